What follows belongs to an exercise in optimizing a design on an open flow for small area and a short achievable clock period; a production flow would make more cautious choices. Where RTL was checked, it was by simulation tests only, not by an equivalence proof against the original. Order is by start time. A run may have started before the one above it ended, and the first run may already hold edits. Not every run is shown, and edits may drop behaviour that the tests do not exercise. No functional check of the RTL was part of run 2. Power and IR drop assume default switching activity.

==> flow/config.mk <==
export PLATFORM = sky130hd
export DESIGN_NAME = branch_predictor_gshare
export DESIGN_NICKNAME = branch_predictor_gshare
export VERILOG_FILES = /design/flow/design.v
export SDC_FILE = /design/flow/constraint.sdc
export NUM_CORES = 4
export LEC_CHECK = 0
export CAP_MARGIN = 20
export CORE_MARGIN = 2
export CORE_UTILIZATION = 40
export SLEW_MARGIN = 20
==> flow/constraint.sdc <==
create_clock -name core_clock -period 7.0 [get_ports {clk}]
set_input_delay 1.4000 -clock core_clock [delete_from_list [all_inputs] [get_ports {clk}]]
set_output_delay 1.4000 -clock core_clock [all_outputs]
set_load 0.01 [all_outputs]
==> flow/design.v <==
module branch_predictor_gshare #(
  parameter int PC_WIDTH       = 32,
  parameter int INSTR_ALIGN    = 2,
  parameter int PHT_INDEX_BITS = 8,
  parameter int BHR_WIDTH      = 8,
  parameter int CTR_WIDTH      = 2,
  parameter int BTB_INDEX_BITS = 4,
  parameter int MODE           = 1,
  parameter int STAT_WIDTH     = 16
) (
  input  logic                  clk,
  input  logic                  reset_n,
  input  logic                  lookup_valid,
  input  logic [PC_WIDTH-1:0]   lookup_pc,
  output logic                  pred_taken,
  output logic [PC_WIDTH-1:0]   pred_target,
  output logic                  pred_btb_hit,
  output logic [BHR_WIDTH-1:0]  pred_bhr,
  input  logic                  upd_valid,
  input  logic [PC_WIDTH-1:0]   upd_pc,
  input  logic                  upd_taken,
  input  logic [PC_WIDTH-1:0]   upd_target,
  input  logic [BHR_WIDTH-1:0]  upd_bhr,
  input  logic                  upd_mispredict,
  output logic [STAT_WIDTH-1:0] stat_lookups,
  output logic [STAT_WIDTH-1:0] stat_mispredicts
);
  localparam int PHT_DEPTH = 1 << PHT_INDEX_BITS;
  localparam int BTB_DEPTH = 1 << BTB_INDEX_BITS;
  localparam int TAG_WIDTH = PC_WIDTH - INSTR_ALIGN - BTB_INDEX_BITS;
  localparam logic [CTR_WIDTH-1:0] CTR_INIT = CTR_WIDTH'((1 << (CTR_WIDTH - 1)) - 1);
  localparam logic [PC_WIDTH-1:0]  PC_STEP  = PC_WIDTH'(1) << INSTR_ALIGN;
  logic [CTR_WIDTH-1:0] pht_q [PHT_DEPTH];
  logic [BTB_DEPTH-1:0] btb_valid_q;
  logic [TAG_WIDTH-1:0] btb_tag_q [BTB_DEPTH];
  logic [PC_WIDTH-1:0]  btb_target_q [BTB_DEPTH];
  logic [BHR_WIDTH-1:0] bhr_q;
  function automatic logic [PHT_INDEX_BITS-1:0] pht_index(
    input logic [PC_WIDTH-1:0]  pc,
    input logic [BHR_WIDTH-1:0] hist
  );
    logic [PHT_INDEX_BITS-1:0] hist_ext;
    hist_ext = '0;
    hist_ext[BHR_WIDTH-1:0] = hist;
    if (MODE == 0) pht_index = pc[INSTR_ALIGN +: PHT_INDEX_BITS];
    else           pht_index = pc[INSTR_ALIGN +: PHT_INDEX_BITS] ^ hist_ext;
  endfunction
  logic [PHT_INDEX_BITS-1:0] lk_pht_idx;
  logic [BTB_INDEX_BITS-1:0] lk_btb_idx;
  logic [TAG_WIDTH-1:0]      lk_tag;
  logic [CTR_WIDTH-1:0]      lk_ctr;
  always_comb begin
    lk_pht_idx   = pht_index(lookup_pc, bhr_q);
    lk_btb_idx   = lookup_pc[INSTR_ALIGN +: BTB_INDEX_BITS];
    lk_tag       = lookup_pc[PC_WIDTH-1 -: TAG_WIDTH];
    lk_ctr       = pht_q[lk_pht_idx];
    pred_btb_hit = btb_valid_q[lk_btb_idx] && (btb_tag_q[lk_btb_idx] == lk_tag);
    pred_taken   = pred_btb_hit && lk_ctr[CTR_WIDTH-1];
    pred_target  = pred_taken ? btb_target_q[lk_btb_idx] : lookup_pc + PC_STEP;
    pred_bhr     = bhr_q;
  end
  logic [PHT_INDEX_BITS-1:0] up_pht_idx;
  logic [BTB_INDEX_BITS-1:0] up_btb_idx;
  logic [TAG_WIDTH-1:0]      up_tag;
  logic [BHR_WIDTH:0]        bhr_shift;
  logic                      upd_pc_unused;
  always_comb begin
    up_pht_idx    = pht_index(upd_pc, upd_bhr);
    up_btb_idx    = upd_pc[INSTR_ALIGN +: BTB_INDEX_BITS];
    up_tag        = upd_pc[PC_WIDTH-1 -: TAG_WIDTH];
    bhr_shift     = {bhr_q, upd_taken};
    upd_pc_unused = &{1'b0, upd_pc[INSTR_ALIGN-1:0]};
  end
  always_ff @(posedge clk or negedge reset_n) begin
    if (!reset_n) begin
      for (int i = 0; i < PHT_DEPTH; i++) pht_q[i] <= CTR_INIT;
      btb_valid_q <= '0;
      bhr_q       <= '0;
    end else if (upd_valid) begin
      if (upd_taken) begin
        if (pht_q[up_pht_idx] != '1) pht_q[up_pht_idx] <= pht_q[up_pht_idx] + CTR_WIDTH'(1);
        btb_valid_q[up_btb_idx] <= 1'b1;
      end else if (pht_q[up_pht_idx] != '0) begin
        pht_q[up_pht_idx] <= pht_q[up_pht_idx] - CTR_WIDTH'(1);
      end
      bhr_q <= bhr_shift[BHR_WIDTH-1:0];
    end
  end
  always_ff @(posedge clk) begin
    if (upd_valid && upd_taken) begin
      btb_tag_q[up_btb_idx]    <= up_tag;
      btb_target_q[up_btb_idx] <= upd_target;
    end
  end
  always_ff @(posedge clk or negedge reset_n) begin
    if (!reset_n) begin
      stat_lookups     <= '0;
      stat_mispredicts <= '0;
    end else begin
      if (lookup_valid && (stat_lookups != '1))
        stat_lookups <= stat_lookups + STAT_WIDTH'(1);
      if (upd_valid && upd_mispredict && (stat_mispredicts != '1))
        stat_mispredicts <= stat_mispredicts + STAT_WIDTH'(1);
    end
  end
endmodule
==> flow/run.sh <==
#!/bin/bash
# synth_recipe.tcl (not shown) runs the flow's synth.tcl, then flattens the netlist and writes it again
# the make line also repeats each setting of config.mk as NAME=value (left out here)
make -C /OpenROAD-flow-scripts/flow DESIGN_CONFIG=/design/flow/config.mk WORK_HOME=/design/flow/orfs CLKGATE_MAP_FILE= SYNTH_SCRIPT=/design/flow/synth_recipe.tcl finish
==> impl_metrics.sql, run 1 <==
INSERT INTO impl_metrics (metric_group, metric, value, unit) VALUES
('setup_path', 'crit-reg2reg-capture', 'pht_q[99][1]', ''),
('yosys', 'synth_sequential_area_ratio', '62.0', '%'),
('finish', 'filler_cell_count', '14300', ''),
('yosys', 'synth.largest_area_cell', 'edfxtp_1', ''),
('power_and_ir_drop', 'power.leakage', '0.0318', 'uW'),
('yosys', 'yosys_most_used_dff', 'edfxtp_1', ''),
('floorplanning', 'top_level_ports', '184', ''),
('outcome', 'status', 'timing/DRC/antenna clean', ''),
('setup_path', 'biggest_fanout_along_the_worst_timing_path', '9', ''),
('setup_path', 'crit_chain', 'dlygate4sd2_1, buf_12, xor2_1, buf_4, nand2_2, nor2_2, buf_4, a22o_1, a221oi_1, nand3_1, a32oi_1, nand2_1, or4_4, o31a_4, buf_12, buf_12, mux2_2, dlygate4sd2_1', ''),
('clock_network', 'cts_max_level', '4', ''),
('global_routing', 'use_met2', '52.8', '%'),
('global_routing', 'grt.met3_usage', '9.47', '%'),
('setup_path', 'crit_path_max_delay_cell_type', 'or4_4', ''),
('clock_network', 'ctsRootBufferMaster', 'clkbuf_16', ''),
('floorplanning', 'core_area', '169000', 'sq um'),
('worst_hold_path', 'min_from', 'btb_valid_q[1]', ''),
('setup_path', 'crit_path_frequent_cell', 'buf_12', ''),
('clock_network', 'cts_num_sinks', '1496', ''),
('timing', 'clock_skew', '0.0658', 'ns'),
('timing', 'timing_worst_slew_pin_value', '1.24', 'ns'),
('floorplanning', 'row_count', '151', ''),
('global_routing', 'use_met1', '50.1', '%'),
('floorplanning', 'die-height', '417', 'um'),
('global_routing', 'grt-busiest-layer', 'met2', ''),
('power_and_ir_drop', 'cellPowerDensity', '279', 'nW/um^2'),
('finish', 'ff_latch_area', '42400', 'sq um'),
('clock_network', 'cts.reportedPaths.clkPinSlew', '0.06', 'ns'),
('setup_path', 'regToRegSetupSlack', '2.30', 'ns'),
('yosys', 'async_reset_ff_share', '38.0', '%'),
('yosys', 'yosys-top-cells-area', 'edfxtp_1 41%, dfrtp_1 11%, dfstp_2 9.8%, mux4_2 9.8%, mux2_2 7.3%', ''),
('drt', 'first_pass_iters', '6', ''),
('placed_design', 'detailed_place_hpwl', '238000', 'um'),
('floorplanning', 'die_width', '417', 'um'),
('finish', 'share_of_layout_cells_above_drive_strength_1', '41.1', '%'),
('drt', 'vias_per_cell', '6.53', ''),
('floorplanning', 'full_die_area', '174000', 'sq um'),
('worst_hold_path', 'hold_path_depth', '1', ''),
('yosys', 'synth_edf_count', '928', ''),
('global_routing', 'antenna_violations_before_repair', '30', ''),
('finish', 'summed_area_of_non_filler_cells_in_the_final_layout', '86200', 'sq um'),
('global_routing', 'global_route.usage.total', '36.4', '%'),
('setup_path', 'reg2reg_depth', '17', ''),
('power_and_ir_drop', 'ir_drop', '0.251', 'mV'),
('clock_network', 'tritoncts', 'done', ''),
('clock_network', 'cts_max_path_buffers', '3', ''),
('setup_path', 'buffers_and_inverters_on_the_worst_path', '7', ''),
('timing', 'period_minus_slack', '6.93', 'ns'),
('timing', 'slew_headroom', '16.9', '%'),
('finish', 'multi_input_comb_area', '25200', 'sq um'),
('setup_path', 'regToRegStartpoint', 'pht_q[66][1]', ''),
('yosys', 'synthesis.yosys.warnings', '2', ''),
('drt', 'routed_wire_length_per_instance', '40.8', 'um'),
('setup_path', 'cpLargestDelayFamily', 'buffers and inverters', ''),
('drt', 'drt.antenna.violating_nets', '0', ''),
('yosys', 'synth_seq_cells', '1496', ''),
('floorplanning', 'initial_cell_density_of_the_core', '40.3', '%'),
('yosys', 'syn_area_per_cell', '15.0', 'sq um'),
('timing', 'timing.final.setup_violations', '0', ''),
('finish', 'areaGrowthSynthToFinish', '26.2', '%'),
('yosys', 'synth.top_cell.area_share', '40.8', '%'),
('clock_network', 'cts-buffers-inserted', '160', ''),
('finish', 'num-nets-final', '5577', ''),
('yosys', 'syn_inst', '4565', ''),
('worst_hold_path', 'hold-path-endpoint', 'btb_valid_q[1]', ''),
('setup_path', 'critical_path_class', 'input pin to primary output', ''),
('clock_network', 'worst_skew_pair.late_latency', '0.85', 'ns'),
('timing', 'final-max-slew-violation-count', '0', ''),
('setup_path', 'critical_path.max_stage_delay', '0.58', 'ns'),
('drt', 'vias', '51100', ''),
('yosys', 'mappedNetlistArea', '68300', 'sq um');
## layer usage
metal / routed length, um / vias to the layer above
li1: - / 20300
met1: 129000 / 26900
met2: 138000 / 3069
met3: 32300 / 755
met4: 19800 / 16
met5: 93 / -
## power breakdown
group / switching, uW / internal, uW
logic: 2920 / 1790
registers: 624 / 9990
clock network: 3730 / 4970
total: 7270 / 16700
## placed cells by master (no fill, tap or decap), types with 33 or more instances in the layout
master / Yosys / routed
dfrtp_1: 312 / 312
nor2_1: 143 / 127
nor4_1: 81 / 39
clkbuf_16: 0 / 162
a221oi_1: 38 / 33
mux4_2: 297 / 297
o22ai_1: 36 / 36
a21oi_1: 85 / 85
edfxtp_1: 928 / 928
a22o_1: 41 / 41
mux2_1: 114 / 114
o21ai_0: 70 / 70
and3_1: 37 / 37
a22oi_1: 136 / 135
buf_12: 0 / 120
xnor2_1: 89 / 80
mux2_2: 445 / 445
nor4_2: 0 / 35
nand4_1: 330 / 330
clkdlybuf4s50_1: 0 / 143
buf_4: 4 / 810
dfstp_2: 256 / 256
nand2_1: 197 / 195
nor3_1: 52 / 41
nand3_1: 189 / 189
## metrics by stage
stage	worst slack [ns]	util, %	setup TNS, ns	cells
6_report	0.0738	50.9	0	7824
5_1_grt	0.00199	50.9	0	7812
4_1_cts	0.00700	50.8	0	7811
3_5_place_dp	-0.587	47.5	-88.71	7510
3_3_place_gp	-0.697	47.5	-108.58	7510
2_1_floorplan	0.0346	-	0	4565
## worst max-delay path by stage
stage,cells past startpoint,slack (ns),end,from
3_5_place_dp,19,-0.59,pred_target[29],lookup_pc[5]
5_1_grt,19,0.002,pred_target[5],lookup_pc[5]
4_1_cts,14,0.007,pred_target[0],lookup_pc[7]
2_1_floorplan,14,0.03,pred_target[10],lookup_pc[2]
6_report,18,0.07,pred_target[25],lookup_pc[5]
3_3_place_gp,19,-0.70,pred_target[25],lookup_pc[5]
## registers in the layout, summed over array words and instances (netlist names)
signal	count
btb_target_q	512
stat_lookups	16
bhr_q	8
btb_tag_q	416
btb_valid_q	16
stat_mispredicts	16
pht_q	512
## cells by family (layout without fill, tap and decap cells)
logic type	Yosys count	after routing	synth area share, %
AOI/OAI and AO/OA	605	605	6.40
and+or+nand+nor	1055	1055	8.01
adders and majority gates	8	8	0.146
other	0	13	0
buffers and inverters	393	1421	2.35
muxes	881	881	19.4
xor gates and xnor gates	127	127	1.68
DFF	1496	1496	62.0
## layout make-up
cell class / instances / area share [%]
Multi-Input combinational cell: 2676 / 29.2
Antenna cell: 13 / 0.0377
Sequential cell: 1496 / 49.2
Clock buffer: 206 / 5.05
Timing Repair Buffer: 1115 / 12.0
Clock inverter: 90 / 1.21
Tap cell: 2218 / 3.22
Inverter: 10 / 0.0523
## timing repair
action,4_1_cts,5_1_grt
hold endpoints to repair,0,0
endpoints found under the setup margin,33,24
pin swaps,9,7
setup buffers,2,0
gates resized for setup,54,43
gates cloned,3,0
==> run 2: changes to the inputs <==
--- a/flow/design.v
+++ b/flow/design.v
@@ -32,7 +32,2 @@
   localparam logic [PC_WIDTH-1:0]  PC_STEP  = PC_WIDTH'(1) << INSTR_ALIGN;
-  logic [CTR_WIDTH-1:0] pht_q [PHT_DEPTH];
-  logic [BTB_DEPTH-1:0] btb_valid_q;
-  logic [TAG_WIDTH-1:0] btb_tag_q [BTB_DEPTH];
-  logic [PC_WIDTH-1:0]  btb_target_q [BTB_DEPTH];
-  logic [BHR_WIDTH-1:0] bhr_q;
   function automatic logic [PHT_INDEX_BITS-1:0] pht_index(
@@ -47,2 +42,47 @@
   endfunction
+  logic [PHT_DEPTH*CTR_WIDTH-1:0] pht_q;
+  logic                           pht_clr_q;
+  logic                           wb_v_q;
+  logic [PHT_INDEX_BITS-1:0]      wb_idx_q;
+  logic                           wb_t_q;
+  logic [BTB_DEPTH-1:0]           btb_valid_q;
+  logic [TAG_WIDTH-1:0]           btb_tag_q    [BTB_DEPTH];
+  logic [PC_WIDTH-1:0]            btb_target_q [BTB_DEPTH];
+  logic [BHR_WIDTH-1:0]           bhr_q;
+  logic [CTR_WIDTH-1:0] wb_cur, wb_new;
+  always_comb begin
+    wb_cur = pht_q[wb_idx_q*CTR_WIDTH +: CTR_WIDTH];
+    if (wb_t_q) wb_new = (wb_cur == '1) ? wb_cur : wb_cur + CTR_WIDTH'(1);
+    else        wb_new = (wb_cur == '0) ? wb_cur : wb_cur - CTR_WIDTH'(1);
+  end
+  always_ff @(posedge clk or negedge reset_n) begin
+    if (!reset_n) pht_clr_q <= 1'b1;
+    else          pht_clr_q <= 1'b0;
+  end
+  always_ff @(posedge clk or negedge reset_n) begin
+    if (!reset_n) wb_v_q <= 1'b0;
+    else          wb_v_q <= upd_valid;
+  end
+  always_ff @(posedge clk) begin
+    wb_idx_q <= pht_index(upd_pc, upd_bhr);
+    wb_t_q   <= upd_taken;
+  end
+  localparam int PHT_LO_BITS = PHT_INDEX_BITS / 2;
+  localparam int PHT_HI_BITS = PHT_INDEX_BITS - PHT_LO_BITS;
+  logic [(1<<PHT_LO_BITS)-1:0] wr_col;
+  logic [(1<<PHT_HI_BITS)-1:0] wr_row;
+  logic [CTR_WIDTH-1:0]        wr_data;
+  always_comb begin
+    for (int c = 0; c < (1 << PHT_LO_BITS); c++)
+      wr_col[c] = pht_clr_q || (wb_idx_q[PHT_LO_BITS-1:0] == PHT_LO_BITS'(c));
+    for (int r = 0; r < (1 << PHT_HI_BITS); r++)
+      wr_row[r] = pht_clr_q || (wb_v_q && wb_idx_q[PHT_INDEX_BITS-1:PHT_LO_BITS] == PHT_HI_BITS'(r));
+    wr_data = pht_clr_q ? CTR_INIT : wb_new;
+  end
+  for (genvar k = 0; k < PHT_DEPTH; k++) begin : g_pht
+    always_ff @(posedge clk) begin
+      if (wr_row[k >> PHT_LO_BITS] && wr_col[k % (1 << PHT_LO_BITS)])
+        pht_q[k*CTR_WIDTH +: CTR_WIDTH] <= wr_data;
+    end
+  end
   logic [PHT_INDEX_BITS-1:0] lk_pht_idx;
@@ -50,3 +90,4 @@
   logic [TAG_WIDTH-1:0]      lk_tag;
-  logic [CTR_WIDTH-1:0]      lk_ctr;
+  logic                      lk_byp;
+  logic                      lk_dir;
   always_comb begin
@@ -55,5 +96,8 @@
     lk_tag       = lookup_pc[PC_WIDTH-1 -: TAG_WIDTH];
-    lk_ctr       = pht_q[lk_pht_idx];
+    lk_byp       = wb_v_q && (lookup_pc[INSTR_ALIGN +: PHT_INDEX_BITS] == pht_index(
+                     {{(PC_WIDTH-INSTR_ALIGN-PHT_INDEX_BITS){1'b0}}, wb_idx_q, {INSTR_ALIGN{1'b0}}},
+                     bhr_q));
+    lk_dir       = lk_byp ? wb_new[CTR_WIDTH-1] : pht_q[lk_pht_idx*CTR_WIDTH + CTR_WIDTH-1];
     pred_btb_hit = btb_valid_q[lk_btb_idx] && (btb_tag_q[lk_btb_idx] == lk_tag);
-    pred_taken   = pred_btb_hit && lk_ctr[CTR_WIDTH-1];
+    pred_taken   = pred_btb_hit && lk_dir;
     pred_target  = pred_taken ? btb_target_q[lk_btb_idx] : lookup_pc + PC_STEP;
@@ -61,17 +105,8 @@
   end
-  logic [PHT_INDEX_BITS-1:0] up_pht_idx;
   logic [BTB_INDEX_BITS-1:0] up_btb_idx;
   logic [TAG_WIDTH-1:0]      up_tag;
-  logic [BHR_WIDTH:0]        bhr_shift;
-  logic                      upd_pc_unused;
-  always_comb begin
-    up_pht_idx    = pht_index(upd_pc, upd_bhr);
-    up_btb_idx    = upd_pc[INSTR_ALIGN +: BTB_INDEX_BITS];
-    up_tag        = upd_pc[PC_WIDTH-1 -: TAG_WIDTH];
-    bhr_shift     = {bhr_q, upd_taken};
-    upd_pc_unused = &{1'b0, upd_pc[INSTR_ALIGN-1:0]};
-  end
+  assign up_btb_idx = upd_pc[INSTR_ALIGN +: BTB_INDEX_BITS];
+  assign up_tag     = upd_pc[PC_WIDTH-1 -: TAG_WIDTH];
   always_ff @(posedge clk or negedge reset_n) begin
     if (!reset_n) begin
-      for (int i = 0; i < PHT_DEPTH; i++) pht_q[i] <= CTR_INIT;
       btb_valid_q <= '0;
@@ -79,9 +114,4 @@
     end else if (upd_valid) begin
-      if (upd_taken) begin
-        if (pht_q[up_pht_idx] != '1) pht_q[up_pht_idx] <= pht_q[up_pht_idx] + CTR_WIDTH'(1);
-        btb_valid_q[up_btb_idx] <= 1'b1;
-      end else if (pht_q[up_pht_idx] != '0) begin
-        pht_q[up_pht_idx] <= pht_q[up_pht_idx] - CTR_WIDTH'(1);
-      end
-      bhr_q <= bhr_shift[BHR_WIDTH-1:0];
+      if (upd_taken) btb_valid_q[up_btb_idx] <= 1'b1;
+      bhr_q <= {bhr_q[BHR_WIDTH-2:0], upd_taken};
     end
--- a/flow/config.mk
+++ b/flow/config.mk
@@ -10,2 +10,3 @@
 export CORE_UTILIZATION = 40
+export SETUP_SLACK_MARGIN = 2.5
 export SLEW_MARGIN = 20
==> run 2 against run 1 <==
Clock skew fell by 0.0039 ns. Via count fell by 36%. Total power fell by 8.9%. Combinational power fell by 39%. Critical path depth did not move. Cell area fell by 13%. Core utilization fell by 2.6 points. Critical endpoint is now pred_target[4]. Highest routed layer unchanged.
==> impl_metrics.sql, run 2 <==
INSERT INTO impl_metrics (metric_group, metric, value, unit) VALUES
('finish', 'layout.cells.most_common_list', '1440 x edfxtp_1, 459 x mux4_2, 291 x nor2_1', ''),
('finish', 'areaGrowthSynthToFinish', '19.7', '%'),
('drt', 'drt.antenna.violating_nets', '0', ''),
('timing', 'clock_skew', '0.0619', 'ns'),
('yosys', 'async_reset_ff_share', '3.85', '%'),
('drt', 'vias_per_cell', '5.78', ''),
('power_and_ir_drop', 'ir_drop', '0.232', 'mV'),
('yosys', 'syn_area_per_cell', '19.9', 'sq um'),
('timing', 'layout_worst_path_cycle_share', '91.3', '%'),
('global_routing', 'grt.met3_usage', '4.47', '%'),
('global_routing', 'grt_start_max_net_pins', '145', ''),
('yosys', 'yosys-top-cells-area', 'edfxtp_1 69%, mux4_2 16%, dfrtp_1 2.3%, nor2_1 1.9%, xnor2_1 1.1%', ''),
('yosys', 'synth.top_cell.area_share', '69.4', '%'),
('timing', 'timing_worst_slew_pin_value', '1.21', 'ns'),
('placed_design', 'routability_congestion_estimate_from_global_placement', '0.851', ''),
('yosys', 'yosysMostFrequentCell', 'edfxtp_1', ''),
('drt', 'drt-total-wl', '169000', 'um'),
('finish', 'filler_cell_count', '12600', ''),
('drt', 'detail_route.iter0.violations', '3278', ''),
('yosys', 'mappedNetlistArea', '62300', 'sq um'),
('timing', 'slew_headroom', '18.9', '%'),
('global_routing', 'grt-busiest-layer', 'met2', ''),
('floorplanning', 'die-height', '399', 'um'),
('yosys', 'postSynthNetCount', '3250', ''),
('global_routing', 'global_route_wire_length_before_repair', '243000', 'um'),
('yosys', 'yosys_most_used_dff', 'edfxtp_1', ''),
('worst_hold_path', 'worst_hold_path_type', 'flip-flop to flip-flop', ''),
('timing', 'grt_setup_unrepaired', 'true', ''),
('finish', 'num-nets-final', '3639', ''),
('global_routing', 'grt-ovfl-total', '0', ''),
('outcome', 'status', 'timing/DRC/antenna clean', ''),
('placed_design', 'detailed_place_hpwl', '98000', 'um'),
('yosys', 'synth_seq_cells', '1507', ''),
('clock_network', 'cts.reportedPaths.clkPinSlew', '0.06', 'ns'),
('power_and_ir_drop', 'cellPowerDensity', '294', 'nW/um^2'),
('finish', 'share_of_layout_cells_above_drive_strength_1', '30.2', '%'),
('clock_network', 'cts-buffers-inserted', '156', ''),
('clock_network', 'cts_max_path_buffers', '3', ''),
('floorplanning', 'top_level_ports', '184', ''),
('floorplanning', 'core_area', '154000', 'sq um'),
('yosys', 'yosys.cell_types.count', '69', ''),
('timing', 'timing.final.setup_violations', '0', ''),
('setup_path', 'biggest_fanout_along_the_worst_timing_path', '8', ''),
('setup_path', 'critical_path_class', 'input pin to primary output', ''),
('global_routing', 'vias_in_the_first_global_route', '33800', ''),
('placed_design', 'port_buffer_cells', '181', ''),
('yosys', 'synthesis.yosys.warnings', '1', ''),
('placed_design', 'placed_area', '68000', 'sq um'),
('global_routing', 'use_met1', '29.4', '%'),
('setup_path', 'worst-endpoint-required', '5.60', 'ns'),
('clock_network', 'ctsRootBufferMaster', 'clkbuf_16', ''),
('drt', 'first_pass_iters', '5', ''),
('drt', 'routed_wire_length_per_instance', '29.7', 'um'),
('timing', 'period_minus_slack', '6.39', 'ns'),
('finish', 'mostFrequentLayoutCell', 'edfxtp_1', ''),
('floorplanning', 'row_count', '144', ''),
('global_routing', 'antenna_violations_before_repair', '17', ''),
('timing', 'final-max-slew-violation-count', '0', ''),
('clock_network', 'cts_max_level', '4', ''),
('timing', 'final-hold-violation-count', '0', ''),
('drt', 'drc_errors', '0', ''),
('floorplanning', 'initial_cell_density_of_the_core', '40.3', '%'),
('run', 'maxCapViolCount', '0', ''),
('yosys', 'synth_top_cells_by_count', '1440 x edfxtp_1, 455 x mux4_2, 308 x nor2_1', ''),
('timing', 'final.setup.worst_slack', '0.611', 'ns'),
('power_and_ir_drop', 'power.leakage', '0.0245', 'uW'),
('clock_network', 'tritoncts', 'done', ''),
('setup_path', 'end_kind', 'primary output', ''),
('clock_network', 'cts_num_sinks', '1507', ''),
('yosys', 'synth_sequential_area_ratio', '72.0', '%'),
('finish', 'summed_area_of_non_filler_cells_in_the_final_layout', '74600', 'sq um'),
('yosys', 'synth_edf_count', '1440', ''),
('timing', 'maxClockFrequency', '157', 'MHz'),
('placed_design', 'post-place-ws', '-0.0235', 'ns'),
('setup_path', 'worst-endpoint-arrival', '4.99', 'ns'),
('yosys', 'synth.largest_area_cell', 'edfxtp_1', ''),
('floorplanning', 'die_width', '399', 'um'),
('floorplanning', 'full_die_area', '159000', 'sq um'),
('yosys', 'syn_inst', '3132', ''),
('finish', 'biggestRegsByFlops', 'btb_target_q x512, pht_q x512, btb_tag_q x416', ''),
('setup_path', 'cp-start-kind', 'input pin', ''),
('global_routing', 'use_met2', '34.8', '%'),
('drt', 'vias', '32900', ''),
('global_routing', 'global_route.usage.total', '21.3', '%'),
('clock_network', 'worst_skew_pair.late_latency', '0.79', 'ns'),
('clock_network', 'postCtsHoldBufs', '0', '');
[run 2: what timing repair did]
item / CTS / global route
setup endpoints to repair: 186 / 174
pin swaps: 19 / 6
gates resized for setup: 268 / 25
setup buffers: 40 / 11
gates cloned: 12 / 2
[run 2: report_power, final]
group / switching (uW) / total (uW) / leakage [uW] / internal [uW]
clock network: 3580 / 8280 / 0.00253 / 4700
registers: 229 / 10700 / 0.0139 / 10500
logic: 1610 / 2870 / 0.00802 / 1260
total: 5420 / 21900 / 0.0245 / 16500
[run 2: logic make-up (layout without fill, tap and decap cells)]
kind of cell    count (synthesis)  in the layout  synth area share (%)
fa+ha+maj                      10             10                 0.193
compound gates                257            257                  2.96
xor+xnor                      114            114                  1.60
other cells                     1              2               0.00602
flops                        1507           1507                  72.0
simple gates                  481            482                  3.31
mux                           541            541                  18.2
buf+inv                       221            738                  1.66
[run 2: area by class of cell]
type                            count  area (sq um)  area share (%)
Tap cell                         2044          2560            3.43
Multi-Input combinational cell   1405         17000            22.8
Antenna cell                        1          2.50         0.00336
Clock buffer                      193          4180            5.60
Clock inverter                     94           987            1.32
Timing Repair inverter              1          8.76          0.0117
Sequential cell                  1507         44900            60.2
Inverter                           27           119           0.159
Timing Repair Buffer              423          4810            6.45
[run 2: path summary, 6_finish.rpt]
| path | startpoint | endpoint | slack, ns | depth (start not counted) |
|---|---|---|---|---|
| setup / recovery | lookup_pc[2] | pred_target[4] | 0.61 | 18 |
| hold / removal | btb_valid_q[10] | btb_valid_q[10] | 0.46 | 1 |
| setup reg to reg | wb_idx_q[1] | pht_q[340] | 2.74 | 11 |
| hold reg to reg | btb_valid_q[10] | btb_valid_q[10] | 0.46 | 1 |
| max in group asynchronous | reset_n | stat_mispredicts[2] | 5.67 | 2 |
| min in group asynchronous | reset_n | stat_lookups[4] | 0.79 | 2 |
[run 2: critical path: stages]
cell and delay, ns:
buf_16 0.14, buf_12 0.15, buf_12 0.13, buf_12 0.10
mux4_2 0.49, mux4_2 0.54, xnor2_2 0.16, nand4_1 0.11
buf_4 0.17, nor4_4 0.26, buf_4 0.17, a21boi_4 0.19
buf_12 0.16, buf_12 0.13, buf_12 0.11, buf_16 0.12
mux2_4 0.30, buf_6 0.12
[run 2: layer usage]
layer / vias up / part of all wire, % / wire [um]
li1: 13700 / - / -
met1: 17600 / 41 / 68800
met2: 1267 / 49 / 83600
met3: 260 / 7.7 / 12900
met4: 24 / 2.0 / 3430
met5: - / 0.095 / 160
[run 2: through the flow]
step	hold slack, ns	instances	TNS [ns]	total power, uW	util (%)
floorplan	0.423	3132	0	12400	-
global placement	0.432	5342	-0.428	13600	44.0
detailed placement	0.440	5342	-0.148	13600	44.0
CTS	0.458	5681	0	22000	48.2
global route	0.479	5694	0	22600	48.3
finish	0.455	5695	0	21900	48.3
==> run 3: changes to the inputs <==
--- a/flow/design.v
+++ b/flow/design.v
@@ -51,5 +51,24 @@
   logic [BHR_WIDTH-1:0]           bhr_q;
+  localparam int PHT_LO_BITS = PHT_INDEX_BITS / 2;
+  localparam int PHT_HI_BITS = PHT_INDEX_BITS - PHT_LO_BITS;
+  localparam int PHT_COLS    = 1 << PHT_LO_BITS;
+  localparam int PHT_ROWS    = 1 << PHT_HI_BITS;
+  logic [PHT_COLS-1:0] wr_col;
+  logic [PHT_ROWS-1:0] wr_row;
+  always_comb begin
+    for (int c = 0; c < PHT_COLS; c++)
+      wr_col[c] = pht_clr_q || (wb_idx_q[PHT_LO_BITS-1:0] == PHT_LO_BITS'(c));
+    for (int r = 0; r < PHT_ROWS; r++)
+      wr_row[r] = pht_clr_q || (wb_v_q && wb_idx_q[PHT_INDEX_BITS-1:PHT_LO_BITS] == PHT_HI_BITS'(r));
+  end
   logic [CTR_WIDTH-1:0] wb_cur, wb_new;
   always_comb begin
-    wb_cur = pht_q[wb_idx_q*CTR_WIDTH +: CTR_WIDTH];
+    wb_cur = '0;
+    for (int r = 0; r < PHT_ROWS; r++) begin
+      logic [CTR_WIDTH-1:0] row_rd;
+      row_rd = '0;
+      for (int c = 0; c < PHT_COLS; c++)
+        row_rd |= {CTR_WIDTH{wr_col[c]}} & pht_q[(r*PHT_COLS+c)*CTR_WIDTH +: CTR_WIDTH];
+      wb_cur |= {CTR_WIDTH{wr_row[r]}} & row_rd;
+    end
     if (wb_t_q) wb_new = (wb_cur == '1) ? wb_cur : wb_cur + CTR_WIDTH'(1);
@@ -69,17 +88,7 @@
   end
-  localparam int PHT_LO_BITS = PHT_INDEX_BITS / 2;
-  localparam int PHT_HI_BITS = PHT_INDEX_BITS - PHT_LO_BITS;
-  logic [(1<<PHT_LO_BITS)-1:0] wr_col;
-  logic [(1<<PHT_HI_BITS)-1:0] wr_row;
-  logic [CTR_WIDTH-1:0]        wr_data;
-  always_comb begin
-    for (int c = 0; c < (1 << PHT_LO_BITS); c++)
-      wr_col[c] = pht_clr_q || (wb_idx_q[PHT_LO_BITS-1:0] == PHT_LO_BITS'(c));
-    for (int r = 0; r < (1 << PHT_HI_BITS); r++)
-      wr_row[r] = pht_clr_q || (wb_v_q && wb_idx_q[PHT_INDEX_BITS-1:PHT_LO_BITS] == PHT_HI_BITS'(r));
-    wr_data = pht_clr_q ? CTR_INIT : wb_new;
-  end
+  logic [CTR_WIDTH-1:0] wr_data;
+  assign wr_data = pht_clr_q ? CTR_INIT : wb_new;
   for (genvar k = 0; k < PHT_DEPTH; k++) begin : g_pht
     always_ff @(posedge clk) begin
-      if (wr_row[k >> PHT_LO_BITS] && wr_col[k % (1 << PHT_LO_BITS)])
+      if (wr_row[k / PHT_COLS] && wr_col[k % PHT_COLS])
         pht_q[k*CTR_WIDTH +: CTR_WIDTH] <= wr_data;
@@ -88,4 +97,10 @@
   logic [PHT_INDEX_BITS-1:0] lk_pht_idx;
-  logic [BTB_INDEX_BITS-1:0] lk_btb_idx;
+  logic [PHT_COLS-1:0]       lk_col;
+  logic [PHT_ROWS-1:0]       lk_row;
+  logic [BTB_DEPTH-1:0]      lk_sel;
   logic [TAG_WIDTH-1:0]      lk_tag;
+  logic [TAG_WIDTH-1:0]      lk_tag_rd;
+  logic [PC_WIDTH-1:0]       lk_tgt_rd;
+  logic                      lk_vld_rd;
+  logic                      lk_dir_rd;
   logic                      lk_byp;
@@ -93,5 +108,23 @@
   always_comb begin
-    lk_pht_idx   = pht_index(lookup_pc, bhr_q);
-    lk_btb_idx   = lookup_pc[INSTR_ALIGN +: BTB_INDEX_BITS];
-    lk_tag       = lookup_pc[PC_WIDTH-1 -: TAG_WIDTH];
+    lk_pht_idx = pht_index(lookup_pc, bhr_q);
+    lk_tag     = lookup_pc[PC_WIDTH-1 -: TAG_WIDTH];
+    for (int c = 0; c < PHT_COLS; c++) lk_col[c] = lk_pht_idx[PHT_LO_BITS-1:0] == PHT_LO_BITS'(c);
+    for (int r = 0; r < PHT_ROWS; r++) lk_row[r] = lk_pht_idx[PHT_INDEX_BITS-1:PHT_LO_BITS] == PHT_HI_BITS'(r);
+    for (int i = 0; i < BTB_DEPTH; i++) lk_sel[i] = lookup_pc[INSTR_ALIGN +: BTB_INDEX_BITS] == BTB_INDEX_BITS'(i);
+    lk_dir_rd = 1'b0;
+    for (int r = 0; r < PHT_ROWS; r++) begin
+      logic row_rd;
+      row_rd = 1'b0;
+      for (int c = 0; c < PHT_COLS; c++)
+        row_rd |= lk_col[c] & pht_q[(r*PHT_COLS+c)*CTR_WIDTH + CTR_WIDTH-1];
+      lk_dir_rd |= lk_row[r] & row_rd;
+    end
+    lk_tag_rd = '0;
+    lk_tgt_rd = '0;
+    lk_vld_rd = 1'b0;
+    for (int i = 0; i < BTB_DEPTH; i++) begin
+      lk_tag_rd |= {TAG_WIDTH{lk_sel[i]}} & btb_tag_q[i];
+      lk_tgt_rd |= {PC_WIDTH{lk_sel[i]}} & btb_target_q[i];
+      lk_vld_rd |= lk_sel[i] & btb_valid_q[i];
+    end
     lk_byp       = wb_v_q && (lookup_pc[INSTR_ALIGN +: PHT_INDEX_BITS] == pht_index(
@@ -99,6 +132,6 @@
                      bhr_q));
-    lk_dir       = lk_byp ? wb_new[CTR_WIDTH-1] : pht_q[lk_pht_idx*CTR_WIDTH + CTR_WIDTH-1];
-    pred_btb_hit = btb_valid_q[lk_btb_idx] && (btb_tag_q[lk_btb_idx] == lk_tag);
+    lk_dir       = lk_byp ? wb_new[CTR_WIDTH-1] : lk_dir_rd;
+    pred_btb_hit = lk_vld_rd && (lk_tag_rd == lk_tag);
     pred_taken   = pred_btb_hit && lk_dir;
-    pred_target  = pred_taken ? btb_target_q[lk_btb_idx] : lookup_pc + PC_STEP;
+    pred_target  = pred_taken ? lk_tgt_rd : lookup_pc + PC_STEP;
     pred_bhr     = bhr_q;
--- a/flow/config.mk
+++ b/flow/config.mk
@@ -10,2 +10,4 @@
 export CORE_UTILIZATION = 40
+export CTS_BUF_LIST = sky130_fd_sc_hd__clkbuf_8
+export CTS_CLUSTER_SIZE = 20
 export SETUP_SLACK_MARGIN = 2.5
==> run 3 against run 2 <==
Critical path depth down 2. Sequential cell count unchanged. Core utilization up 1.2 points. Routed wire length up 26%. Sequential share of layout area up 0.21 points. Final cell count up 18%. Sequential power about the same. Total power down 6.9%. Cell area down 0.32%. Critical endpoint is now pred_target[1]. Highest routed layer unchanged.
==> impl_metrics.sql, run 3 <==
INSERT INTO impl_metrics (metric_group, metric, value, unit) VALUES
('global_routing', 'grt-ovfl-total', '0', ''),
('yosys', 'yosys-top-cells-area', 'edfxtp_1 71%, a22oi_1 4.1%, dfrtp_1 2.4%, nor2_1 2.1%, a22o_1 1.9%', ''),
('power_and_ir_drop', 'power.leakage', '0.0253', 'uW'),
('timing', 'final.setup.worst_slack', '0.376', 'ns'),
('yosys', 'yosys_most_used_dff', 'edfxtp_1', ''),
('finish', 'num-nets-final', '4646', ''),
('yosys', 'synth_sequential_area_ratio', '74.0', '%'),
('run', 'maxCapViolCount', '0', ''),
('floorplanning', 'core_area', '150000', 'sq um'),
('yosys', 'synth_edf_count', '1440', ''),
('yosys', 'yosys.cell_types.count', '87', ''),
('finish', 'multi_input_comb_area', '15900', 'sq um'),
('floorplanning', 'row_count', '142', ''),
('floorplanning', 'top_level_ports', '184', ''),
('finish', 'layout.cells.most_common_list', '1440 x edfxtp_1, 366 x buf_4, 322 x a22oi_1', ''),
('placed_design', 'post-place-ws', '-0.513', 'ns'),
('global_routing', 'global_route.usage.total', '26.8', '%'),
('yosys', 'postSynthNetCount', '4030', ''),
('global_routing', 'grt_start_max_net_pins', '209', ''),
('clock_network', 'cts-buffers-inserted', '235', ''),
('finish', 'mostFrequentLayoutCell', 'edfxtp_1', ''),
('setup_path', 'cp-start-kind', 'input pin', ''),
('clock_network', 'worst_skew_pair.late_latency', '1.02', 'ns'),
('timing', 'final-max-slew-violation-count', '0', ''),
('finish', 'share_of_layout_cells_above_drive_strength_1', '22.8', '%'),
('floorplanning', 'full_die_area', '155000', 'sq um'),
('setup_path', 'worst-endpoint-arrival', '5.22', 'ns'),
('drt', 'vias', '41600', ''),
('yosys', 'synthesis.yosys.warnings', '1', ''),
('timing', 'clock_skew', '0.0828', 'ns'),
('clock_network', 'ctsRootBufferMaster', 'clkbuf_8', ''),
('worst_hold_path', 'worst_hold_path_type', 'flip-flop to flip-flop', ''),
('finish', 'areaGrowthSynthToFinish', '22.5', '%'),
('timing', 'maxClockFrequency', '151', 'MHz'),
('floorplanning', 'die_width', '393', 'um'),
('floorplanning', 'initial_cell_density_of_the_core', '40.4', '%'),
('drt', 'drc_errors', '0', ''),
('yosys', 'syn_area_per_cell', '15.5', 'sq um'),
('placed_design', 'detailed_place_hpwl', '129000', 'um'),
('yosys', 'synth_top_cells_by_count', '1440 x edfxtp_1, 346 x nor2_1, 330 x a22oi_1', ''),
('setup_path', 'crit_chain', 'buf_6, xor2_4, buf_4, mux2i_1, o22ai_1, a221oi_1, a31oi_1, a211oi_1, nand4_1, or3b_4, o211a_4, buf_12, buf_12, buf_6, mux2_4, buf_6', ''),
('setup_path', 'regToRegSetupSlack', '2.52', 'ns'),
('clock_network', 'tritoncts', 'done', ''),
('timing', 'layout_worst_path_cycle_share', '94.6', '%'),
('floorplanning', 'die-height', '393', 'um'),
('finish', 'filler_cell_count', '12900', ''),
('drt', 'first_pass_iters', '9', ''),
('clock_network', 'cts_max_level', '4', ''),
('drt', 'routed_wire_length_per_instance', '31.6', 'um'),
('outcome', 'status', 'timing/DRC/antenna clean', ''),
('power_and_ir_drop', 'ir_drop', '0.188', 'mV'),
('timing', 'timing.final.setup_violations', '0', ''),
('finish', 'ff_latch_area', '44900', 'sq um'),
('yosys', 'synth_seq_cells', '1507', ''),
('global_routing', 'global_route_wire_length_before_repair', '299000', 'um'),
('setup_path', 'crit-reg2reg-capture', 'pht_q[60]', ''),
('timing', 'slew_headroom', '22.8', '%'),
('timing', 'final-hold-violation-count', '0', ''),
('setup_path', 'worst-endpoint-required', '5.60', 'ns'),
('placed_design', 'routability_congestion_estimate_from_global_placement', '0.964', ''),
('global_routing', 'vias_in_the_first_global_route', '40700', ''),
('worst_hold_path', 'min_from', 'btb_valid_q[4]', ''),
('power_and_ir_drop', 'cellPowerDensity', '274', 'nW/um^2'),
('drt', 'drt.antenna.violating_nets', '0', ''),
('yosys', 'synth.largest_area_cell', 'edfxtp_1', ''),
('setup_path', 'crit_path_max_delay_cell_type', 'mux2i_1', ''),
('setup_path', 'critical_path.max_stage_delay', '0.45', 'ns'),
('drt', 'drt-total-wl', '213000', 'um'),
('worst_hold_path', 'hold_path_depth', '1', ''),
('setup_path', 'reg2reg_depth', '12', ''),
('setup_path', 'regToRegStartpoint', 'wb_idx_q[3]', ''),
('drt', 'detail_route.iter0.violations', '6054', ''),
('timing', 'timing_worst_slew_pin_value', '1.16', 'ns'),
('clock_network', 'cts.reportedPaths.clkPinSlew', '0.05', 'ns'),
('worst_hold_path', 'hold-path-endpoint', 'btb_valid_q[4]', ''),
('setup_path', 'biggest_fanout_along_the_worst_timing_path', '13', ''),
('timing', 'grt_setup_unrepaired', 'true', ''),
('yosys', 'syn_inst', '3909', ''),
('setup_path', 'crit_path_frequent_cell', 'buf_6', ''),
('timing', 'period_minus_slack', '6.62', 'ns'),
('yosys', 'async_reset_ff_share', '3.85', '%'),
('clock_network', 'cts_num_sinks', '1507', ''),
('clock_network', 'cts_max_path_buffers', '3', ''),
('yosys', 'yosysMostFrequentCell', 'edfxtp_1', ''),
('global_routing', 'antenna_violations_before_repair', '13', ''),
('yosys', 'synth.top_cell.area_share', '71.3', '%'),
('power_and_ir_drop', 'power_after_layout', '20400', 'uW'),
('setup_path', 'critical_path_class', 'input pin to primary output', ''),
('yosys', 'mappedNetlistArea', '60700', 'sq um'),
('setup_path', 'end_kind', 'primary output', ''),
('drt', 'vias_per_cell', '6.17', ''),
('placed_design', 'port_buffer_cells', '181', ''),
('finish', 'biggestRegsByFlops', 'btb_target_q x512, pht_q x512, btb_tag_q x416', '');
[run 3: power by group]
part | leakage, uW | internal (uW) | switching (uW)
Clock | 0.00256 | 3400 | 3630
Combinational | 0.00877 | 1130 | 1770
Sequential | 0.0140 | 10200 | 214
[run 3: how the worst max path moves through the flow]
stage | start | to | cells after the start
after floorplan | lookup_pc[2] | pred_target[11] | 17
after global placement | lookup_pc[3] | pred_target[31] | 18
after detailed placement | lookup_pc[3] | pred_target[31] | 18
after CTS | wb_idx_q[3] | pred_target[4] | 17
after global routing | wb_idx_q[0] | pred_target[1] | 15
final | lookup_pc[4] | pred_target[1] | 16
[run 3: cell type report]
type                       count  share of cell area, %
clock inverter               194                   1.58
timing repair buffer         651                   8.65
multi-input combinational   2106                   21.4
inverter                      24                  0.133
antenna                        6                 0.0202
tap                         2016                   3.39
clock buffer                 237                   4.39
sequential                  1507                   60.4
[run 3: routing by layer]
layer	GRT usage, %	share of wire [%]	vias to the layer above
met3	5.87	11	527
met2	41.3	45	2864
met4	12.3	4.6	14
li1	-	-	17100
met5	0	0.044	-
met1	36.2	39	21100
[run 3: cell families (layout without fill, tap and decap cells)]
group | after synthesis | after routing | share of synthesized area [%]
AOI/OAI and AO/OA | 999 | 1001 | 12.6
xor gates and xnor gates | 115 | 115 | 1.67
adders and majority gates | 12 | 12 | 0.245
buffers and inverters | 300 | 1106 | 2.12
DFF | 1507 | 1507 | 74.0
muxes | 141 | 141 | 2.89
other | 1 | 7 | 0.00618
and+or+nand+nor | 834 | 836 | 6.53
[run 3: metrics by stage]
stage	util [%]	cell area, sq um	instances	hold WS [ns]	TNS [ns]
global placement	45.2	67900	6203	0.440	-13.90
detailed placement	45.2	68000	6205	0.446	-12.97
finish	49.5	74300	6741	0.460	0
CTS	49.0	73600	6702	0.458	0
global route	49.5	74300	6737	0.477	0
floorplan	-	61300	3909	0.427	0
[run 3: worst max-delay path: cells and delay by family]
kind	cells	cell delay (ns)
AOI/OAI and AO/OA	5	1.09
xor gates and xnor gates	1	0.28
buffers and inverters	6	1.10
muxes	2	0.74
and+or+nand+nor	2	0.56
[run 3: what timing repair did]
action,in CTS,in global routing
cloned,6,3
resized for setup,271,77
setup endpoints to repair,546,158
pin swaps,54,41
hold buffers,0,0
setup buffers,60,30
==> run 4: changes to the inputs <==
--- a/flow/config.mk
+++ b/flow/config.mk
@@ -9,6 +9,8 @@
 export CORE_MARGIN = 2
-export CORE_UTILIZATION = 40
-export CTS_BUF_LIST = sky130_fd_sc_hd__clkbuf_8
-export CTS_CLUSTER_SIZE = 20
-export SETUP_SLACK_MARGIN = 2.5
+export CORE_UTILIZATION = 65
+export CTS_BUF_LIST = sky130_fd_sc_hd__clkbuf_16
+export CTS_CLUSTER_DIAMETER = 60
+export CTS_CLUSTER_SIZE = 25
+export PLACE_DENSITY = 0.75
+export SETUP_SLACK_MARGIN = 1.5
 export SLEW_MARGIN = 20
==> run 4 against run 3 <==
Still clean on timing, DRC and antenna. Register-to-register slack got worse by 0.55 ns. Core utilization rose by 27 points. Worst hold slack improved by 0.0034 ns. Critical path type unchanged.
==> impl_metrics.sql, run 4 <==
INSERT INTO impl_metrics (metric_group, metric, value, unit) VALUES
('clock_network', 'worst_skew_pair.late_latency', '0.71', 'ns'),
('yosys', 'yosys.cell_types.count', '87', ''),
('timing', 'final-hold-violation-count', '0', ''),
('clock_network', 'ctsRootBufferMaster', 'clkbuf_16', ''),
('finish', 'areaGrowthSynthToFinish', '17.3', '%'),
('yosys', 'synth_comb_area_leader', 'compound AO/OA/AOI/OAI gates', ''),
('timing', 'timing_worst_slew_pin_value', '1.20', 'ns'),
('worst_hold_path', 'worst_hold_path_type', 'flip-flop to flip-flop', ''),
('outcome', 'status', 'timing/DRC/antenna clean', ''),
('worst_hold_path', 'hold_path_depth', '1', ''),
('yosys', 'syn_area_per_cell', '15.5', 'sq um'),
('floorplanning', 'full_die_area', '95800', 'sq um'),
('yosys', 'synth.top_cell.area_share', '71.3', '%'),
('clock_network', 'cts_max_path_buffers', '3', ''),
('setup_path', 'critical_path_class', 'input pin to primary output', ''),
('setup_path', 'biggest_fanout_along_the_worst_timing_path', '7', ''),
('finish', 'summed_area_of_non_filler_cells_in_the_final_layout', '71200', 'sq um'),
('setup_path', 'reg2reg_depth', '13', ''),
('setup_path', 'worst-endpoint-arrival', '5.39', 'ns'),
('timing', 'timing.final.setup_violations', '0', ''),
('global_routing', 'global_route_wire_length_before_repair', '278000', 'um'),
('finish', 'share_of_layout_cells_above_drive_strength_1', '18.4', '%'),
('global_routing', 'grt-ovfl-total', '0', ''),
('timing', 'layout_worst_path_cycle_share', '97.0', '%'),
('yosys', 'synthesis.yosys.warnings', '1', ''),
('finish', 'biggestRegsByFlops', 'btb_target_q x512, pht_q x512, btb_tag_q x416', ''),
('timing', 'period_minus_slack', '6.79', 'ns'),
('power_and_ir_drop', 'power.leakage', '0.0239', 'uW'),
('timing', 'grt_setup_unrepaired', 'true', ''),
('finish', 'layout.cells.most_common_list', '1440 x edfxtp_1, 330 x a22oi_1, 323 x nor2_1', ''),
('clock_network', 'cts-buffers-inserted', '101', ''),
('yosys', 'postSynthNetCount', '4030', ''),
('yosys', 'synth-adder-area-share', '0.245', '%'),
('setup_path', 'worst-endpoint-required', '5.60', 'ns'),
('drt', 'drc_errors', '0', ''),
('floorplanning', 'die_width', '310', 'um'),
('global_routing', 'grt_start_max_net_pins', '257', ''),
('clock_network', 'tritoncts', 'done', ''),
('drt', 'drt.antenna.violating_nets', '0', ''),
('power_and_ir_drop', 'ir_drop', '0.218', 'mV'),
('placed_design', 'placed_area', '66800', 'sq um'),
('timing', 'clock_skew', '0.0306', 'ns'),
('drt', 'drt-total-wl', '197000', 'um'),
('yosys', 'yosys_most_used_dff', 'edfxtp_1', ''),
('yosys', 'synth-compound-area-share', '12.6', '%'),
('placed_design', 'routability_congestion_estimate_from_global_placement', '1.07', ''),
('global_routing', 'vias_in_the_first_global_route', '40000', ''),
('yosys', 'share_of_synthesized_cell_area_in_and_or_nand_and_nor_gates', '6.53', '%'),
('timing', 'timing.setup.tns', '0', 'ns'),
('yosys', 'synth_top_cells_by_count', '1440 x edfxtp_1, 346 x nor2_1, 330 x a22oi_1', ''),
('yosys', 'yosys-top-cells-area', 'edfxtp_1 71%, a22oi_1 4.1%, dfrtp_1 2.4%, nor2_1 2.1%, a22o_1 1.9%', ''),
('placed_design', 'port_buffer_cells', '181', ''),
('setup_path', 'end_kind', 'primary output', ''),
('floorplanning', 'top_level_ports', '184', ''),
('global_routing', 'antenna_violations_before_repair', '10', ''),
('yosys', 'syn_inst', '3909', ''),
('yosys', 'post_synth_mux_area_share', '2.89', '%'),
('floorplanning', 'core_area', '92900', 'sq um'),
('timing', 'final-max-slew-violation-count', '0', ''),
('clock_network', 'cts.reportedPaths.clkPinSlew', '0.07', 'ns'),
('power_and_ir_drop', 'cellPowerDensity', '273', 'nW/um^2'),
('placed_design', 'detailed_place_hpwl', '119000', 'um'),
('yosys', 'synth_sequential_area_ratio', '74.0', '%'),
('drt', 'routed_wire_length_per_instance', '34.8', 'um'),
('yosys', 'async_reset_ff_share', '3.85', '%'),
('yosys', 'synth.largest_area_cell', 'edfxtp_1', ''),
('global_routing', 'global_route.usage.total', '41.2', '%'),
('floorplanning', 'die-height', '310', 'um'),
('drt', 'vias_per_cell', '7.32', ''),
('clock_network', 'postCtsHoldBufs', '0', ''),
('drt', 'vias', '41500', ''),
('timing', 'slew_headroom', '19.9', '%'),
('yosys', 'synth-xor-area-share', '1.67', '%'),
('drt', 'first_pass_iters', '7', ''),
('finish', 'mostFrequentLayoutCell', 'edfxtp_1', ''),
('timing', 'maxClockFrequency', '147', 'MHz'),
('yosys', 'yosysMostFrequentCell', 'edfxtp_1', ''),
('finish', 'num-nets-final', '4438', ''),
('clock_network', 'cts_max_level', '3', ''),
('floorplanning', 'initial_cell_density_of_the_core', '65.3', '%'),
('drt', 'detail_route.iter0.violations', '7177', ''),
('floorplanning', 'row_count', '112', ''),
('yosys', 'mappedNetlistArea', '60700', 'sq um'),
('yosys', 'synth_edf_count', '1440', ''),
('run', 'maxCapViolCount', '0', ''),
('yosys', 'synth_seq_cells', '1507', ''),
('setup_path', 'cp-start-kind', 'input pin', ''),
('clock_network', 'cts_num_sinks', '1507', '');
-- run 4: cell count changes in the layout (fill, tap and decap cells not counted), sizes merged, moves of 3 or more --
cell,change
inv,-47
buf,-72
clkinvlp,+8
clkinv,-66
clkbuf,-137
bufinv,-4
bufbuf,+3
-- run 4: power breakdown --
part	leakage (uW)	total, uW	switching (uW)	internal, uW
Clock	0.00170	6340	3410	2930
Combinational	0.00824	2690	1660	1030
Sequential	0.0140	10400	220	10200
Total	0.0239	19500	5290	14200
-- run 4: cell families after synthesis --
group                      Yosys count
DFF                               1507
muxes                              141
xor gates and xnor gates           115
AOI/OAI and AO/OA                  999
and+or+nand+nor                    834
buffers and inverters              300
adders and majority gates           12
other                                1
-- run 4: layer usage --
metal / share of wire, % / wire (um) / up-vias / track usage [%]
met5: 0.024 / 47 / - / 0
met4: 7.1 / 13900 / 8 / 24.6
met3: 13 / 25700 / 781 / 9.90
met2: 46 / 91000 / 3578 / 64.1
met1: 34 / 66100 / 20400 / 53.3
li1: - / - / 16700 / -
-- run 4: per-stage QoR --
stage / utilization [%] / worst slack (ns) / cells / power, uW / hold WS [ns]
2_1_floorplan: - / 1.34 / 3909 / 11800 / 0.427
3_3_place_gp: 71.9 / -0.390 / 5428 / 13100 / 0.438
3_5_place_dp: 71.9 / -0.417 / 5428 / 13100 / 0.446
4_1_cts: 76.3 / 0.385 / 5645 / 19300 / 0.463
5_1_grt: 76.6 / 0.166 / 5659 / 19900 / 0.476
6_report: 76.6 / 0.210 / 5662 / 19500 / 0.463
-- run 4: worst paths after layout --
check                      slack, ns             from                    to
setup / recovery                0.21     lookup_pc[3]        pred_target[7]
hold / removal                  0.46  btb_valid_q[12]       btb_valid_q[12]
setup reg to reg                1.97      wb_idx_q[2]              pht_q[7]
hold reg to reg                 0.46  btb_valid_q[12]       btb_valid_q[12]
max in group asynchronous       5.55          reset_n       btb_valid_q[11]
min in group asynchronous       0.87          reset_n  stat_mispredicts[10]
-- run 4: final cells by class --
cell class / count / area (sq um)
Timing Repair Buffer: 581 / 5740
Clock buffer: 102 / 2550
Inverter: 24 / 101
Multi-Input combinational cell: 2102 / 15300
Antenna cell: 7 / 17.5
Fill cell: 5400 / 21700
Clock inverter: 85 / 976
Tap cell: 1254 / 1570
Sequential cell: 1507 / 44900
-- run 4: worst max-delay path, stage by stage --
cell and delay, ns:
buf_8 0.10, buf_12 0.13, buf_12 0.14, buf_4 0.14, ha_4 0.21, bufbuf_16 0.29
a22o_1 0.22, a22oi_1 0.19, o21ai_1 0.13, a221o_1 0.36, xnor2_1 0.19, o2111a_1 0.22
and4_4 0.26, and4_4 0.29, o211a_4 0.25, buf_6 0.13, buf_12 0.12, mux2i_4 0.38
buf_2 0.20
-- run 4: timing repair --
| item | in CTS | in global routing |
|---|---|---|
| endpoints found under the setup margin | 34 | 34 |
| pin swaps | 11 | 20 |
| cloned | 7 | 1 |
| setup buffers | 23 | 9 |
| resized for setup | 194 | 50 |
==> run 5: changes to the inputs <==
--- a/flow/config.mk
+++ b/flow/config.mk
@@ -14,3 +14,4 @@
 export PLACE_DENSITY = 0.75
-export SETUP_SLACK_MARGIN = 1.5
+export SETUP_SLACK_MARGIN = 2.5
 export SLEW_MARGIN = 20
+export TNS_END_PERCENT = 5
==> run 5 against run 4 <==
Still clean on timing, DRC and antenna. Final cell count is essentially flat. Total power grew 1.3%. Count of clock-buffer cells in the layout shrank 2. Non-clock buffer count shrank 9. Die area is the same. First-iteration DRC count shrank 2.2%. Synthesized cell count is the same. Via count grew 0.48%. Area after synthesis is the same. Sequential cell count is the same. Critical endpoint is now pred_target[2]. Highest routed layer unchanged.
==> impl_metrics.sql, run 5 <==
INSERT INTO impl_metrics (metric_group, metric, value, unit) VALUES
('finish', 'num-nets-final', '4429', ''),
('worst_hold_path', 'min_from', 'btb_valid_q[10]', ''),
('clock_network', 'cts_max_level', '3', ''),
('clock_network', 'worst_skew_pair.late_latency', '0.74', 'ns'),
('yosys', 'mappedNetlistArea', '60700', 'sq um'),
('floorplanning', 'full_die_area', '95800', 'sq um'),
('global_routing', 'global_route.usage.total', '41.1', '%'),
('clock_network', 'tritoncts', 'done', ''),
('timing', 'maxClockFrequency', '153', 'MHz'),
('finish', 'summed_area_of_non_filler_cells_in_the_final_layout', '71500', 'sq um'),
('global_routing', 'global_route_wire_length_before_repair', '278000', 'um'),
('setup_path', 'biggest_fanout_along_the_worst_timing_path', '12', ''),
('placed_design', 'detailed_place_hpwl', '119000', 'um'),
('yosys', 'syn_inst', '3909', ''),
('drt', 'detail_route.iter0.violations', '7017', ''),
('drt', 'vias_per_cell', '7.36', ''),
('setup_path', 'crit_chain', 'buf_6, buf_12, ha_4, buf_4, buf_6, a222oi_1, a311oi_1, a211oi_2, xnor2_1, a211o_1, nor4_2, and4_4, o211a_4, buf_12, buf_8, buf_6, mux2i_2, buf_4, buf_6', ''),
('drt', 'drc_errors', '0', ''),
('placed_design', 'placed_area', '66500', 'sq um'),
('placed_design', 'routability_congestion_estimate_from_global_placement', '1.03', ''),
('placed_design', 'port_buffer_cells', '181', ''),
('timing', 'timing.hold.ws', '0.467', 'ns'),
('clock_network', 'cts_num_sinks', '1507', ''),
('floorplanning', 'row_count', '112', ''),
('finish', 'layout.cells.most_common_list', '1440 x edfxtp_1, 329 x a22oi_1, 314 x nor2_1', ''),
('drt', 'wl_met1', '65600', 'um'),
('setup_path', 'regToRegStartpoint', 'wb_idx_q[1]', ''),
('yosys', 'synth.top_cell.area_share', '71.3', '%'),
('clock_network', 'ctsRootBufferMaster', 'clkbuf_16', ''),
('clock_network', 'cts.reportedPaths.clkPinSlew', '0.09', 'ns'),
('timing', 'layout_worst_path_cycle_share', '93.3', '%'),
('yosys', 'yosys_most_used_dff', 'edfxtp_1', ''),
('setup_path', 'worst-endpoint-arrival', '5.13', 'ns'),
('timing', 'grt_setup_unrepaired', 'true', ''),
('drt', 'vias', '41700', ''),
('drt', 'routed.top_layer', 'met5', ''),
('floorplanning', 'die_width', '310', 'um'),
('power_and_ir_drop', 'ir_drop', '0.235', 'mV'),
('yosys', 'postSynthNetCount', '4030', ''),
('timing', 'period_minus_slack', '6.53', 'ns'),
('power_and_ir_drop', 'cellPowerDensity', '276', 'nW/um^2'),
('yosys', 'synth_edf_count', '1440', ''),
('yosys', 'synth_seq_cells', '1507', ''),
('floorplanning', 'top_level_ports', '184', ''),
('run', 'maxCapViolCount', '0', ''),
('finish', 'share_of_layout_cells_above_drive_strength_1', '18.7', '%'),
('setup_path', 'cp-start-kind', 'input pin', ''),
('yosys', 'synth.largest_area_cell', 'edfxtp_1', ''),
('drt', 'routed_wire_length_per_instance', '34.9', 'um'),
('drt', 'drt-total-wl', '197000', 'um'),
('global_routing', 'grt_start_max_net_pins', '113', ''),
('setup_path', 'worst-endpoint-required', '5.60', 'ns'),
('yosys', 'synth_top_cells_by_count', '1440 x edfxtp_1, 346 x nor2_1, 330 x a22oi_1', ''),
('drt', 'drt.antenna.violating_nets', '0', ''),
('setup_path', 'end_kind', 'primary output', ''),
('setup_path', 'crit_path_max_delay_cell_type', 'a222oi_1', ''),
('setup_path', 'critical_path_class', 'input pin to primary output', ''),
('finish', 'areaGrowthSynthToFinish', '17.8', '%'),
('timing', 'final-max-slew-violation-count', '0', ''),
('drt', 'first_pass_iters', '9', ''),
('clock_network', 'postCtsHoldBufs', '0', ''),
('timing', 'slew_headroom', '25.8', '%'),
('drt', 'met3RoutedLength', '27200', 'um'),
('finish', 'mostFrequentLayoutCell', 'edfxtp_1', ''),
('floorplanning', 'die-height', '310', 'um'),
('yosys', 'syn_area_per_cell', '15.5', 'sq um'),
('setup_path', 'crit_path_frequent_cell', 'buf_6', ''),
('floorplanning', 'initial_cell_density_of_the_core', '65.3', '%'),
('floorplanning', 'core_area', '92900', 'sq um'),
('timing', 'timing_worst_slew_pin_value', '1.11', 'ns'),
('setup_path', 'critical_path.max_stage_delay', '0.33', 'ns'),
('yosys', 'synthesis.yosys.warnings', '1', ''),
('placed_design', 'cell_count_post_placement', '5394', ''),
('power_and_ir_drop', 'power.leakage', '0.0240', 'uW'),
('worst_hold_path', 'worst_hold_path_type', 'flip-flop to flip-flop', ''),
('global_routing', 'vias_in_the_first_global_route', '39700', ''),
('global_routing', 'grt-ovfl-total', '0', ''),
('yosys', 'synth_sequential_area_ratio', '74.0', '%'),
('yosys', 'async_reset_ff_share', '3.85', '%'),
('yosys', 'yosys-top-cells-area', 'edfxtp_1 71%, a22oi_1 4.1%, dfrtp_1 2.4%, nor2_1 2.1%, a22o_1 1.9%', ''),
('outcome', 'status', 'timing/DRC/antenna clean', ''),
('setup_path', 'cpLargestDelayFamily', 'compound AO/OA/AOI/OAI gates', ''),
('global_routing', 'antenna_violations_before_repair', '13', ''),
('yosys', 'yosys.cell_types.count', '87', ''),
('finish', 'layout.cells.non_filler', '5658', ''),
('clock_network', 'cts_max_path_buffers', '3', ''),
('finish', 'biggestRegsByFlops', 'btb_target_q x512, pht_q x512, btb_tag_q x416', ''),
('timing', 'clock_skew', '0.0369', 'ns'),
('setup_path', 'buffers_and_inverters_on_the_worst_path', '9', ''),
('timing', 'final-hold-violation-count', '0', ''),
('drt', 'met2WireLength', '90400', 'um'),
('timing', 'timing.final.setup_violations', '0', ''),
('yosys', 'yosysMostFrequentCell', 'edfxtp_1', ''),
('clock_network', 'cts-buffers-inserted', '100', ''),
('setup_path', 'worst_setup_path_startpoint', 'lookup_pc[2]', '');
## run 5: cell counts after synthesis
Identical to the previous run, type by type.
## run 5: worst paths after layout
check	endpoint	slack, ns	cells past startpoint
max	pred_target[2]	0.47	19
min	btb_valid_q[10]	0.47	1
max reg2reg	pht_q[310]	2.45	12
min reg2reg	btb_valid_q[10]	0.47	1
max in group asynchronous	btb_valid_q[12]	5.58	2
min in group asynchronous	bhr_q[4]	0.83	2
## run 5: layout make-up
cell class / instances / area [sq um]
antenna: 12 / 30.0
clock buffer: 100 / 2500
clock inverter: 86 / 1150
fill: 5361 / 21400
inverter: 24 / 97.6
multi-input combinational: 2103 / 15500
sequential: 1507 / 44900
tap: 1254 / 1570
timing repair buffer: 572 / 5680
## run 5: worst reg2reg max path, cell delays in order (launching register included)
cell and delay (ns):
dfxtp_4 0.44, buf_4 0.20, nor4b_4 0.33, or2_4 0.57, buf_4 0.34, a22oi_1 0.09
and4_1 0.20, a31oi_1 0.53, a2111oi_4 0.10, and4_1 0.25, o21ai_0 0.21, a21o_4 0.48
buf_12 0.44
## run 5: per-layer routing
metal,track usage (%),up-vias
li1,-,16600
met1,53.0,20500
met2,63.1,3694
met3,10.6,811
met4,26.1,10
met5,0,-
## run 5: per-stage QoR
step | power (uW) | worst slack, ns | utilization [%] | setup TNS, ns
6_report | 19700 | 0.466 | 76.9 | 0
5_1_grt | 20100 | 0.381 | 76.9 | 0
4_1_cts | 19600 | 0.600 | 76.7 | 0
3_5_place_dp | 13100 | -0.355 | 71.5 | -9.01
3_3_place_gp | 13100 | -0.350 | 71.5 | -8.64
2_1_floorplan | 11800 | 1.35 | - | 0
## run 5: kinds of logic after synthesis
family / share of synthesized area [%]
XOR/XNOR: 1.67
adder cells (fa/ha/maj): 0.245
AO/OA/AOI/OAI: 12.6
flip-flops: 74.0
multiplexers: 2.89
buffers and inverters: 2.12
AND/OR/NAND/NOR: 6.53
other: 0.00618
## run 5: where the power goes
group / internal [uW] / switching, uW / total (uW)
clock: 3120 / 3390 / 6510
sequential: 10200 / 218 / 10400
combinational: 1060 / 1710 / 2760
## run 5: what timing repair did
action,CTS,global route
setup endpoints to repair,546,242
setup buffers,50,5
pin swaps,29,11
gates cloned,9,1
resized for setup,248,13
==> run 6: changes to the inputs <==
==> flow/flow/run.sh (new file) <==
#!/bin/bash
set -euo pipefail
export CTS_ARGS="-sink_clustering_enable -repair_clock_nets -dont_use_dummy_load -sink_clustering_size 25 -sink_clustering_max_diameter 60 -buf_list sky130_fd_sc_hd__clkbuf_16"
export BUFFER_PORTS_ARGS="-buffer_cell sky130_fd_sc_hd__buf_2"
bash standard.sh finish > flow_make.log 2>&1
==> flow/standard.sh (new file) <==
#!/bin/bash
# synth_recipe.tcl (not shown) runs the flow's synth.tcl, then flattens the netlist and writes it again
# the make line also repeats each setting of config.mk as NAME=value (left out here)
make -C /OpenROAD-flow-scripts/flow DESIGN_CONFIG=/design/flow/config.mk WORK_HOME=/design/flow/orfs CLKGATE_MAP_FILE= SYNTH_SCRIPT=/design/flow/synth_recipe.tcl "${@:-finish}"
removed: flow/run.sh
==> run 6 against run 5 <==
Still clean on timing, DRC and antenna. Die area did not move. First-iteration DRC count rose by 9.9%. Total power fell by 7.4%. Highest routed layer unchanged.
==> impl_metrics.sql, run 6 <==
INSERT INTO impl_metrics (metric_group, metric, value, unit) VALUES
('outcome', 'status', 'timing/DRC/antenna clean', ''),
('drt', 'wl_met1', '64600', 'um'),
('setup_path', 'biggest_fanout_along_the_worst_timing_path', '14', ''),
('timing', 'layout_worst_path_cycle_share', '93.8', '%'),
('drt', 'first_pass_iters', '8', ''),
('timing', 'timing_worst_slew_pin_value', '1.16', 'ns'),
('yosys', 'synth.largest_area_cell', 'edfxtp_1', ''),
('global_routing', 'antenna_violations_before_repair', '18', ''),
('placed_design', 'cell_count_post_placement', '5289', ''),
('setup_path', 'critical_path_class', 'input pin to primary output', ''),
('global_routing', 'global_route.usage.total', '41.0', '%'),
('finish', 'summed_area_of_non_filler_cells_in_the_final_layout', '68900', 'sq um'),
('finish', 'post-route-util', '74.2', '%'),
('run', 'maxCapViolCount', '0', ''),
('placed_design', 'routability_congestion_estimate_from_global_placement', '1.07', ''),
('global_routing', 'global_route_wire_length_before_repair', '275000', 'um'),
('timing', 'timing.final.setup_violations', '0', ''),
('timing', 'maxClockFrequency', '152', 'MHz'),
('yosys', 'async_reset_ff_share', '3.85', '%'),
('placed_design', 'port_buffer_cells', '181', ''),
('floorplanning', 'die_width', '310', 'um'),
('floorplanning', 'core_area', '92900', 'sq um'),
('yosys', 'synth_edf_count', '1440', ''),
('power_and_ir_drop', 'switching_power', '4670', 'uW'),
('finish', 'biggestRegsByFlops', 'btb_target_q x512, pht_q x512, btb_tag_q x416', ''),
('drt', 'routed.top_layer', 'met5', ''),
('floorplanning', 'row_count', '112', ''),
('setup_path', 'reg2reg_depth', '12', ''),
('drt', 'detail_route.iter0.violations', '7712', ''),
('yosys', 'synth_sequential_area_ratio', '74.0', '%'),
('drt', 'vias', '41300', ''),
('drt', 'drt-total-wl', '198000', 'um'),
('finish', 'layout.cells.most_common_list', '1440 x edfxtp_1, 328 x a22oi_1, 318 x nor2_1', ''),
('setup_path', 'critical_path.max_stage_delay', '0.36', 'ns'),
('clock_network', 'cts-buffers-inserted', '98', ''),
('yosys', 'synthesis.yosys.warnings', '1', ''),
('worst_hold_path', 'worst_hold_path_type', 'flip-flop to flip-flop', ''),
('setup_path', 'cp-start-kind', 'input pin', ''),
('global_routing', 'vias_in_the_first_global_route', '38800', ''),
('yosys', 'syn_inst', '3909', ''),
('setup_path', 'worst-endpoint-required', '5.60', 'ns'),
('timing', 'timing.setup.tns', '0', 'ns'),
('clock_network', 'worst_skew_pair.late_latency', '0.75', 'ns'),
('clock_network', 'postCtsHoldBufs', '0', ''),
('yosys', 'postSynthNetCount', '4030', ''),
('drt', 'met3RoutedLength', '28600', 'um'),
('clock_network', 'cts_max_level', '3', ''),
('finish', 'mostFrequentLayoutCell', 'edfxtp_1', ''),
('yosys', 'synth_seq_cells', '1507', ''),
('drt', 'drc_errors', '0', ''),
('timing', 'period_minus_slack', '6.57', 'ns'),
('yosys', 'synth.top_cell.area_share', '71.3', '%'),
('yosys', 'yosys.cell_types.count', '87', ''),
('power_and_ir_drop', 'clock_power_share', '28.6', '%'),
('floorplanning', 'initial_cell_density_of_the_core', '65.3', '%'),
('power_and_ir_drop', 'share_comb_of_total_power', '14.2', '%'),
('power_and_ir_drop', 'seqPwrFrac', '57.2', '%'),
('yosys', 'synth_top_cells_by_count', '1440 x edfxtp_1, 346 x nor2_1, 330 x a22oi_1', ''),
('global_routing', 'grt_start_max_net_pins', '151', ''),
('finish', 'filler_cell_count', '5564', ''),
('finish', 'num-nets-final', '4344', ''),
('floorplanning', 'full_die_area', '95800', 'sq um'),
('placed_design', 'placed_area', '64600', 'sq um'),
('timing', 'clock_skew', '0.107', 'ns'),
('yosys', 'yosys_most_used_dff', 'edfxtp_1', ''),
('finish', 'areaGrowthSynthToFinish', '13.6', '%'),
('setup_path', 'end_kind', 'primary output', ''),
('finish', 'layout.cells.non_filler', '5488', ''),
('power_and_ir_drop', 'swShare', '25.6', '%'),
('timing', 'final-hold-violation-count', '0', ''),
('power_and_ir_drop', 'internal-power', '13600', 'uW'),
('worst_hold_path', 'hold_path_depth', '1', ''),
('clock_network', 'cts_num_sinks', '1507', ''),
('drt', 'vias_per_cell', '7.52', ''),
('setup_path', 'crit_path_frequent_cell', 'buf_12', ''),
('timing', 'final-max-slew-violation-count', '0', ''),
('clock_network', 'ctsRootBufferMaster', 'clkbuf_16', ''),
('floorplanning', 'top_level_ports', '184', ''),
('setup_path', 'worst-endpoint-arrival', '5.17', 'ns'),
('drt', 'drt.antenna.violating_nets', '0', ''),
('power_and_ir_drop', 'ir_drop', '0.249', 'mV'),
('clock_network', 'cts.reportedPaths.clkPinSlew', '0.05', 'ns'),
('power_and_ir_drop', 'cellPowerDensity', '265', 'nW/um^2'),
('timing', 'slew_headroom', '22.7', '%'),
('clock_network', 'cts_max_path_buffers', '3', ''),
('setup_path', 'crit_path_max_delay_cell_type', 'and4_4', ''),
('global_routing', 'grt-ovfl-total', '0', ''),
('yosys', 'yosysMostFrequentCell', 'edfxtp_1', ''),
('clock_network', 'tritoncts', 'done', ''),
('drt', 'met2WireLength', '89900', 'um'),
('yosys', 'mappedNetlistArea', '60700', 'sq um'),
('finish', 'share_of_layout_cells_above_drive_strength_1', '19.3', '%'),
('setup_path', 'regToRegSetupSlack', '2.23', 'ns'),
('yosys', 'yosys-top-cells-area', 'edfxtp_1 71%, a22oi_1 4.1%, dfrtp_1 2.4%, nor2_1 2.1%, a22o_1 1.9%', ''),
('floorplanning', 'die-height', '310', 'um'),
('yosys', 'syn_area_per_cell', '15.5', 'sq um'),
('timing', 'timing.hold.ws', '0.458', 'ns'),
('setup_path', 'crit_chain', 'buf_12, buf_12, ha_4, buf_6, buf_12, buf_12, and3b_2, a22o_1, a221oi_2, nand4_1, xor2_1, nor4_2, and4_4, o211a_4, buf_12, buf_4, mux2i_4, buf_2', ''),
('power_and_ir_drop', 'power.leakage', '0.0231', 'uW'),
('placed_design', 'detailed_place_hpwl', '117000', 'um'),
('drt', 'routed_wire_length_per_instance', '36.1', 'um'),
('timing', 'grt_setup_unrepaired', 'true', '');
[run 6: cell types whose count changed in the layout (fill, tap and decap cells not counted), moves of 10 or more]
cell and delta:
clkdlybuf4s50_1 -143, clkinv_8 -18, buf_2 +151, inv_6 -10
inv_8 -15, buf_12 -13, buf_4 -75
[run 6: kinds of logic after synthesis]
| family | synth area share [%] |
|---|---|
| muxes | 2.89 |
| AOI/OAI and AO/OA | 12.6 |
| DFF | 74.0 |
| other | 0.00618 |
| buffers and inverters | 2.12 |
| and+or+nand+nor | 6.53 |
| xor gates and xnor gates | 1.67 |
| adders and majority gates | 0.245 |
[run 6: per-stage QoR]
step / power [uW] / setup WS [ns]
after floorplan: 11800 / 1.35
after global placement: 12900 / 0.250
after detailed placement: 12900 / 0.159
after CTS: 18000 / 0.610
after global routing: 18600 / 0.465
final: 18300 / 0.434
[run 6: final cells by class]
| class | instances | area, sq um | share of cell area, % |
|---|---|---|---|
| clock buffers | 98 | 2450 | 3.56 |
| inverters | 24 | 106 | 0.154 |
| well taps | 1254 | 1570 | 2.28 |
| flip-flops and latches | 1507 | 44900 | 65.1 |
| multi-input cells | 2103 | 15600 | 22.6 |
| diodes | 13 | 32.5 | 0.0472 |
| repair buffers | 489 | 4270 | 6.20 |
[run 6: worst max-delay path, delay by kind of cell]
kind | cells | cell delay (ns)
and+or+nand+nor | 4 | 1.17
buffers and inverters | 8 | 1.17
adders and majority gates | 1 | 0.18
AOI/OAI and AO/OA | 3 | 0.69
muxes | 1 | 0.32
xor gates and xnor gates | 1 | 0.21
[run 6: worst paths after layout]
kind	startpoint	endpoint
max	lookup_pc[3]	pred_target[7]
min	btb_valid_q[9]	btb_valid_q[9]
max reg2reg	wb_idx_q[1]	pht_q[330]
min reg2reg	btb_valid_q[9]	btb_valid_q[9]
max in group asynchronous	reset_n	bhr_q[0]
min in group asynchronous	reset_n	stat_mispredicts[11]
[run 6: metal layers]
metal,GRT usage (%),vias up
met4,26.4,12
li1,-,16400
met5,0,-
met2,62.7,3854
met1,53.0,20100
met3,10.2,897
[run 6: repair_timing]
item                                   CTS  global route
pin swaps                               29            34
endpoints found under the hold margin    0             0
setup buffers                           50            21
gates cloned                            12             5
gates resized for setup                111            50
setup endpoints to repair              546           245
[run 6: power by group through the flow]
stage	registers (uW)	clock network (uW)	logic [uW]
after floorplan	10600	0	1260
after global placement	10600	0	2250
after detailed placement	10600	0	2280
after CTS	10400	5190	2420
after global routing	10500	5510	2650
final	10400	5230	2590
==> run 7: changes to the inputs <==
--- a/flow/design.v
+++ b/flow/design.v
@@ -101,6 +101,9 @@
   logic [TAG_WIDTH-1:0]      lk_tag;
-  logic [TAG_WIDTH-1:0]      lk_tag_rd;
+  localparam int BTB_LO_BITS = BTB_INDEX_BITS / 2;
+  localparam int BTB_GSIZE   = 1 << BTB_LO_BITS;
+  localparam int BTB_GROUPS  = BTB_DEPTH / BTB_GSIZE;
+  logic [BTB_GSIZE-1:0]      lk_lo;
+  logic [BTB_GROUPS-1:0]     lk_hi;
   logic [PC_WIDTH-1:0]       lk_tgt_rd;
-  logic                      lk_vld_rd;
-  logic                      lk_dir_rd;
+  logic                      lk_hit;
   logic                      lk_byp;
@@ -113,3 +116,8 @@
     for (int i = 0; i < BTB_DEPTH; i++) lk_sel[i] = lookup_pc[INSTR_ALIGN +: BTB_INDEX_BITS] == BTB_INDEX_BITS'(i);
-    lk_dir_rd = 1'b0;
+    for (int j = 0; j < BTB_GSIZE; j++) lk_lo[j] = lookup_pc[INSTR_ALIGN +: BTB_LO_BITS] == BTB_LO_BITS'(j);
+    for (int g = 0; g < BTB_GROUPS; g++) lk_hi[g] = lookup_pc[INSTR_ALIGN+BTB_LO_BITS +: BTB_INDEX_BITS-BTB_LO_BITS] == (BTB_INDEX_BITS-BTB_LO_BITS)'(g);
+    lk_byp = wb_v_q && (lookup_pc[INSTR_ALIGN +: PHT_INDEX_BITS] == pht_index(
+               {{(PC_WIDTH-INSTR_ALIGN-PHT_INDEX_BITS){1'b0}}, wb_idx_q, {INSTR_ALIGN{1'b0}}},
+               bhr_q));
+    lk_dir = lk_byp & wb_new[CTR_WIDTH-1];
     for (int r = 0; r < PHT_ROWS; r++) begin
@@ -119,17 +127,20 @@
         row_rd |= lk_col[c] & pht_q[(r*PHT_COLS+c)*CTR_WIDTH + CTR_WIDTH-1];
-      lk_dir_rd |= lk_row[r] & row_rd;
+      lk_dir |= lk_row[r] & !lk_byp & row_rd;
     end
-    lk_tag_rd = '0;
     lk_tgt_rd = '0;
-    lk_vld_rd = 1'b0;
-    for (int i = 0; i < BTB_DEPTH; i++) begin
-      lk_tag_rd |= {TAG_WIDTH{lk_sel[i]}} & btb_tag_q[i];
+    for (int i = 0; i < BTB_DEPTH; i++)
       lk_tgt_rd |= {PC_WIDTH{lk_sel[i]}} & btb_target_q[i];
-      lk_vld_rd |= lk_sel[i] & btb_valid_q[i];
+    lk_hit = 1'b0;
+    for (int g = 0; g < BTB_GROUPS; g++) begin
+      logic [TAG_WIDTH-1:0] grp_tag;
+      logic                 grp_vld;
+      grp_tag = '0;
+      grp_vld = 1'b0;
+      for (int j = 0; j < BTB_GSIZE; j++) begin
+        grp_tag |= {TAG_WIDTH{lk_lo[j]}} & btb_tag_q[g*BTB_GSIZE+j];
+        grp_vld |= lk_lo[j] & btb_valid_q[g*BTB_GSIZE+j];
+      end
+      lk_hit |= lk_hi[g] & grp_vld & (grp_tag == lk_tag);
     end
-    lk_byp       = wb_v_q && (lookup_pc[INSTR_ALIGN +: PHT_INDEX_BITS] == pht_index(
-                     {{(PC_WIDTH-INSTR_ALIGN-PHT_INDEX_BITS){1'b0}}, wb_idx_q, {INSTR_ALIGN{1'b0}}},
-                     bhr_q));
-    lk_dir       = lk_byp ? wb_new[CTR_WIDTH-1] : lk_dir_rd;
-    pred_btb_hit = lk_vld_rd && (lk_tag_rd == lk_tag);
+    pred_btb_hit = lk_hit;
     pred_taken   = pred_btb_hit && lk_dir;
--- a/flow/flow/run.sh
+++ b/flow/flow/run.sh
@@ -2,2 +2,3 @@
 set -euo pipefail
+export IO_CONSTRAINTS="$(pwd)/flow/io.tcl"
 export CTS_ARGS="-sink_clustering_enable -repair_clock_nets -dont_use_dummy_load -sink_clustering_size 25 -sink_clustering_max_diameter 60 -buf_list sky130_fd_sc_hd__clkbuf_16"
==> flow/flow/io.tcl (new file) <==
# Keep the combinational lookup path's ports together on one edge.
set lookup_pins {}
foreach p [get_ports {lookup_pc[*] pred_*}] {
  lappend lookup_pins [get_name $p]
}
set_io_pin_constraint -pin_names $lookup_pins -region left:*
==> run 7 against run 6 <==
Still clean on timing, DRC and antenna. Critical path depth shrank 2. Area after synthesis shrank 0.24%. Fmax rose by 3.0%. Combinational power is about 10% higher. Largest cell class unchanged.
==> impl_metrics.sql, run 7 <==
INSERT INTO impl_metrics (metric_group, metric, value, unit) VALUES
('timing', 'timing.final.setup_violations', '0', ''),
('drt', 'drc_errors', '0', ''),
('finish', 'ff_latch_area', '44900', 'sq um'),
('power_and_ir_drop', 'power_after_layout', '18500', 'uW'),
('setup_path', 'end_kind', 'primary output', ''),
('timing', 'timing_worst_slew_pin_value', '1.19', 'ns'),
('drt', 'first_pass_iters', '8', ''),
('clock_network', 'cts-buffers-inserted', '98', ''),
('yosys', 'synth.top_cell.area_share', '71.4', '%'),
('floorplanning', 'die-height', '309', 'um'),
('power_and_ir_drop', 'power.leakage', '0.0235', 'uW'),
('setup_path', 'worst_setup_path_startpoint', 'lookup_pc[3]', ''),
('power_and_ir_drop', 'swShare', '25.8', '%'),
('global_routing', 'global_route.usage.total', '41.0', '%'),
('clock_network', 'cts_max_path_buffers', '3', ''),
('floorplanning', 'core_area', '91900', 'sq um'),
('global_routing', 'grt_start_max_net_pins', '181', ''),
('clock_network', 'worst_skew_pair.late_latency', '0.70', 'ns'),
('timing', 'maxClockFrequency', '157', 'MHz'),
('floorplanning', 'row_count', '111', ''),
('worst_hold_path', 'min_from', 'btb_valid_q[14]', ''),
('power_and_ir_drop', 'share_comb_of_total_power', '15.4', '%'),
('setup_path', 'biggest_fanout_along_the_worst_timing_path', '8', ''),
('drt', 'detail_route.iter0.violations', '7494', ''),
('finish', 'areaGrowthSynthToFinish', '14.3', '%'),
('clock_network', 'cts.reportedPaths.clkPinSlew', '0.09', 'ns'),
('finish', 'share_of_layout_cells_above_drive_strength_1', '21.3', '%'),
('timing', 'final-max-slew-violation-count', '0', ''),
('clock_network', 'cts_max_level', '3', ''),
('worst_hold_path', 'worst_hold_path_type', 'flip-flop to flip-flop', ''),
('setup_path', 'cp-start-kind', 'input pin', ''),
('clock_network', 'postCtsHoldBufs', '0', ''),
('power_and_ir_drop', 'internal-power', '13700', 'uW'),
('yosys', 'synth_edf_count', '1440', ''),
('finish', 'layout.cells.most_common_list', '1440 x edfxtp_1, 305 x nor2_1, 279 x buf_4', ''),
('setup_path', 'worst-endpoint-arrival', '4.97', 'ns'),
('timing', 'slew_headroom', '20.9', '%'),
('yosys', 'syn_area_per_cell', '15.7', 'sq um'),
('yosys', 'syn_inst', '3852', ''),
('finish', 'filler_cell_count', '5506', ''),
('placed_design', 'placed_area', '64300', 'sq um'),
('global_routing', 'global_route_wire_length_before_repair', '275000', 'um'),
('outcome', 'status', 'timing/DRC/antenna clean', ''),
('clock_network', 'cts_num_sinks', '1507', ''),
('power_and_ir_drop', 'clock_power_share', '28.1', '%'),
('timing', 'period_minus_slack', '6.37', 'ns'),
('floorplanning', 'full_die_area', '95600', 'sq um'),
('placed_design', 'post-place-ws', '0.147', 'ns'),
('yosys', 'yosys_most_used_dff', 'edfxtp_1', ''),
('yosys', 'synth_sequential_area_ratio', '74.1', '%'),
('yosys', 'yosysMostFrequentCell', 'edfxtp_1', ''),
('yosys', 'synth.largest_area_cell', 'edfxtp_1', ''),
('placed_design', 'detailed_place_hpwl', '116000', 'um'),
('finish', 'mostFrequentLayoutCell', 'edfxtp_1', ''),
('clock_network', 'ctsRootBufferMaster', 'clkbuf_16', ''),
('timing', 'final.setup.worst_slack', '0.627', 'ns'),
('timing', 'timing.setup.tns', '0', 'ns'),
('yosys', 'synthesis.yosys.warnings', '1', ''),
('drt', 'vias', '40600', ''),
('yosys', 'async_reset_ff_share', '3.85', '%'),
('setup_path', 'regToRegStartpoint', 'wb_idx_q[0]', ''),
('global_routing', 'grt-ovfl-total', '0', ''),
('floorplanning', 'die_width', '309', 'um'),
('placed_design', 'routability_congestion_estimate_from_global_placement', '1.02', ''),
('floorplanning', 'initial_cell_density_of_the_core', '65.8', '%'),
('power_and_ir_drop', 'ir_drop', '0.231', 'mV'),
('yosys', 'yosys.cell_types.count', '82', ''),
('drt', 'vias_per_cell', '7.45', ''),
('power_and_ir_drop', 'cellPowerDensity', '268', 'nW/um^2'),
('run', 'maxCapViolCount', '0', ''),
('yosys', 'yosys-top-cells-area', 'edfxtp_1 71%, a22o_1 3.7%, a221oi_1 3.4%, a22oi_1 3.1%, dfrtp_1 2.4%', ''),
('timing', 'layout_worst_path_cycle_share', '91.0', '%'),
('yosys', 'synth_seq_cells', '1507', ''),
('clock_network', 'tritoncts', 'done', ''),
('timing', 'final-hold-violation-count', '0', ''),
('yosys', 'mappedNetlistArea', '60500', 'sq um'),
('floorplanning', 'top_level_ports', '184', ''),
('setup_path', 'worst-endpoint-required', '5.60', 'ns'),
('finish', 'num-nets-final', '4325', ''),
('setup_path', 'critical_path_class', 'input pin to primary output', ''),
('placed_design', 'port_buffer_cells', '181', ''),
('finish', 'post-route-util', '75.3', '%'),
('drt', 'drt-total-wl', '197000', 'um'),
('timing', 'grt_setup_unrepaired', 'true', ''),
('drt', 'routed_wire_length_per_instance', '36.2', 'um'),
('finish', 'biggestRegsByFlops', 'btb_target_q x512, pht_q x512, btb_tag_q x416', ''),
('global_routing', 'vias_in_the_first_global_route', '39100', ''),
('yosys', 'synth_top_cells_by_count', '1440 x edfxtp_1, 343 x nor2_1, 257 x a22o_1', ''),
('power_and_ir_drop', 'switching_power', '4770', 'uW'),
('global_routing', 'antenna_violations_before_repair', '14', ''),
('timing', 'clock_skew', '0.0841', 'ns'),
('finish', 'summed_area_of_non_filler_cells_in_the_final_layout', '69200', 'sq um'),
('finish', 'multi_input_comb_area', '15700', 'sq um'),
('power_and_ir_drop', 'seqPwrFrac', '56.5', '%'),
('drt', 'drt.antenna.violating_nets', '0', ''),
('yosys', 'postSynthNetCount', '3973', '');
## run 7: cell count changes after synthesis, moves of 34 or more
| cell | before | now |
|---|---|---|
| a222oi_1 | 56 | 0 |
| o21ai_0 | 117 | 76 |
| a221oi_1 | 126 | 236 |
| a22o_1 | 134 | 257 |
| mux2i_1 | 80 | 36 |
| buf_2 | 53 | 17 |
| nand2_1 | 162 | 120 |
| clkbuf_1 | 170 | 204 |
| nand3_1 | 90 | 53 |
| xor2_1 | 46 | 97 |
| a22oi_1 | 330 | 246 |
## run 7: cell type report
class	count	share of cell area [%]
Sequential cell	1507	64.9
Timing Repair Buffer	536	6.55
Inverter	19	0.114
Tap cell	1243	2.25
Clock buffer	98	3.54
Antenna cell	8	0.0289
Multi-Input combinational cell	2042	22.6
## run 7: power by group through the flow
stage / logic (uW) / clock network (uW) / registers, uW
4_1_cts: 2650 / 5200 / 10400
3_3_place_gp: 2340 / 0 / 10600
3_5_place_dp: 2370 / 0 / 10700
6_report: 2860 / 5210 / 10500
2_1_floorplan: 1260 / 0 / 10600
5_1_grt: 2900 / 5480 / 10500
## run 7: cells by family after synthesis
kind of cell | count (synthesis) | share of synthesized area [%]
simple gates | 763 | 5.98
compound gates | 986 | 12.9
xor+xnor | 191 | 2.76
other cells | 1 | 0.00620
fa+ha+maj | 12 | 0.246
buf+inv | 305 | 2.11
mux | 87 | 1.80
flops | 1507 | 74.1
## run 7: repair_timing
action | 4_1_cts | 5_1_grt
pin swaps | 57 | 40
setup buffers | 89 | 33
gates cloned | 7 | 1
resized for setup | 163 | 53
endpoints found under the setup margin | 546 | 130
## run 7: layer usage
| layer | wire length (um) | part of all wire [%] | track usage (%) | vias to the layer above |
|---|---|---|---|---|
| met1 | 65200 | 33 | 53.1 | 20000 |
| met4 | 14900 | 7.5 | 24.3 | 8 |
| met5 | 56 | 0.028 | 0 | - |
| met3 | 27600 | 14 | 12.1 | 884 |
| li1 | - | - | - | 16200 |
| met2 | 89500 | 45 | 62.3 | 3496 |
## run 7: critical path: stages
cell and delay (ns):
buf_12 0.13, xnor2_4 0.50, buf_4 0.21, buf_6 0.12, nor3_2 0.11, a32o_1 0.22
a21oi_1 0.13, o2111ai_1 0.18, o211ai_1 0.30, nand3_2 0.13, or4_4 0.54, o211a_4 0.22
buf_6 0.13, buf_12 0.15, mux2_4 0.33, buf_6 0.13
## run 7: final timing paths
path                                            end  slack (ns)  depth (start not counted)
worst max-delay path                 pred_target[3]        0.63                         16
worst min-delay path                btb_valid_q[14]        0.46                          1
worst max register to register           pht_q[187]        2.35                         13
worst min register to register      btb_valid_q[14]        0.46                          1
max in group asynchronous                  bhr_q[3]        5.45                          2
min in group asynchronous       stat_mispredicts[3]        0.90                          2
## run 7: metrics by stage
step                      std cells  hold WS, ns
after floorplan                3852        0.428
after CTS                      5411        0.465
after detailed placement       5217        0.445
after global routing           5450        0.479
after global placement         5216        0.438
final                          5453        0.463
==> run 8: changes to the inputs <==
--- a/flow/config.mk
+++ b/flow/config.mk
@@ -14,3 +14,3 @@
 export PLACE_DENSITY = 0.75
-export SETUP_SLACK_MARGIN = 2.5
+export SETUP_SLACK_MARGIN = 4.0
 export SLEW_MARGIN = 20
==> run 8 against run 7 <==
Still clean. Synthesized cell count is the same. Global-route usage grew 0.27 points. Register-to-register slack gained 0.11 ns. Total power grew 0.40%. Sequential share of layout area shrank 0.53 points. Setup slack lost 0.010 ns. Die area is the same. Sequential cell count is the same. Worst hold slack gained 0.00061 ns. Cell area grew 0.82%. Critical endpoint is now pred_target[10]. Largest cell class unchanged. Highest routed layer unchanged.
==> impl_metrics.sql, run 8 <==
INSERT INTO impl_metrics (metric_group, metric, value, unit) VALUES
('setup_path', 'cp-start-kind', 'flip-flop', ''),
('yosys', 'synth_seq_cells', '1507', ''),
('finish', 'layout.cells.most_common_list', '1440 x edfxtp_1, 305 x nor2_1, 271 x buf_4', ''),
('setup_path', 'biggest_fanout_along_the_worst_timing_path', '10', ''),
('drt', 'vias', '40900', ''),
('floorplanning', 'top_level_ports', '184', ''),
('yosys', 'synth_edf_count', '1440', ''),
('finish', 'num-nets-final', '4342', ''),
('global_routing', 'antenna_violations_before_repair', '13', ''),
('placed_design', 'routability_congestion_estimate_from_global_placement', '1.02', ''),
('global_routing', 'grt_start_max_net_pins', '181', ''),
('setup_path', 'reg2reg_depth', '13', ''),
('global_routing', 'global_route.usage.total', '41.3', '%'),
('yosys', 'synth_top_cells_by_count', '1440 x edfxtp_1, 343 x nor2_1, 257 x a22o_1', ''),
('setup_path', 'worst-endpoint-arrival', '4.98', 'ns'),
('drt', 'first_pass_iters', '10', ''),
('global_routing', 'grt-ovfl-total', '0', ''),
('timing', 'clock_skew', '0.0792', 'ns'),
('finish', 'summed_area_of_non_filler_cells_in_the_final_layout', '69800', 'sq um'),
('drt', 'drt-total-wl', '199000', 'um'),
('worst_hold_path', 'worst_hold_path_type', 'flip-flop to flip-flop', ''),
('yosys', 'syn_inst', '3852', ''),
('clock_network', 'tritoncts', 'done', ''),
('finish', 'areaGrowthSynthToFinish', '15.3', '%'),
('yosys', 'yosysMostFrequentCell', 'edfxtp_1', ''),
('clock_network', 'cts.reportedPaths.clkPinSlew', '0.09', 'ns'),
('timing', 'timing.hold.ws', '0.464', 'ns'),
('floorplanning', 'full_die_area', '95600', 'sq um'),
('global_routing', 'grt.met3_usage', '12.4', '%'),
('floorplanning', 'core_area', '91900', 'sq um'),
('timing', 'timing.setup.tns', '0', 'ns'),
('global_routing', 'use_met1', '53.6', '%'),
('clock_network', 'worst_skew_pair.late_latency', '0.70', 'ns'),
('power_and_ir_drop', 'power_after_layout', '18600', 'uW'),
('yosys', 'async_reset_ff_share', '3.85', '%'),
('outcome', 'status', 'timing/DRC/antenna clean', ''),
('clock_network', 'cts_max_path_buffers', '3', ''),
('setup_path', 'worst-endpoint-required', '5.60', 'ns'),
('yosys', 'synthesis.yosys.warnings', '1', ''),
('timing', 'slew_headroom', '19.4', '%'),
('yosys', 'synth_sequential_area_ratio', '74.1', '%'),
('placed_design', 'placed_area', '64300', 'sq um'),
('power_and_ir_drop', 'power.leakage', '0.0237', 'uW'),
('yosys', 'yosys.cell_types.count', '82', ''),
('yosys', 'yosys-top-cells-area', 'edfxtp_1 71%, a22o_1 3.7%, a221oi_1 3.4%, a22oi_1 3.1%, dfrtp_1 2.4%', ''),
('yosys', 'yosys_most_used_dff', 'edfxtp_1', ''),
('drt', 'routed_wire_length_per_instance', '36.4', 'um'),
('yosys', 'syn_area_per_cell', '15.7', 'sq um'),
('timing', 'period_minus_slack', '6.38', 'ns'),
('placed_design', 'port_buffer_cells', '181', ''),
('clock_network', 'cts_num_sinks', '1507', ''),
('global_routing', 'grt-busiest-layer', 'met2', ''),
('global_routing', 'global_route_wire_length_before_repair', '277000', 'um'),
('floorplanning', 'initial_cell_density_of_the_core', '65.8', '%'),
('timing', 'final-hold-violation-count', '0', ''),
('timing', 'timing_worst_slew_pin_value', '1.21', 'ns'),
('floorplanning', 'die-height', '309', 'um'),
('run', 'maxCapViolCount', '0', ''),
('timing', 'grt_setup_unrepaired', 'true', ''),
('clock_network', 'cts-buffers-inserted', '98', ''),
('global_routing', 'vias_in_the_first_global_route', '39300', ''),
('timing', 'maxClockFrequency', '157', 'MHz'),
('drt', 'drc_errors', '0', ''),
('drt', 'detail_route.iter0.violations', '7556', ''),
('placed_design', 'detailed_place_hpwl', '116000', 'um'),
('worst_hold_path', 'hold_path_depth', '1', ''),
('timing', 'timing.final.setup_violations', '0', ''),
('yosys', 'mappedNetlistArea', '60500', 'sq um'),
('timing', 'final-max-slew-violation-count', '0', ''),
('timing', 'layout_worst_path_cycle_share', '91.2', '%'),
('finish', 'biggestRegsByFlops', 'btb_target_q x512, pht_q x512, btb_tag_q x416', ''),
('yosys', 'synth.top_cell.area_share', '71.4', '%'),
('setup_path', 'critical_path_class', 'flip-flop to primary output', ''),
('floorplanning', 'row_count', '111', ''),
('setup_path', 'end_kind', 'primary output', ''),
('global_routing', 'use_met2', '62.6', '%'),
('clock_network', 'postCtsHoldBufs', '0', ''),
('floorplanning', 'die_width', '309', 'um'),
('power_and_ir_drop', 'ir_drop', '0.251', 'mV'),
('finish', 'mostFrequentLayoutCell', 'edfxtp_1', ''),
('clock_network', 'ctsRootBufferMaster', 'clkbuf_16', ''),
('finish', 'share_of_layout_cells_above_drive_strength_1', '22.1', '%'),
('yosys', 'postSynthNetCount', '3973', ''),
('drt', 'vias_per_cell', '7.48', ''),
('clock_network', 'cts_max_level', '3', ''),
('power_and_ir_drop', 'cellPowerDensity', '267', 'nW/um^2'),
('drt', 'drt.antenna.violating_nets', '0', ''),
('finish', 'post-route-util', '75.9', '%'),
('yosys', 'synth.largest_area_cell', 'edfxtp_1', '');
run 8: routing by layer:
metal | share of wire (%) | vias to the layer above
li1 | - | 16200
met1 | 33 | 20100
met2 | 45 | 3690
met3 | 14 | 859
met4 | 6.9 | 10
met5 | 0.042 | -
run 8: cell families after synthesis:
logic type               share of synthesized area (%)
flip-flops                                        74.1
buffers and inverters                             2.11
other                                          0.00620
AO/OA/AOI/OAI                                     12.9
AND/OR/NAND/NOR                                   5.98
adder cells (fa/ha/maj)                          0.246
XOR/XNOR                                          2.76
multiplexers                                      1.80
run 8: power by group:
part | switching (uW) | total (uW) | internal [uW]
Combinational | 1850 | 2910 | 1060
Sequential | 209 | 10500 | 10200
Clock | 2760 | 5230 | 2470
Total | 4820 | 18600 | 13800
run 8: cell type report:
class | count | area [sq um]
tap | 1243 | 1560
multi-input combinational | 2042 | 15800
inverter | 19 | 78.8
antenna | 11 | 27.5
sequential | 1507 | 44900
timing repair buffer | 553 | 4930
clock buffer | 98 | 2450
fill | 5424 | 22200
run 8: final timing paths:
| path | startpoint | to | slack (ns) |
|---|---|---|---|
| worst min register to register | btb_valid_q[14] | btb_valid_q[14] | 0.46 |
| min in group asynchronous | reset_n | stat_mispredicts[8] | 0.89 |
| worst max-delay path | pht_clr_q | pred_target[10] | 0.62 |
| max in group asynchronous | reset_n | bhr_q[3] | 5.46 |
| worst max register to register | pht_clr_q | pht_q[446] | 2.46 |
| worst min-delay path | btb_valid_q[14] | btb_valid_q[14] | 0.46 |
run 8: stage by stage:
stage               instances  setup slack (ns)
detailed placement       5217             0.147
CTS                      5431             0.781
floorplan                3852              1.60
finish                   5473             0.617
global route             5467             0.578
global placement         5216             0.227
run 8: critical path, cell delays in order (launching register included):
cell	delay, ns
dfstp_4	0.53
buf_12	0.17
or2_4	0.33
buf_12	0.16
buf_6	0.15
a22oi_2	0.19
nand3_1	0.09
o31a_1	0.43
a2111oi_2	0.32
buf_4	0.19
nand4_1	0.21
maj3_2	0.41
o211a_4	0.32
buf_6	0.13
buf_12	0.15
mux2_4	0.32
buf_2	0.15
run 8: what timing repair did:
item	CTS	global route
gates cloned	12	6
setup buffers	104	25
setup endpoints to repair	772	829
pin swaps	62	49
resized for setup	195	79
==> run 9: changes to the inputs <==
--- a/flow/config.mk
+++ b/flow/config.mk
@@ -9,3 +9,3 @@
 export CORE_MARGIN = 2
-export CORE_UTILIZATION = 65
+export CORE_UTILIZATION = 72
 export CTS_BUF_LIST = sky130_fd_sc_hd__clkbuf_16
@@ -13,4 +13,4 @@
 export CTS_CLUSTER_SIZE = 25
-export PLACE_DENSITY = 0.75
-export SETUP_SLACK_MARGIN = 4.0
+export PLACE_DENSITY = 0.82
+export SETUP_SLACK_MARGIN = 2.5
 export SLEW_MARGIN = 20
==> run 9 against run 8 <==
Core utilization is 7.1 points higher. Synthesized cell count unchanged. Largest power group unchanged. Clock skew is 0.0076 ns lower. Routed wire length is 2.1% higher. Still clean. Largest cell class unchanged.
==> impl_metrics.sql, run 9 <==
INSERT INTO impl_metrics (metric_group, metric, value, unit) VALUES
('outcome', 'status', 'timing/DRC/antenna clean', ''),
('run', 'maxCapViolCount', '0', ''),
('clock_network', 'cts_max_level', '3', ''),
('setup_path', 'biggest_fanout_along_the_worst_timing_path', '8', ''),
('drt', 'detail_route.iter0.violations', '8524', ''),
('clock_network', 'cts-buffers-inserted', '89', ''),
('global_routing', 'grt_start_max_net_pins', '82', ''),
('setup_path', 'critical_path_class', 'input pin to primary output', ''),
('yosys', 'synth_edf_count', '1440', ''),
('finish', 'areaGrowthSynthToFinish', '14.4', '%'),
('power_and_ir_drop', 'ir_drop', '0.233', 'mV'),
('timing', 'maxClockFrequency', '153', 'MHz'),
('clock_network', 'ctsRootBufferMaster', 'clkbuf_16', ''),
('floorplanning', 'full_die_area', '86400', 'sq um'),
('timing', 'period_minus_slack', '6.54', 'ns'),
('yosys', 'synth.largest_area_cell', 'edfxtp_1', ''),
('timing', 'final.setup.worst_slack', '0.457', 'ns'),
('global_routing', 'global_route_wire_length_before_repair', '284000', 'um'),
('floorplanning', 'die-height', '294', 'um'),
('yosys', 'mappedNetlistArea', '60500', 'sq um'),
('drt', 'vias_per_cell', '7.97', ''),
('floorplanning', 'top_level_ports', '184', ''),
('setup_path', 'cp-start-kind', 'input pin', ''),
('drt', 'drt-total-wl', '204000', 'um'),
('global_routing', 'vias_in_the_first_global_route', '41200', ''),
('yosys', 'synth_top_cells_by_count', '1440 x edfxtp_1, 343 x nor2_1, 257 x a22o_1', ''),
('finish', 'biggestRegsByFlops', 'btb_target_q x512, pht_q x512, btb_tag_q x416', ''),
('timing', 'final-hold-violation-count', '0', ''),
('drt', 'drc_errors', '0', ''),
('placed_design', 'routability_congestion_estimate_from_global_placement', '1.06', ''),
('floorplanning', 'core_area', '83400', 'sq um'),
('finish', 'num-nets-final', '4356', ''),
('finish', 'mostFrequentLayoutCell', 'edfxtp_1', ''),
('yosys', 'synthesis.yosys.warnings', '1', ''),
('yosys', 'yosys-top-cells-area', 'edfxtp_1 71%, a22o_1 3.7%, a221oi_1 3.4%, a22oi_1 3.1%, dfrtp_1 2.4%', ''),
('yosys', 'synth.top_cell.area_share', '71.4', '%'),
('floorplanning', 'die_width', '294', 'um'),
('setup_path', 'worst-endpoint-arrival', '5.14', 'ns'),
('floorplanning', 'initial_cell_density_of_the_core', '72.6', '%'),
('setup_path', 'critical_path.max_stage_delay', '0.36', 'ns'),
('yosys', 'yosys_most_used_dff', 'edfxtp_1', ''),
('yosys', 'yosys.cell_types.count', '82', ''),
('placed_design', 'post-place-ws', '-0.0600', 'ns'),
('setup_path', 'regToRegSetupSlack', '2.50', 'ns'),
('floorplanning', 'row_count', '106', ''),
('clock_network', 'cts_num_sinks', '1507', ''),
('drt', 'first_pass_iters', '10', ''),
('setup_path', 'cpLargestDelayFamily', 'buffers and inverters', ''),
('yosys', 'postSynthNetCount', '3973', ''),
('setup_path', 'buffers_and_inverters_on_the_worst_path', '8', ''),
('finish', 'layout.cells.most_common_list', '1440 x edfxtp_1, 312 x buf_4, 311 x nor2_1', ''),
('yosys', 'synth_seq_cells', '1507', ''),
('power_and_ir_drop', 'power_after_layout', '18300', 'uW'),
('timing', 'timing.final.setup_violations', '0', ''),
('timing', 'timing.setup.tns', '0', 'ns'),
('yosys', 'syn_inst', '3852', ''),
('setup_path', 'crit_chain', 'buf_12, clkinvlp_4, ha_4, buf_12, buf_16, a22o_1, a221oi_2, xor2_1, nand4_1, nor4_2, nand4_1, nand4_1, buf_6, o211a_4, buf_12, buf_16, mux2_4, buf_6', ''),
('timing', 'layout_worst_path_cycle_share', '93.5', '%'),
('yosys', 'synth_comb_area_leader', 'compound AO/OA/AOI/OAI gates', ''),
('yosys', 'synth_sequential_area_ratio', '74.1', '%'),
('global_routing', 'grt-ovfl-total', '0', ''),
('setup_path', 'worst-endpoint-required', '5.60', 'ns'),
('setup_path', 'end_kind', 'primary output', ''),
('global_routing', 'antenna_violations_before_repair', '16', ''),
('clock_network', 'worst_skew_pair.late_latency', '0.69', 'ns'),
('setup_path', 'crit_path_max_delay_cell_type', 'nor4_2', ''),
('yosys', 'synth-compound-area-share', '12.9', '%'),
('yosys', 'share_of_synthesized_cell_area_in_and_or_nand_and_nor_gates', '5.98', '%'),
('yosys', 'synth-adder-area-share', '0.246', '%'),
('clock_network', 'tritoncts', 'done', ''),
('placed_design', 'detailed_place_hpwl', '118000', 'um'),
('yosys', 'yosysMostFrequentCell', 'edfxtp_1', ''),
('worst_hold_path', 'worst_hold_path_type', 'flip-flop to flip-flop', ''),
('clock_network', 'cts.reportedPaths.clkPinSlew', '0.06', 'ns'),
('yosys', 'syn_area_per_cell', '15.7', 'sq um'),
('yosys', 'async_reset_ff_share', '3.85', '%'),
('timing', 'timing_worst_slew_pin_value', '1.26', 'ns'),
('power_and_ir_drop', 'power.leakage', '0.0236', 'uW'),
('drt', 'drt.antenna.violating_nets', '0', ''),
('timing', 'final-max-slew-violation-count', '0', ''),
('placed_design', 'port_buffer_cells', '181', ''),
('finish', 'filler_cell_count', '3831', ''),
('clock_network', 'cts_max_path_buffers', '3', ''),
('timing', 'grt_setup_unrepaired', 'true', ''),
('finish', 'share_of_layout_cells_above_drive_strength_1', '22.0', '%'),
('drt', 'routed_wire_length_per_instance', '38.2', 'um'),
('drt', 'vias', '42500', ''),
('yosys', 'post_synth_mux_area_share', '1.80', '%'),
('timing', 'slew_headroom', '16.2', '%'),
('timing', 'clock_skew', '0.0717', 'ns'),
('yosys', 'synth-xor-area-share', '2.76', '%'),
('global_routing', 'global_route.usage.total', '46.8', '%'),
('power_and_ir_drop', 'cellPowerDensity', '265', 'nW/um^2');
## run 9: cell type report
class / instances / area [sq um] / area share (%)
Antenna cell: 16 / 40.0 / 0.0578
Sequential cell: 1507 / 44900 / 64.8
Multi-Input combinational cell: 2043 / 15700 / 22.7
Clock buffer: 89 / 2230 / 3.22
Tap cell: 1080 / 1350 / 1.95
Inverter: 19 / 78.8 / 0.114
Timing Repair Buffer: 575 / 4940 / 7.13
## run 9: worst paths after layout
path,end,cells past startpoint,from
min in group asynchronous,btb_valid_q[3],2,reset_n
worst min-delay path,btb_valid_q[5],1,btb_valid_q[5]
max in group asynchronous,bhr_q[3],2,reset_n
worst max-delay path,pred_target[12],18,lookup_pc[2]
worst min register to register,btb_valid_q[5],1,btb_valid_q[5]
worst max register to register,pht_q[358],14,pht_clr_q
## run 9: report_power, final
group | internal [uW] | leakage, uW | switching [uW] | total, uW
clock network | 2250 | 0.00110 | 2730 | 4980
registers | 10200 | 0.0142 | 224 | 10500
logic | 1030 | 0.00835 | 1860 | 2890
## run 9: logic make-up after synthesis
kind of cell / after synthesis
adders and majority gates: 12
other: 1
AOI/OAI and AO/OA: 986
DFF: 1507
muxes: 87
and+or+nand+nor: 763
buffers and inverters: 305
xor gates and xnor gates: 191
## run 9: metal layers
layer | vias to the layer above | wire, um | track usage, %
li1 | 16200 | - | -
met1 | 20200 | 61200 | 57.7
met2 | 4782 | 90800 | 70.9
met3 | 1259 | 33400 | 15.2
met4 | 4 | 18200 | 32.7
met5 | - | 47 | 0.397
## run 9: timing repair
item                       CTS  global route
resized for setup          187            50
setup buffers               84            61
gates cloned                 7             2
hold buffers                 0             0
setup endpoints to repair  546           256
pin swaps                   53            43
## run 9: per-stage QoR
step	instances	hold slack [ns]	util [%]	instance area (sq um)
floorplan	3852	0.428	-	60900
detailed placement	5068	0.444	77.0	64200
global route	5320	0.477	83.0	69200
global placement	5068	0.438	77.0	64200
CTS	5248	0.461	82.0	68400
finish	5329	0.466	83.0	69300
==> run 10: changes to the inputs <==
==> flow/flow/run.sh (replaced) <==
#!/bin/bash
set -euo pipefail
export IO_CONSTRAINTS="$(pwd)/flow/io.tcl"
export CTS_ARGS="-sink_clustering_enable -repair_clock_nets -dont_use_dummy_load -sink_clustering_size 30 -sink_clustering_max_diameter 50 -buf_list sky130_fd_sc_hd__clkbuf_16"
export BUFFER_PORTS_ARGS="-buffer_cell sky130_fd_sc_hd__buf_2"
bash standard.sh finish > flow_make.log 2>&1
--- a/flow/config.mk
+++ b/flow/config.mk
@@ -9,7 +9,7 @@
 export CORE_MARGIN = 2
-export CORE_UTILIZATION = 72
+export CORE_UTILIZATION = 65
 export CTS_BUF_LIST = sky130_fd_sc_hd__clkbuf_16
-export CTS_CLUSTER_DIAMETER = 60
-export CTS_CLUSTER_SIZE = 25
-export PLACE_DENSITY = 0.82
+export CTS_CLUSTER_DIAMETER = 50
+export CTS_CLUSTER_SIZE = 30
+export PLACE_DENSITY = 0.75
 export SETUP_SLACK_MARGIN = 2.5
==> run 10 against run 9 <==
Still clean on timing, DRC and antenna. Critical path type is now flip-flop to primary output. Combinational power decreased by 2%. Final cell count increased by 3.1%. First-iteration DRC count decreased by 11%. Cell area increased by 1.0%. Largest power group unchanged. Non-clock buffer count decreased by 40.
==> impl_metrics.sql, run 10 <==
INSERT INTO impl_metrics (metric_group, metric, value, unit) VALUES
('global_routing', 'vias_in_the_first_global_route', '39600', ''),
('yosys', 'synth_edf_count', '1440', ''),
('timing', 'timing.setup.tns', '0', 'ns'),
('drt', 'drt-total-wl', '201000', 'um'),
('drt', 'first_pass_iters', '9', ''),
('setup_path', 'destination_of_the_critical_timing_path', 'pred_target[12]', ''),
('yosys', 'yosys.cell_types.count', '82', ''),
('drt', 'wl_met1', '65600', 'um'),
('placed_design', 'cell_count_post_placement', '5217', ''),
('placed_design', 'post-place-ws', '0.147', 'ns'),
('drt', 'vias_per_cell', '7.53', ''),
('drt', 'drc_errors', '0', ''),
('floorplanning', 'top_level_ports', '184', ''),
('global_routing', 'grt-ovfl-total', '0', ''),
('yosys', 'yosys_most_used_dff', 'edfxtp_1', ''),
('timing', 'final-hold-violation-count', '0', ''),
('yosys', 'synth_sequential_area_ratio', '74.1', '%'),
('timing', 'period_minus_slack', '6.97', 'ns'),
('floorplanning', 'core_area', '91900', 'sq um'),
('yosys', 'syn_inst', '3852', ''),
('placed_design', 'port_buffer_cells', '181', ''),
('floorplanning', 'row_count', '111', ''),
('clock_network', 'cts_max_path_buffers', '3', ''),
('setup_path', 'reg2reg_depth', '14', ''),
('timing', 'final-max-slew-violation-count', '0', ''),
('timing', 'grt_setup_unrepaired', 'true', ''),
('finish', 'multi_input_comb_area', '15500', 'sq um'),
('yosys', 'async_reset_ff_share', '3.85', '%'),
('finish', 'layout.cells.non_filler', '5492', ''),
('drt', 'routed.top_layer', 'met5', ''),
('drt', 'met2WireLength', '90400', 'um'),
('placed_design', 'detailed_place_hpwl', '116000', 'um'),
('yosys', 'synth_seq_cells', '1507', ''),
('setup_path', 'critical_path_class', 'flip-flop to primary output', ''),
('setup_path', 'worst-endpoint-arrival', '5.57', 'ns'),
('setup_path', 'worst-endpoint-required', '5.60', 'ns'),
('power_and_ir_drop', 'power.leakage', '0.0239', 'uW'),
('setup_path', 'biggest_fanout_along_the_worst_timing_path', '11', ''),
('yosys', 'yosysMostFrequentCell', 'edfxtp_1', ''),
('setup_path', 'regToRegStartpoint', 'wb_idx_q[2]', ''),
('worst_hold_path', 'worst_hold_path_type', 'flip-flop to flip-flop', ''),
('floorplanning', 'die_width', '309', 'um'),
('finish', 'biggestRegsByFlops', 'btb_target_q x512, pht_q x512, btb_tag_q x416', ''),
('floorplanning', 'full_die_area', '95600', 'sq um'),
('yosys', 'synth_top_cells_by_count', '1440 x edfxtp_1, 343 x nor2_1, 257 x a22o_1', ''),
('drt', 'met3RoutedLength', '30500', 'um'),
('outcome', 'status', 'timing/DRC/antenna clean', ''),
('yosys', 'yosys-top-cells-area', 'edfxtp_1 71%, a22o_1 3.7%, a221oi_1 3.4%, a22oi_1 3.1%, dfrtp_1 2.4%', ''),
('global_routing', 'global_route.usage.total', '41.4', '%'),
('finish', 'areaGrowthSynthToFinish', '15.6', '%'),
('yosys', 'mappedNetlistArea', '60500', 'sq um'),
('timing', 'maxClockFrequency', '143', 'MHz'),
('power_and_ir_drop', 'power_after_layout', '19600', 'uW'),
('drt', 'detail_route.iter0.violations', '7547', ''),
('power_and_ir_drop', 'ir_drop', '0.236', 'mV'),
('setup_path', 'end_kind', 'primary output', ''),
('yosys', 'synth.top_cell.area_share', '71.4', '%'),
('clock_network', 'cts_num_sinks', '1507', ''),
('timing', 'timing_worst_slew_pin_value', '1.18', 'ns'),
('floorplanning', 'die-height', '309', 'um'),
('setup_path', 'regToRegSetupSlack', '1.79', 'ns'),
('clock_network', 'postCtsHoldBufs', '0', ''),
('finish', 'ff_latch_area', '44900', 'sq um'),
('power_and_ir_drop', 'cellPowerDensity', '280', 'nW/um^2'),
('timing', 'timing.final.setup_violations', '0', ''),
('timing', 'slew_headroom', '21.0', '%'),
('drt', 'vias', '41300', ''),
('yosys', 'synth.largest_area_cell', 'edfxtp_1', ''),
('yosys', 'synthesis.yosys.warnings', '1', ''),
('finish', 'summed_area_of_non_filler_cells_in_the_final_layout', '70000', 'sq um'),
('floorplanning', 'initial_cell_density_of_the_core', '65.8', '%'),
('clock_network', 'cts.reportedPaths.clkPinSlew', '0.05', 'ns'),
('setup_path', 'worst_setup_path_startpoint', 'wb_idx_q[0]', ''),
('setup_path', 'crit-reg2reg-capture', 'pht_q[447]', ''),
('drt', 'routed_wire_length_per_instance', '36.5', 'um'),
('finish', 'filler_cell_count', '5379', ''),
('setup_path', 'cp-start-kind', 'flip-flop', ''),
('placed_design', 'routability_congestion_estimate_from_global_placement', '1.02', ''),
('finish', 'layout.cells.most_common_list', '1440 x edfxtp_1, 309 x nor2_1, 273 x buf_4', ''),
('global_routing', 'antenna_violations_before_repair', '14', ''),
('clock_network', 'cts-buffers-inserted', '133', ''),
('clock_network', 'ctsRootBufferMaster', 'clkbuf_16', ''),
('global_routing', 'global_route_wire_length_before_repair', '277000', 'um'),
('drt', 'drt.antenna.violating_nets', '0', ''),
('clock_network', 'cts_max_level', '4', ''),
('finish', 'mostFrequentLayoutCell', 'edfxtp_1', ''),
('timing', 'final.setup.worst_slack', '0.0261', 'ns'),
('finish', 'share_of_layout_cells_above_drive_strength_1', '21.4', '%'),
('clock_network', 'worst_skew_pair.late_latency', '0.78', 'ns'),
('placed_design', 'placed_area', '64300', 'sq um'),
('global_routing', 'grt_start_max_net_pins', '181', ''),
('finish', 'num-nets-final', '4361', ''),
('clock_network', 'tritoncts', 'done', ''),
('yosys', 'syn_area_per_cell', '15.7', 'sq um'),
('run', 'maxCapViolCount', '0', ''),
('timing', 'clock_skew', '0.0826', 'ns'),
('yosys', 'postSynthNetCount', '3973', ''),
('timing', 'layout_worst_path_cycle_share', '99.6', '%');
run 10: cell types whose count changed in the layout (fill, tap and decap cells not counted), moves of 5 or more:
cell	delta
diode_2	-5
nor2_4	+6
a221oi_2	-18
a221oi_1	+21
a22oi_2	+12
clkbuf_16	+43
buf_4	-39
buf_6	-8
mux2i_1	+5
buf_2	+8
a22oi_1	-12
run 10: critical path: stages (launching register included):
cell and delay (ns):
dfxtp_4 0.36, buf_12 0.13, buf_4 0.14, and4b_1 0.20
or2_1 0.28, buf_6 0.19, a22o_1 0.26, nor3_2 0.18
a41oi_2 0.58, a2111oi_4 0.52, buf_4 0.22, nand4b_1 0.25
maj3_2 0.42, o211a_4 0.33, buf_12 0.15, buf_16 0.15
mux2_4 0.31, buf_6 0.13
run 10: metrics by stage:
stage / utilization, % / hold WS (ns)
CTS: 75.5 / 0.458
floorplan: - / 0.428
global route: 76.1 / 0.472
detailed placement: 70.0 / 0.445
global placement: 70.0 / 0.438
finish: 76.1 / 0.455
run 10: cell type report:
class                      instances  area share (%)
sequential                      1507            64.2
multi-input combinational       2044            22.2
timing repair buffer             535            6.55
clock buffer                     133            4.76
tap                             1243            2.22
inverter                          19           0.113
antenna                           11          0.0393
run 10: power by group:
group / switching, uW / total, uW / internal (uW)
registers: 210 / 10500 / 10300
logic: 1830 / 2840 / 1010
clock network: 2960 / 6290 / 3330
run 10: logic make-up (layout without fill, tap and decap cells):
family,after synthesis,count (layout),synth area share [%]
DFF,1507,1507,74.1
AOI/OAI and AO/OA,986,986,12.9
and+or+nand+nor,763,766,5.98
buffers and inverters,305,687,2.11
xor gates and xnor gates,191,192,2.76
muxes,87,87,1.80
adders and majority gates,12,12,0.246
other,1,12,0.00620
run 10: how the worst min path moves through the flow:
stage	cells after the start	from	slack [ns]	end
final	1	btb_valid_q[14]	0.46	btb_valid_q[14]
after global routing	1	btb_valid_q[7]	0.47	btb_valid_q[7]
after CTS	1	btb_valid_q[12]	0.46	btb_valid_q[12]
after detailed placement	1	btb_valid_q[12]	0.44	btb_valid_q[12]
after global placement	1	btb_valid_q[9]	0.44	btb_valid_q[9]
after floorplan	1	btb_valid_q[4]	0.43	btb_valid_q[4]
run 10: metal layers:
layer  track usage (%)  vias to the layer above
met5                 0                        -
met4              24.7                        6
met3              12.4                      956
met2              62.5                     3830
met1              53.7                    20300
li1                  -                    16300
run 10: repair_timing:
action,in CTS,in global routing
endpoints found under the setup margin,546,130
pin swaps,43,31
cloned,6,3
resized for setup,133,55
setup buffers,93,29
==> run 11: changes to the inputs <==
--- a/flow/design.v
+++ b/flow/design.v
@@ -146,3 +146,3 @@
     pred_taken   = pred_btb_hit && lk_dir;
-    pred_target  = pred_taken ? lk_tgt_rd : lookup_pc + PC_STEP;
+    pred_target  = lk_hit ? (lk_dir ? lk_tgt_rd : lookup_pc + PC_STEP) : lookup_pc + PC_STEP;
     pred_bhr     = bhr_q;
==> flow/flow/run.sh (replaced) <==
#!/bin/bash
set -euo pipefail
export IO_CONSTRAINTS="$(pwd)/flow/io.tcl"
export CTS_ARGS="-sink_clustering_enable -repair_clock_nets -dont_use_dummy_load -sink_clustering_size 25 -sink_clustering_max_diameter 60 -buf_list sky130_fd_sc_hd__clkbuf_16"
export BUFFER_PORTS_ARGS="-buffer_cell sky130_fd_sc_hd__buf_2"
bash standard.sh finish > flow_make.log 2>&1
--- a/flow/config.mk
+++ b/flow/config.mk
@@ -11,4 +11,4 @@
 export CTS_BUF_LIST = sky130_fd_sc_hd__clkbuf_16
-export CTS_CLUSTER_DIAMETER = 50
-export CTS_CLUSTER_SIZE = 30
+export CTS_CLUSTER_DIAMETER = 60
+export CTS_CLUSTER_SIZE = 25
 export PLACE_DENSITY = 0.75
==> run 11 against run 10 <==
Clock skew rose by 0.0058 ns. Total power shrank 5.6%. Register-to-register slack improved by 0.48 ns. Sequential cell count did not move. Non-clock buffer count fell by 26. Sequential share of layout area up 1.1 points. Area after synthesis is 0.16% lower. Highest routed layer unchanged. Core utilization fell by 1.3 points. Still clean. Via count decreased by 1.8%. Largest power group unchanged. Setup slack better by 0.64 ns. Fmax is 10% higher. Critical endpoint is now pred_target[0]. Clock power decreased by 16%.
==> impl_metrics.sql, run 11 <==
INSERT INTO impl_metrics (metric_group, metric, value, unit) VALUES
('yosys', 'async_reset_ff_share', '3.85', '%'),
('timing', 'slew_headroom', '21.2', '%'),
('power_and_ir_drop', 'swShare', '25.7', '%'),
('clock_network', 'cts_num_sinks', '1507', ''),
('yosys', 'synthesis.yosys.warnings', '1', ''),
('worst_hold_path', 'min_from', 'btb_valid_q[5]', ''),
('floorplanning', 'top_level_ports', '184', ''),
('power_and_ir_drop', 'internal-power', '13700', 'uW'),
('power_and_ir_drop', 'power.leakage', '0.0233', 'uW'),
('power_and_ir_drop', 'ir_drop', '0.258', 'mV'),
('yosys', 'mappedNetlistArea', '60400', 'sq um'),
('yosys', 'synth.largest_area_cell', 'edfxtp_1', ''),
('finish', 'mostFrequentLayoutCell', 'edfxtp_1', ''),
('clock_network', 'tritoncts', 'done', ''),
('placed_design', 'post-place-ws', '0.278', 'ns'),
('setup_path', 'end_kind', 'primary output', ''),
('placed_design', 'detailed_place_hpwl', '115000', 'um'),
('worst_hold_path', 'hold_path_depth', '1', ''),
('global_routing', 'global_route_wire_length_before_repair', '270000', 'um'),
('drt', 'routed.top_layer', 'met5', ''),
('yosys', 'yosysMostFrequentCell', 'edfxtp_1', ''),
('global_routing', 'grt-ovfl-total', '0', ''),
('floorplanning', 'full_die_area', '95400', 'sq um'),
('yosys', 'yosys-top-cells-area', 'edfxtp_1 72%, a22o_1 3.6%, a22oi_1 3.4%, a221oi_1 3.3%, dfrtp_1 2.4%', ''),
('power_and_ir_drop', 'switching_power', '4750', 'uW'),
('floorplanning', 'die_width', '309', 'um'),
('clock_network', 'cts_max_level', '3', ''),
('power_and_ir_drop', 'seqPwrFrac', '56.5', '%'),
('floorplanning', 'core_area', '91900', 'sq um'),
('timing', 'timing_worst_slew_pin_value', '1.18', 'ns'),
('drt', 'wl_met1', '64700', 'um'),
('timing', 'final-max-slew-violation-count', '0', ''),
('setup_path', 'cp-start-kind', 'flip-flop', ''),
('setup_path', 'biggest_fanout_along_the_worst_timing_path', '19', ''),
('drt', 'met2WireLength', '87600', 'um'),
('finish', 'layout.cells.non_filler', '5439', ''),
('drt', 'detail_route.iter0.violations', '7068', ''),
('floorplanning', 'initial_cell_density_of_the_core', '65.7', '%'),
('drt', 'vias_per_cell', '7.46', ''),
('timing', 'final.setup.worst_slack', '0.665', 'ns'),
('drt', 'drt-total-wl', '192000', 'um'),
('setup_path', 'reg2reg_depth', '15', ''),
('drt', 'drt.antenna.violating_nets', '0', ''),
('placed_design', 'routability_congestion_estimate_from_global_placement', '1.04', ''),
('run', 'maxCapViolCount', '0', ''),
('yosys', 'syn_inst', '3863', ''),
('worst_hold_path', 'hold-path-endpoint', 'btb_valid_q[5]', ''),
('global_routing', 'global_route.usage.total', '40.1', '%'),
('global_routing', 'antenna_violations_before_repair', '10', ''),
('floorplanning', 'row_count', '111', ''),
('setup_path', 'worst-endpoint-required', '5.60', 'ns'),
('clock_network', 'postCtsHoldBufs', '0', ''),
('setup_path', 'critical_path_class', 'flip-flop to primary output', ''),
('yosys', 'yosys.cell_types.count', '80', ''),
('power_and_ir_drop', 'cellPowerDensity', '269', 'nW/um^2'),
('global_routing', 'grt_start_max_net_pins', '162', ''),
('yosys', 'synth.top_cell.area_share', '71.6', '%'),
('clock_network', 'cts.reportedPaths.clkPinSlew', '0.07', 'ns'),
('finish', 'areaGrowthSynthToFinish', '13.8', '%'),
('drt', 'first_pass_iters', '9', ''),
('yosys', 'synth_edf_count', '1440', ''),
('power_and_ir_drop', 'clock_power_share', '28.5', '%'),
('floorplanning', 'die-height', '309', 'um'),
('timing', 'period_minus_slack', '6.34', 'ns'),
('yosys', 'yosys_most_used_dff', 'edfxtp_1', ''),
('finish', 'num-nets-final', '4309', ''),
('outcome', 'status', 'timing/DRC/antenna clean', ''),
('setup_path', 'regToRegStartpoint', 'wb_idx_q[2]', ''),
('yosys', 'synth_sequential_area_ratio', '74.3', '%'),
('drt', 'vias', '40600', ''),
('worst_hold_path', 'worst_hold_path_type', 'flip-flop to flip-flop', ''),
('clock_network', 'worst_skew_pair.late_latency', '0.72', 'ns'),
('yosys', 'syn_area_per_cell', '15.6', 'sq um'),
('placed_design', 'port_buffer_cells', '181', ''),
('setup_path', 'worst-endpoint-arrival', '4.94', 'ns'),
('placed_design', 'cell_count_post_placement', '5229', ''),
('yosys', 'postSynthNetCount', '3984', ''),
('finish', 'post-route-util', '74.8', '%'),
('timing', 'timing.setup.tns', '0', 'ns'),
('timing', 'layout_worst_path_cycle_share', '90.5', '%'),
('clock_network', 'cts_max_path_buffers', '3', ''),
('finish', 'share_of_layout_cells_above_drive_strength_1', '20.2', '%'),
('timing', 'maxClockFrequency', '158', 'MHz'),
('clock_network', 'cts-buffers-inserted', '100', ''),
('global_routing', 'vias_in_the_first_global_route', '38500', ''),
('timing', 'grt_setup_unrepaired', 'true', ''),
('finish', 'biggestRegsByFlops', 'btb_target_q x512, pht_q x512, btb_tag_q x416', ''),
('setup_path', 'regToRegSetupSlack', '2.27', 'ns'),
('clock_network', 'ctsRootBufferMaster', 'clkbuf_16', ''),
('timing', 'final-hold-violation-count', '0', ''),
('drt', 'drc_errors', '0', ''),
('timing', 'timing.final.setup_violations', '0', ''),
('power_and_ir_drop', 'share_comb_of_total_power', '15.0', '%'),
('yosys', 'synth_top_cells_by_count', '1440 x edfxtp_1, 357 x nor2_1, 272 x a22oi_1', ''),
('timing', 'clock_skew', '0.0885', 'ns'),
('setup_path', 'crit-reg2reg-capture', 'pht_q[312]', ''),
('yosys', 'synth_seq_cells', '1507', ''),
('drt', 'met3RoutedLength', '26500', 'um'),
('drt', 'routed_wire_length_per_instance', '35.4', 'um'),
('finish', 'layout.cells.most_common_list', '1440 x edfxtp_1, 323 x nor2_1, 268 x a22oi_1', '');
run 11: changes by cell type after synthesis, sizes merged, moves of 9 or more:
| cell | previous run | this run |
|---|---|---|
| a22oi | 247 | 272 |
| buf | 82 | 73 |
| clkbuf | 204 | 215 |
| nand3 | 53 | 67 |
| nand4 | 93 | 84 |
| nor2 | 343 | 357 |
| o21ai | 76 | 58 |
run 11: stage by stage:
stage | hold WS [ns] | power (uW) | area, sq um
final | 0.463 | 18500 | 68800
after global routing | 0.477 | 18800 | 68700
after CTS | 0.460 | 18300 | 68200
after detailed placement | 0.445 | 13000 | 64400
after global placement | 0.438 | 13000 | 64400
after floorplan | 0.428 | 11900 | 61000
run 11: per-layer routing:
layer  track usage (%)  vias to the layer above
met4              23.4                        8
met5                 0                        -
met1              52.0                    19900
met2              61.5                     3628
li1                  -                    16200
met3              11.0                      827
run 11: timing repair:
item                                    4_1_cts  5_1_grt
endpoints found under the setup margin      546      242
pin swaps                                    38       26
setup buffers                                68       24
cloned                                        6        2
resized for setup                           112       43
run 11: worst max-delay path by stage:
stage / startpoint / end / slack, ns / depth (start not counted)
4_1_cts: lookup_pc[2] / pred_target[28] / 0.77 / 17
5_1_grt: lookup_pc[2] / pred_target[28] / 0.58 / 17
3_5_place_dp: lookup_pc[2] / pred_target[28] / 0.28 / 16
2_1_floorplan: lookup_pc[4] / pred_target[0] / 1.67 / 14
3_3_place_gp: lookup_pc[2] / pred_target[28] / 0.29 / 16
6_report: wb_idx_q[2] / pred_target[0] / 0.66 / 16
run 11: cell families (layout without fill, tap and decap cells):
kind of cell | Yosys count | count (layout) | synth area share (%)
adders and majority gates | 12 | 12 | 0.246
AOI/OAI and AO/OA | 980 | 980 | 12.9
DFF | 1507 | 1507 | 74.3
buffers and inverters | 307 | 628 | 2.06
xor gates and xnor gates | 192 | 193 | 2.78
other | 1 | 11 | 0.00621
and+or+nand+nor | 784 | 785 | 6.17
muxes | 80 | 80 | 1.54
run 11: cell type report:
cell class,instances,area (sq um)
repair buffers,509,4170
flip-flops and latches,1507,44900
inverters,19,71.3
multi-input cells,2051,15500
well taps,1243,1560
clock buffers,100,2500
fillers,5522,23200
diodes,10,25.0
run 11: worst max-delay path: stages (launching register included):
cell      delay (ns)
dfxtp_4         0.39
buf_4           0.18
and4b_1         0.22
or2_4           0.30
buf_4           0.19
buf_12          0.17
a22o_1          0.25
a221oi_1        0.27
a41oi_1         0.25
nor4_2          0.31
nand4_1         0.33
maj3_2          0.40
o211a_4         0.25
buf_12          0.15
buf_12          0.15
mux2_4          0.30
buf_2           0.14
run 11: power groups by stage:
stage,registers [uW],clock network (uW),logic [uW]
2_1_floorplan,10600,0,1280
3_3_place_gp,10600,0,2350
3_5_place_dp,10600,0,2380
4_1_cts,10400,5260,2580
5_1_grt,10500,5520,2830
6_report,10500,5280,2770
==> run 12: changes to the inputs <==
--- a/flow/design.v
+++ b/flow/design.v
@@ -146,3 +146,3 @@
     pred_taken   = pred_btb_hit && lk_dir;
-    pred_target  = lk_hit ? (lk_dir ? lk_tgt_rd : lookup_pc + PC_STEP) : lookup_pc + PC_STEP;
+    pred_target  = pred_taken ? lk_tgt_rd : lookup_pc + PC_STEP;
     pred_bhr     = bhr_q;
==> flow/flow/run.sh (replaced) <==
#!/bin/bash
set -euo pipefail
export IO_CONSTRAINTS="$(pwd)/flow/io.tcl"
export CTS_ARGS="-sink_clustering_enable -repair_clock_nets -dont_use_dummy_load -sink_clustering_size 25 -sink_clustering_max_diameter 80 -buf_list sky130_fd_sc_hd__clkbuf_16"
export BUFFER_PORTS_ARGS="-buffer_cell sky130_fd_sc_hd__buf_2"
bash standard.sh finish > flow_make.log 2>&1
--- a/flow/config.mk
+++ b/flow/config.mk
@@ -11,3 +11,3 @@
 export CTS_BUF_LIST = sky130_fd_sc_hd__clkbuf_16
-export CTS_CLUSTER_DIAMETER = 60
+export CTS_CLUSTER_DIAMETER = 80
 export CTS_CLUSTER_SIZE = 25
==> run 12 against run 11 <==
Count of clock-buffer cells in the layout fell by 29. Final cell count fell by 0.55%. Global-route usage rose by 0.48 points. Core utilization fell by 0.40 points. Critical path type is now input pin to primary output. Critical endpoint is now pred_target[3].
==> impl_metrics.sql, run 12 <==
INSERT INTO impl_metrics (metric_group, metric, value, unit) VALUES
('outcome', 'status', 'timing/DRC/antenna clean', ''),
('yosys', 'synth_top_cells_by_count', '1440 x edfxtp_1, 343 x nor2_1, 257 x a22o_1', ''),
('clock_network', 'cts_num_sinks', '1507', ''),
('setup_path', 'cpLargestDelayFamily', 'compound AO/OA/AOI/OAI gates', ''),
('timing', 'grt_setup_unrepaired', 'true', ''),
('finish', 'num-nets-final', '4280', ''),
('yosys', 'postSynthNetCount', '3973', ''),
('placed_design', 'post-place-ws', '0.147', 'ns'),
('setup_path', 'worst_setup_path_startpoint', 'lookup_pc[4]', ''),
('yosys', 'synth_sequential_area_ratio', '74.1', '%'),
('floorplanning', 'initial_cell_density_of_the_core', '65.8', '%'),
('global_routing', 'antenna_violations_before_repair', '15', ''),
('setup_path', 'worst-endpoint-required', '5.60', 'ns'),
('setup_path', 'biggest_fanout_along_the_worst_timing_path', '14', ''),
('drt', 'first_pass_iters', '8', ''),
('global_routing', 'global_route_wire_length_before_repair', '272000', 'um'),
('finish', 'layout.cells.most_common_list', '1440 x edfxtp_1, 304 x nor2_1, 265 x buf_4', ''),
('drt', 'vias', '40200', ''),
('setup_path', 'reg2reg_depth', '13', ''),
('yosys', 'synthesis.yosys.warnings', '1', ''),
('clock_network', 'cts-buffers-inserted', '71', ''),
('floorplanning', 'core_area', '91900', 'sq um'),
('clock_network', 'tritoncts', 'done', ''),
('global_routing', 'grt-ovfl-total', '0', ''),
('global_routing', 'grt_start_max_net_pins', '181', ''),
('setup_path', 'crit_path_frequent_cell', 'buf_12', ''),
('yosys', 'yosys-top-cells-area', 'edfxtp_1 71%, a22o_1 3.7%, a221oi_1 3.4%, a22oi_1 3.1%, dfrtp_1 2.4%', ''),
('setup_path', 'worst-endpoint-arrival', '4.98', 'ns'),
('floorplanning', 'die-height', '309', 'um'),
('clock_network', 'cts_max_level', '3', ''),
('yosys', 'yosys_most_used_dff', 'edfxtp_1', ''),
('floorplanning', 'die_width', '309', 'um'),
('drt', 'vias_per_cell', '7.44', ''),
('yosys', 'synth.largest_area_cell', 'edfxtp_1', ''),
('drt', 'routed_wire_length_per_instance', '36.2', 'um'),
('timing', 'timing.setup.tns', '0', 'ns'),
('yosys', 'yosys.cell_types.count', '82', ''),
('setup_path', 'crit-reg2reg-capture', 'pht_q[446]', ''),
('drt', 'detail_route.iter0.violations', '7173', ''),
('clock_network', 'postCtsHoldBufs', '0', ''),
('timing', 'period_minus_slack', '6.38', 'ns'),
('placed_design', 'detailed_place_hpwl', '116000', 'um'),
('power_and_ir_drop', 'power.leakage', '0.0231', 'uW'),
('drt', 'drt.antenna.violating_nets', '0', ''),
('yosys', 'mappedNetlistArea', '60500', 'sq um'),
('yosys', 'synth_seq_cells', '1507', ''),
('yosys', 'synth.top_cell.area_share', '71.4', '%'),
('timing', 'slew_headroom', '21.3', '%'),
('timing', 'final.setup.worst_slack', '0.619', 'ns'),
('yosys', 'syn_inst', '3852', ''),
('floorplanning', 'row_count', '111', ''),
('timing', 'layout_worst_path_cycle_share', '91.2', '%'),
('timing', 'timing_worst_slew_pin_value', '1.18', 'ns'),
('timing', 'clock_skew', '0.0975', 'ns'),
('setup_path', 'end_kind', 'primary output', ''),
('worst_hold_path', 'worst_hold_path_type', 'flip-flop to flip-flop', ''),
('finish', 'mostFrequentLayoutCell', 'edfxtp_1', ''),
('finish', 'post-route-util', '74.4', '%'),
('finish', 'biggestRegsByFlops', 'btb_target_q x512, pht_q x512, btb_tag_q x416', ''),
('setup_path', 'critical_path_class', 'input pin to primary output', ''),
('placed_design', 'routability_congestion_estimate_from_global_placement', '1.02', ''),
('floorplanning', 'top_level_ports', '184', ''),
('setup_path', 'crit_path_max_delay_cell_type', 'or4_4', ''),
('drt', 'drt-total-wl', '196000', 'um'),
('setup_path', 'regToRegSetupSlack', '2.43', 'ns'),
('floorplanning', 'full_die_area', '95600', 'sq um'),
('clock_network', 'cts.reportedPaths.clkPinSlew', '0.10', 'ns'),
('run', 'maxCapViolCount', '0', ''),
('setup_path', 'regToRegStartpoint', 'wb_idx_q[0]', ''),
('yosys', 'syn_area_per_cell', '15.7', 'sq um'),
('setup_path', 'destination_of_the_critical_timing_path', 'pred_target[3]', ''),
('power_and_ir_drop', 'ir_drop', '0.221', 'mV'),
('setup_path', 'buffers_and_inverters_on_the_worst_path', '5', ''),
('yosys', 'synth_edf_count', '1440', ''),
('placed_design', 'port_buffer_cells', '181', ''),
('clock_network', 'cts_max_path_buffers', '3', ''),
('drt', 'drc_errors', '0', ''),
('finish', 'filler_cell_count', '5572', ''),
('yosys', 'yosysMostFrequentCell', 'edfxtp_1', ''),
('power_and_ir_drop', 'cellPowerDensity', '260', 'nW/um^2'),
('yosys', 'async_reset_ff_share', '3.85', '%'),
('timing', 'maxClockFrequency', '157', 'MHz'),
('global_routing', 'vias_in_the_first_global_route', '38600', ''),
('clock_network', 'ctsRootBufferMaster', 'clkbuf_16', ''),
('global_routing', 'global_route.usage.total', '40.6', '%'),
('finish', 'share_of_layout_cells_above_drive_strength_1', '20.4', '%'),
('setup_path', 'crit_cells', '15', ''),
('finish', 'areaGrowthSynthToFinish', '13.0', '%'),
('worst_hold_path', 'min_from', 'btb_valid_q[14]', ''),
('timing', 'final-hold-violation-count', '0', ''),
('setup_path', 'cp-start-kind', 'input pin', ''),
('setup_path', 'crit_chain', 'buf_12, xnor2_4, buf_12, nor2_1, a22oi_1, o21ai_1, a221o_1, o211ai_1, nand3_2, or4_4, o211a_4, buf_6, buf_12, mux2_4, buf_6', ''),
('setup_path', 'critical_path.max_stage_delay', '0.55', 'ns'),
('timing', 'timing.final.setup_violations', '0', ''),
('clock_network', 'worst_skew_pair.late_latency', '0.69', 'ns'),
('timing', 'final-max-slew-violation-count', '0', '');
[run 12: cell types whose count changed in the layout (fill, tap and decap cells not counted), sizes merged, moves of 8 or more]
| cell | delta |
|---|---|
| nor2 | -14 |
| clkbuf | -26 |
| nand4 | +9 |
| buf | +10 |
| a41oi | -8 |
| nand2 | +8 |
| a22oi | -25 |
| o21ai | +18 |
| nand3 | -14 |
[run 12: cell families after synthesis]
group           count (synthesis)  share of synthesized area [%]
compound gates                986                           12.9
buf+inv                       305                           2.11
fa+ha+maj                      12                          0.246
simple gates                  763                           5.98
mux                            87                           1.80
other cells                     1                        0.00620
xor+xnor                      191                           2.76
flops                        1507                           74.1
[run 12: per-stage QoR]
| stage | cells | hold slack, ns | area [sq um] | total power (uW) |
|---|---|---|---|---|
| 3_3_place_gp | 5216 | 0.438 | 64300 | 13000 |
| 5_1_grt | 5405 | 0.481 | 68400 | 18100 |
| 2_1_floorplan | 3852 | 0.428 | 60900 | 11900 |
| 6_report | 5409 | 0.465 | 68400 | 17800 |
| 4_1_cts | 5367 | 0.466 | 67700 | 17500 |
| 3_5_place_dp | 5217 | 0.445 | 64300 | 13000 |
[run 12: area by class of cell]
| type | count | area, sq um | share of cell area (%) |
|---|---|---|---|
| inverters | 19 | 78.8 | 0.115 |
| flip-flops and latches | 1507 | 44900 | 65.6 |
| multi-input cells | 2041 | 15700 | 22.9 |
| well taps | 1243 | 1560 | 2.27 |
| diodes | 9 | 22.5 | 0.0329 |
| repair buffers | 519 | 4400 | 6.44 |
| clock buffers | 71 | 1780 | 2.60 |
[run 12: worst min-delay path by stage]
stage	to	cells past startpoint
2_1_floorplan	btb_valid_q[4]	1
3_3_place_gp	btb_valid_q[9]	1
3_5_place_dp	btb_valid_q[12]	1
4_1_cts	btb_valid_q[12]	1
5_1_grt	btb_valid_q[7]	1
6_report	btb_valid_q[14]	1
[run 12: power breakdown]
part	internal [uW]	total [uW]	switching [uW]
clock network	1820	4450	2630
registers	10200	10500	208
logic	1050	2880	1830
[run 12: routing by layer]
metal  track usage [%]  part of all wire, %  vias to the layer above
met5                 0                0.036                        -
met1              53.0                   34                    19900
met3              11.3                   14                      831
met2              61.8                   45                     3385
met4              23.4                  7.2                       10
li1                  -                    -                    16100
[run 12: repair_timing]
item | CTS | global route
pin swaps | 51 | 40
setup buffers | 74 | 29
hold endpoints to repair | 0 | 0
cloned | 5 | 4
gates resized for setup | 148 | 68
setup endpoints to repair | 546 | 130
==> run 13: changes to the inputs <==
--- a/flow/design.v
+++ b/flow/design.v
@@ -146,3 +146,3 @@
     pred_taken   = pred_btb_hit && lk_dir;
-    pred_target  = pred_taken ? lk_tgt_rd : lookup_pc + PC_STEP;
+    pred_target  = lk_hit ? (lk_dir ? lk_tgt_rd : lookup_pc + PC_STEP) : lookup_pc + PC_STEP;
     pred_bhr     = bhr_q;
==> run 13 against run 12 <==
Clock power hardly changed. Critical path type is now flip-flop to primary output. Setup slack better by 0.035 ns. Non-clock buffer count is 37 higher.
==> impl_metrics.sql, run 13 <==
INSERT INTO impl_metrics (metric_group, metric, value, unit) VALUES
('outcome', 'status', 'timing/DRC/antenna clean', ''),
('power_and_ir_drop', 'switching_power', '4690', 'uW'),
('setup_path', 'crit_path_frequent_cell', 'buf_12', ''),
('timing', 'final.setup.worst_slack', '0.654', 'ns'),
('clock_network', 'tritoncts', 'done', ''),
('timing', 'maxClockFrequency', '158', 'MHz'),
('finish', 'filler_cell_count', '5505', ''),
('floorplanning', 'initial_cell_density_of_the_core', '65.7', '%'),
('setup_path', 'cpLargestDelayFamily', 'simple AND/OR/NAND/NOR gates', ''),
('power_and_ir_drop', 'swShare', '26.3', '%'),
('drt', 'vias_per_cell', '7.47', ''),
('placed_design', 'routability_congestion_estimate_from_global_placement', '1.04', ''),
('setup_path', 'worst-endpoint-arrival', '4.95', 'ns'),
('finish', 'biggestRegsByFlops', 'btb_target_q x512, pht_q x512, btb_tag_q x416', ''),
('yosys', 'mappedNetlistArea', '60400', 'sq um'),
('global_routing', 'global_route.usage.total', '40.4', '%'),
('setup_path', 'crit_path_max_delay_cell_type', 'a2111oi_4', ''),
('yosys', 'async_reset_ff_share', '3.85', '%'),
('timing', 'grt_setup_unrepaired', 'true', ''),
('power_and_ir_drop', 'power.leakage', '0.0234', 'uW'),
('floorplanning', 'full_die_area', '95400', 'sq um'),
('timing', 'period_minus_slack', '6.35', 'ns'),
('setup_path', 'cp-start-kind', 'flip-flop', ''),
('floorplanning', 'top_level_ports', '184', ''),
('setup_path', 'biggest_fanout_along_the_worst_timing_path', '8', ''),
('yosys', 'synth.largest_area_cell', 'edfxtp_1', ''),
('global_routing', 'antenna_violations_before_repair', '13', ''),
('global_routing', 'grt-ovfl-total', '0', ''),
('drt', 'routed_wire_length_per_instance', '36.0', 'um'),
('finish', 'mostFrequentLayoutCell', 'edfxtp_1', ''),
('global_routing', 'global_route_wire_length_before_repair', '271000', 'um'),
('floorplanning', 'die_width', '309', 'um'),
('timing', 'timing.final.setup_violations', '0', ''),
('yosys', 'yosysMostFrequentCell', 'edfxtp_1', ''),
('finish', 'share_of_layout_cells_above_drive_strength_1', '21.6', '%'),
('timing', 'slew_headroom', '23.2', '%'),
('yosys', 'syn_area_per_cell', '15.6', 'sq um'),
('finish', 'layout.cells.most_common_list', '1440 x edfxtp_1, 321 x nor2_1, 273 x buf_4', ''),
('drt', 'wl_met1', '64600', 'um'),
('yosys', 'synth_edf_count', '1440', ''),
('placed_design', 'port_buffer_cells', '181', ''),
('yosys', 'synth_sequential_area_ratio', '74.3', '%'),
('floorplanning', 'core_area', '91900', 'sq um'),
('clock_network', 'cts_num_sinks', '1507', ''),
('drt', 'drt-total-wl', '196000', 'um'),
('global_routing', 'vias_in_the_first_global_route', '38400', ''),
('yosys', 'yosys_most_used_dff', 'edfxtp_1', ''),
('finish', 'num-nets-final', '4329', ''),
('yosys', 'synthesis.yosys.warnings', '1', ''),
('power_and_ir_drop', 'internal-power', '13200', 'uW'),
('drt', 'drc_errors', '0', ''),
('global_routing', 'grt_start_max_net_pins', '162', ''),
('timing', 'final-hold-violation-count', '0', ''),
('clock_network', 'cts_max_path_buffers', '3', ''),
('timing', 'clock_skew', '0.0756', 'ns'),
('drt', 'routed.top_layer', 'met5', ''),
('setup_path', 'worst-endpoint-required', '5.60', 'ns'),
('yosys', 'synth_top_cells_by_count', '1440 x edfxtp_1, 357 x nor2_1, 272 x a22oi_1', ''),
('timing', 'timing.setup.tns', '0', 'ns'),
('yosys', 'synth_seq_cells', '1507', ''),
('timing', 'layout_worst_path_cycle_share', '90.7', '%'),
('floorplanning', 'die-height', '309', 'um'),
('run', 'maxCapViolCount', '0', ''),
('worst_hold_path', 'worst_hold_path_type', 'flip-flop to flip-flop', ''),
('placed_design', 'detailed_place_hpwl', '115000', 'um'),
('power_and_ir_drop', 'clock_power_share', '25.1', '%'),
('setup_path', 'critical_path.max_stage_delay', '0.62', 'ns'),
('clock_network', 'cts-buffers-inserted', '72', ''),
('drt', 'met3RoutedLength', '29000', 'um'),
('setup_path', 'critical_path_class', 'flip-flop to primary output', ''),
('drt', 'vias', '40800', ''),
('yosys', 'synth.top_cell.area_share', '71.6', '%'),
('yosys', 'yosys.cell_types.count', '80', ''),
('yosys', 'yosys-top-cells-area', 'edfxtp_1 72%, a22o_1 3.6%, a22oi_1 3.4%, a221oi_1 3.3%, dfrtp_1 2.4%', ''),
('drt', 'drt.antenna.violating_nets', '0', ''),
('clock_network', 'cts.reportedPaths.clkPinSlew', '0.10', 'ns'),
('setup_path', 'crit_chain', 'buf_6, or2_4, buf_12, a22oi_2, nand2_1, or4_4, a2111oi_4, nand4_4, maj3_2, o211a_4, buf_12, buf_12, mux2_4, buf_2', ''),
('power_and_ir_drop', 'ir_drop', '0.278', 'mV'),
('drt', 'met2WireLength', '88400', 'um'),
('placed_design', 'post-place-ws', '0.278', 'ns'),
('finish', 'areaGrowthSynthToFinish', '14.4', '%'),
('drt', 'first_pass_iters', '12', ''),
('timing', 'final-max-slew-violation-count', '0', ''),
('power_and_ir_drop', 'cellPowerDensity', '258', 'nW/um^2'),
('timing', 'timing_worst_slew_pin_value', '1.15', 'ns'),
('clock_network', 'ctsRootBufferMaster', 'clkbuf_16', ''),
('power_and_ir_drop', 'share_comb_of_total_power', '16.4', '%'),
('drt', 'detail_route.iter0.violations', '7615', ''),
('floorplanning', 'row_count', '111', ''),
('yosys', 'postSynthNetCount', '3984', ''),
('clock_network', 'worst_skew_pair.late_latency', '0.68', 'ns'),
('setup_path', 'end_kind', 'primary output', ''),
('setup_path', 'buffers_and_inverters_on_the_worst_path', '5', ''),
('power_and_ir_drop', 'seqPwrFrac', '58.5', '%'),
('yosys', 'syn_inst', '3863', ''),
('clock_network', 'cts_max_level', '3', '');
-- run 13: changes by cell type in the layout (fill, tap and decap cells not counted), sizes merged, moves of 9 or more --
cell / delta
buf: +29
nand4: -9
nor2: +14
nand3: +14
a22oi: +25
o21ai: -18
-- run 13: what timing repair did --
item	CTS	global route
setup endpoints to repair	546	296
setup buffers	77	55
pin swaps	46	42
endpoints found under the hold margin	0	0
resized for setup	132	118
gates cloned	7	9
hold buffers	0	0
-- run 13: path summary, 6_finish.rpt --
path                            startpoint                   to  slack (ns)  depth (start not counted)
max                              pht_clr_q       pred_target[0]        0.65                         14
min                        btb_valid_q[11]      btb_valid_q[11]        0.47                          1
max reg2reg                    wb_idx_q[1]           pht_q[252]        2.32                         15
min reg2reg                btb_valid_q[11]      btb_valid_q[11]        0.47                          1
max in group asynchronous          reset_n             bhr_q[3]        5.53                          2
min in group asynchronous          reset_n  stat_mispredicts[6]        0.88                          2
-- run 13: cells by family after synthesis --
group / after synthesis / share of synthesized area, %
DFF: 1507 / 74.3
AOI/OAI and AO/OA: 980 / 12.9
and+or+nand+nor: 784 / 6.17
buffers and inverters: 307 / 2.06
xor gates and xnor gates: 192 / 2.78
muxes: 80 / 1.54
adders and majority gates: 12 / 0.246
other: 1 / 0.00621
-- run 13: through the flow --
stage               total power [uW]  hold WS (ns)  util (%)  std cells  cell area [sq um]
CTS                            17500         0.468      73.7       5385              67800
global route                   18200         0.482      75.2       5456              69100
floorplan                      11900         0.428         -       3863              61000
finish                         17900         0.468      75.2       5461              69100
detailed placement             13000         0.445      70.1       5229              64400
global placement               13000         0.438      70.1       5228              64400
-- run 13: power by group through the flow --
stage               sequential (uW)  combinational [uW]  clock, uW
CTS                           10400                2620       4450
finish                        10500                2920       4480
global placement              10600                2350          0
detailed placement            10600                2380          0
floorplan                     10600                1280          0
global route                  10500                2970       4710
-- run 13: area by class of cell --
class | count | area, sq um | share of cell area (%)
multi-input cells | 2052 | 15900 | 22.9
flip-flops and latches | 1507 | 44900 | 64.9
clock buffers | 72 | 1800 | 2.61
well taps | 1243 | 1560 | 2.25
inverters | 19 | 76.3 | 0.110
diodes | 12 | 30.0 | 0.0434
repair buffers | 556 | 4900 | 7.10
-- run 13: layer usage --
layer | track usage (%) | vias up
met5 | 0 | -
met1 | 53.3 | 19900
li1 | - | 16200
met3 | 10.1 | 881
met4 | 23.2 | 8
met2 | 61.8 | 3753

==> re-timing with driven ports <==
How much do the figures lean on ideal ports? The routed layouts below were timed once more, with nothing changed but the port constraints.
Step 1 (the two cells are an assumption about what drives the block):
set clk [get_ports {clk}]
set_driving_cell -lib_cell sky130_fd_sc_hd__clkbuf_16 $clk
set_driving_cell -lib_cell sky130_fd_sc_hd__buf_2 [delete_from_list [all_inputs] $clk]
Step 2 moves the port delays by t, midway between the first and last clock arrival at a register: inputs arrive t later, outputs are due t later. That takes back most of the time a late clock gives input paths.
a / b / c = no drivers / after step 1 / after step 2; a / b = the first two.
| run | t, ns | setup WS [ns] | worst register clock-pin slew, ns |
|---|---|---|---|
| run 1 | 0.909 | 0.074 / 0.013 / -0.588 | 0.07 / 0.07 |
| run 2 | 0.847 | 0.611 / 0.346 / 0.346 | 0.07 / 0.07 |
| run 3 | 1.057 | 0.376 / 0.306 / 0.339 | 0.07 / 0.07 |
| run 4 | 0.784 | 0.210 / 0.144 / 0.144 | 0.10 / 0.10 |
| run 5 | 0.805 | 0.466 / 0.418 / 0.424 | 0.10 / 0.10 |
| run 6 | 0.773 | 0.434 / 0.384 / 0.384 | 0.10 / 0.10 |
| run 7 | 0.748 | 0.627 / 0.528 / 0.528 | 0.10 / 0.10 |
| run 8 | 0.750 | 0.617 / 0.537 / 0.564 | 0.10 / 0.10 |
| run 9 | 0.746 | 0.457 / 0.397 / 0.397 | 0.11 / 0.11 |
| run 10 | 0.814 | 0.026 / -0.052 / 0.495 | 0.09 / 0.09 |
| run 11 | 0.750 | 0.665 / 0.592 / 0.599 | 0.09 / 0.09 |
| run 12 | 0.721 | 0.619 / 0.546 / 0.564 | 0.11 / 0.11 |
| run 13 | 0.731 | 0.654 / 0.578 / 0.591 | 0.10 / 0.10 |
Met with ideal ports but missed after step 2: setup timing in run 1. The setup slack of run 1, which loses most, moves by -0.061 ns with the drivers and by -0.662 ns with both steps.
